This design comes from an exercise in tuning for small area on the open sky130 flow, not from production work. The RTL was checked by simulation tests, not by an equivalence proof against the original design. Order is by start time. A run may have started before the one above it ended, and the first run may already hold edits. The series may have gaps, and a smaller design here may also do less where the tests do not look. Power figures rest on the tool's default switching activity, not on a simulated workload.

## flow/config.mk

```make
export PLATFORM = sky130hd
export DESIGN_NAME = store_issue_top
export DESIGN_NICKNAME = store_issue_top
export VERILOG_FILES = /design/flow/design.v
export SDC_FILE = /design/flow/constraint.sdc
export NUM_CORES = 4
export LEC_CHECK = 0
export CAP_MARGIN = 20
export CORE_MARGIN = 2
export CORE_UTILIZATION = 20
export SLEW_MARGIN = 20
```

## flow/constraint.sdc

```tcl
create_clock -name core_clock -period 8.0 [get_ports {clk}]
set_input_delay 1.6000 -clock core_clock [delete_from_list [all_inputs] [get_ports {clk}]]
set_output_delay 1.6000 -clock core_clock [all_outputs]
set_load 0.01 [all_outputs]
```

## flow/design.v

```verilog
package store_issue_pkg;
  localparam int line_bytes = 128;
  localparam int bank_bytes = 4;
  localparam int bank_count = line_bytes / bank_bytes;
  localparam int lane_bytes = 16;
  localparam int line_addr_w = 30;
  localparam int offset_w = $clog2(line_bytes);
  localparam int bank_w = $clog2(bank_count);
  localparam int size_w = 3;
  localparam int max_size_code = 4;
  typedef logic [line_addr_w-1:0] line_addr_t;
  typedef logic [offset_w-1:0] offset_t;
  typedef logic [size_w-1:0] size_t;
  typedef logic [bank_w-1:0] bank_t;
  typedef logic [bank_bytes-1:0] ben_t;
  typedef logic [lane_bytes*8-1:0] data_t;
  typedef logic [line_bytes-1:0] byte_mask_t;
endpackage
`timescale 1ns/1ps
module store_overlap_check (
  input  store_issue_pkg::line_addr_t req0_line,
  input  store_issue_pkg::offset_t    req0_offset,
  input  store_issue_pkg::size_t      req0_size,
  input  store_issue_pkg::line_addr_t req1_line,
  input  store_issue_pkg::offset_t    req1_offset,
  input  store_issue_pkg::size_t      req1_size,
  output logic                        conflict
);
  store_issue_pkg::byte_mask_t mask0;
  store_issue_pkg::byte_mask_t mask1;
  logic       same_line;
  logic       bytes_shared;
  function automatic store_issue_pkg::byte_mask_t span_mask(store_issue_pkg::offset_t offset, store_issue_pkg::size_t size);
    store_issue_pkg::size_t size_c;
    begin
      size_c = (size > store_issue_pkg::size_t'(store_issue_pkg::max_size_code)) ? store_issue_pkg::size_t'(store_issue_pkg::max_size_code) : size;
      span_mask = store_issue_pkg::byte_mask_t'((1 << (1 << size_c)) - 1) << offset;
    end
  endfunction
  always_comb begin
    mask0 = span_mask(req0_offset, req0_size);
    mask1 = span_mask(req1_offset, req1_size);
  end
  assign same_line = (req0_line == req1_line);
  assign bytes_shared = |(mask0 & mask1);
  assign conflict = same_line && bytes_shared;
endmodule
`timescale 1ns/1ps
module byte_enable_gen (
  input  store_issue_pkg::offset_t offset,
  input  store_issue_pkg::size_t   size,
  output store_issue_pkg::bank_t   bank_begin,
  output store_issue_pkg::bank_t   bank_end,
  output store_issue_pkg::ben_t    ben_begin,
  output store_issue_pkg::ben_t    ben_end
);
  localparam int byte_sel_w = $clog2(store_issue_pkg::bank_bytes);
  store_issue_pkg::size_t                 size_c;
  store_issue_pkg::offset_t               last;
  logic [byte_sel_w-1:0] first_byte;
  logic [byte_sel_w-1:0] last_byte;
  logic                  one_bank;
  assign size_c = (size > store_issue_pkg::size_t'(store_issue_pkg::max_size_code)) ? store_issue_pkg::size_t'(store_issue_pkg::max_size_code) : size;
  assign last = offset + store_issue_pkg::offset_t'((1 << size_c) - 1);
  assign bank_begin = store_issue_pkg::bank_t'(offset >> byte_sel_w);
  assign bank_end = store_issue_pkg::bank_t'(last >> byte_sel_w);
  assign first_byte = offset[byte_sel_w-1:0];
  assign last_byte = last[byte_sel_w-1:0];
  assign one_bank = (bank_begin == bank_end);
  always_comb begin
    for (int j = 0; j < store_issue_pkg::bank_bytes; j++) begin
      ben_begin[j] = (j >= first_byte) && (!one_bank || (j <= last_byte));
      ben_end[j] = (j <= last_byte) && (!one_bank || (j >= first_byte));
    end
  end
endmodule
`timescale 1ns/1ps
module store_data_align (
  input  store_issue_pkg::offset_t offset,
  input  store_issue_pkg::data_t   data_in,
  output store_issue_pkg::data_t   data_out
);
  localparam int lane_sel_w = $clog2(store_issue_pkg::lane_bytes);
  logic [lane_sel_w-1:0] shift;
  assign shift = offset[lane_sel_w-1:0];
  store_issue_pkg::data_t rot1;
  store_issue_pkg::data_t rot2;
  store_issue_pkg::data_t rot3;
  assign rot1 = shift[0] ? {data_in[119:0], data_in[127:120]} : data_in;
  assign rot2 = shift[1] ? {rot1[111:0], rot1[127:112]} : rot1;
  assign rot3 = shift[2] ? {rot2[95:0], rot2[127:96]} : rot2;
  assign data_out = shift[3] ? {rot3[63:0], rot3[127:64]} : rot3;
endmodule
`timescale 1ns/1ps
module store_lane (
  input  logic                        clk,
  input  logic                        rst,
  input  logic                        load,
  input  store_issue_pkg::line_addr_t line_in,
  input  store_issue_pkg::offset_t    offset_in,
  input  store_issue_pkg::size_t      size_in,
  input  store_issue_pkg::data_t      data_in,
  output store_issue_pkg::line_addr_t line,
  output store_issue_pkg::bank_t      bank_begin,
  output store_issue_pkg::bank_t      bank_end,
  output store_issue_pkg::ben_t       ben_begin,
  output store_issue_pkg::ben_t       ben_end,
  output store_issue_pkg::data_t      data
);
  store_issue_pkg::offset_t offset_q;
  store_issue_pkg::size_t   size_q;
  store_issue_pkg::data_t   data_q;
  always_ff @(posedge clk) begin
    if (rst) begin
      line <= '0;
      offset_q <= '0;
      size_q <= '0;
      data_q <= '0;
    end else if (load) begin
      line <= line_in;
      offset_q <= offset_in;
      size_q <= size_in;
      data_q <= data_in;
    end
  end
  byte_enable_gen ben_gen (
    .offset     (offset_q),
    .size       (size_q),
    .bank_begin (bank_begin),
    .bank_end   (bank_end),
    .ben_begin  (ben_begin),
    .ben_end    (ben_end)
  );
  store_data_align data_align (
    .offset   (offset_q),
    .data_in  (data_q),
    .data_out (data)
  );
endmodule
`timescale 1ns/1ps
module store_issue_ctrl (
  input  logic clk,
  input  logic rst,
  input  logic bus_hold,
  input  logic miss_hold,
  input  logic miss_pause,
  input  logic insert_data,
  input  logic req0_en,
  input  logic req1_en,
  input  logic conflict,
  output logic load0,
  output logic load1,
  output logic st0_en,
  output logic st1_en,
  output logic busy
);
  logic hold;
  logic accept;
  logic split;
  logic pending;
  assign hold = bus_hold | miss_hold | miss_pause | insert_data;
  assign accept = !pending && !hold;
  assign load0 = accept && req0_en;
  assign load1 = accept && req1_en;
  assign split = load0 && load1 && conflict;
  always_ff @(posedge clk) begin
    if (rst) begin
      st0_en <= 1'b0;
      st1_en <= 1'b0;
      pending <= 1'b0;
    end else begin
      st0_en <= load0;
      st1_en <= (load1 && !split) || (pending && !hold);
      pending <= split || (pending && hold);
    end
  end
  assign busy = pending;
endmodule
`timescale 1ns/1ps
module store_issue_top (
  input  logic                        clk,
  input  logic                        rst,
  input  logic                        bus_hold,
  input  logic                        miss_hold,
  input  logic                        miss_pause,
  input  logic                        insert_data,
  input  logic                        req0_en,
  input  store_issue_pkg::line_addr_t req0_line,
  input  store_issue_pkg::offset_t    req0_offset,
  input  store_issue_pkg::size_t      req0_size,
  input  store_issue_pkg::data_t      req0_data,
  input  logic                        req1_en,
  input  store_issue_pkg::line_addr_t req1_line,
  input  store_issue_pkg::offset_t    req1_offset,
  input  store_issue_pkg::size_t      req1_size,
  input  store_issue_pkg::data_t      req1_data,
  output logic                        busy,
  output logic                        st0_en,
  output store_issue_pkg::line_addr_t st0_line,
  output store_issue_pkg::bank_t      st0_bank_begin,
  output store_issue_pkg::bank_t      st0_bank_end,
  output store_issue_pkg::ben_t       st0_ben_begin,
  output store_issue_pkg::ben_t       st0_ben_end,
  output store_issue_pkg::data_t      st0_data,
  output logic                        st1_en,
  output store_issue_pkg::line_addr_t st1_line,
  output store_issue_pkg::bank_t      st1_bank_begin,
  output store_issue_pkg::bank_t      st1_bank_end,
  output store_issue_pkg::ben_t       st1_ben_begin,
  output store_issue_pkg::ben_t       st1_ben_end,
  output store_issue_pkg::data_t      st1_data
);
  logic conflict;
  logic load0;
  logic load1;
  store_overlap_check overlap (
    .req0_line   (req0_line),
    .req0_offset (req0_offset),
    .req0_size   (req0_size),
    .req1_line   (req1_line),
    .req1_offset (req1_offset),
    .req1_size   (req1_size),
    .conflict    (conflict)
  );
  store_issue_ctrl ctrl (
    .clk         (clk),
    .rst         (rst),
    .bus_hold    (bus_hold),
    .miss_hold   (miss_hold),
    .miss_pause  (miss_pause),
    .insert_data (insert_data),
    .req0_en     (req0_en),
    .req1_en     (req1_en),
    .conflict    (conflict),
    .load0       (load0),
    .load1       (load1),
    .st0_en      (st0_en),
    .st1_en      (st1_en),
    .busy        (busy)
  );
  store_lane lane0 (
    .clk        (clk),
    .rst        (rst),
    .load       (load0),
    .line_in    (req0_line),
    .offset_in  (req0_offset),
    .size_in    (req0_size),
    .data_in    (req0_data),
    .line       (st0_line),
    .bank_begin (st0_bank_begin),
    .bank_end   (st0_bank_end),
    .ben_begin  (st0_ben_begin),
    .ben_end    (st0_ben_end),
    .data       (st0_data)
  );
  store_lane lane1 (
    .clk        (clk),
    .rst        (rst),
    .load       (load1),
    .line_in    (req1_line),
    .offset_in  (req1_offset),
    .size_in    (req1_size),
    .data_in    (req1_data),
    .line       (st1_line),
    .bank_begin (st1_bank_begin),
    .bank_end   (st1_bank_end),
    .ben_begin  (st1_ben_begin),
    .ben_end    (st1_ben_end),
    .data       (st1_data)
  );
endmodule
```

## flow/run.sh

```bash
#!/bin/bash
# synth_recipe.tcl (not shown) runs the flow's synth.tcl, then flattens the netlist and writes it again
# the make line also repeats each setting of config.mk as NAME=value (left out here)
make -C /OpenROAD-flow-scripts/flow DESIGN_CONFIG=/design/flow/config.mk WORK_HOME=/design/flow/orfs CLKGATE_MAP_FILE= SYNTH_SCRIPT=/design/flow/synth_recipe.tcl finish
```

==> impl_metrics.yaml, run 1 <==
setup_path:
  ff2ff_setup_slack_ns: 5.28
  cp.arrival_ns: 7.22
  worstPathCellList: "clkdlybuf4s50_1 > buf_4 > or3_1 > ha_1 > or4b_1 > nor2_1 > o221ai_1 > nand3_1 > and4_1 > or4_1 > nor3_1 > nand4_1 > a2111oi_2 > buf_4 > o21ai_1 > a211oi_2"
  cpPeakStageDelay_ns: 0.74
  crit_fanout: 22
  path_delay_family: "simple AND/OR/NAND/NOR gates"
  worstSetupEndpointType: "flip-flop"
  rr_endpoint: "lane1.data_q[123]"
  worstPathRequired_ns: 8.54
  critical_path_buf_inv_count: 3
  start_kind: "input port"
  worstSetupPathType: "in -> reg"
  cp_slowest_cell: "or4b_1"
  crit_path_start: "req0_size[0]"
  crit_top_cell: "buf_4"
  ff2ff_path_depth: 5
  reg2reg_from: "ctrl.pending"
synthesis:
  synth-edff-count: 0
  synth.distinct_cells: 102
  synth_top_area_share_pct: 35.90
  ys.warnings.count: 4
  synth_area_um2: 32120
  yosysTopAreaCell: "mux4_2"
  netlist_top_cells_count: "800 x nand2_1, 512 x mux4_2, 448 x a21oi_1"
  syn_area_per_cell_um2: 9.096
  ys.flop_type: "dfxtp_1"
  synth.top_cells.by_area: "mux4_2 36%, dfxtp_1 21%, nand2_1 9.3%, a21oi_1 7.0%, clkbuf_1 3.1%"
  syn_inst: 3531
  ys_seq_area_share_pct: 21.13
  postSynth.asyncResetShare_pct: 0
  yosys_register_bits: 339
  yosysMostFrequentCell: "nand2_1"
final_layout:
  multi_input_area_um2: 23570
  drive_gt1_share_pct: 19.36
  regArea_um2: 6817
  syn_to_final_growth_pct: 33.62
  nNetsFinal: 4385
  nFillCells: 17061
  final_area_um2: 42920
die:
  coreArea_um2: 160000
  dieArea_um2: 163800
  start_util_pct: 20.07
  die_w_um: 404.7
  fp-row-count: 147
  io-pin-count: 699
  die_h_um: 404.7
cts:
  post_cts_buffers: 0
  cts_buffers: 48
  cts_buffer_depth: 3
  insertion_delay_ns: 0.62
  path_clk_slew_ns: 0.05
  clkSinkCount: 339
  cts_tree: "done"
  cts-root-buf: "clkbuf_16"
  cts_resized: 0
  cts.htree.levels: 2
  holdBufCountCts: 0
sta:
  worst_pin_slew_ns: 1.330
  maxSlewViolCount: 0
  period_needed_ns: 6.679
  fin_crit_sh_pct: 83.48
  finalHoldViolations: 0
  tns_ns: 0
  finalSetupViolCount: 0
  finalWorstSetupSlack_ns: 1.321
  rsz0062_at_grt: "no"
  slew_headroom_pct: 9.956
  fin_worst_skew_ns: 0.04182
  clock.fmax_mhz: 149.7
status:
  status: "finished clean"
placement:
  globalplace.congestion: 1.002
  portBuffers: 698
  place_area_um2: 41100
  place_ws_ns: 0.9603
  dp_hpwl_um: 166200
route:
  dr.pass1.iters: 6
  dr_total_vias: 35401
  wl_per_cell_um: 33.92
  ant_nets: 0
  viasPerCell: 5.747
  drc: 0
  first_iter_violations: 5151
  postRouteWirelength_um: 209000
pwr:
  power_density_nw_per_um2: 125.0
  peakVddDrop_mv: 0.1283
  leakagePower_nw: 12.93
global_route:
  grt_pass1_vias: 32949
  antenna_found_initial: 43
  grt_overflow: 0
  grt_max_degree: 167
  grt_usage_pct: 24.40
  grt_pass1_wl_um: 280000
worst_hold_path:
  worstHoldEndpoint: "lane1.line[0]"
  min_path_cells: 2
  holdCritStartpoint: "lane1.line[0]"
  min_path_type: "reg -> reg"
job:
  max-cap-violations: 0
-- layout make-up --
class                           instances  share of cell area [%]
Timing Repair Buffer                  815                   18.38
Clock inverter                         26                  0.9271
Antenna cell                           20                  0.1166
Tap cell                             2086                   6.081
Clock buffer                           62                   3.140
Multi-Input combinational cell       2752                   54.93
Inverter                               60                  0.5423
Sequential cell                       339                   15.88
-- stage by stage --
stage / util (%) / hold WS [ns] / power (mW) / std cells
floorplan: - / 0.4497 / 2.324 / 3533
global placement: 25.69 / 0.4423 / 2.987 / 6052
detailed placement: 25.69 / 0.4467 / 2.974 / 6052
CTS: 26.78 / 0.4545 / 5.398 / 6140
global route: 26.80 / 0.4740 / 5.525 / 6145
finish: 26.82 / 0.4534 / 5.366 / 6160
-- per-layer routing --
layer | GRT usage, % | part of all wire [%]
met1 | 31.07 | 38
met2 | 38.98 | 46
met5 | 0 | 0.064
met3 | 5.724 | 10
met4 | 11.34 | 5.6
-- flip-flops by register name, summed over array words and instances, names as in the netlist, 3 cells and up --
signal / count
lane0.offset_q: 7
lane1.line: 30
lane0.data_q: 128
lane0.size_q: 3
lane1.offset_q: 7
lane1.data_q: 128
lane1.size_q: 3
lane0.line: 30
-- cells in the final DEF (no fill, tap or decap), types with 15 or more instances in the layout --
| master | instances |
|---|---|
| nand2_1 | 798 |
| clkdlybuf4s50_1 | 690 |
| mux4_2 | 512 |
| a21oi_1 | 448 |
| dfxtp_1 | 331 |
| nor2_1 | 140 |
| buf_4 | 112 |
| o21ai_0 | 104 |
| o22ai_1 | 63 |
| inv_1 | 56 |
| nor3_1 | 56 |
| nand3_1 | 52 |
| clkbuf_16 | 51 |
| xnor2_1 | 46 |
| a211oi_1 | 31 |
| a31oi_1 | 28 |
| nand4_1 | 26 |
| nor4_1 | 23 |
| ha_1 | 23 |
| o211ai_1 | 21 |
| diode_2 | 20 |
| a22oi_1 | 20 |
| nand2b_1 | 20 |
| a221oi_1 | 16 |
| o31ai_1 | 15 |
| a32oi_1 | 15 |
-- worst max path at each step --
stage                           endpoint  slack (ns)  cells past startpoint
after global placement      ctrl.pending        1.00                     16
after floorplan              ctrl.st1_en        2.55                     18
after global routing      st1_ben_end[2]        0.96                     13
final                        ctrl.st1_en        1.32                     16
after detailed placement     ctrl.st1_en        0.96                     16
after CTS                 st1_ben_end[2]        1.25                     13
-- kinds of logic (layout without fill, tap and decap cells) --
group	after synthesis	count (layout)	share of synthesized area, %
compound gates	922	922	17.92
xor+xnor	52	52	1.441
fa+ha+maj	25	25	1.021
buf+inv	442	963	5.676
flops	339	339	21.13
mux	520	520	36.16
other cells	1	23	0.01168
simple gates	1230	1230	16.64
-- worst register-to-register path: stages (launching register included) --
cell and delay (ns):
dfxtp_1 0.44, nor2_1 0.55, and2_4 0.39, buf_12 0.49, nand2_1 0.57, a21oi_1 0.19
-- where the power goes --
group	internal, mW	leakage, nW	switching, mW
clock	1.46	0.847	0.940
sequential	1.71	2.74	0.0435
combinational	0.481	9.34	0.736
total	3.65	12.9	1.72
==> inputs of run 2 (changes only) <==
==> flow/design.v (replaced) <==
package store_issue_pkg;
  localparam int line_bytes = 128;
  localparam int bank_bytes = 4;
  localparam int bank_count = line_bytes / bank_bytes;
  localparam int lane_bytes = 16;
  localparam int line_addr_w = 30;
  localparam int offset_w = $clog2(line_bytes);
  localparam int bank_w = $clog2(bank_count);
  localparam int size_w = 3;
  localparam int max_size_code = 4;
  typedef logic [line_addr_w-1:0] line_addr_t;
  typedef logic [offset_w-1:0] offset_t;
  typedef logic [size_w-1:0] size_t;
  typedef logic [bank_w-1:0] bank_t;
  typedef logic [bank_bytes-1:0] ben_t;
  typedef logic [lane_bytes*8-1:0] data_t;
  typedef logic [line_bytes-1:0] byte_mask_t;
endpackage
`timescale 1ns/1ps
module store_overlap_check (
  input  store_issue_pkg::line_addr_t req0_line,
  input  store_issue_pkg::offset_t    req0_offset,
  input  store_issue_pkg::offset_t    req0_last,
  input  store_issue_pkg::line_addr_t req1_line,
  input  store_issue_pkg::offset_t    req1_offset,
  input  store_issue_pkg::offset_t    req1_last,
  output logic                        conflict
);
  assign conflict = (req0_line == req1_line) &&
                    (req0_offset <= req1_last) && (req1_offset <= req0_last);
endmodule
`timescale 1ns/1ps
module byte_enable_gen (
  input  store_issue_pkg::offset_t offset,
  input  store_issue_pkg::offset_t last,
  output store_issue_pkg::ben_t    ben_begin,
  output store_issue_pkg::ben_t    ben_end
);
  localparam int byte_sel_w = $clog2(store_issue_pkg::bank_bytes);
  logic [byte_sel_w-1:0] first_byte;
  logic [byte_sel_w-1:0] last_byte;
  logic                  one_bank;
  assign first_byte = offset[byte_sel_w-1:0];
  assign last_byte = last[byte_sel_w-1:0];
  assign one_bank = (offset[store_issue_pkg::offset_w-1:byte_sel_w] ==
                     last[store_issue_pkg::offset_w-1:byte_sel_w]);
  always_comb begin
    for (int j = 0; j < store_issue_pkg::bank_bytes; j++) begin
      ben_begin[j] = (j >= first_byte) && (!one_bank || (j <= last_byte));
      ben_end[j] = (j <= last_byte) && (!one_bank || (j >= first_byte));
    end
  end
endmodule
`timescale 1ns/1ps
module store_data_align (
  input  logic [3:0]             shift,
  input  logic [3:0]             shift_n,
  input  store_issue_pkg::data_t data_in,
  output store_issue_pkg::data_t data_out
);
  store_issue_pkg::data_t rot1;
  store_issue_pkg::data_t rot2;
  store_issue_pkg::data_t rot3;
  assign rot1 = ({data_in[119:0], data_in[127:120]} & {128{shift[0]}}) |
                (data_in & {128{shift_n[0]}});
  assign rot2 = ({rot1[111:0], rot1[127:112]} & {128{shift[1]}}) |
                (rot1 & {128{shift_n[1]}});
  assign rot3 = ({rot2[95:0], rot2[127:96]} & {128{shift[2]}}) |
                (rot2 & {128{shift_n[2]}});
  assign data_out = ({rot3[63:0], rot3[127:64]} & {128{shift[3]}}) |
                    (rot3 & {128{shift_n[3]}});
endmodule
`timescale 1ns/1ps
module store_lane (
  input  logic                        clk,
  input  logic                        load,
  input  store_issue_pkg::line_addr_t line_in,
  input  store_issue_pkg::offset_t    offset_in,
  input  store_issue_pkg::offset_t    last_in,
  input  store_issue_pkg::data_t      data_in,
  output store_issue_pkg::line_addr_t line,
  output store_issue_pkg::bank_t      bank_begin,
  output store_issue_pkg::bank_t      bank_end,
  output store_issue_pkg::ben_t       ben_begin,
  output store_issue_pkg::ben_t       ben_end,
  output store_issue_pkg::data_t      data
);
  store_issue_pkg::offset_t offset_q;
  store_issue_pkg::offset_t last_q;
  logic [3:0]               shift_n_q;
  store_issue_pkg::data_t   data_q;
  always_ff @(posedge clk) begin
    if (load) begin
      line <= line_in;
      offset_q <= offset_in;
      last_q <= last_in;
      shift_n_q <= ~offset_in[3:0];
      data_q <= data_in;
    end
  end
  assign bank_begin = offset_q[6:2];
  assign bank_end = last_q[6:2];
  byte_enable_gen ben_gen (
    .offset    (offset_q),
    .last      (last_q),
    .ben_begin (ben_begin),
    .ben_end   (ben_end)
  );
  store_data_align data_align (
    .shift    (offset_q[3:0]),
    .shift_n  (shift_n_q),
    .data_in  (data_q),
    .data_out (data)
  );
endmodule
`timescale 1ns/1ps
module store_issue_ctrl (
  input  logic clk,
  input  logic rst,
  input  logic bus_hold,
  input  logic miss_hold,
  input  logic miss_pause,
  input  logic insert_data,
  input  logic req0_en,
  input  logic req1_en,
  input  logic conflict,
  output logic load1,
  output logic st0_en,
  output logic st1_en,
  output logic busy
);
  logic hold;
  logic accept;
  logic take0;
  logic take1;
  logic split;
  logic pending;
  assign hold = bus_hold | miss_hold | miss_pause | insert_data;
  assign accept = !pending && !hold;
  assign take0 = accept && req0_en;
  assign take1 = accept && req1_en;
  assign split = take0 && take1 && conflict;
  always_ff @(posedge clk) begin
    if (rst) begin
      st0_en <= 1'b0;
      st1_en <= 1'b0;
      pending <= 1'b0;
    end else begin
      st0_en <= take0;
      st1_en <= (take1 && !split) || (pending && !hold);
      pending <= split || (pending && hold);
    end
  end
  assign load1 = !pending;
  assign busy = pending;
endmodule
`timescale 1ns/1ps
module store_issue_top (
  input  logic                        clk,
  input  logic                        rst,
  input  logic                        bus_hold,
  input  logic                        miss_hold,
  input  logic                        miss_pause,
  input  logic                        insert_data,
  input  logic                        req0_en,
  input  store_issue_pkg::line_addr_t req0_line,
  input  store_issue_pkg::offset_t    req0_offset,
  input  store_issue_pkg::size_t      req0_size,
  input  store_issue_pkg::data_t      req0_data,
  input  logic                        req1_en,
  input  store_issue_pkg::line_addr_t req1_line,
  input  store_issue_pkg::offset_t    req1_offset,
  input  store_issue_pkg::size_t      req1_size,
  input  store_issue_pkg::data_t      req1_data,
  output logic                        busy,
  output logic                        st0_en,
  output store_issue_pkg::line_addr_t st0_line,
  output store_issue_pkg::bank_t      st0_bank_begin,
  output store_issue_pkg::bank_t      st0_bank_end,
  output store_issue_pkg::ben_t       st0_ben_begin,
  output store_issue_pkg::ben_t       st0_ben_end,
  output store_issue_pkg::data_t      st0_data,
  output logic                        st1_en,
  output store_issue_pkg::line_addr_t st1_line,
  output store_issue_pkg::bank_t      st1_bank_begin,
  output store_issue_pkg::bank_t      st1_bank_end,
  output store_issue_pkg::ben_t       st1_ben_begin,
  output store_issue_pkg::ben_t       st1_ben_end,
  output store_issue_pkg::data_t      st1_data
);
  logic conflict;
  logic load1;
  store_issue_pkg::offset_t last0;
  store_issue_pkg::offset_t last1;
  function automatic store_issue_pkg::offset_t last_byte(store_issue_pkg::offset_t offset,
                                                         store_issue_pkg::size_t size);
    last_byte = offset + store_issue_pkg::offset_t'((5'd1 << size[2:0]) - 5'd1);
  endfunction
  assign last0 = last_byte(req0_offset, req0_size);
  assign last1 = last_byte(req1_offset, req1_size);
  store_overlap_check overlap (
    .req0_line   (req0_line),
    .req0_offset (req0_offset),
    .req0_last   (last0),
    .req1_line   (req1_line),
    .req1_offset (req1_offset),
    .req1_last   (last1),
    .conflict    (conflict)
  );
  store_issue_ctrl ctrl (
    .clk         (clk),
    .rst         (rst),
    .bus_hold    (bus_hold),
    .miss_hold   (miss_hold),
    .miss_pause  (miss_pause),
    .insert_data (insert_data),
    .req0_en     (req0_en),
    .req1_en     (req1_en),
    .conflict    (conflict),
    .load1       (load1),
    .st0_en      (st0_en),
    .st1_en      (st1_en),
    .busy        (busy)
  );
  store_lane lane0 (
    .clk        (clk),
    .load       (1'b1),
    .line_in    (req0_line),
    .offset_in  (req0_offset),
    .last_in    (last0),
    .data_in    (req0_data),
    .line       (st0_line),
    .bank_begin (st0_bank_begin),
    .bank_end   (st0_bank_end),
    .ben_begin  (st0_ben_begin),
    .ben_end    (st0_ben_end),
    .data       (st0_data)
  );
  store_lane lane1 (
    .clk        (clk),
    .load       (load1),
    .line_in    (req1_line),
    .offset_in  (req1_offset),
    .last_in    (last1),
    .data_in    (req1_data),
    .line       (st1_line),
    .bank_begin (st1_bank_begin),
    .bank_end   (st1_bank_end),
    .ben_begin  (st1_ben_begin),
    .ben_end    (st1_ben_end),
    .data       (st1_data)
  );
endmodule
==> run 2 against run 1 <==
- still clean
- global-route usage is 4.6 points lower
- via count is 44% lower
- wire length is 49% lower
- non-clock buffer count is 94 lower
- maximum frequency is 20% higher
- worst setup slack better by 1.1 ns
- clock skew is 0.024 ns lower
- total power is 13% higher
- clock power is about 10% lower
- first-iteration DRC count is 64% lower
- register-to-register slack better by 0.33 ns
- synthesized cell count is 47% lower
==> impl_metrics.yaml, run 2 <==
die:
  coreArea_um2: 99710
  die_w_um: 320.4
  start_util_pct: 20.07
  dieArea_um2: 102600
  die_h_um: 320.4
  io-pin-count: 699
  fp-row-count: 116
route:
  wl_per_cell_um: 28.68
  viasPerCell: 5.294
  postRouteWirelength_um: 107000
  dr_total_vias: 19745
  drc: 0
  ant_nets: 0
  first_iter_violations: 1833
  dr.pass1.iters: 6
pwr:
  leakagePower_nw: 10.79
  power_density_nw_per_um2: 206.7
  peakVddDrop_mv: 0.1432
worst_hold_path:
  min_path_cells: 2
  holdCritStartpoint: "ctrl.pending"
  min_path_type: "reg -> reg"
  worstHoldEndpoint: "ctrl.pending"
sta:
  finalSetupViolCount: 0
  rsz0062_at_grt: "no"
  tns_ns: 0
  worst_pin_slew_ns: 1.079
  finalHoldViolations: 0
  finalWorstSetupSlack_ns: 2.443
  clock.fmax_mhz: 180.0
  maxSlewViolCount: 0
  fin_crit_sh_pct: 69.46
  period_needed_ns: 5.557
  slew_headroom_pct: 28.10
  fin_worst_skew_ns: 0.01801
synthesis:
  ys.warnings.count: 4
  synth-edff-count: 176
  synth_area_um2: 20020
  yosys_register_bits: 355
  postSynth.asyncResetShare_pct: 0
  syn_inst: 1864
  yosysMostFrequentCell: "a22o_1"
  synth_top_area_share_pct: 26.40
  yosysTopAreaCell: "edfxtp_1"
  syn_area_per_cell_um2: 10.74
  synth.distinct_cells: 37
  synth.top_cells.by_area: "edfxtp_1 26%, a22o_1 22%, dfxtp_1 18%, o22ai_1 8.1%, a22oi_1 7.6%"
  ys.flop_type: "dfxtp_1"
  netlist_top_cells_count: "512 x a22o_1, 258 x o22ai_1, 202 x a22oi_1"
  ys_seq_area_share_pct: 44.31
cts:
  cts-root-buf: "clkbuf_16"
  cts_buffers: 46
  holdBufCountCts: 0
  post_cts_buffers: 0
  insertion_delay_ns: 0.62
  cts.htree.levels: 2
  path_clk_slew_ns: 0.06
  cts_resized: 0
  clkSinkCount: 355
  cts_tree: "done"
  cts_buffer_depth: 3
final_layout:
  final_area_um2: 29290
  final_cell_mix: "698 x clkdlybuf4s50_1, 512 x a22o_1, 258 x o22ai_1"
  drive_gt1_share_pct: 7.060
  layoutNonFillerInstCount: 3730
  syn_to_final_growth_pct: 46.34
  final_common_cell: "clkdlybuf4s50_1"
  nNetsFinal: 2767
  nFillCells: 10335
placement:
  place_ws_ns: 2.628
  place_area_um2: 27710
  portBuffers: 698
  globalplace.congestion: 0.9733
  dp_hpwl_um: 86320
  dp.cells: 3635
global_route:
  grt_pass1_wl_um: 144300
  antenna_found_initial: 23
  grt_usage_pct: 19.82
  grt_max_degree: 135
  grt_overflow: 0
  grt_pass1_vias: 18708
setup_path:
  worstPathRequired_ns: 6.40
  crit_fanout: 77
  worstSetupPathType: "reg -> out"
  ff2ff_setup_slack_ns: 5.61
  rr_endpoint: "lane1.data_q[48]"
  ff2ff_path_depth: 2
  reg2reg_from: "ctrl.pending"
  start_kind: "flip-flop"
  worstSetupEndpointType: "primary output"
  cp.arrival_ns: 3.96
job:
  max-cap-violations: 0
status:
  status: "finished clean"
run 2: changes by cell type after synthesis, sizes merged, moves of 58 or more:
cell | previous run | this run
nor3 | 60 | 2
edfxtp | 0 | 176
o22ai | 63 | 258
dfxtp | 339 | 179
a22oi | 22 | 258
mux4 | 512 | 0
nand2 | 800 | 3
nor2 | 144 | 9
clkbuf | 263 | 148
a21oi | 449 | 15
a22o | 7 | 512
o21ai | 110 | 4
run 2: cells by family (layout without fill, tap and decap cells):
family / after synthesis / in the layout / synth area share, %
AO/OA/AOI/OAI: 1060 / 1060 / 42.51
flip-flops: 355 / 355 / 44.31
buffers and inverters: 304 / 862 / 6.782
XOR/XNOR: 54 / 54 / 2.363
AND/OR/NAND/NOR: 53 / 53 / 1.582
adder cells (fa/ha/maj): 38 / 38 / 2.450
other: 0 / 10 / 0
run 2: report_power, final:
part | switching (mW) | internal [mW] | total [mW]
clock | 0.879 | 1.27 | 2.15
sequential | 0.130 | 2.02 | 2.15
combinational | 0.887 | 0.872 | 1.76
run 2: worst max-delay path by stage:
stage                           start       endpoint  depth (start not counted)
finish              lane1.offset_q[2]  st1_data[114]                          5
detailed placement       req1_size[0]    ctrl.st1_en                         16
global placement         req1_size[0]    ctrl.st1_en                         16
floorplan                req1_size[1]    ctrl.st1_en                         15
CTS                 lane0.offset_q[1]  st0_data[102]                          5
global route        lane1.offset_q[2]   st1_data[50]                          5
run 2: cell type report:
class                   instances  area (µm²)  area share [%]
diodes                         10       25.02         0.08543
clock buffers                  61        1321           4.511
clock inverters                24       235.2          0.8031
inverters                      56       220.2          0.7518
multi-input cells            1205        9789           33.42
flip-flops and latches        355        8891           30.35
well taps                    1298        1624           5.545
repair buffers                721        7184           24.53
run 2: per-layer routing:
metal  part of all wire [%]  wire length [µm]  track usage [%]
met1                     36             38290            21.06
met2                     49             52810            35.26
met3                    8.4              8975            5.519
met4                    6.4              6842            11.10
met5                  0.064                69                0
run 2: worst max-delay path, stage by stage, from the launching register on:
cell and delay [ns]:
edfxtp_1 0.41, clkinv_2 0.77, buf_4 0.63, o22ai_1 0.62, a22o_1 0.27, clkdlybuf4s50_1 0.56
run 2: metrics by stage:
step	hold WS, ns	util, %	power (mW)
floorplan	0.5285	-	3.012
global placement	0.6681	27.79	3.924
detailed placement	0.6768	27.79	3.930
CTS	0.6868	29.35	6.109
global route	0.7350	29.35	6.293
finish	0.6900	29.38	6.055
==> inputs of run 3 (changes only) <==
--- a/flow/design.v
+++ b/flow/design.v
@@ -52,26 +52,46 @@
   end
 endmodule
 `timescale 1ns/1ps
+module rotate_stage_n #(
+  parameter int bytes = 1
+) (
+  input  logic                   sel,
+  input  logic                   sel_n,
+  input  store_issue_pkg::data_t d,
+  output store_issue_pkg::data_t q_n
+);
+  assign q_n = ~(({d[127-8*bytes:0], d[127:128-8*bytes]} & {128{sel}}) |
+                 (d & {128{sel_n}}));
+endmodule
+module rotate_stage_p #(
+  parameter int bytes = 1
+) (
+  input  logic                   sel,
+  input  logic                   sel_n,
+  input  store_issue_pkg::data_t d_n,
+  output store_issue_pkg::data_t q
+);
+  assign q = ~(({d_n[127-8*bytes:0], d_n[127:128-8*bytes]} | {128{sel_n}}) &
+               (d_n | {128{sel}}));
+endmodule
 module store_data_align (
   input  logic [3:0]             shift,
   input  logic [3:0]             shift_n,
   input  store_issue_pkg::data_t data_in,
   output store_issue_pkg::data_t data_out
 );
-  store_issue_pkg::data_t rot1;
+  store_issue_pkg::data_t rot1_n;
   store_issue_pkg::data_t rot2;
-  store_issue_pkg::data_t rot3;
-  assign rot1 = ({data_in[119:0], data_in[127:120]} & {128{shift[0]}}) |
-                (data_in & {128{shift_n[0]}});
-  assign rot2 = ({rot1[111:0], rot1[127:112]} & {128{shift[1]}}) |
-                (rot1 & {128{shift_n[1]}});
-  assign rot3 = ({rot2[95:0], rot2[127:96]} & {128{shift[2]}}) |
-                (rot2 & {128{shift_n[2]}});
-  assign data_out = ({rot3[63:0], rot3[127:64]} & {128{shift[3]}}) |
-                    (rot3 & {128{shift_n[3]}});
-endmodule
-`timescale 1ns/1ps
-module store_lane (
+  store_issue_pkg::data_t rot3_n;
+  rotate_stage_n #(.bytes(1)) stage1 (.sel(shift[0]), .sel_n(shift_n[0]), .d(data_in), .q_n(rot1_n));
+  rotate_stage_p #(.bytes(2)) stage2 (.sel(shift[1]), .sel_n(shift_n[1]), .d_n(rot1_n), .q(rot2));
+  rotate_stage_n #(.bytes(4)) stage3 (.sel(shift[2]), .sel_n(shift_n[2]), .d(rot2), .q_n(rot3_n));
+  rotate_stage_p #(.bytes(8)) stage4 (.sel(shift[3]), .sel_n(shift_n[3]), .d_n(rot3_n), .q(data_out));
+endmodule
+`timescale 1ns/1ps
+module store_lane #(
+  parameter bit held = 1'b1
+) (
   input  logic                        clk,
   input  logic                        load,
   input  store_issue_pkg::line_addr_t line_in,
@@ -90,7 +110,7 @@
   logic [3:0]               shift_n_q;
   store_issue_pkg::data_t   data_q;
   always_ff @(posedge clk) begin
-    if (load) begin
+    if (load || !held) begin
       line <= line_in;
       offset_q <= offset_in;
       last_q <= last_in;
@@ -222,7 +242,7 @@
     .st1_en      (st1_en),
     .busy        (busy)
   );
-  store_lane lane0 (
+  store_lane #(.held(1'b0)) lane0 (
     .clk        (clk),
     .load       (1'b1),
     .line_in    (req0_line),
@@ -236,7 +256,7 @@
     .ben_end    (st0_ben_end),
     .data       (st0_data)
   );
-  store_lane lane1 (
+  store_lane #(.held(1'b1)) lane1 (
     .clk        (clk),
     .load       (load1),
     .line_in    (req1_line),
--- a/flow/config.mk
+++ b/flow/config.mk
@@ -9,3 +9,4 @@
 export CORE_MARGIN = 2
 export CORE_UTILIZATION = 20
 export SLEW_MARGIN = 20
+export SYNTH_HIERARCHICAL = 1
==> run 3 against run 2 <==
- via count rose by 1.4%
- sequential power about the same
- critical path type unchanged
- still clean on timing, DRC and antenna
- worst hold slack worse by 0.062 ns
- clock skew decreased by 0.0019 ns
- critical path depth rose by 2
- cell count rose by 0.38%
- synthesized cell count up 0.86%
- sequential share of layout area is 1.1 points higher
- register-to-register slack better by 0.43 ns
- highest routed layer unchanged
- design area down 3.6%
- clock-buffer cell count down 12
==> impl_metrics.yaml, run 3 <==
status:
  status: "finished clean"
die:
  die_w_um: 321.9
  dieArea_um2: 103600
  coreArea_um2: 100100
  die_h_um: 321.9
  io-pin-count: 699
  fp-row-count: 116
  start_util_pct: 20.18
sta:
  finalWorstSetupSlack_ns: 2.264
  finalHoldViolations: 0
  clock.fmax_mhz: 174.4
  rsz0062_at_grt: "no"
  worst_pin_slew_ns: 0.9558
  period_needed_ns: 5.736
  maxSlewViolCount: 0
  fin_worst_skew_ns: 0.01615
  tns_ns: 0
  fin_crit_sh_pct: 71.69
  finalSetupViolCount: 0
  slew_headroom_pct: 36.28
setup_path:
  worstSetupEndpointType: "primary output"
  worstSetupPathType: "reg -> out"
  cpPeakStageDelay_ns: 0.67
  crit_fanout: 68
  cp_slowest_cell: "buf_4"
  worstPathRequired_ns: 6.40
  worstPathCellList: "buf_4 > buf_4 > a22oi_1 > o22ai_1 > a22oi_1 > o22ai_1 > clkdlybuf4s50_1"
  ff2ff_path_depth: 2
  start_kind: "flip-flop"
  cp.arrival_ns: 4.14
cts:
  cts_buffer_depth: 3
  clkSinkCount: 355
  cts_buffers: 45
  path_clk_slew_ns: 0.06
  insertion_delay_ns: 0.61
  post_cts_buffers: 0
  cts.htree.levels: 2
  cts_resized: 0
  cts-root-buf: "clkbuf_16"
  holdBufCountCts: 0
  cts_tree: "done"
final_layout:
  final_cell_mix: "698 x clkdlybuf4s50_1, 514 x o22ai_1, 510 x a22oi_1"
  nNetsFinal: 2787
  final_area_um2: 28250
  drive_gt1_share_pct: 5.164
  regArea_um2: 8899
  nFillCells: 10493
  layoutNonFillerInstCount: 3744
  final_common_cell: "clkdlybuf4s50_1"
  multi_input_area_um2: 8725
  syn_to_final_growth_pct: 39.78
route:
  highest_layer: "met5"
  dr.pass1.iters: 6
  dr_total_vias: 20030
  postRouteWirelength_um: 107800
  viasPerCell: 5.350
  wl_per_cell_um: 28.78
  wl_met1_um: 40510
  first_iter_violations: 2496
  met2_length_um: 48870
  drc: 0
  ant_nets: 0
  wl_met3_um: 12340
placement:
  globalplace.congestion: 0.9958
  place_ws_ns: 2.291
  dp_hpwl_um: 86320
  dp.cells: 3656
  place_area_um2: 26670
  portBuffers: 698
global_route:
  grt_usage_pct: 19.66
  grt_overflow: 0
  grt_pass1_vias: 18554
  grt_max_degree: 135
  grt_pass1_wl_um: 144600
  antenna_found_initial: 25
pwr:
  p_int_mw: 4.078
  p_sw_mw: 1.956
  power_density_nw_per_um2: 213.6
  combPwrFrac_pct: 28.0
  leakagePower_nw: 9.760
  peakVddDrop_mv: 0.1654
  p_seq_share_pct: 35.8
  swShare_pct: 32.42
  clockPowerShare_pct: 36.2
job:
  max-cap-violations: 0
worst_hold_path:
  min_path_type: "reg -> reg"
  min_path_cells: 2
synthesis:
  synth_area_um2: 20210
  syn_inst: 1880
  syn_area_per_cell_um2: 10.75
  ys.warnings.count: 11
==> run 3: critical path: cells and delay by family, from the launching register on <==
| family | cells | cell delay, ns |
|---|---|---|
| buffers and inverters | 3 | 1.77 |
| AO/OA/AOI/OAI | 4 | 1.39 |
| flip-flops | 1 | 0.32 |
==> run 3: metal layers <==
metal  up-vias  global-route usage, %
met1      9611                  23.18
met3       254                  6.942
met2      1250                  31.51
li1       8887                      -
met5         -                      0
met4        28                  9.865
==> run 3: power groups by stage <==
| stage | Sequential [mW] | Clock [mW] | Combinational (mW) |
|---|---|---|---|
| 2_1_floorplan | 2.11 | 0 | 0.908 |
| 3_3_place_gp | 2.19 | 0 | 1.66 |
| 3_5_place_dp | 2.19 | 0 | 1.67 |
| 4_1_cts | 2.16 | 2.24 | 1.68 |
| 5_1_grt | 2.17 | 2.31 | 1.79 |
| 6_report | 2.16 | 2.19 | 1.69 |
==> run 3: worst paths after layout <==
check	from	slack, ns	end
min reg2reg	ctrl.pending	0.63	ctrl.pending
max reg2reg	ctrl.pending	6.04	lane1.data_q[71]
min	ctrl.pending	0.63	ctrl.pending
max	lane1.shift_n_q[0]	2.26	st1_data[73]
==> run 3: area by class of cell <==
class / count / share of cell area, %
antenna: 6 / 0.05315
inverter: 61 / 0.8283
clock buffer: 49 / 4.110
sequential: 355 / 31.50
clock inverter: 33 / 1.413
timing repair buffer: 722 / 25.46
tap: 1298 / 5.749
multi-input combinational: 1220 / 30.89
==> run 3: metrics by stage <==
stage	utilization (%)	hold WS [ns]	power, mW
after global routing	28.20	0.6646	6.263
after floorplan	-	0.5305	3.018
after global placement	26.63	0.6221	3.854
final	28.21	0.6278	6.034
after detailed placement	26.63	0.6202	3.859
after CTS	28.19	0.6296	6.075
==> inputs of run 4 (changes only) <==
==> flow/flow/run.sh (new file) <==
#!/bin/bash
# Standard ORFS layout with two changes: port buffers use the smallest buffer
# cell, and clock tree synthesis adds no dummy loads.
set -euo pipefail
bash standard.sh \
  "BUFFER_PORTS_ARGS=-buffer_cell sky130_fd_sc_hd__buf_1" \
  "CTS_ARGS=-sink_clustering_enable -repair_clock_nets -dont_use_dummy_load" \
  finish > flow_make.log 2>&1
==> flow/standard.sh (new file) <==
#!/bin/bash
# synth_recipe.tcl (not shown) runs the flow's synth.tcl, then flattens the netlist and writes it again
# the make line also repeats each setting of config.mk as NAME=value (left out here)
make -C /OpenROAD-flow-scripts/flow DESIGN_CONFIG=/design/flow/config.mk WORK_HOME=/design/flow/orfs CLKGATE_MAP_FILE= SYNTH_SCRIPT=/design/flow/synth_recipe.tcl "${@:-finish}"
removed: flow/run.sh
==> run 4 against run 3 <==
- still clean on timing, DRC and antenna
- sequential share of layout area increased by 6.4 points
- synthesized cell count stayed put
- first-iteration DRC count grew 13%
- largest power group is now registers
- non-clock buffer count rose by 1
- cell count fell by 0.88%
- combinational power fell by about 20%
- design area is 17% lower
- worst setup slack better by 0.46 ns
- critical endpoint is now st1_data[57]
- critical path type unchanged
- global-route usage shrank 0.40 points
==> impl_metrics.yaml, run 4 <==
cts:
  cts-root-buf: "clkbuf_16"
  insertion_delay_ns: 0.59
  cts_buffer_depth: 3
  clkSinkCount: 355
  cts_buffers: 46
  cts_resized: 0
  post_cts_buffers: 0
  path_clk_slew_ns: 0.06
  cts_tree: "done"
  cts.htree.levels: 2
  holdBufCountCts: 0
setup_path:
  start_kind: "flip-flop"
  worstPathRequired_ns: 6.40
  cp_slowest_cell: "buf_4"
  path_delay_family: "compound AO/OA/AOI/OAI gates"
  critical_path_buf_inv_count: 3
  crit_fanout: 102
  cpPeakStageDelay_ns: 0.82
  worstSetupEndpointType: "primary output"
  cp.arrival_ns: 3.67
  worstSetupPathType: "reg -> out"
  worstPathCellList: "buf_4 > buf_4 > a22oi_1 > o22ai_1 > a22oi_1 > o22ai_1 > buf_1"
synthesis:
  ys.warnings.count: 11
  syn_area_per_cell_um2: 10.75
  synth_area_um2: 20210
  syn_inst: 1880
route:
  postRouteWirelength_um: 106500
  ant_nets: 0
  wl_per_cell_um: 28.69
  dr_total_vias: 20175
  drc: 0
  viasPerCell: 5.437
  dr.pass1.iters: 8
  first_iter_violations: 2808
die:
  io-pin-count: 699
  fp-row-count: 116
  dieArea_um2: 103600
  die_w_um: 321.9
  start_util_pct: 20.18
  coreArea_um2: 100100
  die_h_um: 321.9
global_route:
  grt_pass1_wl_um: 141200
  grt_max_degree: 133
  grt_overflow: 0
  antenna_found_initial: 28
  grt_usage_pct: 19.26
  grt_pass1_vias: 18046
final_layout:
  nNetsFinal: 2789
  final_cell_mix: "698 x buf_1, 514 x o22ai_1, 510 x a22oi_1"
  syn_to_final_growth_pct: 16.21
  multi_input_area_um2: 8725
  fin_util_pct: 23.45
  drive_gt1_share_pct: 4.075
  final_common_cell: "buf_1"
  nFillCells: 11019
  final_area_um2: 23490
  regArea_um2: 8899
placement:
  portBuffers: 698
  globalplace.congestion: 0.9699
  place_ws_ns: 2.611
  dp_hpwl_um: 85640
  place_area_um2: 22310
pwr:
  power_density_nw_per_um2: 224.9
  leakagePower_nw: 7.729
  finalPower_mw: 5.283
  peakVddDrop_mv: 0.1588
sta:
  worst_pin_slew_ns: 1.149
  fin_worst_skew_ns: 0.05104
  maxSlewViolCount: 0
  tns_ns: 0
  slew_headroom_pct: 23.41
  finalHoldViolations: 0
  finalWorstSetupSlack_ns: 2.725
  fin_crit_sh_pct: 65.93
  rsz0062_at_grt: "no"
  clock.fmax_mhz: 189.6
  period_needed_ns: 5.275
  finalSetupViolCount: 0
status:
  status: "finished clean"
job:
  max-cap-violations: 0
worst_hold_path:
  min_path_type: "reg -> reg"
-- run 4: per-stage QoR --
step                      cells  hold WS [ns]
final                      3711        0.6506
after CTS                  3703        0.6418
after global routing       3705        0.6976
after floorplan            1880        0.5305
after global placement     3657        0.6258
after detailed placement   3657        0.6320
-- run 4: worst min-delay path, cell delays in order, from the launching register on --
cell and delay, ns:
dfxtp_1 0.42, nand2_1 0.13, a21oi_2 0.05
-- run 4: worst paths after layout --
check | slack, ns | from | to | cells past startpoint
hold reg to reg | 0.65 | ctrl.pending | ctrl.pending | 2
hold / removal | 0.65 | ctrl.pending | ctrl.pending | 2
setup / recovery | 2.73 | lane1.shift_n_q[0] | st1_data[57] | 7
setup reg to reg | 6.01 | ctrl.pending | lane1.data_q[30] | 2
-- run 4: cell type report --
cell class,count,area share (%)
repair buffers,723,12.06
diodes,8,0.08524
well taps,1298,6.915
inverters,61,0.9963
clock buffers,46,4.901
flip-flops and latches,355,37.89
multi-input cells,1220,37.15
-- run 4: power by group --
part	switching [mW]	internal [mW]	total, mW
Clock	0.777	1.00	1.78
Combinational	0.903	0.446	1.35
Sequential	0.135	2.02	2.16
Total	1.82	3.47	5.28
-- run 4: metal layers --
metal | wire (µm) | global-route usage [%]
met1 | 41260 | 23.53
met3 | 11620 | 6.156
met4 | 5695 | 9.439
met2 | 47730 | 30.45
met5 | 179 | 0
==> inputs of run 5 (changes only) <==
==> flow/flow/run.sh (replaced) <==
#!/bin/bash
# Standard ORFS layout with two changes: port buffers use the smallest buffer
# cell, and clock tree synthesis adds no dummy loads.
set -euo pipefail
bash standard.sh \
  "BUFFER_PORTS_ARGS=-buffer_cell sky130_fd_sc_hd__buf_1" \
  "CTS_ARGS=-sink_clustering_enable -repair_clock_nets -dont_use_dummy_load -buf_list sky130_fd_sc_hd__clkbuf_4" \
  finish > flow_make.log 2>&1
==> run 5 against run 4 <==
- still clean on timing, DRC and antenna
- utilization down 0.38 points
- global-route usage grew 0.16 points
- first-iteration DRC count rose by 1.1%
- clock power shrank 25%
- cell count grew 1.5%
- combinational power about the same
- maximum frequency is 3.9% lower
- design area down 1.6%
- synthesized cell count is the same
- total power fell by 8.5%
- critical path type unchanged
==> impl_metrics.yaml, run 5 <==
sta:
  clock.fmax_mhz: 182.2
  fin_crit_sh_pct: 68.60
  hold_ws_ns: 0.6308
  slew_headroom_pct: 22.76
  finalSetupViolCount: 0
  period_needed_ns: 5.488
  tns_ns: 0
  fin_worst_skew_ns: 0.04957
  maxSlewViolCount: 0
  worst_pin_slew_ns: 1.159
  rsz0062_at_grt: "no"
  finalHoldViolations: 0
pwr:
  p_sw_mw: 1.788
  leakagePower_nw: 7.636
  swShare_pct: 37.02
  p_seq_share_pct: 44.6
  p_int_mw: 3.043
  combPwrFrac_pct: 27.9
  clockPowerShare_pct: 27.5
  power_density_nw_per_um2: 209.1
  peakVddDrop_mv: 0.1294
setup_path:
  critical_path_buf_inv_count: 3
  cpPeakStageDelay_ns: 0.81
  cp_slowest_cell: "buf_4"
  cp.arrival_ns: 3.89
  crit_fanout: 102
  worstSetupPathType: "reg -> out"
  worstPathRequired_ns: 6.40
  path_delay_family: "compound AO/OA/AOI/OAI gates"
  worstPathCellList: "buf_4 > buf_4 > a22oi_1 > o22ai_1 > a22oi_1 > o22ai_1 > buf_1"
  worstSetupEndpointType: "primary output"
  start_kind: "flip-flop"
global_route:
  grt_pass1_wl_um: 142100
  grt_pass1_vias: 18478
  grt_usage_pct: 19.41
  grt_overflow: 0
  antenna_found_initial: 24
  grt_max_degree: 133
worst_hold_path:
  min_path_type: "reg -> reg"
route:
  first_iter_violations: 2838
  dr_total_vias: 20499
  drc: 0
  wl_per_cell_um: 28.35
  postRouteWirelength_um: 106800
  viasPerCell: 5.442
  ant_nets: 0
  dr.pass1.iters: 7
cts:
  cts_buffers: 103
  path_clk_slew_ns: 0.06
  cts_resized: 0
  post_cts_buffers: 0
  cts.htree.levels: 3
  cts_buffer_depth: 3
  insertion_delay_ns: 0.89
  cts_tree: "done"
  cts-root-buf: "clkbuf_4"
  clkSinkCount: 355
  holdBufCountCts: 0
final_layout:
  syn_to_final_growth_pct: 14.33
  drive_gt1_share_pct: 6.296
  nNetsFinal: 2846
  final_common_cell: "buf_1"
  final_cell_mix: "698 x buf_1, 514 x o22ai_1, 510 x a22oi_1"
  nFillCells: 11074
die:
  die_w_um: 321.9
  fp-row-count: 116
  dieArea_um2: 103600
  io-pin-count: 699
  start_util_pct: 20.18
  die_h_um: 321.9
  coreArea_um2: 100100
status:
  status: "finished clean"
placement:
  dp_hpwl_um: 85640
  portBuffers: 698
  globalplace.congestion: 0.9699
job:
  max-cap-violations: 0
synthesis:
  syn_inst: 1880
  ys.warnings.count: 11
  synth_area_um2: 20210
  syn_area_per_cell_um2: 10.75
==> run 5: worst min-delay path, cell delays in order, from the launching register on <==
cell     delay, ns
dfxtp_1       0.41
nand2_1       0.12
a21oi_2       0.05
==> run 5: metrics by stage <==
| step | area, µm² | cells | util, % | setup slack (ns) | power [mW] |
|---|---|---|---|---|---|
| 3_3_place_gp | 22310 | 3657 | 22.28 | 2.614 | 3.508 |
| 3_5_place_dp | 22310 | 3657 | 22.28 | 2.611 | 3.515 |
| 4_1_cts | 23090 | 3760 | 23.05 | 2.432 | 4.879 |
| 2_1_floorplan | 20210 | 1880 | - | 3.136 | 3.018 |
| 6_report | 23100 | 3767 | 23.07 | 2.512 | 4.832 |
| 5_1_grt | 23100 | 3764 | 23.06 | 2.223 | 5.071 |
==> run 5: worst paths after layout <==
kind                            from               end  slack (ns)  cells past startpoint
hold reg to reg         ctrl.pending      ctrl.pending        0.63                      2
hold / removal          ctrl.pending      ctrl.pending        0.63                      2
setup reg to reg        ctrl.pending  lane1.data_q[45]        6.02                      2
setup / recovery  lane1.shift_n_q[0]      st1_data[57]        2.51                      7
==> run 5: layout make-up <==
| cell class | count | area, µm² | share of cell area (%) |
|---|---|---|---|
| flip-flops and latches | 355 | 8899 | 38.51 |
| multi-input cells | 1220 | 8725 | 37.76 |
| repair buffers | 723 | 2833 | 12.26 |
| well taps | 1298 | 1624 | 7.029 |
| clock buffers | 103 | 773.2 | 3.347 |
| inverters | 61 | 234.0 | 1.013 |
| diodes | 7 | 17.52 | 0.07581 |
==> run 5: layer usage <==
layer / wire [µm] / share of wire, % / GRT usage [%] / vias to the layer above
met5: 145 / 0.14 / 0 / -
met4: 5999 / 5.6 / 10.32 / 24
met3: 12600 / 12 / 6.891 / 292
met2: 47760 / 45 / 30.41 / 1488
met1: 40290 / 38 / 23.23 / 9717
li1: - / - / - / 8978
==> run 5: power by group through the flow <==
| stage | sequential, mW | clock, mW | combinational [mW] |
|---|---|---|---|
| final | 2.16 | 1.33 | 1.35 |
| after global routing | 2.16 | 1.47 | 1.44 |
| after CTS | 2.15 | 1.39 | 1.33 |
| after detailed placement | 2.19 | 0 | 1.33 |
| after global placement | 2.19 | 0 | 1.32 |
| after floorplan | 2.11 | 0 | 0.908 |
==> inputs of run 6 (changes only) <==
==> flow/flow/run.sh (replaced) <==
#!/bin/bash
# Standard ORFS layout with two changes: port buffers use the smallest buffer
# cell, and clock tree synthesis adds no dummy loads.
set -euo pipefail
bash standard.sh \
  "BUFFER_PORTS_ARGS=-buffer_cell sky130_fd_sc_hd__buf_1" \
  "CTS_ARGS=-sink_clustering_enable -repair_clock_nets -dont_use_dummy_load -buf_list sky130_fd_sc_hd__clkbuf_8" \
  finish > flow_make.log 2>&1
==> run 6 against run 5 <==
- critical path depth unchanged
- total power grew 4.7%
- first-iteration DRC count increased by 9.7%
- wire length is 0.11% higher
- design area up 0.89%
- critical path type unchanged
==> impl_metrics.yaml, run 6 <==
status:
  status: "finished clean"
setup_path:
  path_delay_family: "compound AO/OA/AOI/OAI gates"
  start_kind: "flip-flop"
  worstPathCellList: "buf_4 > buf_4 > a22oi_1 > o22ai_1 > a22oi_1 > o22ai_1 > buf_1"
  worstPathRequired_ns: 6.40
  cp_slowest_cell: "buf_4"
  critical_path_buf_inv_count: 3
  worstSetupEndpointType: "primary output"
  crit_fanout: 102
  cp.arrival_ns: 3.68
  cpPeakStageDelay_ns: 0.81
  worstSetupPathType: "reg -> out"
route:
  wl_met1_um: 40770
  ant_nets: 0
  met2_length_um: 47670
  viasPerCell: 5.434
  drc: 0
  highest_layer: "met5"
  dr_total_vias: 20303
  first_iter_violations: 3113
  postRouteWirelength_um: 106900
  wl_per_cell_um: 28.61
  dr.pass1.iters: 8
  wl_met3_um: 12240
placement:
  dp_hpwl_um: 85640
  portBuffers: 698
  globalplace.congestion: 0.9699
pwr:
  combPwrFrac_pct: 26.7
  power_density_nw_per_um2: 216.9
  p_sw_mw: 1.811
  clockPowerShare_pct: 30.7
  p_int_mw: 3.246
  leakagePower_nw: 7.672
  swShare_pct: 35.81
  peakVddDrop_mv: 0.1430
  p_seq_share_pct: 42.6
sta:
  period_needed_ns: 5.276
  finalSetupViolCount: 0
  maxSlewViolCount: 0
  rsz0062_at_grt: "no"
  fin_worst_skew_ns: 0.04932
  slew_headroom_pct: 22.95
  tns_ns: 0
  clock.fmax_mhz: 189.5
  finalHoldViolations: 0
  fin_crit_sh_pct: 65.95
  worst_pin_slew_ns: 1.156
  hold_ws_ns: 0.6418
cts:
  path_clk_slew_ns: 0.05
  cts_buffer_depth: 3
  cts_resized: 0
  cts_buffers: 71
  insertion_delay_ns: 0.68
  cts-root-buf: "clkbuf_8"
  holdBufCountCts: 0
  cts.htree.levels: 3
  clkSinkCount: 355
  post_cts_buffers: 0
  cts_tree: "done"
die:
  io-pin-count: 699
  fp-row-count: 116
  coreArea_um2: 100100
  die_w_um: 321.9
  start_util_pct: 20.18
  dieArea_um2: 103600
  die_h_um: 321.9
final_layout:
  nNetsFinal: 2814
  final_cell_mix: "698 x buf_1, 514 x o22ai_1, 510 x a22oi_1"
  syn_to_final_growth_pct: 15.35
  drive_gt1_share_pct: 5.062
  nFillCells: 11043
  final_common_cell: "buf_1"
global_route:
  grt_overflow: 0
  grt_pass1_vias: 18268
  antenna_found_initial: 30
  grt_pass1_wl_um: 142200
  grt_usage_pct: 19.41
  grt_max_degree: 133
synthesis:
  ys.warnings.count: 11
  syn_inst: 1880
  syn_area_per_cell_um2: 10.75
  synth_area_um2: 20210
worst_hold_path:
  min_path_type: "reg -> reg"
job:
  max-cap-violations: 0
[run 6: power groups by stage]
stage / Combinational (mW) / Sequential, mW / Clock [mW]
global route: 1.44 / 2.16 / 1.68
floorplan: 0.908 / 2.11 / 0
finish: 1.35 / 2.16 / 1.55
CTS: 1.33 / 2.15 / 1.61
global placement: 1.32 / 2.19 / 0
detailed placement: 1.33 / 2.19 / 0
[run 6: worst paths after layout]
path	to	cells after the start	slack (ns)	start
setup / recovery	st1_data[121]	7	2.72	lane1.shift_n_q[0]
hold / removal	ctrl.pending	2	0.64	ctrl.pending
setup reg to reg	lane1.data_q[62]	2	5.99	ctrl.pending
hold reg to reg	ctrl.pending	2	0.64	ctrl.pending
[run 6: worst min-delay path: stages (launching register included)]
cell and delay, ns:
dfxtp_1 0.42, nand2_1 0.13, a21oi_2 0.05
[run 6: metrics by stage]
| step | setup slack, ns | power [mW] | instances | instance area, µm² | utilization (%) |
|---|---|---|---|---|---|
| global route | 2.523 | 5.282 | 3732 | 23300 | 23.27 |
| global placement | 2.614 | 3.508 | 3657 | 22310 | 22.28 |
| floorplan | 3.136 | 3.018 | 1880 | 20210 | - |
| finish | 2.724 | 5.057 | 3736 | 23310 | 23.28 |
| detailed placement | 2.611 | 3.515 | 3657 | 22310 | 22.28 |
| CTS | 2.720 | 5.099 | 3728 | 23290 | 23.26 |
[run 6: per-layer routing]
metal / track usage (%) / vias to the layer above
li1: - / 8881
met1: 23.57 / 9682
met2: 30.45 / 1410
met3: 6.432 / 294
met4: 10.09 / 36
met5: 0 / -
[run 6: layout make-up]
type                    count  area, µm²  area share, %
flip-flops and latches    355       8899          38.17
multi-input cells        1220       8725          37.43
diodes                      8      20.02        0.08588
inverters                  61      234.0          1.004
clock buffers              71      977.2          4.192
well taps                1298       1624          6.967
repair buffers            723       2833          12.15
==> inputs of run 7 (changes only) <==
--- a/flow/design.v
+++ b/flow/design.v
@@ -26,24 +26,49 @@
   input  store_issue_pkg::offset_t    req1_last,
   output logic                        conflict
 );
+  logic [store_issue_pkg::offset_w:0] ge0;
+  logic [store_issue_pkg::offset_w:0] ge1;
+  assign ge0[0] = 1'b1;
+  assign ge1[0] = 1'b1;
+  for (genvar k = 0; k < store_issue_pkg::offset_w; k++) begin : cmp
+    assign ge0[k+1] = (req1_last[k] ^ req0_offset[k]) ? req1_last[k] : ge0[k];
+    assign ge1[k+1] = (req0_last[k] ^ req1_offset[k]) ? req0_last[k] : ge1[k];
+  end
   assign conflict = (req0_line == req1_line) &&
-                    (req0_offset <= req1_last) && (req1_offset <= req0_last);
-endmodule
-`timescale 1ns/1ps
+                    ge0[store_issue_pkg::offset_w] && ge1[store_issue_pkg::offset_w];
+endmodule
+`timescale 1ns/1ps
+module store_span (
+  input  store_issue_pkg::offset_t offset,
+  input  store_issue_pkg::size_t   size,
+  output store_issue_pkg::offset_t last
+);
+  logic [3:0] mask;
+  logic [7:0] carry;
+  assign mask = {size >= 3'd4, size >= 3'd3, size >= 3'd2, size >= 3'd1};
+  assign carry[0] = 1'b0;
+  for (genvar k = 0; k < 7; k++) begin : add
+    if (k < 4) begin : low
+      assign carry[k+1] = mask[k] ? (offset[k] | carry[k]) : (offset[k] & carry[k]);
+      assign last[k] = offset[k] ^ mask[k] ^ carry[k];
+    end else begin : high
+      assign carry[k+1] = offset[k] & carry[k];
+      assign last[k] = offset[k] ^ carry[k];
+    end
+  end
+endmodule
 module byte_enable_gen (
-  input  store_issue_pkg::offset_t offset,
-  input  store_issue_pkg::offset_t last,
-  output store_issue_pkg::ben_t    ben_begin,
-  output store_issue_pkg::ben_t    ben_end
-);
-  localparam int byte_sel_w = $clog2(store_issue_pkg::bank_bytes);
-  logic [byte_sel_w-1:0] first_byte;
-  logic [byte_sel_w-1:0] last_byte;
-  logic                  one_bank;
-  assign first_byte = offset[byte_sel_w-1:0];
-  assign last_byte = last[byte_sel_w-1:0];
-  assign one_bank = (offset[store_issue_pkg::offset_w-1:byte_sel_w] ==
-                     last[store_issue_pkg::offset_w-1:byte_sel_w]);
+  input  logic [1:0]             first_byte,
+  input  store_issue_pkg::size_t size,
+  output store_issue_pkg::ben_t  ben_begin,
+  output store_issue_pkg::ben_t  ben_end
+);
+  logic [1:0] mask;
+  logic [1:0] last_byte;
+  logic       one_bank;
+  assign mask = {size >= 3'd2, size >= 3'd1};
+  assign last_byte = first_byte + mask;
+  assign one_bank = (size <= 3'd2) && ({1'b0, first_byte} + {1'b0, mask} < 3'd4);
   always_comb begin
     for (int j = 0; j < store_issue_pkg::bank_bytes; j++) begin
       ben_begin[j] = (j >= first_byte) && (!one_bank || (j <= last_byte));
@@ -93,10 +118,12 @@
   parameter bit held = 1'b1
 ) (
   input  logic                        clk,
-  input  logic                        load,
+  input  logic                        keep,
+  input  logic                        keep_n,
   input  store_issue_pkg::line_addr_t line_in,
   input  store_issue_pkg::offset_t    offset_in,
   input  store_issue_pkg::offset_t    last_in,
+  input  store_issue_pkg::size_t      size_in,
   input  store_issue_pkg::data_t      data_in,
   output store_issue_pkg::line_addr_t line,
   output store_issue_pkg::bank_t      bank_begin,
@@ -105,30 +132,34 @@
   output store_issue_pkg::ben_t       ben_end,
   output store_issue_pkg::data_t      data
 );
+  localparam int w = 30 + 7 + 5 + 3 + 128;
   store_issue_pkg::offset_t offset_q;
-  store_issue_pkg::offset_t last_q;
-  logic [3:0]               shift_n_q;
+  store_issue_pkg::size_t   size_q;
   store_issue_pkg::data_t   data_q;
+  logic [w-1:0]             next;
+  logic [w-1:0]             now;
+  assign now = {line, offset_q, bank_end, size_q, data_q};
+  if (held) begin : hold
+    assign next = ({line_in, offset_in, last_in[6:2], size_in, data_in} & {w{keep_n}}) |
+                  (now & {w{keep}});
+  end else begin : follow
+    assign next = {line_in, offset_in, last_in[6:2], size_in, data_in};
+  end
   always_ff @(posedge clk) begin
-    if (load || !held) begin
-      line <= line_in;
-      offset_q <= offset_in;
-      last_q <= last_in;
-      shift_n_q <= ~offset_in[3:0];
-      data_q <= data_in;
-    end
+    {line, offset_q, bank_end, size_q, data_q} <= next;
   end
   assign bank_begin = offset_q[6:2];
-  assign bank_end = last_q[6:2];
   byte_enable_gen ben_gen (
-    .offset    (offset_q),
-    .last      (last_q),
-    .ben_begin (ben_begin),
-    .ben_end   (ben_end)
-  );
+    .first_byte (offset_q[1:0]),
+    .size       (size_q),
+    .ben_begin  (ben_begin),
+    .ben_end    (ben_end)
+  );
+  logic [3:0] shift_n;
+  assign shift_n = ~offset_q[3:0];
   store_data_align data_align (
     .shift    (offset_q[3:0]),
-    .shift_n  (shift_n_q),
+    .shift_n  (shift_n),
     .data_in  (data_q),
     .data_out (data)
   );
@@ -144,7 +175,8 @@
   input  logic req0_en,
   input  logic req1_en,
   input  logic conflict,
-  output logic load1,
+  output logic keep1,
+  output logic keep1_n,
   output logic st0_en,
   output logic st1_en,
   output logic busy
@@ -155,11 +187,13 @@
   logic take1;
   logic split;
   logic pending;
+  logic pending_next;
   assign hold = bus_hold | miss_hold | miss_pause | insert_data;
   assign accept = !pending && !hold;
   assign take0 = accept && req0_en;
   assign take1 = accept && req1_en;
   assign split = take0 && take1 && conflict;
+  assign pending_next = split || (pending && hold);
   always_ff @(posedge clk) begin
     if (rst) begin
       st0_en <= 1'b0;
@@ -168,10 +202,11 @@
     end else begin
       st0_en <= take0;
       st1_en <= (take1 && !split) || (pending && !hold);
-      pending <= split || (pending && hold);
+      pending <= pending_next;
     end
   end
-  assign load1 = !pending;
+  assign keep1 = pending;
+  assign keep1_n = !pending;
   assign busy = pending;
 endmodule
 `timescale 1ns/1ps
@@ -209,15 +244,20 @@
   output store_issue_pkg::data_t      st1_data
 );
   logic conflict;
-  logic load1;
+  logic keep1;
+  logic keep1_n;
   store_issue_pkg::offset_t last0;
   store_issue_pkg::offset_t last1;
-  function automatic store_issue_pkg::offset_t last_byte(store_issue_pkg::offset_t offset,
-                                                         store_issue_pkg::size_t size);
-    last_byte = offset + store_issue_pkg::offset_t'((5'd1 << size[2:0]) - 5'd1);
-  endfunction
-  assign last0 = last_byte(req0_offset, req0_size);
-  assign last1 = last_byte(req1_offset, req1_size);
+  store_span span0 (
+    .offset (req0_offset),
+    .size   (req0_size),
+    .last   (last0)
+  );
+  store_span span1 (
+    .offset (req1_offset),
+    .size   (req1_size),
+    .last   (last1)
+  );
   store_overlap_check overlap (
     .req0_line   (req0_line),
     .req0_offset (req0_offset),
@@ -237,37 +277,42 @@
     .req0_en     (req0_en),
     .req1_en     (req1_en),
     .conflict    (conflict),
-    .load1       (load1),
+    .keep1       (keep1),
+    .keep1_n     (keep1_n),
     .st0_en      (st0_en),
     .st1_en      (st1_en),
     .busy        (busy)
   );
   store_lane #(.held(1'b0)) lane0 (
-    .clk        (clk),
-    .load       (1'b1),
-    .line_in    (req0_line),
-    .offset_in  (req0_offset),
-    .last_in    (last0),
-    .data_in    (req0_data),
-    .line       (st0_line),
-    .bank_begin (st0_bank_begin),
-    .bank_end   (st0_bank_end),
-    .ben_begin  (st0_ben_begin),
-    .ben_end    (st0_ben_end),
-    .data       (st0_data)
+    .clk          (clk),
+    .keep         (1'b0),
+    .keep_n       (1'b1),
+    .line_in      (req0_line),
+    .offset_in    (req0_offset),
+    .last_in      (last0),
+    .size_in      (req0_size),
+    .data_in      (req0_data),
+    .line         (st0_line),
+    .bank_begin   (st0_bank_begin),
+    .bank_end     (st0_bank_end),
+    .ben_begin    (st0_ben_begin),
+    .ben_end      (st0_ben_end),
+    .data         (st0_data)
   );
   store_lane #(.held(1'b1)) lane1 (
-    .clk        (clk),
-    .load       (load1),
-    .line_in    (req1_line),
-    .offset_in  (req1_offset),
-    .last_in    (last1),
-    .data_in    (req1_data),
-    .line       (st1_line),
-    .bank_begin (st1_bank_begin),
-    .bank_end   (st1_bank_end),
-    .ben_begin  (st1_ben_begin),
-    .ben_end    (st1_ben_end),
-    .data       (st1_data)
-  );
-endmodule
+    .clk          (clk),
+    .keep         (keep1),
+    .keep_n       (keep1_n),
+    .line_in      (req1_line),
+    .offset_in    (req1_offset),
+    .last_in      (last1),
+    .size_in      (req1_size),
+    .data_in      (req1_data),
+    .line         (st1_line),
+    .bank_begin   (st1_bank_begin),
+    .bank_end     (st1_bank_end),
+    .ben_begin    (st1_ben_begin),
+    .ben_end      (st1_ben_end),
+    .data         (st1_data)
+  );
+endmodule
==> flow/flow/run.sh (replaced) <==
#!/bin/bash
# Standard ORFS layout with two changes: port buffers use the smallest buffer
# cell, and clock tree synthesis adds no dummy loads.
set -euo pipefail
bash standard.sh \
  "BUFFER_PORTS_ARGS=-buffer_cell sky130_fd_sc_hd__buf_1" \
  "CTS_ARGS=-sink_clustering_enable -repair_clock_nets -dont_use_dummy_load -buf_list sky130_fd_sc_hd__clkbuf_4" \
  finish > flow_make.log 2>&1
==> run 7 against run 6 <==
- still clean
- first-iteration DRC count down 1.1%
- design area down 5.3%
- clock power down 14%
- non-clock buffer count up 2
- combinational power down 4%
- clock skew up 0.059 ns
- via count up 5.3%
- utilization down 0.49 points
- sequential power down 9%
- total power down 9.0%
- synthesized cell count up 5.7%
- critical path type unchanged
- highest routed layer unchanged
==> impl_metrics.yaml, run 7 <==
setup_path:
  worstPathRequired_ns: 6.40
  rr_endpoint: "lane1.data_q[45]"
  worstSetupEndpointType: "primary output"
  ff2ff_path_depth: 3
  cp_slowest_cell: "a22oi_1"
  worstPathCellList: "clkinv_2 > buf_4 > a22oi_1 > o22ai_1 > a22oi_1 > o22ai_1 > buf_1"
  reg2reg_from: "ctrl.pending"
  cpPeakStageDelay_ns: 0.98
  ff2ff_setup_slack_ns: 5.45
  start_kind: "flip-flop"
  crit_path_start: "lane0.offset_q[0]"
  crit_fanout: 67
  worstSetupPathType: "reg -> out"
  critical_path_buf_inv_count: 3
  path_delay_family: "compound AO/OA/AOI/OAI gates"
  cp.arrival_ns: 5.22
cts:
  cts_resized: 0
  cts.htree.levels: 3
  path_clk_slew_ns: 0.06
  cts-root-buf: "clkbuf_4"
  cts_buffers: 104
  insertion_delay_ns: 0.95
  cts_tree: "done"
  clkSinkCount: 349
  cts_buffer_depth: 3
  holdBufCountCts: 0
  post_cts_buffers: 0
route:
  met2_length_um: 52980
  drc: 0
  ant_nets: 0
  wl_met1_um: 40820
  postRouteWirelength_um: 111300
  highest_layer: "met5"
  wl_per_cell_um: 29.12
  first_iter_violations: 3080
  dr.pass1.iters: 7
  wl_met3_um: 8865
  dr_total_vias: 21369
  viasPerCell: 5.590
die:
  coreArea_um2: 96850
  io-pin-count: 699
  start_util_pct: 20.20
  fp-row-count: 114
  dieArea_um2: 100300
  die_h_um: 316.7
  die_w_um: 316.7
pwr:
  p_int_mw: 2.850
  swShare_pct: 38.06
  clockPowerShare_pct: 28.9
  finalPower_mw: 4.602
  p_sw_mw: 1.751
  peakVddDrop_mv: 0.08219
  leakagePower_nw: 7.343
  power_density_nw_per_um2: 208.5
  p_seq_share_pct: 42.8
  combPwrFrac_pct: 28.3
sta:
  tns_ns: 0
  worst_pin_slew_ns: 1.201
  fin_worst_skew_ns: 0.1087
  finalWorstSetupSlack_ns: 1.175
  rsz0062_at_grt: "no"
  finalSetupViolCount: 0
  fin_crit_sh_pct: 85.31
  clock.fmax_mhz: 146.5
  finalHoldViolations: 0
  period_needed_ns: 6.825
  maxSlewViolCount: 0
  slew_headroom_pct: 19.95
placement:
  place_ws_ns: 2.403
  dp_hpwl_um: 86860
  globalplace.congestion: 1.019
  place_area_um2: 21280
  portBuffers: 698
global_route:
  antenna_found_initial: 17
  grt_usage_pct: 20.83
  grt_pass1_vias: 19497
  grt_pass1_wl_um: 148100
  grt_overflow: 0
  grt_max_degree: 114
status:
  status: "finished clean"
final_layout:
  syn_to_final_growth_pct: 12.83
  nFillCells: 10831
  final_common_cell: "buf_1"
  drive_gt1_share_pct: 6.564
  final_area_um2: 22070
  final_cell_mix: "698 x buf_1, 516 x a22oi_1, 516 x o22ai_1"
  nNetsFinal: 2902
worst_hold_path:
  worstHoldEndpoint: "lane1.line[20]"
  holdCritStartpoint: "lane1.line[20]"
  min_path_cells: 1
  min_path_type: "reg -> reg"
synthesis:
  syn_inst: 1988
  ys.warnings.count: 10
  synth_area_um2: 19560
  syn_area_per_cell_um2: 9.839
job:
  max-cap-violations: 0
## run 7: cell types whose count changed in the layout (fill, tap and decap cells not counted), moves of 46 or more
| cell | before | now |
|---|---|---|
| edfxtp_1 | 176 | 0 |
| a22o_1 | 0 | 173 |
| dfxtp_1 | 171 | 340 |
| clkbuf_4 | 0 | 104 |
| clkbuf_8 | 71 | 0 |
| inv_1 | 60 | 14 |
## run 7: worst max-delay path by stage
stage | depth (start not counted) | slack, ns | endpoint
after floorplan | 16 | 3.31 | ctrl.pending
after global placement | 17 | 2.50 | ctrl.pending
after detailed placement | 17 | 2.40 | ctrl.pending
after CTS | 7 | 1.61 | st0_data[11]
after global routing | 7 | 1.11 | st0_data[110]
final | 7 | 1.18 | st0_data[110]
## run 7: power groups by stage
stage          registers, mW  clock network [mW]  logic [mW]
3_3_place_gp            2.00                   0        1.27
3_5_place_dp            2.00                   0        1.27
4_1_cts                 1.97                1.40        1.27
2_1_floorplan           1.94                   0       0.836
5_1_grt                 1.97                1.47        1.38
6_report                1.97                1.33        1.30
## run 7: layer usage
layer | up-vias | GRT usage, %
met3 | 311 | 4.128
met1 | 10186 | 23.18
li1 | 9397 | -
met5 | - | 0
met4 | 8 | 15.07
met2 | 1467 | 35.48
## run 7: through the flow
| step | hold WS [ns] | cells | utilization, % |
|---|---|---|---|
| floorplan | 0.4405 | 1988 | - |
| global placement | 0.4531 | 3716 | 21.97 |
| detailed placement | 0.4507 | 3716 | 21.97 |
| CTS | 0.4697 | 3820 | 22.78 |
| global route | 0.4828 | 3821 | 22.78 |
| finish | 0.4640 | 3823 | 22.79 |
## run 7: cell type report
class	count	area, µm²	area share [%]
Clock buffer	104	780.7	3.538
Inverter	23	101.3	0.4592
Sequential cell	349	7020	31.81
Multi-Input combinational cell	1343	9739	44.13
Tap cell	1276	1597	7.234
Antenna cell	3	7.507	0.03402
Timing Repair Buffer	725	2823	12.79
## run 7: worst register-to-register path, stage by stage, from the launching register on
cell and delay, ns:
dfxtp_4 0.63, buf_4 0.68, buf_4 0.84, a22o_1 0.33
==> inputs of run 8 (changes only) <==
--- a/flow/config.mk
+++ b/flow/config.mk
@@ -7,6 +7,6 @@
 export LEC_CHECK = 0
 export CAP_MARGIN = 20
 export CORE_MARGIN = 2
-export CORE_UTILIZATION = 20
+export CORE_UTILIZATION = 35
 export SLEW_MARGIN = 20
 export SYNTH_HIERARCHICAL = 1
==> run 8 against run 7 <==
- die area fell by 42%
- clock skew is 0.024 ns lower
- combinational power hardly changed
- flip-flop and latch count did not move
- wire length shrank 9.4%
- global-route usage is 12 points higher
- cell count fell by 14%
- sequential share of layout area is 1.1 points higher
- critical endpoint is now st0_data[96]
==> impl_metrics.yaml, run 8 <==
setup_path:
  crit_fanout: 73
  cp.arrival_ns: 4.75
  ff2ff_setup_slack_ns: 4.77
  worstSetupPathType: "reg -> out"
  ff2ff_path_depth: 4
  worstSetupEndpointType: "primary output"
  start_kind: "flip-flop"
  rr_endpoint: "lane1.data_q[81]"
  worstPathRequired_ns: 6.40
  reg2reg_from: "ctrl.pending"
worst_hold_path:
  min_path_cells: 1
  worstHoldEndpoint: "lane1.bank_end[1]"
  holdCritStartpoint: "lane1.bank_end[1]"
  min_path_type: "reg -> reg"
placement:
  portBuffers: 698
  globalplace.congestion: 1.069
  dp.cells: 3182
  dp_hpwl_um: 78190
route:
  dr_total_vias: 21542
  drc: 0
  highest_layer: "met5"
  met2_length_um: 43820
  wl_met1_um: 38380
  postRouteWirelength_um: 100900
  viasPerCell: 6.542
  first_iter_violations: 2998
  dr.pass1.iters: 7
  wl_met3_um: 10810
  ant_nets: 0
  wl_per_cell_um: 30.65
cts:
  holdBufCountCts: 0
  path_clk_slew_ns: 0.06
  post_cts_buffers: 0
  cts_buffers: 97
  cts_tree: "done"
  cts.htree.levels: 3
  cts_buffer_depth: 3
  clkSinkCount: 349
  cts_resized: 0
  insertion_delay_ns: 0.84
  cts-root-buf: "clkbuf_4"
synthesis:
  syn_area_per_cell_um2: 9.839
  ys.warnings.count: 10
  syn_inst: 1988
  synth_area_um2: 19560
final_layout:
  syn_to_final_growth_pct: 9.096
  final_cell_mix: "698 x buf_1, 516 x a22oi_1, 516 x o22ai_1"
  fin_util_pct: 38.66
  nNetsFinal: 2889
  final_common_cell: "buf_1"
  layoutNonFillerInstCount: 3293
  drive_gt1_share_pct: 6.085
  nFillCells: 5801
sta:
  finalHoldViolations: 0
  finalSetupViolCount: 0
  maxSlewViolCount: 0
  fin_worst_skew_ns: 0.08454
  fin_crit_sh_pct: 79.33
  clock.fmax_mhz: 157.6
  worst_pin_slew_ns: 1.050
  rsz0062_at_grt: "no"
  tns_ns: 0
  slew_headroom_pct: 29.98
  period_needed_ns: 6.346
  hold_ws_ns: 0.4671
die:
  die_h_um: 240.4
  coreArea_um2: 55200
  io-pin-count: 699
  dieArea_um2: 57790
  die_w_um: 240.4
  start_util_pct: 35.43
  fp-row-count: 86
global_route:
  grt_pass1_vias: 19296
  antenna_found_initial: 20
  grt_pass1_wl_um: 136100
  grt_overflow: 0
  grt_max_degree: 127
  grt_usage_pct: 32.81
pwr:
  clockPowerShare_pct: 27.7
  p_sw_mw: 1.667
  finalPower_mw: 4.480
  p_int_mw: 2.813
  peakVddDrop_mv: 0.1233
  leakagePower_nw: 7.282
  combPwrFrac_pct: 28.5
  power_density_nw_per_um2: 209.9
  swShare_pct: 37.21
  p_seq_share_pct: 43.8
status:
  status: "finished clean"
job:
  max-cap-violations: 0
run 8: how the worst max path moves through the flow:
| stage | startpoint | end | slack (ns) | cells past startpoint |
|---|---|---|---|---|
| final | lane0.offset_q[0] | st0_data[96] | 1.65 | 7 |
| after global routing | lane0.offset_q[0] | st0_data[0] | 1.44 | 7 |
| after CTS | lane0.offset_q[0] | st0_data[75] | 1.89 | 7 |
| after detailed placement | req1_size[2] | ctrl.pending | 2.64 | 17 |
| after global placement | req1_size[2] | ctrl.pending | 2.68 | 17 |
| after floorplan | req1_size[2] | ctrl.pending | 3.31 | 16 |
run 8: power groups by stage:
stage / Clock [mW] / Combinational (mW) / Sequential (mW)
2_1_floorplan: 0 / 0.836 / 1.94
3_3_place_gp: 0 / 1.23 / 1.99
3_5_place_dp: 0 / 1.23 / 1.99
4_1_cts: 1.29 / 1.24 / 1.95
5_1_grt: 1.37 / 1.34 / 1.97
6_report: 1.24 / 1.28 / 1.96
run 8: area by class of cell:
type                            count  area, µm²  share of cell area (%)
Sequential cell                   349       7020                   32.90
Timing Repair Buffer              719       2781                   13.03
Inverter                           23      98.84                  0.4632
Multi-Input combinational cell   1343       9739                   45.64
Clock buffer                       97      728.2                   3.412
Tap cell                          748      935.9                   4.386
Antenna cell                       14      35.03                  0.1642
run 8: critical path: stages, from the launching register on:
cell and delay [ns]:
dfxtp_4 0.65, clkinv_2 0.92, buf_4 0.59, a22oi_1 0.88, o22ai_1 0.28, a22oi_1 0.31, o22ai_1 0.15, buf_1 0.17
run 8: layer usage:
| layer | vias up | global-route usage [%] |
|---|---|---|
| met3 | 304 | 9.024 |
| met1 | 10274 | 40.37 |
| li1 | 9370 | - |
| met2 | 1582 | 49.05 |
| met4 | 12 | 23.96 |
| met5 | - | 0 |
run 8: metrics by stage:
| step | setup WS (ns) | instance area [µm²] |
|---|---|---|
| after floorplan | 3.311 | 19560 |
| after global placement | 2.678 | 20570 |
| after detailed placement | 2.645 | 20570 |
| after CTS | 1.887 | 21300 |
| after global routing | 1.436 | 21330 |
| final | 1.654 | 21340 |
==> inputs of run 9 (changes only) <==
--- a/flow/config.mk
+++ b/flow/config.mk
@@ -7,6 +7,6 @@
 export LEC_CHECK = 0
 export CAP_MARGIN = 20
 export CORE_MARGIN = 2
-export CORE_UTILIZATION = 35
+export CORE_UTILIZATION = 55
 export SLEW_MARGIN = 20
 export SYNTH_HIERARCHICAL = 1
==> run 9 against run 8 <==
- synthesized area unchanged
- synthesized cell count unchanged
- the flow now stops in I/O pin placement
==> impl_metrics.yaml, run 9 <==
die:
  fp-row-count: 69
  start_util_pct: 55.39
  die_h_um: 192.6
  die_w_um: 192.6
synthesis:
  ys.warnings.count: 10
  syn_inst: 1988
  synth_area_um2: 19560
  syn_area_per_cell_um2: 9.839
status:
  status: "stopped before the end"
  error_line: "[ERROR PPL-0024] Number of IO pins (699) exceeds maximum number of available positions (692). Increase the die perimeter from 770.34um to 950.64um."
  haltStage: "I/O pin placement"
==> inputs of run 10 (changes only) <==
==> flow/flow/run.sh (replaced) <==
#!/bin/bash
# Standard ORFS layout with two changes: port buffers use the smallest buffer
# cell, and clock tree synthesis adds no dummy loads.
set -euo pipefail
bash standard.sh \
  "BUFFER_PORTS_ARGS=-buffer_cell sky130_fd_sc_hd__buf_1" \
  "CTS_ARGS=-sink_clustering_enable -repair_clock_nets -dont_use_dummy_load -buf_list sky130_fd_sc_hd__clkbuf_8 -sink_clustering_size 20 -sink_clustering_max_diameter 60" \
  finish > flow_make.log 2>&1
--- a/flow/config.mk
+++ b/flow/config.mk
@@ -7,6 +7,6 @@
 export LEC_CHECK = 0
 export CAP_MARGIN = 20
 export CORE_MARGIN = 2
-export CORE_UTILIZATION = 55
+export CORE_UTILIZATION = 35
 export SLEW_MARGIN = 20
 export SYNTH_HIERARCHICAL = 1
==> run 10 against run 9 <==
- the run now finishes clean
- synthesized area is the same
- synthesized cell count did not move
==> impl_metrics.yaml, run 10 <==
die:
  die_h_um: 240.4
  fp-row-count: 86
  io-pin-count: 699
  coreArea_um2: 55200
  dieArea_um2: 57790
  die_w_um: 240.4
  start_util_pct: 35.43
pwr:
  power_density_nw_per_um2: 201.2
  combPwrFrac_pct: 30.1
  p_int_mw: 2.656
  clockPowerShare_pct: 23.7
  p_sw_mw: 1.589
  peakVddDrop_mv: 0.1382
  leakagePower_nw: 7.087
  p_seq_share_pct: 46.1
  swShare_pct: 37.44
sta:
  finalSetupViolCount: 0
  slew_headroom_pct: 29.06
  maxSlewViolCount: 0
  clock.fmax_mhz: 164.7
  fin_worst_skew_ns: 0.1103
  finalHoldViolations: 0
  worst_pin_slew_ns: 1.064
  tns_ns: 0
  fin_crit_sh_pct: 75.89
  rsz0062_at_grt: "no"
  period_needed_ns: 6.071
cts:
  cts-root-buf: "clkbuf_8"
  clkSinkCount: 349
  holdBufCountCts: 0
  cts_buffers: 35
  cts_buffer_depth: 3
  post_cts_buffers: 0
  cts_tree: "done"
  cts.htree.levels: 2
  path_clk_slew_ns: 0.08
  cts_resized: 0
  insertion_delay_ns: 0.65
final_layout:
  final_cell_mix: "698 x buf_1, 516 x a22oi_1, 516 x o22ai_1"
  layoutNonFillerInstCount: 3234
  syn_to_final_growth_pct: 7.874
  nNetsFinal: 2827
  final_common_cell: "buf_1"
  drive_gt1_share_pct: 3.726
placement:
  dp.cells: 3182
  dp_hpwl_um: 78190
  portBuffers: 698
  globalplace.congestion: 1.069
synthesis:
  syn_inst: 1988
  synth_area_um2: 19560
  ys.warnings.count: 10
  syn_area_per_cell_um2: 9.839
global_route:
  grt_max_degree: 127
  grt_overflow: 0
  antenna_found_initial: 20
  grt_pass1_wl_um: 134600
  grt_usage_pct: 32.40
  grt_pass1_vias: 18736
setup_path:
  path_delay_family: "buffers and inverters"
  start_kind: "flip-flop"
  worstSetupEndpointType: "primary output"
  worstPathCellList: "clkinv_2 > buf_4 > a22oi_1 > o22ai_1 > a22oi_1 > o22ai_1 > buf_1"
  cp_slowest_cell: "clkinv_2"
  cp.arrival_ns: 4.47
  crit_fanout: 73
  cpPeakStageDelay_ns: 0.92
  critical_path_buf_inv_count: 3
  worstSetupPathType: "reg -> out"
  ff2ff_setup_slack_ns: 4.72
  worstPathRequired_ns: 6.40
route:
  drc: 0
  postRouteWirelength_um: 100300
  dr.pass1.iters: 8
  dr_total_vias: 21243
  viasPerCell: 6.569
  ant_nets: 0
  first_iter_violations: 3283
  wl_per_cell_um: 31.01
worst_hold_path:
  min_path_type: "reg -> reg"
status:
  status: "finished clean"
job:
  max-cap-violations: 0
==> run 10: layout make-up <==
cell class | count | area [µm²]
diodes | 17 | 42.54
repair buffers | 719 | 2781
clock buffers | 35 | 481.7
well taps | 748 | 935.9
fillers | 5769 | 34100
multi-input cells | 1343 | 9739
inverters | 23 | 98.84
flip-flops and latches | 349 | 7020
==> run 10: power by group through the flow <==
stage          clock [mW]  combinational, mW  sequential (mW)
2_1_floorplan           0              0.836             1.94
3_3_place_gp            0               1.23             1.99
3_5_place_dp            0               1.23             1.99
4_1_cts              1.04               1.24             1.95
5_1_grt              1.10               1.34             1.97
6_report             1.01               1.28             1.96
==> run 10: path summary, 6_finish.rpt <==
path	start	endpoint	depth (start not counted)
worst max register to register	ctrl.pending	lane1.data_q[54]	4
worst min-delay path	lane1.bank_end[1]	lane1.bank_end[1]	1
worst max-delay path	lane0.offset_q[0]	st0_data[73]	7
worst min register to register	lane1.bank_end[1]	lane1.bank_end[1]	1
==> run 10: worst register-to-register path, delay by kind of cell, from the launching register on <==
kind	cells	cell delay, ns
buf+inv	3	2.09
flops	1	0.55
compound gates	1	0.45
==> run 10: metrics by stage <==
stage               hold WS (ns)  worst slack, ns  area [µm²]  util [%]  total power, mW
floorplan                 0.4405            3.311       19560         -            2.771
global placement          0.4542            2.678       20570     37.27            3.223
detailed placement        0.4527            2.645       20570     37.27            3.223
CTS                       0.4772            2.068       21050     38.14            4.234
global route              0.4877            1.661       21090     38.21            4.402
finish                    0.4717            1.929       21100     38.22            4.245
==> run 10: routing by layer <==
layer,GRT usage [%],share of wire [%],vias to the layer above
met5,0,0.016,-
met1,40.95,39,10161
met2,48.91,44,1565
met4,22.89,7.4,4
li1,-,-,9224
met3,7.026,10,289
==> inputs of run 11 (changes only) <==
==> flow/flow/run.sh (replaced) <==
#!/bin/bash
# Standard ORFS layout with two changes: port buffers use the smallest buffer
# cell, and clock tree synthesis adds no dummy loads.
set -euo pipefail
bash standard.sh \
  "BUFFER_PORTS_ARGS=-buffer_cell sky130_fd_sc_hd__buf_1" \
  "CTS_ARGS=-sink_clustering_enable -repair_clock_nets -dont_use_dummy_load -buf_list sky130_fd_sc_hd__clkbuf_4 -sink_clustering_size 10 -sink_clustering_max_diameter 40" \
  finish > flow_make.log 2>&1
==> run 11 against run 10 <==
- synthesized cell count stayed put
- die area stayed put
- clock power is 4% higher
- combinational power hardly changed
- critical path depth stayed put
- utilization is 0.075 points higher
- worst setup slack worse by 0.20 ns
- sequential share of layout area is 0.065 points lower
- maximum frequency is 3.2% lower
- wire length hardly changed
- largest cell class unchanged
==> impl_metrics.yaml, run 11 <==
setup_path:
  worstPathCellList: "clkinv_2 > buf_4 > a22oi_1 > o22ai_1 > a22oi_1 > o22ai_1 > buf_1"
  rr_endpoint: "lane1.data_q[54]"
  ff2ff_path_depth: 4
  cp.arrival_ns: 4.67
  cp_num_cells: 7
  worstSetupPathType: "reg -> out"
  critical_path_buf_inv_count: 3
  ff2ff_setup_slack_ns: 4.73
  path_delay_family: "buffers and inverters"
  worstSetupEndpointType: "primary output"
  worstPathRequired_ns: 6.40
  cp_slowest_cell: "clkinv_2"
  crit_path_start: "lane0.offset_q[0]"
  start_kind: "flip-flop"
  crit_end: "st0_data[9]"
  reg2reg_from: "ctrl.pending"
  cpPeakStageDelay_ns: 0.92
  crit_fanout: 73
route:
  drc: 0
  ant_nets: 0
  wl_per_cell_um: 30.70
  viasPerCell: 6.528
  dr_total_vias: 21347
  first_iter_violations: 3251
  postRouteWirelength_um: 100400
  dr.pass1.iters: 7
pwr:
  peakVddDrop_mv: 0.1253
  leakagePower_nw: 7.153
  power_density_nw_per_um2: 202.8
  finalPower_mw: 4.287
sta:
  slew_headroom_pct: 28.60
  finalSetupViolCount: 0
  fin_worst_skew_ns: 0.1090
  finalHoldViolations: 0
  clock.fmax_mhz: 159.5
  maxSlewViolCount: 0
  worst_pin_slew_ns: 1.071
  rsz0062_at_grt: "no"
  tns_ns: 0
  fin_crit_sh_pct: 78.37
  period_needed_ns: 6.270
cts:
  cts-root-buf: "clkbuf_4"
  post_cts_buffers: 0
  clkSinkCount: 349
  path_clk_slew_ns: 0.06
  cts.htree.levels: 3
  cts_resized: 0
  insertion_delay_ns: 0.81
  cts_buffer_depth: 3
  cts_buffers: 69
  holdBufCountCts: 0
  cts_tree: "done"
synthesis:
  synth_area_um2: 19560
  syn_area_per_cell_um2: 9.839
  syn_inst: 1988
  ys.warnings.count: 10
global_route:
  grt_pass1_wl_um: 135300
  antenna_found_initial: 22
  grt_usage_pct: 32.66
  grt_max_degree: 127
  grt_pass1_vias: 19036
  grt_overflow: 0
placement:
  globalplace.congestion: 1.069
  dp_hpwl_um: 78190
  portBuffers: 698
  place_area_um2: 20570
worst_hold_path:
  min_path_type: "reg -> reg"
final_layout:
  drive_gt1_share_pct: 5.034
  final_cell_mix: "698 x buf_1, 516 x a22oi_1, 516 x o22ai_1"
  final_common_cell: "buf_1"
  syn_to_final_growth_pct: 8.085
  nFillCells: 5807
  final_area_um2: 21140
  nNetsFinal: 2861
die:
  fp-row-count: 86
  die_h_um: 240.4
  start_util_pct: 35.43
  dieArea_um2: 57790
  coreArea_um2: 55200
  io-pin-count: 699
  die_w_um: 240.4
job:
  max-cap-violations: 0
status:
  status: "finished clean"
-- run 11: cell count changes in the layout (fill, tap and decap cells not counted), sizes merged --
cell	previous run	this run
diode	17	19
clkbuf	35	69
-- run 11: metal layers --
metal / track usage (%) / share of wire, % / wire [µm] / up-vias
li1: - / - / - / 9315
met1: 40.18 / 38 / 38090 / 10101
met5: 0 / 0.068 / 68 / -
met2: 49.19 / 44 / 43750 / 1593
met3: 8.898 / 11 / 10590 / 326
met4: 23.28 / 7.8 / 7868 / 12
-- run 11: worst min-delay path by stage --
stage	start	to	slack [ns]	cells after the start
after floorplan	lane1.offset_q[4]	lane1.offset_q[4]	0.44	1
after global placement	lane1.line[12]	lane1.line[12]	0.45	1
after detailed placement	lane1.line[15]	lane1.line[15]	0.45	1
after CTS	lane1.bank_end[1]	lane1.bank_end[1]	0.47	1
after global routing	lane1.bank_end[2]	lane1.bank_end[2]	0.49	1
final	lane1.bank_end[1]	lane1.bank_end[1]	0.47	1
-- run 11: power by group --
group / switching (mW) / internal [mW]
Sequential: 0.122 / 1.84
Combinational: 0.848 / 0.429
Clock: 0.659 / 0.392
Total: 1.63 / 2.66
-- run 11: stage by stage --
stage               hold WS [ns]  setup slack, ns  instances  util [%]
CTS                       0.4731            1.867       3251     38.21
detailed placement        0.4527            2.645       3182     37.27
floorplan                 0.4405            3.311       1988         -
finish                    0.4666            1.730       3270     38.30
global placement          0.4542            2.678       3182     37.27
global route              0.4890            1.439       3266     38.28
-- run 11: layout make-up --
type / count / area (µm²) / share of cell area [%]
Timing Repair Buffer: 719 / 2781 / 13.16
Inverter: 23 / 98.84 / 0.4675
Sequential cell: 349 / 7020 / 33.21
Antenna cell: 19 / 47.55 / 0.2249
Tap cell: 748 / 935.9 / 4.427
Multi-Input combinational cell: 1343 / 9739 / 46.07
Clock buffer: 69 / 518.0 / 2.450
==> inputs of run 12 (changes only) <==
--- a/flow/config.mk
+++ b/flow/config.mk
@@ -8,5 +8,6 @@
 export CAP_MARGIN = 20
 export CORE_MARGIN = 2
 export CORE_UTILIZATION = 35
+export PLACE_DENSITY = 0.75
 export SLEW_MARGIN = 20
 export SYNTH_HIERARCHICAL = 1
==> run 12 against run 11 <==
- still clean
- critical path depth stayed put
- worst setup slack better by 0.11 ns
- combinational power hardly changed
- first-iteration DRC count is 13% higher
- wire length is 8.8% lower
- die area stayed put
- synthesized area stayed put
- global-route usage is 3.1 points lower
- flip-flop and latch count stayed put
- maximum frequency is 1.8% higher
- utilization is 0.20 points lower
- largest cell class unchanged
- largest power group unchanged
- highest routed layer unchanged
==> impl_metrics.yaml, run 12 <==
cts:
  cts_buffers: 61
  clkSinkCount: 349
  post_cts_buffers: 0
  holdBufCountCts: 0
  cts_resized: 0
  insertion_delay_ns: 0.90
  path_clk_slew_ns: 0.09
  cts.htree.levels: 2
  cts_tree: "done"
  cts_buffer_depth: 3
  cts-root-buf: "clkbuf_4"
setup_path:
  worstSetupPathType: "reg -> out"
  cp.arrival_ns: 4.56
  reg2reg_from: "ctrl.pending"
  crit_fanout: 69
  rr_endpoint: "lane1.data_q[32]"
  start_kind: "flip-flop"
  worstPathCellList: "clkinv_2 > buf_4 > a22oi_1 > o22ai_1 > a22oi_1 > o22ai_1 > buf_1"
  ff2ff_setup_slack_ns: 5.46
  crit_path_start: "lane0.offset_q[0]"
  worstPathRequired_ns: 6.40
  ff2ff_path_depth: 3
  worstSetupEndpointType: "primary output"
  cp_slowest_cell: "a22oi_1"
  cpPeakStageDelay_ns: 0.80
  crit_end: "st0_data[112]"
die:
  dieArea_um2: 57790
  coreArea_um2: 55200
  start_util_pct: 35.43
  die_w_um: 240.4
  fp-row-count: 86
  die_h_um: 240.4
  io-pin-count: 699
sta:
  fin_crit_sh_pct: 76.97
  period_needed_ns: 6.158
  fin_worst_skew_ns: 0.1246
  tns_ns: 0
  slew_headroom_pct: 25.22
  clock.fmax_mhz: 162.4
  rsz0062_at_grt: "no"
  finalHoldViolations: 0
  maxSlewViolCount: 0
  finalWorstSetupSlack_ns: 1.842
  hold_ws_ns: 0.4730
  finalSetupViolCount: 0
  worst_pin_slew_ns: 1.122
placement:
  globalplace.congestion: 1.070
  dp_hpwl_um: 69750
  place_area_um2: 20560
  place_ws_ns: 2.645
  portBuffers: 698
  dp.cells: 3181
global_route:
  grt_pass1_wl_um: 124600
  antenna_found_initial: 6
  grt-busiest-layer: "met2"
  grt_usage_pct: 29.58
  grt_max_degree: 126
  use_met1_pct: 36.11
  grt_util_met2_pct: 47.43
  use_met3_pct: 7.348
  grt_overflow: 0
  grt_pass1_vias: 18309
final_layout:
  fin_util_pct: 38.10
  final_common_cell: "buf_1"
  nFillCells: 5778
  layoutNonFillerInstCount: 3245
  drive_gt1_share_pct: 4.691
  nNetsFinal: 2852
  final_cell_mix: "698 x buf_1, 516 x a22oi_1, 516 x o22ai_1"
  final_area_um2: 21030
  syn_to_final_growth_pct: 7.535
pwr:
  power_density_nw_per_um2: 198.8
  finalPower_mw: 4.182
  peakVddDrop_mv: 0.1421
  leakagePower_nw: 7.112
job:
  max-cap-violations: 0
route:
  drc: 0
  dr_total_vias: 21301
  viasPerCell: 6.564
  dr.pass1.iters: 9
  postRouteWirelength_um: 91540
  wl_per_cell_um: 28.21
  ant_nets: 0
  first_iter_violations: 3664
synthesis:
  ys.warnings.count: 10
  syn_area_per_cell_um2: 9.839
  synth_area_um2: 19560
  syn_inst: 1988
status:
  status: "finished clean"
worst_hold_path:
  min_path_type: "reg -> reg"
[run 12: cell count changes in the layout (fill, tap and decap cells not counted), sizes merged]
cell,previous run,this run
clkbuf,69,61
buf,719,718
diode,19,3
[run 12: metal layers]
metal | wire length [µm] | vias to the layer above | part of all wire, %
met5 | 25 | - | 0.027
met4 | 5986 | 4 | 6.5
met3 | 11250 | 325 | 12
met2 | 41330 | 1757 | 45
met1 | 32950 | 9925 | 36
li1 | - | 9290 | -
[run 12: cell type report]
cell class	instances	area [µm²]	area share [%]
clock buffers	61	457.9	2.177
diodes	3	7.507	0.03569
inverters	23	98.84	0.4699
repair buffers	718	2774	13.19
well taps	748	935.9	4.449
multi-input cells	1343	9739	46.30
flip-flops and latches	349	7020	33.38
[run 12: worst min-delay path by stage]
stage,startpoint,to,cells past startpoint
2_1_floorplan,lane1.offset_q[4],lane1.offset_q[4],1
3_3_place_gp,lane1.line[20],lane1.line[20],1
3_5_place_dp,lane1.line[11],lane1.line[11],1
4_1_cts,lane1.line[0],lane1.line[0],1
5_1_grt,lane1.line[3],lane1.line[3],1
6_report,lane1.line[20],lane1.line[20],1
[run 12: power breakdown]
| group | switching, mW | internal [mW] | total [mW] | leakage, nW |
|---|---|---|---|---|
| logic | 0.821 | 0.429 | 1.25 | 3.88 |
| clock network | 0.634 | 0.344 | 0.978 | 0.281 |
| registers | 0.119 | 1.84 | 1.95 | 2.95 |
[run 12: worst max-delay path, delay by kind of cell, from the launching register on]
kind | cells | cell delay, ns
DFF | 1 | 0.55
buffers and inverters | 3 | 1.57
AOI/OAI and AO/OA | 4 | 1.61
==> inputs of run 13 (changes only) <==
==> flow/flow/run.sh (replaced) <==
#!/bin/bash
# Standard ORFS layout with two changes: port buffers use the smallest buffer
# cell, and clock tree synthesis adds no dummy loads.
set -euo pipefail
bash standard.sh \
  "BUFFER_PORTS_ARGS=-buffer_cell sky130_fd_sc_hd__buf_1" \
  "CTS_ARGS=-sink_clustering_enable -repair_clock_nets -dont_use_dummy_load -buf_list sky130_fd_sc_hd__clkbuf_4 -sink_clustering_size 14 -sink_clustering_max_diameter 30" \
  finish > flow_make.log 2>&1
--- a/flow/config.mk
+++ b/flow/config.mk
@@ -8,6 +8,5 @@
 export CAP_MARGIN = 20
 export CORE_MARGIN = 2
 export CORE_UTILIZATION = 35
-export PLACE_DENSITY = 0.75
 export SLEW_MARGIN = 20
 export SYNTH_HIERARCHICAL = 1
==> run 13 against run 12 <==
- first-iteration DRC count fell by 11%
- register-to-register slack got worse by 0.69 ns
- critical path depth did not move
- global-route usage rose by 3.1 points
- clock power rose by 17%
- sequential share of layout area fell by 0.35 points
- maximum frequency fell by 1.3%
- non-clock buffer count rose by 1
- via count rose by 0.54%
- clock-buffer cell count rose by 24
- sequential power barely moved
- synthesized area did not move
- critical endpoint is now st0_data[73]
- largest power group unchanged
==> impl_metrics.yaml, run 13 <==
global_route:
  grt_max_degree: 127
  grt_pass1_vias: 19196
  antenna_found_initial: 22
  grt_pass1_wl_um: 135300
  grt_usage_pct: 32.64
  grt_overflow: 0
pwr:
  power_density_nw_per_um2: 206.1
  peakVddDrop_mv: 0.1281
  leakagePower_nw: 7.227
die:
  coreArea_um2: 55200
  die_h_um: 240.4
  die_w_um: 240.4
  start_util_pct: 35.43
  io-pin-count: 699
  dieArea_um2: 57790
  fp-row-count: 86
route:
  wl_per_cell_um: 30.53
  dr.pass1.iters: 7
  dr_total_vias: 21415
  postRouteWirelength_um: 100200
  first_iter_violations: 3274
  viasPerCell: 6.523
  wl_met1_um: 37800
  wl_met3_um: 10870
  highest_layer: "met5"
  drc: 0
  ant_nets: 0
  met2_length_um: 43540
synthesis:
  ys.warnings.count: 10
  syn_area_per_cell_um2: 9.839
  synth_area_um2: 19560
  syn_inst: 1988
final_layout:
  final_common_cell: "buf_1"
  drive_gt1_share_pct: 5.637
  nNetsFinal: 2877
  final_cell_mix: "698 x buf_1, 516 x a22oi_1, 516 x o22ai_1"
  fin_util_pct: 38.50
  syn_to_final_growth_pct: 8.661
sta:
  fin_worst_skew_ns: 0.1031
  maxSlewViolCount: 0
  finalHoldViolations: 0
  finalSetupViolCount: 0
  slew_headroom_pct: 29.04
  hold_ws_ns: 0.4651
  period_needed_ns: 6.239
  rsz0062_at_grt: "no"
  worst_pin_slew_ns: 1.064
  tns_ns: 0
  fin_crit_sh_pct: 77.98
  clock.fmax_mhz: 160.3
placement:
  globalplace.congestion: 1.069
  portBuffers: 698
  dp_hpwl_um: 78190
cts:
  cts_resized: 0
  cts_buffers: 85
  cts_tree: "done"
  cts-root-buf: "clkbuf_4"
  path_clk_slew_ns: 0.05
  insertion_delay_ns: 0.83
  cts_buffer_depth: 3
  cts.htree.levels: 3
  post_cts_buffers: 0
  clkSinkCount: 349
  holdBufCountCts: 0
setup_path:
  start_kind: "flip-flop"
  cp.arrival_ns: 4.64
  crit_path_start: "lane0.offset_q[0]"
  ff2ff_path_depth: 4
  worstSetupPathType: "reg -> out"
  worstPathRequired_ns: 6.40
  cpPeakStageDelay_ns: 0.93
  cp_slowest_cell: "clkinv_2"
  rr_endpoint: "lane1.data_q[112]"
  worstSetupEndpointType: "primary output"
  crit_fanout: 73
  reg2reg_from: "ctrl.pending"
  crit_end: "st0_data[73]"
  worstPathCellList: "clkinv_2 > buf_4 > a22oi_1 > o22ai_1 > a22oi_1 > o22ai_1 > buf_1"
  ff2ff_setup_slack_ns: 4.77
status:
  status: "finished clean"
worst_hold_path:
  min_path_type: "reg -> reg"
job:
  max-cap-violations: 0
[run 13: cell types whose count changed in the layout (fill, tap and decap cells not counted), sizes merged]
cell    change
buf         +1
clkbuf     +24
diode      +13
[run 13: worst max-delay path, delay by kind of cell (launching register included)]
| kind | cells | cell delay [ns] |
|---|---|---|
| AO/OA/AOI/OAI | 4 | 1.50 |
| buffers and inverters | 3 | 1.71 |
| flip-flops | 1 | 0.65 |
[run 13: final cells by class]
type,count,area [µm²]
multi-input cells,1343,9739
repair buffers,719,2781
fillers,5817,33950
flip-flops and latches,349,7020
clock buffers,85,638.1
diodes,16,40.04
well taps,748,935.9
inverters,23,98.84
[run 13: how the worst min path moves through the flow]
stage / startpoint / endpoint / slack, ns / depth (start not counted)
3_3_place_gp: lane1.line[12] / lane1.line[12] / 0.45 / 1
5_1_grt: lane1.bank_end[2] / lane1.bank_end[2] / 0.49 / 1
2_1_floorplan: lane1.offset_q[4] / lane1.offset_q[4] / 0.44 / 1
4_1_cts: lane1.bank_end[1] / lane1.bank_end[1] / 0.47 / 1
3_5_place_dp: lane1.line[15] / lane1.line[15] / 0.45 / 1
6_report: lane1.bank_end[1] / lane1.bank_end[1] / 0.47 / 1
[run 13: power by group]
part           total [mW]  internal (mW)  switching (mW)
Sequential           1.96           1.84           0.122
Clock                1.14          0.479           0.664
Combinational        1.28          0.429           0.848
Total                4.38           2.75            1.64
[run 13: through the flow]
step           setup slack (ns)  total power [mW]  instances  area, µm²
5_1_grt                   1.518             4.560       3279      21240
6_report                  1.761             4.380       3283      21250
3_3_place_gp              2.678             3.223       3182      20570
3_5_place_dp              2.645             3.223       3182      20570
4_1_cts                   1.878             4.380       3267      21210
2_1_floorplan             3.311             2.771       1988      19560
[run 13: per-layer routing]
layer	track usage [%]	vias up
li1	-	9343
met1	40.39	10130
met2	48.72	1612
met3	8.347	318
met4	24.47	12
met5	0	-
==> inputs of run 14 (changes only) <==
--- a/flow/design.v
+++ b/flow/design.v
@@ -49,26 +49,27 @@
   assign carry[0] = 1'b0;
   for (genvar k = 0; k < 7; k++) begin : add
     if (k < 4) begin : low
-      assign carry[k+1] = mask[k] ? (offset[k] | carry[k]) : (offset[k] & carry[k]);
       assign last[k] = offset[k] ^ mask[k] ^ carry[k];
+      assign carry[k+1] = (offset[k] & mask[k]) | (offset[k] & carry[k]) | (mask[k] & carry[k]);
     end else begin : high
-      assign carry[k+1] = offset[k] & carry[k];
       assign last[k] = offset[k] ^ carry[k];
+      assign carry[k+1] = offset[k] & carry[k];
     end
   end
 endmodule
 module byte_enable_gen (
-  input  logic [1:0]             first_byte,
-  input  store_issue_pkg::size_t size,
-  output store_issue_pkg::ben_t  ben_begin,
-  output store_issue_pkg::ben_t  ben_end
+  input  logic [1:0]            first_byte,
+  input  logic                  wide,
+  input  logic                  pair,
+  output store_issue_pkg::ben_t ben_begin,
+  output store_issue_pkg::ben_t ben_end
 );
   logic [1:0] mask;
   logic [1:0] last_byte;
   logic       one_bank;
-  assign mask = {size >= 3'd2, size >= 3'd1};
+  assign mask = {wide, wide | pair};
   assign last_byte = first_byte + mask;
-  assign one_bank = (size <= 3'd2) && ({1'b0, first_byte} + {1'b0, mask} < 3'd4);
+  assign one_bank = !wide && ({1'b0, first_byte} + {1'b0, mask} < 3'd4);
   always_comb begin
     for (int j = 0; j < store_issue_pkg::bank_bytes; j++) begin
       ben_begin[j] = (j >= first_byte) && (!one_bank || (j <= last_byte));
@@ -132,26 +133,32 @@
   output store_issue_pkg::ben_t       ben_end,
   output store_issue_pkg::data_t      data
 );
-  localparam int w = 30 + 7 + 5 + 3 + 128;
+  localparam int w = 30 + 7 + 5 + 2 + 128;
   store_issue_pkg::offset_t offset_q;
-  store_issue_pkg::size_t   size_q;
+  logic                     wide_q;
+  logic                     pair_q;
+  logic                     wide_in;
+  logic                     pair_in;
   store_issue_pkg::data_t   data_q;
   logic [w-1:0]             next;
   logic [w-1:0]             now;
-  assign now = {line, offset_q, bank_end, size_q, data_q};
+  assign wide_in = size_in[2] | size_in[1];
+  assign pair_in = size_in[0];
+  assign now = {line, offset_q, bank_end, wide_q, pair_q, data_q};
   if (held) begin : hold
-    assign next = ({line_in, offset_in, last_in[6:2], size_in, data_in} & {w{keep_n}}) |
+    assign next = ({line_in, offset_in, last_in[6:2], wide_in, pair_in, data_in} & {w{keep_n}}) |
                   (now & {w{keep}});
   end else begin : follow
-    assign next = {line_in, offset_in, last_in[6:2], size_in, data_in};
+    assign next = {line_in, offset_in, last_in[6:2], wide_in, pair_in, data_in};
   end
   always_ff @(posedge clk) begin
-    {line, offset_q, bank_end, size_q, data_q} <= next;
+    {line, offset_q, bank_end, wide_q, pair_q, data_q} <= next;
   end
   assign bank_begin = offset_q[6:2];
   byte_enable_gen ben_gen (
     .first_byte (offset_q[1:0]),
-    .size       (size_q),
+    .wide       (wide_q),
+    .pair       (pair_q),
     .ben_begin  (ben_begin),
     .ben_end    (ben_end)
   );
==> flow/flow/run.sh (replaced) <==
#!/bin/bash
# Standard ORFS layout with two changes: port buffers use the smallest buffer
# cell, and clock tree synthesis adds no dummy loads.
set -euo pipefail
bash standard.sh \
  "BUFFER_PORTS_ARGS=-buffer_cell sky130_fd_sc_hd__buf_1" \
  "CTS_ARGS=-sink_clustering_enable -repair_clock_nets -dont_use_dummy_load -buf_list sky130_fd_sc_hd__clkbuf_4 -sink_clustering_size 10 -sink_clustering_max_diameter 55" \
  finish > flow_make.log 2>&1
--- a/flow/config.mk
+++ b/flow/config.mk
@@ -8,5 +8,6 @@
 export CAP_MARGIN = 20
 export CORE_MARGIN = 2
 export CORE_UTILIZATION = 35
+export PLACE_DENSITY = 0.75
 export SLEW_MARGIN = 20
 export SYNTH_HIERARCHICAL = 1
==> run 14 against run 13 <==
- register-to-register slack gained 1.1 ns
- flip-flop and latch count shrank 2
- highest routed layer unchanged
- non-clock buffer count shrank 2
- worst setup slack lost 0.060 ns
==> impl_metrics.yaml, run 14 <==
cts:
  clkSinkCount: 347
  post_cts_buffers: 0
  path_clk_slew_ns: 0.10
  cts_buffer_depth: 3
  holdBufCountCts: 0
  insertion_delay_ns: 0.88
  cts-root-buf: "clkbuf_4"
  cts_tree: "done"
  cts_resized: 0
  cts.htree.levels: 2
  cts_buffers: 48
setup_path:
  cpPeakStageDelay_ns: 0.93
  worstSetupPathType: "reg -> out"
  cp.arrival_ns: 4.70
  reg2reg_from: "ctrl.pending"
  worstPathRequired_ns: 6.40
  crit_fanout: 65
  path_delay_family: "compound AO/OA/AOI/OAI gates"
  ff2ff_path_depth: 3
  start_kind: "flip-flop"
  critical_path_buf_inv_count: 3
  ff2ff_setup_slack_ns: 5.89
  worstPathCellList: "clkinv_2 > buf_4 > a22oi_1 > o22ai_1 > a22oi_1 > o22ai_1 > buf_1"
  worstSetupEndpointType: "primary output"
  cp_slowest_cell: "a22oi_1"
  rr_endpoint: "lane1.data_q[120]"
final_layout:
  regArea_um2: 6980
  syn_to_final_growth_pct: 7.509
  final_area_um2: 20800
  final_cell_mix: "698 x buf_1, 516 x a22oi_1, 516 x o22ai_1"
  nNetsFinal: 2834
  multi_input_area_um2: 9600
  final_common_cell: "buf_1"
  nFillCells: 5687
  drive_gt1_share_pct: 4.086
  fin_util_pct: 37.90
synthesis:
  synth_area_um2: 19340
  ys.warnings.count: 10
  syn_area_per_cell_um2: 9.770
  syn_inst: 1980
sta:
  finalSetupViolCount: 0
  fin_worst_skew_ns: 0.1492
  slew_headroom_pct: 28.64
  maxSlewViolCount: 0
  rsz0062_at_grt: "no"
  worst_pin_slew_ns: 1.070
  fin_crit_sh_pct: 78.73
  finalHoldViolations: 0
  tns_ns: 0
  period_needed_ns: 6.298
  clock.fmax_mhz: 158.8
  hold_ws_ns: 0.4659
die:
  die_h_um: 239.1
  io-pin-count: 699
  dieArea_um2: 57170
  fp-row-count: 86
  coreArea_um2: 54880
  start_util_pct: 35.25
  die_w_um: 239.1
route:
  wl_per_cell_um: 28.63
  ant_nets: 0
  dr.pass1.iters: 10
  drc: 0
  first_iter_violations: 3663
  dr_total_vias: 21099
  viasPerCell: 6.627
  postRouteWirelength_um: 91160
global_route:
  grt_pass1_vias: 18187
  grt_pass1_wl_um: 125100
  grt_overflow: 0
  grt_util_met2_pct: 47.08
  antenna_found_initial: 12
  grt-busiest-layer: "met2"
  use_met3_pct: 6.917
  use_met1_pct: 35.77
  grt_max_degree: 130
  grt_usage_pct: 29.89
placement:
  dp_hpwl_um: 70100
  portBuffers: 698
  globalplace.congestion: 1.061
  place_area_um2: 20410
worst_hold_path:
  min_path_type: "reg -> reg"
  holdCritStartpoint: "lane1.pair_q"
  worstHoldEndpoint: "lane1.pair_q"
  min_path_cells: 1
pwr:
  peakVddDrop_mv: 0.1236
  p_int_mw: 2.526
  leakagePower_nw: 7.125
  p_seq_share_pct: 48.0
  swShare_pct: 37.91
  finalPower_mw: 4.069
  power_density_nw_per_um2: 195.6
  combPwrFrac_pct: 30.4
  p_sw_mw: 1.542
  clockPowerShare_pct: 21.7
job:
  max-cap-violations: 0
status:
  status: "finished clean"
[run 14: layout make-up]
class	instances	area share [%]
multi-input cells	1315	46.16
diodes	8	0.09626
inverters	45	0.8904
flip-flops and latches	347	33.56
well taps	704	4.235
clock buffers	48	1.733
repair buffers	717	13.32
[run 14: worst register-to-register path, stage by stage (launching register included)]
cell     delay (ns)
dfxtp_4        0.43
buf_6          0.63
buf_4          0.79
a22o_1         0.22
[run 14: layer usage]
| metal | wire length (µm) | up-vias |
|---|---|---|
| met5 | 44 | - |
| met2 | 40370 | 1722 |
| met3 | 10850 | 366 |
| met1 | 31920 | 9821 |
| met4 | 7960 | 6 |
| li1 | - | 9184 |
[run 14: worst max-delay path by stage]
stage                      start             to  slack (ns)  cells past startpoint
2_1_floorplan       req1_size[0]   ctrl.pending        3.18                     17
3_3_place_gp        req1_size[0]   ctrl.pending        2.68                     18
3_5_place_dp        req1_size[0]   ctrl.pending        2.54                     18
4_1_cts        lane1.offset_q[0]    st1_data[8]        2.02                      7
5_1_grt        lane0.offset_q[0]  st0_data[104]        1.58                      7
6_report       lane0.offset_q[0]  st0_data[104]        1.70                      7
[run 14: stage by stage]
stage,setup WS [ns],std cells
after global routing,1.583,3181
after CTS,2.021,3176
final,1.702,3184
after global placement,2.680,3128
after floorplan,3.178,1980
after detailed placement,2.540,3128
[run 14: power groups by stage]
stage	clock (mW)	sequential, mW	combinational (mW)
after floorplan	0	1.92	0.835
after global placement	0	1.98	1.17
final	0.881	1.95	1.24
after detailed placement	0	1.98	1.18
after CTS	0.911	1.94	1.19
after global routing	0.970	1.96	1.30
==> inputs of run 15 (changes only) <==
==> flow/flow/run.sh (replaced) <==
#!/bin/bash
# Standard ORFS layout with two changes: port buffers use the smallest buffer
# cell, and clock tree synthesis adds no dummy loads.
set -euo pipefail
bash standard.sh \
  "BUFFER_PORTS_ARGS=-buffer_cell sky130_fd_sc_hd__buf_1" \
  "CTS_ARGS=-sink_clustering_enable -repair_clock_nets -dont_use_dummy_load -buf_list sky130_fd_sc_hd__clkbuf_4 -sink_clustering_size 8 -sink_clustering_max_diameter 70" \
  finish > flow_make.log 2>&1
==> run 15 against run 14 <==
- maximum frequency up 1.4%
- synthesized cell count unchanged
- critical path type unchanged
- non-clock buffer count unchanged
- largest power group unchanged
==> impl_metrics.yaml, run 15 <==
pwr:
  p_sw_mw: 1.549
  clockPowerShare_pct: 22.2
  swShare_pct: 37.81
  finalPower_mw: 4.097
  leakagePower_nw: 7.143
  combPwrFrac_pct: 30.1
  peakVddDrop_mv: 0.1283
  p_seq_share_pct: 47.7
  p_int_mw: 2.548
  power_density_nw_per_um2: 196.7
cts:
  path_clk_slew_ns: 0.08
  cts_buffers: 52
  cts_resized: 0
  holdBufCountCts: 0
  post_cts_buffers: 0
  insertion_delay_ns: 0.86
  cts_buffer_depth: 3
  cts-root-buf: "clkbuf_4"
  clkSinkCount: 347
  cts_tree: "done"
  cts.htree.levels: 2
global_route:
  use_met3_pct: 7.275
  grt_pass1_wl_um: 125400
  grt_overflow: 0
  grt_usage_pct: 29.98
  use_met1_pct: 36.08
  antenna_found_initial: 12
  grt-busiest-layer: "met2"
  grt_pass1_vias: 18090
  grt_util_met2_pct: 47.09
  grt_max_degree: 130
placement:
  place_area_um2: 20410
  globalplace.congestion: 1.061
  portBuffers: 698
  dp_hpwl_um: 70100
die:
  fp-row-count: 86
  coreArea_um2: 54880
  die_w_um: 239.1
  start_util_pct: 35.25
  io-pin-count: 699
  dieArea_um2: 57170
  die_h_um: 239.1
job:
  max-cap-violations: 0
final_layout:
  drive_gt1_share_pct: 4.241
  nFillCells: 5685
  final_cell_mix: "698 x buf_1, 516 x a22oi_1, 516 x o22ai_1"
  nNetsFinal: 2838
  final_common_cell: "buf_1"
  final_area_um2: 20830
  syn_to_final_growth_pct: 7.690
setup_path:
  crit_path_start: "lane0.offset_q[0]"
  crit_fanout: 65
  cp_slowest_cell: "a22oi_1"
  cp.arrival_ns: 4.61
  reg2reg_from: "ctrl.pending"
  cpPeakStageDelay_ns: 0.79
  worstPathRequired_ns: 6.40
  path_delay_family: "compound AO/OA/AOI/OAI gates"
  worstSetupEndpointType: "primary output"
  worstPathCellList: "clkinv_2 > buf_4 > a22oi_1 > o22ai_1 > a22oi_1 > o22ai_1 > buf_1"
  critical_path_buf_inv_count: 3
  start_kind: "flip-flop"
  worstSetupPathType: "reg -> out"
route:
  first_iter_violations: 3784
  dr.pass1.iters: 8
  ant_nets: 0
  drc: 0
  viasPerCell: 6.626
  wl_per_cell_um: 28.61
  dr_total_vias: 21138
  postRouteWirelength_um: 91260
synthesis:
  syn_area_per_cell_um2: 9.770
  ys.warnings.count: 10
  syn_inst: 1980
  synth_area_um2: 19340
sta:
  fin_worst_skew_ns: 0.1018
  rsz0062_at_grt: "no"
  hold_ws_ns: 0.4669
  finalSetupViolCount: 0
  clock.fmax_mhz: 161.1
  finalHoldViolations: 0
  worst_pin_slew_ns: 1.065
  fin_crit_sh_pct: 77.61
  tns_ns: 0
  slew_headroom_pct: 28.98
  maxSlewViolCount: 0
  period_needed_ns: 6.209
worst_hold_path:
  min_path_type: "reg -> reg"
  holdCritStartpoint: "lane1.line[2]"
status:
  status: "finished clean"
run 15: cell count changes in the layout (fill, tap and decap cells not counted):
cell,delta
clkbuf_4,+4
diode_2,+2
run 15: stage by stage:
step                      utilization (%)  cells  worst slack (ns)
after floorplan                         -   1980             3.178
after global placement              37.18   3128             2.680
after detailed placement            37.18   3128             2.540
after CTS                           37.90   3180             1.965
after global routing                37.94   3186             1.581
final                               37.96   3190             1.791
run 15: area by class of cell:
type / count / area, µm² / share of cell area [%]
Inverter: 45 / 185.2 / 0.8889
Antenna cell: 10 / 25.02 / 0.1201
Clock buffer: 52 / 390.4 / 1.874
Timing Repair Buffer: 717 / 2770 / 13.30
Tap cell: 704 / 880.8 / 4.228
Multi-Input combinational cell: 1315 / 9600 / 46.08
Sequential cell: 347 / 6980 / 33.51
run 15: path summary, 6_finish.rpt:
check                                   endpoint  slack (ns)  cells after the start
worst max-delay path                st0_data[51]        1.79                      7
worst min-delay path               lane1.line[2]        0.47                      1
worst max register to register  lane1.data_q[79]        5.93                      3
worst min register to register     lane1.line[2]        0.47                      1
run 15: routing by layer:
layer,share of wire (%),vias to the layer above
met2,44,1750
met4,8.1,6
met3,13,353
met5,0.048,-
li1,-,9200
met1,34,9829
run 15: power groups by stage:
stage          clock [mW]  sequential (mW)  combinational (mW)
2_1_floorplan           0             1.92               0.835
3_3_place_gp            0             1.98                1.17
3_5_place_dp            0             1.98                1.18
4_1_cts             0.937             1.94                1.19
5_1_grt              1.01             1.96                1.30
6_report            0.911             1.95                1.23
==> inputs of run 16 (changes only) <==
--- a/flow/config.mk
+++ b/flow/config.mk
@@ -5,9 +5,9 @@
 export SDC_FILE = /design/flow/constraint.sdc
 export NUM_CORES = 4
 export LEC_CHECK = 0
-export CAP_MARGIN = 20
+export CAP_MARGIN = 5
 export CORE_MARGIN = 2
 export CORE_UTILIZATION = 35
 export PLACE_DENSITY = 0.75
-export SLEW_MARGIN = 20
+export SLEW_MARGIN = 5
 export SYNTH_HIERARCHICAL = 1
==> run 16 against run 15 <==
- global-route usage is the same
- wire length shrank 0.12%
- register-to-register slack got worse by 0.29 ns
- clock-buffer cell count unchanged
- die area unchanged
- highest routed layer unchanged
- cell count did not move
- worst setup slack improved by 0.0083 ns
- synthesized area unchanged
- worst hold slack better by 0.00062 ns
==> impl_metrics.yaml, run 16 <==
sta:
  maxSlewViolCount: 0
  slew_headroom_pct: 15.01
  tns_ns: 0
  fin_worst_skew_ns: 0.09941
  clock.fmax_mhz: 161.3
  worst_pin_slew_ns: 1.275
  fin_crit_sh_pct: 77.51
  period_needed_ns: 6.201
  finalSetupViolCount: 0
  rsz0062_at_grt: "no"
  finalWorstSetupSlack_ns: 1.799
  finalHoldViolations: 0
pwr:
  clockPowerShare_pct: 22.2
  p_seq_share_pct: 47.7
  combPwrFrac_pct: 30.1
  peakVddDrop_mv: 0.1282
  p_sw_mw: 1.548
  p_int_mw: 2.548
  leakagePower_nw: 7.139
  finalPower_mw: 4.096
  swShare_pct: 37.80
  power_density_nw_per_um2: 196.7
setup_path:
  worstSetupPathType: "reg -> out"
  start_kind: "flip-flop"
  rr_endpoint: "lane1.data_q[89]"
  crit_fanout: 65
  worstSetupEndpointType: "primary output"
  ff2ff_setup_slack_ns: 5.64
  cp.arrival_ns: 4.60
  cp_slowest_cell: "clkinv_2"
  ff2ff_path_depth: 3
  worstPathRequired_ns: 6.40
  cpPeakStageDelay_ns: 0.77
  reg2reg_from: "ctrl.pending"
  worstPathCellList: "clkinv_2 > buf_4 > a22oi_1 > o22ai_1 > a22oi_1 > o22ai_1 > buf_1"
final_layout:
  final_common_cell: "buf_1"
  nNetsFinal: 2838
  final_cell_mix: "698 x buf_1, 516 x a22oi_1, 516 x o22ai_1"
  syn_to_final_growth_pct: 7.632
  nFillCells: 5687
  drive_gt1_share_pct: 4.241
worst_hold_path:
  worstHoldEndpoint: "lane1.line[2]"
  holdCritStartpoint: "lane1.line[2]"
  min_path_cells: 1
  min_path_type: "reg -> reg"
global_route:
  grt_usage_pct: 29.98
  antenna_found_initial: 12
  grt_pass1_wl_um: 125400
  grt_pass1_vias: 18090
  grt_overflow: 0
  grt_max_degree: 130
synthesis:
  ys.warnings.count: 10
  synth_area_um2: 19340
  syn_inst: 1980
  syn_area_per_cell_um2: 9.770
route:
  dr_total_vias: 21139
  dr.pass1.iters: 9
  wl_per_cell_um: 28.57
  drc: 0
  viasPerCell: 6.627
  first_iter_violations: 3911
  postRouteWirelength_um: 91150
  ant_nets: 0
die:
  coreArea_um2: 54880
  io-pin-count: 699
  dieArea_um2: 57170
  die_h_um: 239.1
  die_w_um: 239.1
  start_util_pct: 35.25
  fp-row-count: 86
cts:
  insertion_delay_ns: 0.86
  cts_tree: "done"
  cts.htree.levels: 2
  post_cts_buffers: 0
  cts_resized: 0
  holdBufCountCts: 0
  clkSinkCount: 347
  cts_buffers: 52
  cts_buffer_depth: 3
  path_clk_slew_ns: 0.08
  cts-root-buf: "clkbuf_4"
placement:
  globalplace.congestion: 1.061
  dp_hpwl_um: 70100
  portBuffers: 698
  place_ws_ns: 2.540
status:
  status: "finished clean"
job:
  max-cap-violations: 0
[run 16: cell types whose count changed in the layout (fill, tap and decap cells not counted)]
cell,delta
buf_6,-2
buf_4,+2
clkinv_2,+1
inv_6,-1
[run 16: critical path, delay by kind of cell (launching register included)]
| kind | cells | cell delay [ns] |
|---|---|---|
| AOI/OAI and AO/OA | 4 | 1.60 |
| buffers and inverters | 3 | 1.56 |
| DFF | 1 | 0.62 |
[run 16: metal layers]
metal,track usage [%],up-vias,wire length [µm]
met4,20.81,8,7337
met2,47.09,1687,40550
li1,-,9184,-
met3,7.275,348,11250
met5,0,-,53
met1,36.08,9912,31960
[run 16: stage by stage]
stage	util, %	cells	hold WS (ns)	instance area (µm²)
6_report	37.94	3190	0.4675	20820
5_1_grt	37.92	3186	0.4828	20810
4_1_cts	37.90	3180	0.4663	20800
3_5_place_dp	37.18	3128	0.4515	20410
3_3_place_gp	37.18	3128	0.4478	20410
2_1_floorplan	-	1980	0.4312	19340
[run 16: power by group through the flow]
stage | sequential [mW] | combinational [mW] | clock (mW)
floorplan | 1.92 | 0.835 | 0
global placement | 1.98 | 1.17 | 0
detailed placement | 1.98 | 1.18 | 0
CTS | 1.94 | 1.19 | 0.937
global route | 1.96 | 1.30 | 1.01
finish | 1.95 | 1.23 | 0.911
[run 16: area by class of cell]
cell class,count,area [µm²],share of cell area (%)
diodes,10,25.02,0.1202
clock buffers,52,390.4,1.875
repair buffers,717,2763,13.27
flip-flops and latches,347,6980,33.53
inverters,45,181.4,0.8713
well taps,704,880.8,4.231
multi-input cells,1315,9600,46.11
[run 16: worst max-delay path by stage]
stage | start | endpoint | depth (start not counted)
3_3_place_gp | req1_size[0] | ctrl.pending | 18
5_1_grt | lane1.offset_q[0] | st1_data[8] | 7
6_report | lane0.offset_q[0] | st0_data[51] | 7
2_1_floorplan | req1_size[0] | ctrl.pending | 17
3_5_place_dp | req1_size[0] | ctrl.pending | 18
4_1_cts | lane1.offset_q[0] | st1_data[8] | 7
==> inputs of run 17 (changes only) <==
==> flow/flow/run.sh (replaced) <==
#!/bin/bash
# Standard ORFS layout with two changes: port buffers use the smallest buffer
# cell, clock tree synthesis adds no dummy loads, and non-critical gates are
# downsized after global routing.
set -euo pipefail
bash standard.sh \
  "BUFFER_PORTS_ARGS=-buffer_cell sky130_fd_sc_hd__buf_1" \
  "CTS_ARGS=-sink_clustering_enable -repair_clock_nets -dont_use_dummy_load -buf_list sky130_fd_sc_hd__clkbuf_4 -sink_clustering_size 8 -sink_clustering_max_diameter 70" \
  "RECOVER_POWER=100" \
  finish > flow_make.log 2>&1
--- a/flow/config.mk
+++ b/flow/config.mk
@@ -5,9 +5,9 @@
 export SDC_FILE = /design/flow/constraint.sdc
 export NUM_CORES = 4
 export LEC_CHECK = 0
-export CAP_MARGIN = 5
+export CAP_MARGIN = 20
 export CORE_MARGIN = 2
 export CORE_UTILIZATION = 35
 export PLACE_DENSITY = 0.75
-export SLEW_MARGIN = 5
+export SLEW_MARGIN = 20
 export SYNTH_HIERARCHICAL = 1
==> run 17 against run 16 <==
- sequential power is essentially flat
- critical endpoint is now st0_data[16]
- non-clock buffer count did not move
- now fails the layout checks on capacitance limit, slew limit
- first-iteration DRC count fell by 5.2%
- register-to-register slack worse by 3.8 ns
- global-route usage is the same
- flip-flop and latch count stayed put
- critical path depth fell by 3
- synthesized area did not move
- wire length increased by 0.17%
- worst hold slack got worse by 0.0046 ns
- clock-buffer cell count did not move
==> impl_metrics.yaml, run 17 <==
setup_path:
  worstSetupEndpointType: "primary output"
  cp.arrival_ns: 5.10
  worstSetupPathType: "reg -> out"
  start_kind: "flip-flop"
  worstPathRequired_ns: 6.40
  crit_fanout: 74
route:
  dr.pass1.iters: 10
  ant_nets: 0
  wl_per_cell_um: 28.64
  dr_total_vias: 21067
  viasPerCell: 6.608
  first_iter_violations: 3706
  drc: 0
  postRouteWirelength_um: 91300
cts:
  cts.htree.levels: 2
  holdBufCountCts: 0
  cts-root-buf: "clkbuf_4"
  cts_buffers: 52
  cts_resized: 0
  path_clk_slew_ns: 0.10
  clkSinkCount: 347
  post_cts_buffers: 0
  cts_tree: "done"
  cts_buffer_depth: 3
  insertion_delay_ns: 0.86
sta:
  finalSetupViolCount: 0
  tns_ns: 0
  clock.fmax_mhz: 149.2
  fin_worst_skew_ns: 0.1098
  period_needed_ns: 6.702
  hold_ws_ns: 0.4628
  maxSlewViolCount: 231
  worst_pin_slew_ns: 4.130
  rsz0062_at_grt: "no"
  finalWorstSetupSlack_ns: 1.298
  slew_headroom_pct: -176.9
  fin_crit_sh_pct: 83.77
  finalHoldViolations: 0
placement:
  place_ws_ns: 2.540
  dp.cells: 3128
  portBuffers: 698
  globalplace.congestion: 1.061
  place_area_um2: 20410
  dp_hpwl_um: 70100
die:
  fp-row-count: 86
  coreArea_um2: 54880
  io-pin-count: 699
  die_w_um: 239.1
  dieArea_um2: 57170
  start_util_pct: 35.25
  die_h_um: 239.1
status:
  violations: "capacitance limit, slew limit"
  status: "failed layout checks"
final_layout:
  multi_input_area_um2: 9569
  nFillCells: 5697
  final_cell_mix: "685 x buf_1, 516 x a22oi_1, 516 x o22ai_1"
  final_common_cell: "buf_1"
  syn_to_final_growth_pct: 7.412
  drive_gt1_share_pct: 3.918
  nNetsFinal: 2838
  regArea_um2: 6973
  fin_util_pct: 37.86
  final_area_um2: 20780
  layoutNonFillerInstCount: 3188
pwr:
  power_density_nw_per_um2: 197.0
  finalPower_mw: 4.093
  leakagePower_nw: 7.119
  peakVddDrop_mv: 0.1282
synthesis:
  ys.warnings.count: 10
  synth_area_um2: 19340
  syn_inst: 1980
  syn_area_per_cell_um2: 9.770
global_route:
  grt_usage_pct: 29.98
  antenna_found_initial: 12
  grt_pass1_wl_um: 125400
  grt_max_degree: 130
  grt_overflow: 0
  grt_pass1_vias: 18090
worst_hold_path:
  min_path_type: "reg -> reg"
job:
  max-cap-violations: 3
==> run 17: critical path: stages, from the launching register on <==
cell and delay, ns:
dfxtp_1 1.69, clkinv_2 1.24, buf_4 0.64, o22ai_1 0.49, buf_1 0.20
==> run 17: path summary, 6_finish.rpt <==
path / start / to / slack, ns / depth (start not counted)
worst max register to register: ctrl.pending / lane1.data_q[79] / 1.85 / 3
worst max-delay path: lane0.offset_q[3] / st0_data[16] / 1.30 / 4
worst min register to register: lane1.line[2] / lane1.line[2] / 0.46 / 1
worst min-delay path: lane1.line[2] / lane1.line[2] / 0.46 / 1
==> run 17: where the power goes <==
group	total, mW	internal, mW	switching, mW	leakage, nW
Clock	0.911	0.296	0.615	0.239
Combinational	1.23	0.426	0.804	3.95
Sequential	1.95	1.83	0.128	2.93
==> run 17: layout make-up <==
type,instances,area share (%)
antenna,8,0.09634
inverter,45,0.8731
tap,704,4.239
timing repair buffer,717,13.30
multi-input combinational,1315,46.05
clock buffer,52,1.879
sequential,347,33.56
==> run 17: per-layer routing <==
metal | vias to the layer above | GRT usage (%) | routed length (µm)
li1 | 9203 | - | -
met1 | 9809 | 36.08 | 31470
met2 | 1704 | 47.09 | 40720
met3 | 345 | 7.275 | 11600
met4 | 6 | 20.81 | 7466
met5 | - | 0 | 44
==> inputs of run 18 (changes only) <==
==> flow/flow/run.sh (replaced) <==
#!/bin/bash
# Standard ORFS layout with two changes: port buffers use the smallest buffer
# cell, and clock tree synthesis adds no dummy loads.
set -euo pipefail
bash standard.sh \
  "BUFFER_PORTS_ARGS=-buffer_cell sky130_fd_sc_hd__buf_1" \
  "CTS_ARGS=-sink_clustering_enable -repair_clock_nets -dont_use_dummy_load -buf_list sky130_fd_sc_hd__clkbuf_8 -sink_clustering_size 18 -sink_clustering_max_diameter 60" \
  finish > flow_make.log 2>&1
==> run 18 against run 17 <==
- the run now finishes clean
- worst setup slack gained 0.65 ns
- sequential power hardly changed
- clock-buffer cell count down 18
- combinational power hardly changed
- critical endpoint is now st0_data[104]
==> impl_metrics.yaml, run 18 <==
final_layout:
  multi_input_area_um2: 9600
  drive_gt1_share_pct: 3.539
  final_cell_mix: "698 x buf_1, 516 x a22oi_1, 516 x o22ai_1"
  nFillCells: 5666
  final_common_cell: "buf_1"
  syn_to_final_growth_pct: 8.092
  regArea_um2: 6980
  layoutNonFillerInstCount: 3172
  nNetsFinal: 2820
  fin_util_pct: 38.10
route:
  postRouteWirelength_um: 91290
  dr_total_vias: 21085
  first_iter_violations: 3642
  ant_nets: 0
  dr.pass1.iters: 10
  drc: 0
  viasPerCell: 6.647
  wl_per_cell_um: 28.78
pwr:
  power_density_nw_per_um2: 199.9
  peakVddDrop_mv: 0.1457
  leakagePower_nw: 7.148
setup_path:
  cp_slowest_cell: "a22oi_1"
  cpPeakStageDelay_ns: 0.86
  worstPathRequired_ns: 6.40
  cp.arrival_ns: 4.45
  worstSetupPathType: "reg -> out"
  start_kind: "flip-flop"
  path_delay_family: "compound AO/OA/AOI/OAI gates"
  worstPathCellList: "clkinv_2 > buf_4 > a22oi_1 > o22ai_1 > a22oi_1 > o22ai_1 > buf_1"
  critical_path_buf_inv_count: 3
  worstSetupEndpointType: "primary output"
  crit_fanout: 65
sta:
  hold_ws_ns: 0.4631
  maxSlewViolCount: 0
  fin_worst_skew_ns: 0.08560
  finalHoldViolations: 0
  rsz0062_at_grt: "no"
  worst_pin_slew_ns: 1.028
  tns_ns: 0
  clock.fmax_mhz: 165.4
  slew_headroom_pct: 31.47
  period_needed_ns: 6.047
  finalSetupViolCount: 0
  finalWorstSetupSlack_ns: 1.953
  fin_crit_sh_pct: 75.58
job:
  max-cap-violations: 0
cts:
  cts_buffer_depth: 3
  clkSinkCount: 347
  cts_resized: 0
  insertion_delay_ns: 0.65
  cts-root-buf: "clkbuf_8"
  holdBufCountCts: 0
  cts.htree.levels: 2
  path_clk_slew_ns: 0.08
  cts_buffers: 34
  cts_tree: "done"
  post_cts_buffers: 0
die:
  die_h_um: 239.1
  start_util_pct: 35.25
  dieArea_um2: 57170
  io-pin-count: 699
  coreArea_um2: 54880
  die_w_um: 239.1
  fp-row-count: 86
status:
  status: "finished clean"
global_route:
  grt_usage_pct: 29.86
  grt_max_degree: 130
  grt_overflow: 0
  grt_pass1_vias: 18013
  antenna_found_initial: 12
  grt_pass1_wl_um: 124800
placement:
  portBuffers: 698
  dp_hpwl_um: 70100
  place_ws_ns: 2.540
  dp.cells: 3128
  globalplace.congestion: 1.061
synthesis:
  syn_area_per_cell_um2: 9.770
  syn_inst: 1980
  synth_area_um2: 19340
  ys.warnings.count: 10
worst_hold_path:
  min_path_type: "reg -> reg"
-- run 18: worst reg2reg max path, cell delays in order (launching register included) --
cell	delay, ns
dfxtp_4	0.42
buf_6	0.63
buf_4	0.77
a22o_1	0.26
-- run 18: metrics by stage --
step	power (mW)	area, µm²
floorplan	2.759	19340
global placement	3.157	20410
detailed placement	3.165	20410
CTS	4.147	20870
global route	4.331	20900
finish	4.180	20910
-- run 18: power by group --
group | internal [mW] | leakage (nW) | total (mW) | switching, mW
Sequential | 1.83 | 2.93 | 1.95 | 0.128
Combinational | 0.428 | 3.97 | 1.23 | 0.807
Clock | 0.380 | 0.245 | 0.992 | 0.611
Total | 2.63 | 7.15 | 4.18 | 1.55
-- run 18: area by class of cell --
type	instances	area share, %
tap	704	4.213
clock buffer	34	2.238
multi-input combinational	1315	45.91
timing repair buffer	717	13.25
inverter	45	0.8856
antenna	10	0.1197
sequential	347	33.38
-- run 18: final timing paths --
check,endpoint,slack [ns],startpoint,cells past startpoint
max,st0_data[104],1.95,lane0.offset_q[0],7
min,lane1.pair_q,0.46,lane1.pair_q,1
max reg2reg,lane1.data_q[110],5.86,ctrl.pending,3
min reg2reg,lane1.pair_q,0.46,lane1.pair_q,1
-- run 18: routing by layer --
metal | track usage [%] | part of all wire, % | routed length (µm)
met1 | 35.85 | 35 | 31910
met2 | 47.02 | 45 | 40750
met3 | 7.229 | 12 | 11320
met4 | 20.74 | 8.0 | 7264
met5 | 0 | 0.053 | 48
==> inputs of run 19 (changes only) <==
--- a/flow/design.v
+++ b/flow/design.v
@@ -38,24 +38,43 @@
                     ge0[store_issue_pkg::offset_w] && ge1[store_issue_pkg::offset_w];
 endmodule
 `timescale 1ns/1ps
+module span_full_add (
+  input  logic a,
+  input  logic b,
+  input  logic carry_in,
+  output logic sum,
+  output logic carry_out
+);
+  assign sum = a ^ b ^ carry_in;
+  assign carry_out = (a & b) | (a & carry_in) | (b & carry_in);
+endmodule
+module span_half_add (
+  input  logic a,
+  input  logic b,
+  output logic sum,
+  output logic carry_out
+);
+  assign sum = a ^ b;
+  assign carry_out = a & b;
+endmodule
 module store_span (
   input  store_issue_pkg::offset_t offset,
   input  store_issue_pkg::size_t   size,
   output store_issue_pkg::offset_t last
 );
   logic [3:0] mask;
-  logic [7:0] carry;
-  assign mask = {size >= 3'd4, size >= 3'd3, size >= 3'd2, size >= 3'd1};
-  assign carry[0] = 1'b0;
-  for (genvar k = 0; k < 7; k++) begin : add
-    if (k < 4) begin : low
-      assign last[k] = offset[k] ^ mask[k] ^ carry[k];
-      assign carry[k+1] = (offset[k] & mask[k]) | (offset[k] & carry[k]) | (mask[k] & carry[k]);
-    end else begin : high
-      assign last[k] = offset[k] ^ carry[k];
-      assign carry[k+1] = offset[k] & carry[k];
-    end
+  logic [6:1] carry;
+  assign mask = {size[2], size[2] | (size[1] & size[0]), size[2] | size[1],
+                 size[2] | size[1] | size[0]};
+  span_half_add bit0 (.a(offset[0]), .b(mask[0]), .sum(last[0]), .carry_out(carry[1]));
+  for (genvar k = 1; k < 4; k++) begin : low
+    span_full_add bitk (.a(offset[k]), .b(mask[k]), .carry_in(carry[k]),
+                        .sum(last[k]), .carry_out(carry[k+1]));
+  end
+  for (genvar k = 4; k < 6; k++) begin : high
+    span_half_add bitk (.a(offset[k]), .b(carry[k]), .sum(last[k]), .carry_out(carry[k+1]));
   end
+  assign last[6] = offset[6] ^ carry[6];
 endmodule
 module byte_enable_gen (
   input  logic [1:0]            first_byte,
==> flow/flow/run.sh (replaced) <==
#!/bin/bash
# Standard ORFS layout with two changes: port buffers use the smallest buffer
# cell, and clock tree synthesis adds no dummy loads.
set -euo pipefail
bash standard.sh \
  "BUFFER_PORTS_ARGS=-buffer_cell sky130_fd_sc_hd__buf_1" \
  "CTS_ARGS=-sink_clustering_enable -repair_clock_nets -dont_use_dummy_load -buf_list sky130_fd_sc_hd__clkbuf_4 -sink_clustering_size 8 -sink_clustering_max_diameter 70" \
  finish > flow_make.log 2>&1
==> run 19 against run 18 <==
- maximum frequency shrank 0.88%
- die area is 0.28% lower
- clock power decreased by 6.2%
- still clean
- global-route usage down 0.42 points
- combinational power hardly changed
- sequential share of layout area up 0.27 points
- critical endpoint is now st1_data[111]
- largest power group unchanged
==> impl_metrics.yaml, run 19 <==
setup_path:
  rr_endpoint: "lane1.data_q[28]"
  ff2ff_setup_slack_ns: 5.52
  start_kind: "flip-flop"
  cp.arrival_ns: 4.50
  worstPathRequired_ns: 6.40
  reg2reg_from: "ctrl.pending"
  crit_fanout: 81
  ff2ff_path_depth: 3
  worstSetupPathType: "reg -> out"
  worstSetupEndpointType: "primary output"
die:
  fp-row-count: 86
  coreArea_um2: 54770
  io-pin-count: 699
  start_util_pct: 35.22
  dieArea_um2: 57010
  die_h_um: 238.8
  die_w_um: 238.8
final_layout:
  final_cell_mix: "698 x buf_1, 516 x a22oi_1, 516 x o22ai_1"
  final_area_um2: 20740
  nFillCells: 5678
  syn_to_final_growth_pct: 7.537
  fin_util_pct: 37.87
  nNetsFinal: 2819
  drive_gt1_share_pct: 4.314
  final_common_cell: "buf_1"
global_route:
  antenna_found_initial: 5
  grt_pass1_vias: 18252
  grt_max_degree: 108
  grt_pass1_wl_um: 124300
  grt_overflow: 0
  grt_usage_pct: 29.44
pwr:
  p_int_mw: 2.544
  p_seq_share_pct: 47.4
  p_sw_mw: 1.564
  leakagePower_nw: 7.042
  combPwrFrac_pct: 30.0
  clockPowerShare_pct: 22.6
  power_density_nw_per_um2: 198.0
  swShare_pct: 38.08
  peakVddDrop_mv: 0.1172
route:
  dr_total_vias: 20841
  postRouteWirelength_um: 89390
  dr.pass1.iters: 10
  ant_nets: 0
  drc: 0
  highest_layer: "met5"
  wl_met1_um: 32520
  met2_length_um: 40050
  first_iter_violations: 3129
  wl_per_cell_um: 28.24
  wl_met3_um: 10260
  viasPerCell: 6.585
cts:
  cts.htree.levels: 2
  cts_buffer_depth: 3
  path_clk_slew_ns: 0.10
  cts_buffers: 51
  cts_tree: "done"
  insertion_delay_ns: 0.85
  holdBufCountCts: 0
  clkSinkCount: 347
  post_cts_buffers: 0
  cts-root-buf: "clkbuf_4"
  cts_resized: 0
sta:
  finalHoldViolations: 0
  clock.fmax_mhz: 163.9
  worst_pin_slew_ns: 1.174
  fin_crit_sh_pct: 76.26
  slew_headroom_pct: 21.73
  maxSlewViolCount: 0
  tns_ns: 0
  rsz0062_at_grt: "no"
  period_needed_ns: 6.101
  fin_worst_skew_ns: 0.07946
  finalSetupViolCount: 0
worst_hold_path:
  min_path_type: "reg -> reg"
  worstHoldEndpoint: "lane1.offset_q[6]"
  holdCritStartpoint: "lane1.offset_q[6]"
  min_path_cells: 1
synthesis:
  syn_area_per_cell_um2: 9.832
  syn_inst: 1962
  ys.warnings.count: 10
  synth_area_um2: 19290
placement:
  place_area_um2: 20350
  portBuffers: 698
  globalplace.congestion: 1.060
  dp_hpwl_um: 68230
status:
  status: "finished clean"
job:
  max-cap-violations: 0
run 19: area by class of cell:
type	instances	area, µm²	share of cell area, %
Antenna cell	4	10.01	0.04825
Clock buffer	51	382.9	1.846
Inverter	27	113.9	0.5489
Multi-Input combinational cell	1315	9613	46.34
Sequential cell	347	6980	33.65
Tap cell	704	880.8	4.246
Timing Repair Buffer	717	2763	13.32
run 19: through the flow:
step | total power, mW | instances | hold WS (ns) | worst slack (ns)
floorplan | 2.756 | 1962 | 0.4312 | 2.927
CTS | 4.088 | 3161 | 0.4782 | 2.026
global placement | 3.163 | 3110 | 0.4509 | 2.489
global route | 4.270 | 3164 | 0.4847 | 1.717
finish | 4.108 | 3165 | 0.4759 | 1.899
detailed placement | 3.165 | 3110 | 0.4534 | 2.383
run 19: per-layer routing:
layer,vias up,track usage (%)
met5,-,0
met4,2,19.20
met3,296,6.547
met2,1660,46.39
met1,9736,36.18
li1,9147,-
run 19: power by group through the flow:
| stage | clock network, mW | registers, mW | logic, mW |
|---|---|---|---|
| 2_1_floorplan | 0 | 1.92 | 0.832 |
| 3_3_place_gp | 0 | 1.98 | 1.18 |
| 3_5_place_dp | 0 | 1.98 | 1.19 |
| 4_1_cts | 0.958 | 1.94 | 1.19 |
| 5_1_grt | 1.02 | 1.95 | 1.30 |
| 6_report | 0.930 | 1.95 | 1.23 |
run 19: worst max-delay path, stage by stage, from the launching register on:
cell      delay [ns]
dfxtp_4         0.80
clkinv_2        0.76
buf_4           0.62
a22oi_1         0.54
o22ai_1         0.19
a22oi_1         0.27
o22ai_1         0.22
buf_1           0.22
run 19: worst max-delay path by stage:
| stage | startpoint | endpoint | slack [ns] |
|---|---|---|---|
| floorplan | req1_size[2] | ctrl.pending | 2.93 |
| global placement | req0_size[2] | ctrl.pending | 2.49 |
| detailed placement | req1_size[2] | ctrl.pending | 2.38 |
| CTS | lane1.offset_q[0] | st1_data[111] | 2.03 |
| global route | lane1.offset_q[0] | st1_data[27] | 1.72 |
| finish | lane1.offset_q[0] | st1_data[111] | 1.90 |
==> inputs of run 20 (changes only) <==
--- a/flow/flow/run.sh
+++ b/flow/flow/run.sh
@@ -5,4 +5,5 @@
 bash standard.sh \
   "BUFFER_PORTS_ARGS=-buffer_cell sky130_fd_sc_hd__buf_1" \
   "CTS_ARGS=-sink_clustering_enable -repair_clock_nets -dont_use_dummy_load -buf_list sky130_fd_sc_hd__clkbuf_4 -sink_clustering_size 8 -sink_clustering_max_diameter 70" \
+  "PLACE_PINS_ARGS=-min_distance 1 -min_distance_in_tracks" \
   finish > flow_make.log 2>&1
--- a/flow/config.mk
+++ b/flow/config.mk
@@ -7,7 +7,7 @@
 export LEC_CHECK = 0
 export CAP_MARGIN = 20
 export CORE_MARGIN = 2
-export CORE_UTILIZATION = 35
+export CORE_UTILIZATION = 55
 export PLACE_DENSITY = 0.75
 export SLEW_MARGIN = 20
 export SYNTH_HIERARCHICAL = 1
==> run 20 against run 19 <==
- first-iteration DRC count grew 10%
- highest routed layer unchanged
- via count increased by 1.8%
- clock-buffer cell count unchanged
- total power is 1.6% lower
- utilization rose by 21 points
- flip-flop and latch count unchanged
- still clean
- largest cell class unchanged
- synthesized area stayed put
- die area decreased by 36%
- maximum frequency rose by 0.65%
- wire length shrank 3.7%
- design area shrank 1.2%
- register-to-register slack lost 0.03 ns
==> impl_metrics.yaml, run 20 <==
status:
  status: "finished clean"
global_route:
  antenna_found_initial: 18
  grt_overflow: 0
  grt_usage_pct: 44.17
  grt_max_degree: 127
  grt_pass1_wl_um: 119100
  grt_pass1_vias: 18775
cts:
  holdBufCountCts: 0
  post_cts_buffers: 0
  path_clk_slew_ns: 0.08
  clkSinkCount: 347
  cts_buffers: 51
  cts.htree.levels: 2
  cts-root-buf: "clkbuf_4"
  cts_resized: 0
  insertion_delay_ns: 0.80
  cts_tree: "done"
  cts_buffer_depth: 3
placement:
  portBuffers: 698
  globalplace.congestion: 1.150
  dp.cells: 2861
  place_area_um2: 20040
  dp_hpwl_um: 65740
synthesis:
  syn_area_per_cell_um2: 9.832
  ys.warnings.count: 10
  synth_area_um2: 19290
  syn_inst: 1962
sta:
  worst_pin_slew_ns: 1.092
  finalSetupViolCount: 0
  fin_crit_sh_pct: 75.76
  tns_ns: 0
  maxSlewViolCount: 0
  rsz0062_at_grt: "no"
  slew_headroom_pct: 27.21
  fin_worst_skew_ns: 0.1065
  hold_ws_ns: 0.4754
  clock.fmax_mhz: 165.0
  finalHoldViolations: 0
  period_needed_ns: 6.061
worst_hold_path:
  min_path_cells: 1
  min_path_type: "reg -> reg"
final_layout:
  final_common_cell: "buf_1"
  layoutNonFillerInstCount: 2929
  drive_gt1_share_pct: 4.353
  nNetsFinal: 2820
  syn_to_final_growth_pct: 6.240
  final_area_um2: 20490
  final_cell_mix: "698 x buf_1, 516 x a22oi_1, 516 x o22ai_1"
setup_path:
  worstSetupEndpointType: "primary output"
  worstSetupPathType: "reg -> out"
  ff2ff_path_depth: 3
  crit_fanout: 69
  cp.arrival_ns: 4.46
  start_kind: "flip-flop"
  worstPathRequired_ns: 6.40
route:
  wl_per_cell_um: 29.40
  postRouteWirelength_um: 86120
  drc: 0
  dr_total_vias: 21219
  viasPerCell: 7.244
  ant_nets: 0
  first_iter_violations: 3441
  dr.pass1.iters: 8
die:
  io-pin-count: 699
  fp-row-count: 68
  die_w_um: 191.3
  dieArea_um2: 36590
  start_util_pct: 55.84
  coreArea_um2: 34540
  die_h_um: 191.3
pwr:
  clockPowerShare_pct: 21.5
  power_density_nw_per_um2: 197.2
  combPwrFrac_pct: 30.5
  leakagePower_nw: 7.055
  swShare_pct: 37.04
  p_int_mw: 2.545
  peakVddDrop_mv: 0.1579
  finalPower_mw: 4.042
  p_sw_mw: 1.497
  p_seq_share_pct: 48.1
job:
  max-cap-violations: 0
run 20: cell count changes in the layout (fill, tap and decap cells not counted), sizes merged:
cell,before,now
buf,717,718
diode,4,16
run 20: area by class of cell:
class	count	area [µm²]
diodes	16	40.04
clock buffers	51	382.9
fillers	3144	14050
inverters	27	113.9
multi-input cells	1315	9613
flip-flops and latches	347	6980
well taps	455	569.3
repair buffers	718	2794
run 20: path summary, 6_finish.rpt:
| kind | startpoint | to | slack (ns) |
|---|---|---|---|
| min | lane1.line[14] | lane1.line[14] | 0.48 |
| max | lane1.offset_q[0] | st1_data[36] | 1.94 |
| max reg2reg | ctrl.pending | lane1.data_q[28] | 5.49 |
| min reg2reg | lane1.line[14] | lane1.line[14] | 0.48 |
run 20: worst max-delay path, cell delays in order (launching register included):
cell and delay (ns):
dfxtp_4 0.76, clkinv_2 0.85, buf_4 0.60, a22oi_1 0.62, o22ai_1 0.23, a22oi_1 0.32
o22ai_1 0.13, buf_1 0.17
run 20: metrics by stage:
step | util, % | setup WS, ns
after floorplan | - | 2.927
after global placement | 58.01 | 2.494
after detailed placement | 58.01 | 2.446
after CTS | 59.12 | 2.089
after global routing | 59.33 | 1.699
final | 59.33 | 1.939
run 20: power groups by stage:
stage               combinational, mW  sequential, mW  clock, mW
finish                           1.23            1.94      0.867
global placement                 1.17            1.97          0
global route                     1.29            1.95      0.949
floorplan                       0.832            1.92          0
detailed placement               1.17            1.97          0
CTS                              1.18            1.93      0.882
run 20: per-layer routing:
layer	global-route usage (%)	share of wire, %	up-vias
met5	0	0.010	-
met4	25.33	6.6	2
met3	17.68	16	291
met2	60.30	40	1783
met1	58.38	38	9987
li1	-	-	9156

==> separate check: timing with driven ports <==
In the flow no input, the clock included, has a driving cell. The finished layouts below were timed again as built, in two steps. Step 1, drivers: a clkbuf_16 drives clk and a buf_2 each remaining input, both assumed. Step 2, shift: input delay + t, output delay - t, t = (earliest + latest rising clock arrival at the registers) / 2. This alone moves slack from input paths to output paths. a / b / c = ideal / step 1 / step 2; a / b = the first two.
| run | t (ns) | setup slack, ns | hold slack, ns | slew at the worst register clock pin (ns) |
|---|---|---|---|---|
| run 1 | 0.679 | 1.321 / 1.351 / 0.694 | 0.453 / 0.453 / 0.453 | 0.07 / 0.07 |
| run 2 | 0.663 | 2.443 / 2.383 / 2.607 | 0.690 / 0.690 / 0.690 | 0.07 / 0.07 |
| run 3 | 0.675 | 2.264 / 2.205 / 2.192 | 0.628 / 0.628 / 0.628 | 0.07 / 0.07 |
| run 4 | 0.647 | 2.725 / 2.663 / 2.520 | 0.651 / 0.651 / 0.651 | 0.06 / 0.06 |
| run 5 | 0.937 | 2.512 / 2.452 / 2.471 | 0.631 / 0.631 / 0.631 | 0.07 / 0.07 |
| run 6 | 0.717 | 2.724 / 2.667 / 2.489 | 0.642 / 0.642 / 0.642 | 0.07 / 0.07 |
| run 7 | 0.924 | 1.175 / 1.122 / 2.046 | 0.464 / 0.464 / 0.464 | 0.07 / 0.07 |
| run 8 | 0.860 | 1.654 / 1.595 / 2.455 | 0.467 / 0.467 / 0.467 | 0.07 / 0.07 |
| run 10 | 0.654 | 1.929 / 1.867 / 2.521 | 0.472 / 0.472 / 0.472 | 0.12 / 0.12 |
| run 11 | 0.829 | 1.730 / 1.672 / 2.501 | 0.467 / 0.467 / 0.467 | 0.11 / 0.11 |
| run 12 | 0.887 | 1.842 / 1.780 / 2.581 | 0.473 / 0.473 / 0.473 | 0.11 / 0.11 |
| run 13 | 0.847 | 1.761 / 1.702 / 2.548 | 0.465 / 0.465 / 0.465 | 0.11 / 0.11 |
| run 14 | 0.831 | 1.702 / 1.642 / 2.473 | 0.466 / 0.466 / 0.466 | 0.12 / 0.12 |
| run 15 | 0.833 | 1.791 / 1.729 / 2.507 | 0.467 / 0.467 / 0.467 | 0.11 / 0.11 |
| run 16 | 0.831 | 1.799 / 1.741 / 2.507 | 0.467 / 0.467 / 0.467 | 0.11 / 0.11 |
| run 17 | 0.835 | 1.298 / 1.237 / 1.847 | 0.463 / 0.463 / 0.463 | 0.11 / 0.11 |
| run 18 | 0.657 | 1.953 / 1.893 / 2.493 | 0.463 / 0.463 / 0.463 | 0.11 / 0.11 |
| run 19 | 0.855 | 1.899 / 1.838 / 2.334 | 0.476 / 0.476 / 0.476 | 0.12 / 0.12 |
| run 20 | 0.797 | 1.939 / 1.885 / 2.459 | 0.475 / 0.475 / 0.475 | 0.12 / 0.12 |
For run 1, which loses most, drivers alone change the setup slack by +0.030 ns; drivers and shift together by -0.627 ns.
